What follows belongs to an exercise in optimizing a design on an open flow for small area, a short achievable clock period and few clock cycles; a production flow would make more cautious choices. In this exercise RTL edits were held to simulation tests only and were not proved equivalent to the original. The runs stand in the order in which they began. Some may have run side by side, so a run need not build on the results above it, and the first need not be the original design. The series may have gaps, and a smaller design here may also do less where the tests do not look. Power is estimated from default activity; no workload was simulated.

==> design/flow/design.v <==
package bma_pkg;
    localparam int MaxLegs = 64;
    localparam int FracBits = 16;
    localparam int LegW = $clog2(MaxLegs + 1);
    localparam int TimeW = 48;
    localparam int TqW = 33 + FracBits + 1;
    localparam int DivW = 32 + FracBits;
    localparam logic [2:0] REG_AREA_W = 3'd0;
    localparam logic [2:0] REG_AREA_H = 3'd1;
    localparam logic [2:0] REG_START_X = 3'd2;
    localparam logic [2:0] REG_START_Y = 3'd3;
    localparam logic [2:0] REG_VEL_X = 3'd4;
    localparam logic [2:0] REG_VEL_Y = 3'd5;
    typedef enum logic [3:0] {
        ST_IDLE, ST_LEG, ST_DIVX, ST_WAITX, ST_DIVY, ST_WAITY,
        ST_MULX, ST_MULY, ST_UPDATE, ST_DONE
    } state_t;
    function automatic logic [31:0] neg_sat(input logic [31:0] v);
        neg_sat = (v == 32'h8000_0000) ? 32'h7FFF_FFFF : (~v + 32'd1);
    endfunction
endpackage
module bma_divider (
    input  logic                          aclk,
    input  logic                          aresetn,
    input  logic                          start,
    input  logic [bma_pkg::DivW-1:0]      dividend,
    input  logic [31:0]                   divisor,
    output logic                          busy,
    output logic                          done,
    output logic [bma_pkg::DivW-1:0]      quotient
);
    localparam int CntW = $clog2(bma_pkg::DivW + 1);
    logic [bma_pkg::DivW-1:0] q_reg, q_next;
    logic [32:0] r_reg, r_next;
    logic [31:0] d_reg, d_next;
    logic [CntW-1:0] cnt_reg, cnt_next;
    logic busy_reg, busy_next, done_reg, done_next;
    logic [32:0] trial;
    logic [32:0] shifted;
    always_comb begin
        q_next = q_reg;
        r_next = r_reg;
        d_next = d_reg;
        cnt_next = cnt_reg;
        busy_next = busy_reg;
        done_next = 1'b0;
        shifted = {r_reg[31:0], q_reg[bma_pkg::DivW-1]};
        trial = shifted - {1'b0, d_reg};
        if (start) begin
            q_next = dividend;
            r_next = '0;
            d_next = divisor;
            cnt_next = CntW'(bma_pkg::DivW);
            busy_next = 1'b1;
        end else if (busy_reg) begin
            if (cnt_reg == '0) begin
                if (r_reg != '0) q_next = q_reg + 1'b1;
                busy_next = 1'b0;
                done_next = 1'b1;
            end else begin
                if (!trial[32]) begin
                    r_next = trial;
                    q_next = {q_reg[bma_pkg::DivW-2:0], 1'b1};
                end else begin
                    r_next = shifted;
                    q_next = {q_reg[bma_pkg::DivW-2:0], 1'b0};
                end
                cnt_next = cnt_reg - 1'b1;
            end
        end
    end
    always_ff @(posedge aclk) begin
        if (!aresetn) begin
            busy_reg <= 1'b0;
            done_reg <= 1'b0;
            cnt_reg <= '0;
        end else begin
            busy_reg <= busy_next;
            done_reg <= done_next;
            cnt_reg <= cnt_next;
        end
        q_reg <= q_next;
        r_reg <= r_next;
        d_reg <= d_next;
    end
    assign busy = busy_reg;
    assign done = done_reg;
    assign quotient = q_reg;
endmodule
module bma_mover (
    input  logic                     aclk,
    input  logic                     load,
    input  logic [31:0]              pos,
    input  logic [31:0]              vel,
    input  logic [bma_pkg::TqW-1:0]  t,
    input  logic [31:0]              lim,
    output logic [31:0]              new_pos
);
    localparam int F = bma_pkg::FracBits;
    logic [31:0] av;
    logic [63:0] p_hi_reg, p_lo_reg;
    logic        big_reg, neg_reg, zero_reg;
    logic [31:0] pos_reg, lim_reg;
    logic [64:0] disp;
    logic [35:0] disp_s;
    logic signed [37:0] np;
    logic [bma_pkg::TqW-F-1:0] hi;
    assign av = vel[31] ? (~vel + 32'd1) : vel;
    assign hi = t[bma_pkg::TqW-1:F];
    always_ff @(posedge aclk) begin
        if (load) begin
            p_hi_reg <= av * hi[31:0];
            p_lo_reg <= av * {{(32-F){1'b0}}, t[F-1:0]};
            big_reg <= |hi[bma_pkg::TqW-F-1:32];
            neg_reg <= vel[31];
            zero_reg <= (av == '0);
            pos_reg <= pos;
            lim_reg <= lim;
        end
    end
    always_comb begin
        disp = {1'b0, p_hi_reg} + {{(F+1){1'b0}}, p_lo_reg[63:F]};
        if (zero_reg) disp_s = '0;
        else if (big_reg || disp > 65'(64'h4_0000_0000)) disp_s = 36'h4_0000_0000;
        else disp_s = disp[35:0];
        if (neg_reg) np = $signed({6'd0, pos_reg}) - $signed({2'd0, disp_s});
        else np = $signed({6'd0, pos_reg}) + $signed({2'd0, disp_s});
        if (np > $signed({6'd0, lim_reg})) new_pos = lim_reg;
        else if (np < 0) new_pos = '0;
        else new_pos = np[31:0];
    end
endmodule
module billiard_motion_advance (
    input  logic        aclk,
    input  logic        aresetn,
    input  logic        s_tvalid,
    output logic        s_tready,
    input  logic [47:0] s_tdata,    
    input  logic        s_tuser,    
    output logic        m_tvalid,
    input  logic        m_tready,
    output logic [119:0] m_tdata,   
    output logic        m_tuser,    
    input  logic        cfg_valid,
    output logic        cfg_ready,
    input  logic [2:0]  cfg_index,
    input  logic [31:0] cfg_data
);
    localparam int F = bma_pkg::FracBits;
    localparam int TQ = bma_pkg::TqW;
    bma_pkg::state_t state_reg, state_next;
    logic [31:0] aw_reg, ah_reg, sx_reg, sy_reg, svx_reg, svy_reg;
    logic [31:0] cx_reg, cy_reg, vx_reg, vy_reg;
    logic [47:0] lt_reg, tgt_reg;
    logic [TQ-1:0] best_reg;
    logic at_end_reg;
    logic [bma_pkg::LegW-1:0] legs_reg;
    logic [6:0] refl_reg;
    logic capped_reg;
    logic out_valid_reg;
    logic div_start, div_busy, div_done;
    logic [bma_pkg::DivW-1:0] dividend, quot;
    logic [31:0] divisor;
    logic [31:0] nx, ny;
    logic [47:0] rem;
    logic x_ahead, y_ahead;
    logic [31:0] dist_x, dist_y, avx, avy;
    logic mover_load;
    assign s_tready = (state_reg == bma_pkg::ST_IDLE) && !out_valid_reg;
    assign cfg_ready = 1'b1;
    assign m_tvalid = out_valid_reg;
    assign m_tdata = {1'b0, refl_reg, lt_reg, cy_reg, cx_reg};
    assign m_tuser = capped_reg;
    always_comb begin
        avx = vx_reg[31] ? (~vx_reg + 32'd1) : vx_reg;
        avy = vy_reg[31] ? (~vy_reg + 32'd1) : vy_reg;
        dist_x = vx_reg[31] ? cx_reg : aw_reg - cx_reg;
        dist_y = vy_reg[31] ? cy_reg : ah_reg - cy_reg;
        x_ahead = (vx_reg != '0) && (vx_reg[31] ? (cx_reg != '0) : (aw_reg > cx_reg));
        y_ahead = (vy_reg != '0) && (vy_reg[31] ? (cy_reg != '0) : (ah_reg > cy_reg));
        rem = tgt_reg - lt_reg;
        dividend = (state_reg == bma_pkg::ST_DIVX) ? {dist_x, {F{1'b0}}}
                                                    : {dist_y, {F{1'b0}}};
        divisor = (state_reg == bma_pkg::ST_DIVX) ? avx : avy;
        div_start = (state_reg == bma_pkg::ST_DIVX) || (state_reg == bma_pkg::ST_DIVY);
        mover_load = (state_reg == bma_pkg::ST_MULX);
    end
    bma_divider u_div (
        .aclk(aclk), .aresetn(aresetn), .start(div_start), .dividend(dividend),
        .divisor(divisor), .busy(div_busy), .done(div_done), .quotient(quot)
    );
    bma_mover u_mx (
        .aclk(aclk), .load(mover_load), .pos(cx_reg), .vel(vx_reg),
        .t(best_reg), .lim(aw_reg), .new_pos(nx)
    );
    bma_mover u_my (
        .aclk(aclk), .load(mover_load), .pos(cy_reg), .vel(vy_reg),
        .t(best_reg), .lim(ah_reg), .new_pos(ny)
    );
    always_comb begin
        state_next = state_reg;
        unique case (state_reg)
            bma_pkg::ST_IDLE:
                if (s_tvalid && s_tready) state_next = s_tuser ? bma_pkg::ST_DONE
                                                               : bma_pkg::ST_LEG;
            bma_pkg::ST_LEG:
                if (lt_reg >= tgt_reg) state_next = bma_pkg::ST_DONE;
                else if (legs_reg >= bma_pkg::LegW'(bma_pkg::MaxLegs))
                    state_next = bma_pkg::ST_DONE;
                else if (x_ahead) state_next = bma_pkg::ST_DIVX;
                else if (y_ahead) state_next = bma_pkg::ST_DIVY;
                else state_next = bma_pkg::ST_MULX;
            bma_pkg::ST_DIVX: state_next = bma_pkg::ST_WAITX;
            bma_pkg::ST_WAITX:
                if (div_done) state_next = y_ahead ? bma_pkg::ST_DIVY : bma_pkg::ST_MULX;
            bma_pkg::ST_DIVY: state_next = bma_pkg::ST_WAITY;
            bma_pkg::ST_WAITY: if (div_done) state_next = bma_pkg::ST_MULX;
            bma_pkg::ST_MULX: state_next = bma_pkg::ST_MULY;
            bma_pkg::ST_MULY: state_next = bma_pkg::ST_UPDATE;
            bma_pkg::ST_UPDATE:
                state_next = at_end_reg ? bma_pkg::ST_DONE : bma_pkg::ST_LEG;
            bma_pkg::ST_DONE: state_next = bma_pkg::ST_IDLE;
            default: state_next = bma_pkg::ST_IDLE;
        endcase
    end
    always_ff @(posedge aclk) begin
        if (!aresetn) state_reg <= bma_pkg::ST_IDLE;
        else state_reg <= state_next;
    end
    always_ff @(posedge aclk) begin
        if (!aresetn) begin
            aw_reg <= 32'd6553600;
            ah_reg <= 32'd6553600;
            sx_reg <= '0;
            sy_reg <= '0;
            svx_reg <= 32'd65536;
            svy_reg <= 32'd65536;
            cx_reg <= '0;
            cy_reg <= '0;
            vx_reg <= 32'd65536;
            vy_reg <= 32'd65536;
            lt_reg <= '0;
            out_valid_reg <= 1'b0;
            legs_reg <= '0;
            refl_reg <= '0;
            capped_reg <= 1'b0;
        end else begin
            if (cfg_valid) begin
                unique case (cfg_index)
                    bma_pkg::REG_AREA_W: aw_reg <= cfg_data;
                    bma_pkg::REG_AREA_H: ah_reg <= cfg_data;
                    bma_pkg::REG_START_X: sx_reg <= cfg_data;
                    bma_pkg::REG_START_Y: sy_reg <= cfg_data;
                    bma_pkg::REG_VEL_X: svx_reg <= cfg_data;
                    bma_pkg::REG_VEL_Y: svy_reg <= cfg_data;
                    default: ;
                endcase
            end
            if (out_valid_reg && m_tready) out_valid_reg <= 1'b0;
            unique case (state_reg)
                bma_pkg::ST_IDLE:
                    if (s_tvalid && s_tready) begin
                        tgt_reg <= s_tdata;
                        legs_reg <= '0;
                        refl_reg <= '0;
                        capped_reg <= 1'b0;
                        if (s_tuser) begin
                            cx_reg <= sx_reg;
                            cy_reg <= sy_reg;
                            vx_reg <= svx_reg;
                            vy_reg <= svy_reg;
                            lt_reg <= '0;
                        end
                    end
                bma_pkg::ST_LEG: begin
                    if (lt_reg < tgt_reg && legs_reg >= bma_pkg::LegW'(bma_pkg::MaxLegs))
                        capped_reg <= 1'b1;
                    legs_reg <= legs_reg + 1'b1;
                    at_end_reg <= 1'b1;
                    if (rem[47:33] != '0) best_reg <= TQ'(1) << (33 + F);
                    else best_reg <= TQ'({rem[32:0], {F{1'b0}}});
                end
                bma_pkg::ST_WAITX, bma_pkg::ST_WAITY:
                    if (div_done && TQ'(quot) < best_reg) begin
                        best_reg <= TQ'(quot);
                        at_end_reg <= 1'b0;
                    end
                bma_pkg::ST_UPDATE: begin
                    cx_reg <= nx;
                    cy_reg <= ny;
                    if (at_end_reg) lt_reg <= tgt_reg;
                    else begin
                        lt_reg <= lt_reg + 48'(best_reg[TQ-1:F]);
                        if ((!vx_reg[31] && vx_reg != '0 && nx == aw_reg) ||
                            (vx_reg[31] && nx == '0))
                            vx_reg <= bma_pkg::neg_sat(vx_reg);
                        else vy_reg <= bma_pkg::neg_sat(vy_reg);
                        if (refl_reg != 7'h7F) refl_reg <= refl_reg + 1'b1;
                    end
                end
                bma_pkg::ST_DONE: out_valid_reg <= 1'b1;
                default: ;
            endcase
        end
    end
endmodule
==> design/flow/run.sh <==
#!/bin/bash
# synth_recipe.tcl (not shown) runs the flow's synth.tcl, then flattens the netlist and writes it again
# the make line also repeats each setting of config.mk as NAME=value (left out here)
make -C /OpenROAD-flow-scripts/flow DESIGN_CONFIG=/design/flow/config.mk WORK_HOME=/design/flow/orfs CLKGATE_MAP_FILE= SYNTH_SCRIPT=/design/flow/synth_recipe.tcl finish
==> design/flow/config.mk <==
export PLATFORM = sky130hd
export DESIGN_NAME = billiard_motion_advance
export DESIGN_NICKNAME = billiard_motion_advance
export VERILOG_FILES = /design/flow/design.v
export SDC_FILE = /design/flow/constraint.sdc
export NUM_CORES = 4
export LEC_CHECK = 0
export CAP_MARGIN = 20
export CORE_MARGIN = 2
export CORE_UTILIZATION = 40
export SLEW_MARGIN = 20
==> design/flow/constraint.sdc <==
create_clock -name core_clock -period 13.0 [get_ports {aclk}]
set_input_delay 2.6000 -clock core_clock [delete_from_list [all_inputs] [get_ports {aclk}]]
set_output_delay 2.6000 -clock core_clock [all_outputs]
set_load 0.01 [all_outputs]
==> run summary, run 1 <==
Clocking
Clock tree synthesis selected as its root buffer the cell clkbuf_16. The total clock buffers created by CTS is roughly 120. The tree built by TritonCTS fans out to around 930 sinks. The number of hold buffers added after cts is 0. The H-tree was split into 3 levels. The clock reaches the later pin of the worst-skew pair after ~0.93 ns.

The CTS tree is done. The maximum buffer depth of the clock tree is 4. After clock tree synthesis, the clock-pin slew on the worst setup and hold paths is 0.06 ns.

Layout
The post-route netlist has 6.28% of its cells at a drive strength greater than 1. The fraction of the core area covered by cells at the end of the flow is around 44%. The layout overhead on the synthesized area is 9.76%. The net count of the finished layout is approximately 22000. The filler cells instantiated in the layout total 38800. After routing the design area is 173000 sq um. The non-filler instance count after layout is between 20000 and 25000.

Synth
Counting flops and latches in the post-synthesis netlist gives between 900 and 1000. The commonest cells after synthesis are nand2_1 (3344), inv_1 (3294), fa_1 (2637). Among all cell types in the netlist, the one instantiated most often is nand2_1. Of all flip-flops after synthesis, the portion carrying an async set or reset was 0%. The proportion of synthesized chip area in sequential cells is between 15 and 20%. Counting flops with a built-in enable in the synthesized netlist gives between 500 and 600. After synthesis, the cell types taking the most area are fa_1 (33%), ha_1 (9.9%), edfxtp_1 (9.6%). The number of distinct library cell variants in the gate-level netlist after synthesis is between 100 and 150. The cell count after synthesis came out at ~18000.

Synthesis produced a netlist with a net count of between 20000 and 25000. The synthesized netlist occupies a cell area of 158000 sq um. The share of Yosys cell area claimed by the top area cell type is ~33%. The Yosys step of the flow raised 3 warnings. The per-instance average area after synthesis is 8.57 sq um.

Of all cell types, the one taking the most synthesized area is fa_1. Among all flip-flop cells after synthesis, the most frequent one is edfxtp_1.

Setup path
At the worst endpoint, the arrival time is between 10 and 15 ns. The highest fanout seen on the critical path is 30. For the worst setup path, the data required time is approximately 14 ns. The critical path is of the flip-flop to flip-flop type. The stage delay of the slowest cell on the critical path is between 0.6 and 0.7 ns. The kind of capture point of the worst setup path is a flip-flop. The worst setup path is launched from a flip-flop.

The most frequent cell on the critical path is buf_4. The worst-path cell with the longest stage delay is or4_4.

Status
The run finished with no timing, DRC or antenna violations.

Floorplanning
The number of rows in the core area is between 200 and 250. roughly 210 I/O pins were placed. The floorplan step defined a die boundary enclosing 400000 sq um. The initial utilization of the core area, before any placement, comes to approximately 40%.

The die outline height is around 630 um. The horizontal die dimension is between 600 and 700 um. The area of the core is 393000 sq um.

Timing
The smallest clock period supported by the final layout is computed as 12.53 ns. The share of the clock period used by the worst path after layout is between 90 and 100%. For the final routed database, the setup TNS stands at 0 ns. The transition at the pin with the smallest max-transition slack is ~1.3 ns. The largest clock skew in the final design is approximately 0.12 ns.

In this run the tightest slew margin relative to its limit is around 16%. Static timing analysis puts the maximum clock frequency at around 0.080 GHz. The number of setup violations in the final report is 0. The number of hold violations in the final report is 0. The total count of max-transition violations in the final report is 0.

Setup repair after global routing could not meet its margin everywhere.

Global route
Global routing finished with a remaining overflow of 0. The number of antenna violations at the first check in global routing is 31. Global routing used ~28% of the available tracks. The number of global-route vias before repair is 133000. The first global-routing pass estimated between 800 and 900 mm of wire. The maximum number of pins on one net before global-route repair is approximately 120.

Placement
The number of input and output port buffers inserted is 210. At the end of routability-driven placement, the weighted congestion stood at just under 1. The placed instances occupy a cell area of 169000 sq um.

Including well taps, the total number of placed cells is around 24000. The wire-length estimate of the detail-placed layout is ~440 mm.

Detailed routing
The remaining design rule violation count is 0. For this block, the initial DRC count from the detailed router was roughly 13000. The routed via count is about 130k.

Dividing the detail-routed via count by the number of cells gives approximately 5.6. The final routed wirelength across all metal layers is about 570 mm. After detailed routing, the average wire length per cell comes to 23.8 um. Before antenna repair, the detailed router went through 9 iterations.

The count of nets left with antenna violations after detail routing is 0.

Job
Max-cap violations in this run came to 0.

Hold path
The path class of the tightest hold or removal check is flip-flop to flip-flop.
[kinds of logic (layout without fill, tap and decap cells)]
group / count (synthesis) / count (layout) / synth area share (%)
fa+ha+maj: 3889 / 3889 / 43.4
xor+xnor: 501 / 501 / 2.78
buf+inv: 4318 / 4426 / 10.3
simple gates: 6115 / 6115 / 17.4
other cells: 2 / 24 / 0.00476
mux: 76 / 76 / 0.490
compound gates: 2594 / 2594 / 10.6
flops: 933 / 933 / 15.0
[metrics by stage]
| step | hold slack [ns] | setup WS (ns) |
|---|---|---|
| 6_report | 0.454 | 0.471 |
| 4_1_cts | 0.453 | 0.0170 |
| 3_5_place_dp | 0.444 | 0.0454 |
| 2_1_floorplan | 0.430 | 0.0773 |
| 5_1_grt | 0.464 | -0.0474 |
| 3_3_place_gp | 0.439 | 0.154 |
[timing repair]
item / CTS / global route
gates cloned: 0 / 1
setup buffers: 0 / 6
setup endpoints to repair: 3 / 92
pin swaps: 0 / 18
resized for setup: 3 / 81
[per-layer routing]
metal | global-route usage, % | up-vias | routed length (um)
li1 | - | 58400 | -
met1 | 37.5 | 66900 | 230000
met2 | 44.5 | 5676 | 253000
met3 | 5.45 | 1064 | 50400
met4 | 13.7 | 8 | 32400
met5 | 0 | - | 45
[worst paths after layout]
kind / end / start / slack, ns / depth (start not counted)
max reg2reg: vy_reg[28]$_SDFFE_PN0P_ / u_mx.p_lo_reg[16]$_DFFE_PP_ / 0.47 / 50
min reg2reg: sy_reg[29]$_SDFFE_PN0P_ / sy_reg[29]$_SDFFE_PN0P_ / 0.45 / 2
min: sy_reg[29]$_SDFFE_PN0P_ / sy_reg[29]$_SDFFE_PN0P_ / 0.45 / 2
max: vy_reg[28]$_SDFFE_PN0P_ / u_mx.p_lo_reg[16]$_DFFE_PP_ / 0.47 / 50
[critical path: cells and delay by family (launching register included)]
kind | cells | cell delay [ns]
flip-flops | 1 | 0.37
buffers and inverters | 9 | 1.86
AND/OR/NAND/NOR | 20 | 4.80
XOR/XNOR | 2 | 0.55
AO/OA/AOI/OAI | 15 | 3.40
adder cells (fa/ha/maj) | 4 | 1.33
[final cells by class]
| cell class | count | area, sq um | share of cell area [%] |
|---|---|---|---|
| multi-input combinational | 13200 | 119000 | 68.6 |
| clock buffer | 145 | 3250 | 1.88 |
| antenna | 22 | 55.1 | 0.0318 |
| timing repair buffer | 909 | 7690 | 4.44 |
| tap | 5220 | 6530 | 3.77 |
| clock inverter | 74 | 737 | 0.425 |
| sequential | 933 | 23700 | 13.7 |
| inverter | 3298 | 12400 | 7.15 |
[placed cells by master, fill, tap and decap left out, types with 283 or more instances in the layout]
| cell type | instances |
|---|---|
| a21oi_1 | 818 |
| and2_1 | 695 |
| buf_4 | 666 |
| dfxtp_1 | 427 |
| edfxtp_1 | 504 |
| fa_1 | 2637 |
| ha_1 | 1249 |
| inv_1 | 3292 |
| nand2_1 | 3336 |
| nor2_1 | 802 |
| o21ai_0 | 478 |
| xnor2_1 | 283 |
Testbench counts, summed over its fixed seeds: cycles 590,333.
Power of run 1 is not shown: default switching activity piles up to over one toggle a cycle in this logic, so the estimate is an artifact.
==> run 2: changes to the inputs <==
==> design/flow/design.v (replaced) <==
package bma_pkg;
    localparam int MaxLegs = 64;
    localparam int FracBits = 16;
    localparam int LegW = $clog2(MaxLegs + 1);
    localparam int TimeW = 48;
    localparam int WW = 50;           
    localparam logic [2:0] REG_AREA_W = 3'd0;
    localparam logic [2:0] REG_AREA_H = 3'd1;
    localparam logic [2:0] REG_START_X = 3'd2;
    localparam logic [2:0] REG_START_Y = 3'd3;
    localparam logic [2:0] REG_VEL_X = 3'd4;
    localparam logic [2:0] REG_VEL_Y = 3'd5;
    typedef enum logic [2:0] {
        ST_IDLE, ST_LEG, ST_SEARCH, ST_FIN, ST_UPDATE
    } state_t;
    function automatic logic [31:0] neg_sat(input logic [31:0] v);
        neg_sat = (v == 32'h8000_0000) ? 32'h7FFF_FFFF : (~v + 32'd1);
    endfunction
endpackage
module bma_divider (
    input  logic        aclk,
    input  logic        load,        
    input  logic        step,        
    input  logic        fin,         
    input  logic        acc,         
    input  logic        short_mode,  
    input  logic [1:0]  nsel,        
    input  logic [4:0]  nidx,
    input  logic [31:0] pos,
    input  logic [31:0] lim,
    input  logic [31:0] vel,
    output logic        ahead,
    output logic        ok,
    output logic [31:0] new_pos,
    output logic        at_wall
);
    localparam int WW = bma_pkg::WW;
    logic [WW-1:0] w_reg;
    logic          f_reg;
    logic          nb_reg;
    logic [32:0]   dsum;
    logic [31:0]   dm1;
    logic          vneg, vzero, vpos;
    logic [WW-1:0] vsel, bop, x;
    logic          neg;
    logic [31:0]   uhi;
    logic          ge;
    logic [32:0]   nsum;
    logic [31:0]   ninc;
    assign vneg = vel[31];
    assign vzero = (vel == '0);
    assign vpos = !vneg && !vzero;
    assign dsum = {1'b0, vneg ? pos : lim} + {1'b0, vneg ? 32'hFFFF_FFFF : ~pos};
    assign dm1 = dsum[31:0];
    assign ahead = !vzero && dsum[32];
    always_comb begin
        if (fin) begin
            vsel = f_reg ? '0 : {{(WW-33){vel[31]}}, vel, 1'b0};
            neg = !f_reg && !vneg;
        end else begin
            vsel = {{(WW-32){vel[31]}}, vel};
            neg = !(f_reg ^ vneg);
        end
        bop = vsel ^ {WW{neg}};
        x = {w_reg[WW-2:0], nb_reg & !fin} + bop + {{(WW-1){1'b0}}, neg};
    end
    assign ok = !x[WW-1];
    always_ff @(posedge aclk) begin
        if (load) begin
            w_reg <= short_mode ? {{(WW-27){1'b0}}, dm1[31:5]} : '0;
            f_reg <= 1'b0;
            nb_reg <= short_mode ? dm1[4] : dm1[31];
        end else begin
            if (step || fin) w_reg <= x;
            if (step) begin
                f_reg <= !acc;
                nb_reg <= (nsel == 2'd0) ? dm1[nidx] : (nsel == 2'd1);
            end
        end
    end
    assign uhi = w_reg[48:17];
    assign ge = !w_reg[WW-1];
    assign nsum = {1'b0, lim} + {1'b0, ~uhi};
    assign ninc = uhi + 32'd1;
    always_comb begin
        if (ahead) begin
            if (ge) new_pos = vpos ? nsum[31:0] : (nsum[32] ? ninc : lim);
            else new_pos = vpos ? lim : '0;
        end else begin
            if (vneg) new_pos = '0;
            else if (vpos) new_pos = lim;
            else new_pos = dsum[32] ? pos : lim;
        end
    end
    assign at_wall = !vzero && (!ahead || !ge || (vneg && (lim == '0)));
endmodule
module billiard_motion_advance (
    input  logic        aclk,
    input  logic        aresetn,
    input  logic        s_tvalid,
    output logic        s_tready,
    input  logic [47:0] s_tdata,    
    input  logic        s_tuser,    
    output logic        m_tvalid,
    input  logic        m_tready,
    output logic [119:0] m_tdata,   
    output logic        m_tuser,    
    input  logic        cfg_valid,
    output logic        cfg_ready,
    input  logic [2:0]  cfg_index,
    input  logic [31:0] cfg_data
);
    bma_pkg::state_t state_reg;
    logic [31:0] aw_reg, ah_reg, sx_reg, sy_reg, svx_reg, svy_reg;
    logic [31:0] cx_reg, cy_reg, vx_reg, vy_reg;
    logic [47:0] lt_reg, tgt_reg;
    logic        op_reg;
    logic [bma_pkg::LegW-1:0] legs_reg;
    logic [6:0]  refl_reg;
    logic        capped_reg;
    logic        out_valid_reg;
    logic [5:0]  cnt_reg;
    logic [31:0] hi_reg;
    logic        lo_ones_reg;
    logic        t_free_reg;
    logic        tb_reg;
    logic [48:0] rem1;
    logic        done_leg, short_mode;
    logic        load, step, fin;
    logic        x_ahead, y_ahead, x_ok, y_ok, x_wall, y_wall;
    logic        acc;
    logic [5:0]  nxt;
    logic [4:0]  nidx;
    logic [1:0]  nsel;
    logic [31:0] nx, ny;
    logic        at_end;
    assign s_tready = (state_reg == bma_pkg::ST_IDLE);
    assign cfg_ready = 1'b1;
    assign m_tvalid = out_valid_reg;
    assign m_tdata = {1'b0, refl_reg, lt_reg, cy_reg, cx_reg};
    assign m_tuser = capped_reg;
    assign rem1 = {1'b0, tgt_reg} - {1'b0, lt_reg} - 49'd1;
    assign done_leg = rem1[48];
    assign short_mode = (rem1[47:5] == '0);
    assign load = (state_reg == bma_pkg::ST_LEG) && !out_valid_reg && !op_reg && !done_leg &&
                  (legs_reg != bma_pkg::LegW'(bma_pkg::MaxLegs));
    assign step = (state_reg == bma_pkg::ST_SEARCH);
    assign fin = (state_reg == bma_pkg::ST_FIN);
    assign nxt = cnt_reg - 6'd1;
    assign nidx = 5'(nxt - 6'd16);
    assign nsel = (cnt_reg == '0) ? 2'd2 : ((nxt >= 6'd16) ? 2'd0 : 2'd1);
    assign acc = (t_free_reg || tb_reg) && (!x_ahead || x_ok) && (!y_ahead || y_ok);
    assign at_end = !t_free_reg;
    bma_divider u_x (
        .aclk(aclk), .load(load), .step(step), .fin(fin), .acc(acc),
        .short_mode(short_mode), .nsel(nsel), .nidx(nidx),
        .pos(cx_reg), .lim(aw_reg), .vel(vx_reg),
        .ahead(x_ahead), .ok(x_ok), .new_pos(nx), .at_wall(x_wall)
    );
    bma_divider u_y (
        .aclk(aclk), .load(load), .step(step), .fin(fin), .acc(acc),
        .short_mode(short_mode), .nsel(nsel), .nidx(nidx),
        .pos(cy_reg), .lim(ah_reg), .vel(vy_reg),
        .ahead(y_ahead), .ok(y_ok), .new_pos(ny), .at_wall(y_wall)
    );
    always_ff @(posedge aclk) begin
        if (load) begin
            cnt_reg <= short_mode ? 6'd20 : 6'd47;
            hi_reg <= '0;
            lo_ones_reg <= 1'b1;
            t_free_reg <= (x_ahead || y_ahead) && !short_mode && (rem1[47:32] != '0);
            tb_reg <= short_mode ? rem1[4] : rem1[31];
        end else if (step) begin
            cnt_reg <= nxt;
            if (cnt_reg >= 6'd16) hi_reg <= {hi_reg[30:0], acc};
            else lo_ones_reg <= lo_ones_reg && acc;
            if (tb_reg && !acc) t_free_reg <= 1'b1;
            tb_reg <= (nsel == 2'd0) ? rem1[nidx] : 1'b1;
        end
    end
    always_ff @(posedge aclk) begin
        if (!aresetn) begin
            state_reg <= bma_pkg::ST_IDLE;
            aw_reg <= 32'd6553600;
            ah_reg <= 32'd6553600;
            sx_reg <= '0;
            sy_reg <= '0;
            svx_reg <= 32'd65536;
            svy_reg <= 32'd65536;
            cx_reg <= '0;
            cy_reg <= '0;
            vx_reg <= 32'd65536;
            vy_reg <= 32'd65536;
            lt_reg <= '0;
            out_valid_reg <= 1'b0;
            legs_reg <= '0;
            refl_reg <= '0;
            capped_reg <= 1'b0;
        end else begin
            if (cfg_valid) begin
                unique case (cfg_index)
                    bma_pkg::REG_AREA_W: aw_reg <= cfg_data;
                    bma_pkg::REG_AREA_H: ah_reg <= cfg_data;
                    bma_pkg::REG_START_X: sx_reg <= cfg_data;
                    bma_pkg::REG_START_Y: sy_reg <= cfg_data;
                    bma_pkg::REG_VEL_X: svx_reg <= cfg_data;
                    bma_pkg::REG_VEL_Y: svy_reg <= cfg_data;
                    default: ;
                endcase
            end
            if (out_valid_reg && m_tready) begin
                out_valid_reg <= 1'b0;
                refl_reg <= '0;
                capped_reg <= 1'b0;
            end
            unique case (state_reg)
                bma_pkg::ST_IDLE:
                    if (s_tvalid) begin
                        tgt_reg <= s_tdata;
                        op_reg <= s_tuser;
                        legs_reg <= '0;
                        state_reg <= bma_pkg::ST_LEG;
                    end
                bma_pkg::ST_LEG:
                    if (!out_valid_reg) begin
                        if (op_reg) begin
                            cx_reg <= sx_reg;
                            cy_reg <= sy_reg;
                            vx_reg <= svx_reg;
                            vy_reg <= svy_reg;
                            lt_reg <= '0;
                            out_valid_reg <= 1'b1;
                            state_reg <= bma_pkg::ST_IDLE;
                        end else if (done_leg) begin
                            out_valid_reg <= 1'b1;
                            state_reg <= bma_pkg::ST_IDLE;
                        end else if (legs_reg == bma_pkg::LegW'(bma_pkg::MaxLegs)) begin
                            capped_reg <= 1'b1;
                            out_valid_reg <= 1'b1;
                            state_reg <= bma_pkg::ST_IDLE;
                        end else begin
                            legs_reg <= legs_reg + 1'b1;
                            state_reg <= (x_ahead || y_ahead) ? bma_pkg::ST_SEARCH
                                                              : bma_pkg::ST_UPDATE;
                        end
                    end
                bma_pkg::ST_SEARCH:
                    if (cnt_reg == '0) state_reg <= bma_pkg::ST_FIN;
                bma_pkg::ST_FIN: state_reg <= bma_pkg::ST_UPDATE;
                bma_pkg::ST_UPDATE: begin
                    cx_reg <= nx;
                    cy_reg <= ny;
                    if (at_end) begin
                        lt_reg <= tgt_reg;
                        out_valid_reg <= 1'b1;
                        state_reg <= bma_pkg::ST_IDLE;
                    end else begin
                        lt_reg <= lt_reg + {16'd0, hi_reg} + {47'd0, lo_ones_reg};
                        if (x_wall) vx_reg <= bma_pkg::neg_sat(vx_reg);
                        else vy_reg <= bma_pkg::neg_sat(vy_reg);
                        if (refl_reg != 7'h7F) refl_reg <= refl_reg + 1'b1;
                        state_reg <= bma_pkg::ST_LEG;
                    end
                end
                default: state_reg <= bma_pkg::ST_IDLE;
            endcase
        end
    end
endmodule
==> run 2 against run 1 <==
Effect of this change:
- hold slack got worse by 0.0031 ns
- core utilization increased by 1.2 points
- flip-flop and latch count decreased by 353
==> run summary, run 2 <==
Job
The max-capacitance violation count is 0.

Detailed routing
The first routing iteration left 4663 violations. The number of detailed-routing iterations run before antenna repair is 8. Dividing the detail-routed via count by the number of cells gives a little over 6. The routed layout has between 40000 and 50000 vias. The remaining design rule violation count is 0. The final layout contains routed wiring with a total length of 179 mm.

After detailed routing, the average wire length per cell comes to 23.5 um. The detail route stage leaves a number of antenna-violating nets equal to 0.

Setup path
The arrival time at the worst endpoint is around 6.8 ns. The startpoint identified for the worst register-to-register timing path is u_x.f_reg$_SDFFE_PP0P_. The number of cells on the worst reg-to-reg path is 20. The nature of the critical path startpoint is a flip-flop. For flop-to-flop paths, the worst setup slack is between 6 and 7 ns. The highest fanout seen on the critical path is 51. The beginning of the critical path is u_x.f_reg$_SDFFE_PP0P_.

The timing endpoint of the critical path is t_free_reg$_SDFFCE_PN1P_. For the worst setup path, the data required time is 13.41 ns. The worst register-to-register path ends at t_free_reg$_SDFFCE_PN1P_. The critical path is of the flip-flop to flip-flop type. The kind of capture point of the worst setup path is a flip-flop.

Clocking
Post-CTS repair changed the size of 0 cells. The CTS tree is done. The clock slew seen by the registers of the worst setup and hold paths is about 0.060 ns. For the worst-skew pair, the clock arrives at the later sink with an insertion delay of between 0.6 and 0.7 ns. After clock tree synthesis, the flow added hold-fix buffers numbering 0.

The number of levels in the clock H-tree is 3. In this run the deepest clock path goes through 3 buffers. Counting the buffers created by CTS gives 75.

The tree built by TritonCTS fans out to 580 sinks. CTS placed an instance of clkbuf_16 at the clock tree root. The number of buffers inserted to repair setup after CTS is 0.

Timing
The shortest clock period the worst path allows after layout is about 6.4 ns. Setup repair after global routing left no endpoint under its margin. Setup violations remaining at the end of the flow were counted as 0.

Headroom to the max-slew limit came out at between 10% and 20%. The top achievable clock speed is 0.155 GHz. Dividing the final minimum period by the clock period gives roughly half. The number of hold violations in the final report is 0. The sum of negative setup slack is 0 ns. Clock skew on the completed layout was measured at approximately 0.027 ns.

The total count of max-transition violations in the final report is 0. The transition at the pin with the smallest max-transition slack is between 1 and 1.5 ns.

Pwr
Of the total power, combinational logic draws 44.9%. The net switching share of the total power is around 40%. The fraction of power consumed by sequential logic is 28.4%. The static power due to leakage is 19.8 nW. The total power divided by cell area is 157 nW/um^2. The switching power summed over all nets is between 3 and 4 mW.

The power after layout is roughly 8 mW. The worst vdd rail ir drop is just under 90 uV. The part of the power in the clock network is between 20% and 30%.

The cell internal power dissipation is just under 5 mW.

Synth
Counting flops with a built-in enable in the synthesized netlist gives 159. After synthesis, the netlist uses just under 100 different library cells. After synthesis, the cell types taking the most area are dfxtp_1 (18%), edfxtp_1 (10%), ha_1 (8.6%).

Summing every instance area after synthesis gives between 40000 and 50000 sq um. The proportion of synthesized chip area in sequential cells is between 20% and 30%. The most common flop cell mapped by yosys is dfxtp_1.

The number of warnings issued by yosys is 2. The share of Yosys cell area claimed by the top area cell type is approximately 18%. Sorting the synthesized cells by how often they occur yields nand2_1 (989), a21oi_1 (760), nor2_1 (425). The per-instance average area after synthesis is between 7 and 8 sq um. The number of nets produced by synthesis is between 6000 and 7000. The share of synthesized flip-flops with an asynchronous set or reset is 0%. Synthesis produced a little over 6000 cells. The flop and latch count out of synthesis is 580. Summed over all instances, the cell type with the most area after synthesis is dfxtp_1. Yosys instantiated no cell more often than nand2_1.

Placement
Once detailed placement completed, the half-perimeter wirelength came to 131 mm. Routability-driven placement finished with a final weighted congestion of around 0.95. The number of input and output port buffers inserted is 210.

Floorplanning
The number of I/O pins is 213. The die outline height is ~340 um. The area of the core is approximately 110000 sq um.

After floorplanning, the core was divided into 124 placement rows. The starting density of the core is approximately two fifths. The die covers 118000 sq um. From left edge to right edge, the die measures between 300 and 400 um.

Global route
The global-route wire length before repair is between 200 and 300 mm. For this run, the total global-route usage over all layers was measured as a little under 30%. The number of antenna violations at the first check in global routing is 11. The number of global-route vias before repair is 42200. The maximum number of pins on one net before global-route repair is between 80 and 90. The total overflow left after global routing is 0.

Hold path
The start point of the worst min-delay path is svx_reg[12]$_SDFFE_PN0P_. The type of the tightest min-delay check is flip-flop to flip-flop.

Layout
From synthesis to final layout, the design area changed by 12.5%. The most frequent standard cell in the layout excluding fill and tap cells is nand2_1. The top cell types in the final layout, fill and taps aside, are nand2_1 (985), a21oi_1 (759), dfxtp_1 (419).

The net count reported at finish is between 6000 and 7000. The fraction of layout instances using a drive strength above 1 is under 10%.

Status
The flow ran to the end and the layout has no timing, DRC or antenna violations.
==> run 2: cell families after synthesis <==
logic type	Yosys count	synth area share, %
buffers and inverters	582	4.86
muxes	59	1.48
AOI/OAI and AO/OA	1994	27.4
other	2	0.0163
xor gates and xnor gates	414	7.87
DFF	580	28.7
adders and majority gates	325	8.97
and+or+nand+nor	2126	20.8
==> run 2: worst max-delay path: stages, from the launching register on <==
cell	delay (ns)
dfxtp_1	0.46
inv_2	0.41
buf_4	0.51
ha_1	0.23
nand4bb_1	0.21
a21boi_4	0.20
buf_4	0.48
xnor2_1	0.14
ha_1	0.38
and4_1	0.26
a221oi_1	0.38
a21oi_1	0.12
a31oi_1	0.16
o311a_1	0.29
nor4_1	0.12
a311o_1	0.36
a21oi_1	0.21
o21ai_0	0.13
xnor2_1	0.47
o221ai_1	0.29
a31o_2	0.31
==> run 2: per-stage QoR <==
stage / util (%) / setup WS [ns] / cell area, sq um / std cells / hold slack, ns
5_1_grt: 45.3 / 6.28 / 51800 / 7641 / 0.467
3_3_place_gp: 43.1 / 6.67 / 49300 / 7502 / 0.438
3_5_place_dp: 43.1 / 6.64 / 49300 / 7502 / 0.442
2_1_floorplan: - / 7.14 / 46100 / 6082 / 0.432
4_1_cts: 45.3 / 6.62 / 51800 / 7640 / 0.451
6_report: 45.3 / 6.57 / 51800 / 7642 / 0.451
==> run 2: how the worst min path moves through the flow <==
stage,end,slack [ns],cells past startpoint
global placement,sy_reg[18]$_SDFFE_PN0P_,0.44,2
finish,svx_reg[12]$_SDFFE_PN0P_,0.45,2
detailed placement,sy_reg[18]$_SDFFE_PN0P_,0.44,2
floorplan,sy_reg[8]$_SDFFE_PN0P_,0.43,2
CTS,sy_reg[18]$_SDFFE_PN0P_,0.45,2
global route,sx_reg[16]$_SDFFE_PN0P_,0.47,2
==> run 2: metal layers <==
layer  up-vias  routed length, um  track usage (%)
met5         -                125                0
met4        20               7740             12.3
met3       331              15800             5.71
met2      1956              77400             45.0
met1     22000              78200             40.2
li1      22000                  -                -
==> run 2: cell type report <==
class,instances,area (sq um)
diodes,1,2.50
clock buffers,117,2320
clock inverters,21,191
fillers,11500,62500
inverters,216,818
multi-input cells,4920,30800
flip-flops and latches,580,13200
well taps,1512,1890
repair buffers,275,2600
==> run 2: power by group through the flow <==
stage	clock, mW	sequential (mW)	combinational (mW)
after floorplan	0	2.24	2.72
after global placement	0	2.34	3.57
after detailed placement	0	2.34	3.58
after CTS	2.20	2.30	3.60
after global routing	2.26	2.31	4.01
final	2.17	2.31	3.64
Testbench counts for the RTL of run 2, summed over its fixed seeds: cycles 168,944.
==> run 3: changes to the inputs <==
==> design/flow/design.v (replaced) <==
package bma_pkg;
    localparam int MaxLegs = 64;
    localparam int FracBits = 16;
    localparam int LegW = $clog2(MaxLegs + 1);
    localparam int TimeW = 48;
    localparam int WW = 50;           
    localparam logic [2:0] REG_AREA_W = 3'd0;
    localparam logic [2:0] REG_AREA_H = 3'd1;
    localparam logic [2:0] REG_START_X = 3'd2;
    localparam logic [2:0] REG_START_Y = 3'd3;
    localparam logic [2:0] REG_VEL_X = 3'd4;
    localparam logic [2:0] REG_VEL_Y = 3'd5;
    typedef enum logic [2:0] {
        ST_IDLE, ST_LEG, ST_SEARCH, ST_PROBE, ST_FIN, ST_UPDATE
    } state_t;
endpackage
module bma_divider (
    input  logic        aclk,
    input  logic        load,        
    input  logic        step,        
    input  logic        fin_cfg,     
    input  logic        fin_wr,      
    input  logic        fast,        
    input  logic        acc,         
    input  logic        short_mode,  
    input  logic [2:0]  m,
    input  logic [4:0]  nidx,        
    input  logic [1:0]  nsel,        
    input  logic [31:0] pos,
    input  logic [31:0] lim,
    input  logic        vs,          
    input  logic [31:0] vm,
    input  logic        ve,
    output logic        vzero,
    output logic        ahead,
    output logic        ok,
    output logic [31:0] new_pos,
    output logic        at_wall
);
    localparam int WW = bma_pkg::WW;
    logic [WW-1:0] w_reg;
    logic          f_reg;
    logic          nb_reg;
    logic [32:0]   dsum;
    logic [31:0]   dm1;
    logic          vpos;
    logic [WW-1:0] bop, x;
    logic          cin;
    logic [31:0]   uhi;
    logic          ge;
    logic [32:0]   nsum;
    logic [31:0]   ninc;
    assign vzero = (vm == '0) && !ve;
    assign vpos = !vs && !vzero;
    assign dsum = {1'b0, vs ? pos : lim} + {1'b0, vs ? 32'hFFFF_FFFF : ~pos};
    assign dm1 = dsum[31:0];
    assign ahead = !vzero && dsum[32];
    always_comb begin
        if (!fin_cfg) begin
            bop = {{(WW-32){!f_reg}}, vm ^ {32{!f_reg}}};
            cin = ve ^ !f_reg;
        end else if (!f_reg) begin
            bop = {{(WW-33){1'b1}}, ~vm, !ve};
            cin = !ve;
        end else begin
            bop = '0;
            cin = 1'b0;
        end
        x = {w_reg[WW-2:0], nb_reg & !fin_cfg} + bop + {{(WW-1){1'b0}}, cin};
    end
    assign ok = !x[WW-1];
    always_ff @(posedge aclk) begin
        if (load) begin
            w_reg <= short_mode ? {{(WW-32){1'b0}}, dm1 >> m} : '0;
            f_reg <= 1'b0;
            nb_reg <= (short_mode && (m == '0)) ? 1'b1 : dm1[nidx];
        end else begin
            if (step || fin_wr) w_reg <= x;
            if (step) begin
                f_reg <= !acc;
                nb_reg <= (nsel == 2'd0) ? dm1[nidx] : (nsel == 2'd1);
            end
        end
    end
    assign uhi = fast ? w_reg[32:1] : w_reg[48:17];
    assign ge = !w_reg[WW-1];
    assign nsum = {1'b0, lim} + {1'b0, ~uhi};
    assign ninc = uhi + 32'd1;
    always_comb begin
        if (ahead) begin
            if (ge) new_pos = vpos ? nsum[31:0] : (nsum[32] ? ninc : lim);
            else new_pos = vpos ? lim : '0;
        end else begin
            if (vs) new_pos = '0;
            else if (vpos) new_pos = lim;
            else new_pos = dsum[32] ? pos : lim;
        end
    end
    assign at_wall = !vzero && (!ahead || !ge || (vs && (lim == '0)));
endmodule
module billiard_motion_advance (
    input  logic        aclk,
    input  logic        aresetn,
    input  logic        s_tvalid,
    output logic        s_tready,
    input  logic [47:0] s_tdata,    
    input  logic        s_tuser,    
    output logic        m_tvalid,
    input  logic        m_tready,
    output logic [119:0] m_tdata,   
    output logic        m_tuser,    
    input  logic        cfg_valid,
    output logic        cfg_ready,
    input  logic [2:0]  cfg_index,
    input  logic [31:0] cfg_data
);
    bma_pkg::state_t state_reg;
    logic [31:0] aw_reg, ah_reg, sx_reg, sy_reg, svx_reg, svy_reg;
    logic [31:0] cx_reg, cy_reg;
    logic        vxs_reg, vys_reg, vxe_reg, vye_reg;
    logic [31:0] vxm_reg, vym_reg;
    logic [47:0] lt_reg, tgt_reg;
    logic        op_reg;
    logic [bma_pkg::LegW-1:0] legs_reg;
    logic [6:0]  refl_reg;
    logic        capped_reg;
    logic        out_valid_reg;
    logic [5:0]  cnt_reg;
    logic [31:0] hi_reg;       
    logic        lo_ones_reg;
    logic        t_free_reg;
    logic        fast_reg;
    logic        is_idle, is_leg, is_upd, take_req;
    logic [48:0] tsum;
    logic [47:0] rem1;
    logic        done_leg, short_mode;
    logic [2:0]  m;
    logic        load, step, probe, fin;
    logic        x_ahead, y_ahead, x_ok, y_ok, x_wall, y_wall, x_zero, y_zero;
    logic        tbit, acc, pass, t_free_next;
    logic [4:0]  nidx;
    logic [1:0]  nsel;
    logic [31:0] nx, ny;
    logic        at_end;
    assign is_idle = (state_reg == bma_pkg::ST_IDLE);
    assign is_leg = (state_reg == bma_pkg::ST_LEG);
    assign is_upd = (state_reg == bma_pkg::ST_UPDATE);
    assign at_end = !t_free_reg;
    assign s_tready = is_idle || (!out_valid_reg && ((is_upd && at_end) || (is_leg && op_reg)));
    assign take_req = s_tvalid && s_tready;
    assign cfg_ready = 1'b1;
    assign m_tvalid = out_valid_reg;
    assign m_tdata = {1'b0, refl_reg, lt_reg, cy_reg, cx_reg};
    assign m_tuser = capped_reg;
    assign tsum = {1'b0, is_upd ? lt_reg : tgt_reg} + {1'b0, is_upd ? {16'd0, hi_reg} : ~lt_reg} +
                  {48'd0, is_upd && lo_ones_reg};
    assign rem1 = tsum[47:0];
    assign done_leg = !tsum[48];
    assign short_mode = (rem1[47:5] == '0);
    always_comb begin
        if (rem1[4]) m = 3'd5;
        else if (rem1[3]) m = 3'd4;
        else if (rem1[2]) m = 3'd3;
        else if (rem1[1]) m = 3'd2;
        else if (rem1[0]) m = 3'd1;
        else m = 3'd0;
    end
    assign load = is_leg && !op_reg && !done_leg &&
                  (legs_reg != bma_pkg::LegW'(bma_pkg::MaxLegs));
    assign step = (state_reg == bma_pkg::ST_SEARCH);
    assign probe = (state_reg == bma_pkg::ST_PROBE);
    assign fin = (state_reg == bma_pkg::ST_FIN);
    always_comb begin
        if (load) begin
            nidx = short_mode ? 5'(m - 3'd1) : 5'd31;
            nsel = 2'd0;
        end else begin
            nidx = 5'(cnt_reg - 6'd17);
            nsel = (cnt_reg == '0) ? 2'd2 : ((cnt_reg >= 6'd17) ? 2'd0 : 2'd1);
        end
    end
    assign tbit = (cnt_reg >= 6'd16) ? hi_reg[31] : 1'b1;
    assign acc = (t_free_reg || tbit) && (!x_ahead || x_ok) && (!y_ahead || y_ok);
    assign pass = (!x_ahead || x_ok) && (!y_ahead || y_ok);
    assign t_free_next = t_free_reg || (tbit && !acc);
    bma_divider u_x (
        .aclk(aclk), .load(load), .step(step), .fin_cfg(probe || fin), .fin_wr(fin),
        .fast(fast_reg), .acc(acc), .short_mode(short_mode), .m(m), .nidx(nidx), .nsel(nsel),
        .pos(cx_reg), .lim(aw_reg), .vs(vxs_reg), .vm(vxm_reg), .ve(vxe_reg),
        .vzero(x_zero), .ahead(x_ahead), .ok(x_ok), .new_pos(nx), .at_wall(x_wall)
    );
    bma_divider u_y (
        .aclk(aclk), .load(load), .step(step), .fin_cfg(probe || fin), .fin_wr(fin),
        .fast(fast_reg), .acc(acc), .short_mode(short_mode), .m(m), .nidx(nidx), .nsel(nsel),
        .pos(cy_reg), .lim(ah_reg), .vs(vys_reg), .vm(vym_reg), .ve(vye_reg),
        .vzero(y_zero), .ahead(y_ahead), .ok(y_ok), .new_pos(ny), .at_wall(y_wall)
    );
    always_ff @(posedge aclk) begin
        if (load) begin
            cnt_reg <= short_mode ? 6'(6'd15 + {3'd0, m}) : 6'd47;
            hi_reg <= short_mode ? ({rem1[4:0], 27'd0} << (3'd5 - m)) : rem1[31:0];
            lo_ones_reg <= 1'b1;
            t_free_reg <= (x_ahead || y_ahead) && !short_mode && (rem1[47:32] != '0);
            fast_reg <= 1'b0;
        end else if (step) begin
            if (cnt_reg != '0) cnt_reg <= cnt_reg - 6'd1;
            if (cnt_reg >= 6'd16) hi_reg <= {hi_reg[30:0], acc};
            else lo_ones_reg <= lo_ones_reg && acc;
            t_free_reg <= t_free_next;
        end else if (probe) begin
            fast_reg <= pass;
        end
    end
    always_ff @(posedge aclk) begin
        if (!aresetn) begin
            state_reg <= bma_pkg::ST_IDLE;
            aw_reg <= 32'd6553600;
            ah_reg <= 32'd6553600;
            sx_reg <= '0;
            sy_reg <= '0;
            svx_reg <= 32'd65536;
            svy_reg <= 32'd65536;
            cx_reg <= '0;
            cy_reg <= '0;
            vxs_reg <= 1'b0;
            vys_reg <= 1'b0;
            vxm_reg <= 32'd65536;
            vym_reg <= 32'd65536;
            vxe_reg <= 1'b0;
            vye_reg <= 1'b0;
            lt_reg <= '0;
            out_valid_reg <= 1'b0;
            legs_reg <= '0;
            refl_reg <= '0;
            capped_reg <= 1'b0;
        end else begin
            if (cfg_valid) begin
                unique case (cfg_index)
                    bma_pkg::REG_AREA_W: aw_reg <= cfg_data;
                    bma_pkg::REG_AREA_H: ah_reg <= cfg_data;
                    bma_pkg::REG_START_X: sx_reg <= cfg_data;
                    bma_pkg::REG_START_Y: sy_reg <= cfg_data;
                    bma_pkg::REG_VEL_X: svx_reg <= cfg_data;
                    bma_pkg::REG_VEL_Y: svy_reg <= cfg_data;
                    default: ;
                endcase
            end
            if (out_valid_reg && m_tready) begin
                out_valid_reg <= 1'b0;
                refl_reg <= '0;
                capped_reg <= 1'b0;
            end
            if (take_req) begin
                tgt_reg <= s_tdata;
                op_reg <= s_tuser;
                legs_reg <= '0;
            end
            unique case (state_reg)
                bma_pkg::ST_IDLE:
                    if (s_tvalid) state_reg <= bma_pkg::ST_LEG;
                bma_pkg::ST_LEG:
                    if (load) begin
                        legs_reg <= legs_reg + 1'b1;
                        if (!x_ahead && !y_ahead) state_reg <= bma_pkg::ST_UPDATE;
                        else if (short_mode && (m == '0)) state_reg <= bma_pkg::ST_PROBE;
                        else state_reg <= bma_pkg::ST_SEARCH;
                    end else if (!out_valid_reg) begin
                        out_valid_reg <= 1'b1;
                        if (op_reg) begin
                            cx_reg <= sx_reg;
                            cy_reg <= sy_reg;
                            vxs_reg <= svx_reg[31];
                            vxm_reg <= svx_reg ^ {32{svx_reg[31]}};
                            vxe_reg <= svx_reg[31];
                            vys_reg <= svy_reg[31];
                            vym_reg <= svy_reg ^ {32{svy_reg[31]}};
                            vye_reg <= svy_reg[31];
                            lt_reg <= '0;
                            state_reg <= s_tvalid ? bma_pkg::ST_LEG : bma_pkg::ST_IDLE;
                        end else begin
                            if (!done_leg) capped_reg <= 1'b1;
                            state_reg <= bma_pkg::ST_IDLE;
                        end
                    end
                bma_pkg::ST_SEARCH:
                    if (cnt_reg == '0) state_reg <= bma_pkg::ST_FIN;
                    else if (cnt_reg == 6'd16 && !t_free_next) state_reg <= bma_pkg::ST_PROBE;
                bma_pkg::ST_PROBE:
                    state_reg <= pass ? bma_pkg::ST_FIN : bma_pkg::ST_SEARCH;
                bma_pkg::ST_FIN: state_reg <= bma_pkg::ST_UPDATE;
                bma_pkg::ST_UPDATE:
                    if (!out_valid_reg) begin
                        cx_reg <= nx;
                        cy_reg <= ny;
                        if (at_end) begin
                            lt_reg <= tgt_reg;
                            out_valid_reg <= 1'b1;
                            state_reg <= s_tvalid ? bma_pkg::ST_LEG : bma_pkg::ST_IDLE;
                        end else begin
                            lt_reg <= tsum[47:0];
                            if (x_wall) begin
                                vxs_reg <= !vxs_reg && !x_zero;
                                if (vxs_reg && vxe_reg && (vxm_reg == 32'h7FFF_FFFF))
                                    vxe_reg <= 1'b0;
                            end else begin
                                vys_reg <= !vys_reg && !y_zero;
                                if (vys_reg && vye_reg && (vym_reg == 32'h7FFF_FFFF))
                                    vye_reg <= 1'b0;
                            end
                            if (refl_reg != 7'h7F) refl_reg <= refl_reg + 1'b1;
                            state_reg <= bma_pkg::ST_LEG;
                        end
                    end
                default: state_reg <= bma_pkg::ST_IDLE;
            endcase
        end
    end
endmodule
==> run 3 against run 2 <==
Effect of this change:
- highest routed layer unchanged
- final area increased by 1.3%
- first-iteration DRC count increased by 9.6%
- flip-flop and latch count increased by 2
- count of clock-buffer cells in the layout decreased by 18
- setup slack got worse by 1.8 ns
- hold slack improved by 0.0017 ns
- total power increased by 59%
- critical path type unchanged
- clock power decreased by 4%
- wire length increased by 3.6%
- critical path depth increased by 2
- synthesized cell count increased by 0.90%
==> run summary, run 3 <==
Synth
By area the synthesized netlist is led by dfxtp_1 (17%), edfxtp_1 (12%), ha_1 (9.2%). Counting instances in the post-synthesis netlist gives the leading cell types as nand2_1 (1099), a21oi_1 (656), nor2_1 (584). During synthesis, Yosys emitted a total of 2 warnings. Of the total synthesized cell area, the portion taken by AND, OR, NAND and NOR gates is between 20% and 30%. For this run, the register share of the synthesized area comes to a little under 30%. Among all flip-flop cells after synthesis, the most frequent one is dfxtp_1.

The cell area that synthesis handed to floorplanning was roughly 47000 sq um. In the post-synthesis netlist, the cell with the most instances is nand2_1. Averaged over all synthesized cells, the footprint is 7.66 sq um. The fraction of the mapped netlist area in compound gates is 23.4%. The biggest area contributor in the post-synthesis netlist is dfxtp_1. The share of synthesized flip-flops with an asynchronous set or reset is 0%. The flop and latch count out of synthesis is between 500 and 600. The combinational family with the most area after synthesis is compound AO/OA/AOI/OAI gates. The mux contribution to synthesized area is under 10%. Of the post-synthesis cell area, the dominant cell type holds 16.7%. The arithmetic-cell share of the synthesized area counting full adders, half adders and majority gates is 9.66%. The number of distinct library cell variants in the gate-level netlist after synthesis is between 100 and 150.

Summing the areas of all xor and xnor instances in the mapped netlist gives 6.26% of the synthesized area. Counting every instance in the synthesized netlist gives 6137. The number of nets handed over by synthesis was between 6000 and 7000. Counting flops with a built-in enable in the synthesized netlist gives between 150 and 200.

Placement
The congestion estimate from routability-driven global placement came to between 0.9 and 1. In this run the cell area measured after placement is about 50000 sq um. The cell count after placement is between 7000 and 8000. Detailed placement ended at an HPWL of between 100 and 150 mm. In this run the tool buffered the top-level ports with 210 buffer cells.

Layout
The number of antenna diodes in the final layout is 0. After the flow finishes, the layout carries non-filler instances totaling a little under 8000. The total non-filler cell area in the finished layout is between 50000 and 60000 sq um. Cells with a size suffix above 1 make up under 10% of the layout. Leaving out fill and tap cells, the most frequent cells in the layout are nand2_1 (1095), a21oi_1 (656), nor2_1 (577).

The most frequent standard cell in the layout excluding fill and tap cells is nand2_1. The layout overhead on the synthesized area is 11.7%. The net count reported at finish is roughly 6600. The fraction of the core area covered by cells at the end of the flow is 45.1%.

Setup path
Data on the critical path arrives at its endpoint at between 8 and 9 ns. The critical path is of the flip-flop to flip-flop type. STA classifies the critical path startpoint as a flip-flop. The required time at the endpoint of the critical path is between 10 and 15 ns.

STA classifies the critical path endpoint as a flip-flop. In this run the worst path has a maximum fanout of between 70 and 80.

Timing
For the pin with the worst max-slew slack, the measured transition is around 1.1 ns. The worst pin sits at a relative slew slack of 25.8%. The number of setup violations in the final report is 0. Setup repair after global routing left no endpoint under its margin. The worst-case hold slack is around 0.45 ns. Dividing the final minimum period by the clock period gives 63.0%. The sum of negative setup slack is 0 ns. For the final database, setup skew stands at between 0.03 and 0.04 ns. The number of hold violations in the final report is 0. The total count of max-transition violations in the final report was 0. The worst path in the final design needs a cycle of between 8 and 9 ns, including I/O delays and setup. The top achievable clock speed is ~0.12 GHz.

Detailed routing
After detailed routing, the number of remaining DRC violations is 0. The routed length per instance is 24.1 um. The final routed wirelength across all metal layers is between 150 and 200 mm. Detailed routing inserted a total of about 46000 vias. The number of DRC violations after detailed-routing iteration 0 is around 5100.

Before antenna repair, the detailed router went through 8 iterations. The count of nets left with antenna violations after detail routing is 0. After detailed routing, the number of vias per cell comes to between 6 and 7.

Clocking
The CTS tree is done. The clock reaches the later pin of the worst-skew pair after 0.66 ns. Clock-pin slew was measured on the worst setup and hold paths at ~0.06 ns. CTS built an H-tree with a depth of 3. The clock passes through at most 3 buffers. CTS placed an instance of clkbuf_16 at the clock tree root. Hold repair after CTS inserted 0 buffers. After clock tree synthesis, the repair step resized 0 gates.

Once the clock tree was built, the setup fixing pass inserted 0 buffers. The number of clock sinks seen by CTS is around 580. Counting the buffers created by CTS gives 73.

Pwr
Cell internal power was estimated by the tool at 6.63 mW. The net switching share of the total power is about half. For this design the ratio of total power to cell area is roughly 250 nW/um^2.

The switching power summed over all nets is around 6.3 mW. The static power due to leakage is slightly below 20 nW. The clock network accounts for roughly 16% of the total power.

The worst vdd rail ir drop is between 100 and 150 uV. Combinational logic is responsible for a little over 60% of the overall power. The fraction of power consumed by sequential logic is 22.6%.

Global route
The first global-routing pass estimated 276 mm of wire. The maximum number of pins on one net before global-route repair is ~160. The overall global routing resource usage is 29.8%. The number of antenna violations at the first check in global routing is 10. The total overflow left after global routing is 0. The number of global-route vias before repair came to about 42000.

Floorplanning
The overall die area is 120000 sq um. The area of the core is approximately 120000 sq um. The initial utilization of the core area, before any placement, comes to roughly two fifths. The die outline height is ~350 um. The number of rows in the core area is about 130. Measured along the x axis, the die boundary spans approximately 350 um. The number of I/O pins is approximately 210.

Job
The max-capacitance violation count is 0.

Hold path
The type of the tightest min-delay check is flip-flop to flip-flop.

Status
The flow ran to the end and the layout has no timing, DRC or antenna violations.
==> run 3: area by class of cell <==
| cell class | count | area, sq um |
|---|---|---|
| inverter | 176 | 669 |
| timing repair buffer | 274 | 2590 |
| clock buffer | 99 | 2080 |
| clock inverter | 31 | 304 |
| sequential | 582 | 13600 |
| multi-input combinational | 5023 | 31400 |
| fill | 11800 | 63900 |
| tap | 1524 | 1910 |
==> run 3: worst paths after layout <==
| check | from | to | slack, ns | cells past startpoint |
|---|---|---|---|---|
| max reg2reg | state_reg[1]$_SDFFE_PN0P_ | u_x.nb_reg$_DFFE_PP_ | 4.81 | 22 |
| max | state_reg[1]$_SDFFE_PN0P_ | u_x.nb_reg$_DFFE_PP_ | 4.81 | 22 |
| min reg2reg | sy_reg[28]$_SDFFE_PN0P_ | sy_reg[28]$_SDFFE_PN0P_ | 0.45 | 2 |
| min | sy_reg[28]$_SDFFE_PN0P_ | sy_reg[28]$_SDFFE_PN0P_ | 0.45 | 2 |
==> run 3: through the flow <==
stage	power, mW	setup slack (ns)
after floorplan	8.39	4.23
after global routing	13.7	4.33
final	12.9	4.81
after CTS	12.7	4.86
after global placement	10.6	5.02
after detailed placement	10.6	4.87
==> run 3: critical path, cell delays in order, from the launching register on <==
cell	delay [ns]
dfxtp_1	0.64
or2_4	0.55
buf_4	0.73
mux2i_1	0.20
fa_1	0.45
fa_1	0.49
nand2b_1	0.19
a21o_1	0.23
a211oi_2	0.29
o21ai_1	0.21
o2111ai_1	0.49
a311oi_1	0.22
o211ai_1	0.37
nand2_4	0.24
buf_4	0.44
nor4b_4	0.51
a32oi_4	0.14
buf_4	0.32
mux2_4	0.36
o311ai_2	0.22
a211o_1	0.13
nand4_1	0.09
o32a_1	0.35
==> run 3: layer usage <==
layer | up-vias | part of all wire, % | wire length [um] | GRT usage [%]
li1 | 21900 | - | - | -
met1 | 22100 | 44 | 81600 | 42.1
met2 | 2072 | 43 | 79600 | 45.5
met3 | 324 | 9.1 | 16900 | 5.07
met4 | 8 | 4.1 | 7580 | 10.8
met5 | - | 0.032 | 60 | 0
==> run 3: power groups by stage <==
stage                     Clock, mW  Combinational, mW  Sequential, mW
after floorplan                   0               5.68            2.70
after global placement            0               7.64            2.93
after detailed placement          0               7.68            2.93
after CTS                      2.12               7.74            2.89
after global routing           2.18               8.63            2.93
final                          2.09               7.89            2.92
==> run 3: cells by family (layout without fill, tap and decap cells) <==
logic type / count (synthesis) / count (layout)
adder cells (fa/ha/maj): 357 / 357
other: 2 / 2
multiplexers: 220 / 220
AO/OA/AOI/OAI: 1751 / 1751
XOR/XNOR: 336 / 336
flip-flops: 582 / 582
buffers and inverters: 532 / 580
AND/OR/NAND/NOR: 2357 / 2357
Testbench counts for the RTL of run 3, summed over its fixed seeds: cycles 101,017.
==> run 4: changes to the inputs <==
--- a/design/flow/design.v
+++ b/design/flow/design.v
@@ -32,14 +32,16 @@
     input  logic [31:0] vm,
     input  logic        ve,
     output logic        vzero,
-    output logic        ahead,
+    output logic        ahead,       
+    output logic        act,         
     output logic        ok,
     output logic [31:0] new_pos,
     output logic        at_wall
 );
     localparam int WW = bma_pkg::WW;
     logic [WW-1:0] w_reg;
-    logic          f_reg;
+    logic          f_reg, nf_reg;    
+    logic          act_reg;
     logic          nb_reg;
     logic [32:0]   dsum;
     logic [31:0]   dm1;
@@ -57,9 +59,9 @@
     assign ahead = !vzero && dsum[32];
     always_comb begin
         if (!fin_cfg) begin
-            bop = {{(WW-32){!f_reg}}, vm ^ {32{!f_reg}}};
+            bop = {{(WW-32){nf_reg}}, vm[31:16] ^ {16{nf_reg}}, vm[15:0] ^ {16{!f_reg}}};
             cin = ve ^ !f_reg;
-        end else if (!f_reg) begin
+        end else if (nf_reg) begin
             bop = {{(WW-33){1'b1}}, ~vm, !ve};
             cin = !ve;
         end else begin
@@ -73,11 +75,14 @@
         if (load) begin
             w_reg <= short_mode ? {{(WW-32){1'b0}}, dm1 >> m} : '0;
             f_reg <= 1'b0;
+            nf_reg <= 1'b1;
+            act_reg <= ahead;
             nb_reg <= (short_mode && (m == '0)) ? 1'b1 : dm1[nidx];
         end else begin
             if (step || fin_wr) w_reg <= x;
             if (step) begin
                 f_reg <= !acc;
+                nf_reg <= acc;
                 nb_reg <= (nsel == 2'd0) ? dm1[nidx] : (nsel == 2'd1);
             end
         end
@@ -86,8 +91,9 @@
     assign ge = !w_reg[WW-1];
     assign nsum = {1'b0, lim} + {1'b0, ~uhi};
     assign ninc = uhi + 32'd1;
+    assign act = act_reg;
     always_comb begin
-        if (ahead) begin
+        if (act_reg) begin
             if (ge) new_pos = vpos ? nsum[31:0] : (nsum[32] ? ninc : lim);
             else new_pos = vpos ? lim : '0;
         end else begin
@@ -96,7 +102,7 @@
             else new_pos = dsum[32] ? pos : lim;
         end
     end
-    assign at_wall = !vzero && (!ahead || !ge || (vs && (lim == '0)));
+    assign at_wall = !vzero && (!act_reg || !ge || (vs && (lim == '0)));
 endmodule
 module billiard_motion_advance (
     input  logic        aclk,
@@ -130,13 +136,14 @@
     logic        lo_ones_reg;
     logic        t_free_reg;
     logic        fast_reg;
+    logic        noprobe_reg;  
     logic        is_idle, is_leg, is_upd, take_req;
     logic [48:0] tsum;
     logic [47:0] rem1;
     logic        done_leg, short_mode;
     logic [2:0]  m;
     logic        load, step, probe, fin;
-    logic        x_ahead, y_ahead, x_ok, y_ok, x_wall, y_wall, x_zero, y_zero;
+    logic        x_ahead, y_ahead, x_act, y_act, x_ok, y_ok, x_wall, y_wall, x_zero, y_zero;
     logic        tbit, acc, pass, t_free_next;
     logic [4:0]  nidx;
     logic [1:0]  nsel;
@@ -166,7 +173,7 @@
         else m = 3'd0;
     end
     assign load = is_leg && !op_reg && !done_leg &&
-                  (legs_reg != bma_pkg::LegW'(bma_pkg::MaxLegs));
+                  (noprobe_reg || (legs_reg != bma_pkg::LegW'(bma_pkg::MaxLegs)));
     assign step = (state_reg == bma_pkg::ST_SEARCH);
     assign probe = (state_reg == bma_pkg::ST_PROBE);
     assign fin = (state_reg == bma_pkg::ST_FIN);
@@ -180,20 +187,20 @@
         end
     end
     assign tbit = (cnt_reg >= 6'd16) ? hi_reg[31] : 1'b1;
-    assign acc = (t_free_reg || tbit) && (!x_ahead || x_ok) && (!y_ahead || y_ok);
-    assign pass = (!x_ahead || x_ok) && (!y_ahead || y_ok);
+    assign acc = (t_free_reg || tbit) && (!x_act || x_ok) && (!y_act || y_ok);
+    assign pass = (!x_act || x_ok) && (!y_act || y_ok);
     assign t_free_next = t_free_reg || (tbit && !acc);
     bma_divider u_x (
-        .aclk(aclk), .load(load), .step(step), .fin_cfg(probe || fin), .fin_wr(fin),
+        .aclk(aclk), .load(load), .step(step), .fin_cfg(probe || fin), .fin_wr(probe || fin),
         .fast(fast_reg), .acc(acc), .short_mode(short_mode), .m(m), .nidx(nidx), .nsel(nsel),
         .pos(cx_reg), .lim(aw_reg), .vs(vxs_reg), .vm(vxm_reg), .ve(vxe_reg),
-        .vzero(x_zero), .ahead(x_ahead), .ok(x_ok), .new_pos(nx), .at_wall(x_wall)
+        .vzero(x_zero), .ahead(x_ahead), .act(x_act), .ok(x_ok), .new_pos(nx), .at_wall(x_wall)
     );
     bma_divider u_y (
-        .aclk(aclk), .load(load), .step(step), .fin_cfg(probe || fin), .fin_wr(fin),
+        .aclk(aclk), .load(load), .step(step), .fin_cfg(probe || fin), .fin_wr(probe || fin),
         .fast(fast_reg), .acc(acc), .short_mode(short_mode), .m(m), .nidx(nidx), .nsel(nsel),
         .pos(cy_reg), .lim(ah_reg), .vs(vys_reg), .vm(vym_reg), .ve(vye_reg),
-        .vzero(y_zero), .ahead(y_ahead), .ok(y_ok), .new_pos(ny), .at_wall(y_wall)
+        .vzero(y_zero), .ahead(y_ahead), .act(y_act), .ok(y_ok), .new_pos(ny), .at_wall(y_wall)
     );
     always_ff @(posedge aclk) begin
         if (load) begin
@@ -230,6 +237,7 @@
             vye_reg <= 1'b0;
             lt_reg <= '0;
             out_valid_reg <= 1'b0;
+            noprobe_reg <= 1'b0;
             legs_reg <= '0;
             refl_reg <= '0;
             capped_reg <= 1'b0;
@@ -260,9 +268,10 @@
                     if (s_tvalid) state_reg <= bma_pkg::ST_LEG;
                 bma_pkg::ST_LEG:
                     if (load) begin
-                        legs_reg <= legs_reg + 1'b1;
+                        if (!noprobe_reg) legs_reg <= legs_reg + 1'b1;
                         if (!x_ahead && !y_ahead) state_reg <= bma_pkg::ST_UPDATE;
-                        else if (short_mode && (m == '0)) state_reg <= bma_pkg::ST_PROBE;
+                        else if (short_mode && (m == '0) && !noprobe_reg)
+                            state_reg <= bma_pkg::ST_PROBE;
                         else state_reg <= bma_pkg::ST_SEARCH;
                     end else if (!out_valid_reg) begin
                         out_valid_reg <= 1'b1;
@@ -284,12 +293,18 @@
                     end
                 bma_pkg::ST_SEARCH:
                     if (cnt_reg == '0) state_reg <= bma_pkg::ST_FIN;
-                    else if (cnt_reg == 6'd16 && !t_free_next) state_reg <= bma_pkg::ST_PROBE;
+                    else if (cnt_reg == 6'd16 && !t_free_next && !noprobe_reg)
+                        state_reg <= bma_pkg::ST_PROBE;
                 bma_pkg::ST_PROBE:
-                    state_reg <= pass ? bma_pkg::ST_FIN : bma_pkg::ST_SEARCH;
+                    if (pass) state_reg <= bma_pkg::ST_UPDATE;
+                    else begin
+                        noprobe_reg <= 1'b1;
+                        state_reg <= bma_pkg::ST_LEG;
+                    end
                 bma_pkg::ST_FIN: state_reg <= bma_pkg::ST_UPDATE;
                 bma_pkg::ST_UPDATE:
                     if (!out_valid_reg) begin
+                        noprobe_reg <= 1'b0;
                         cx_reg <= nx;
                         cy_reg <= ny;
                         if (at_end) begin
==> run 4 against run 3 <==
Effect of this change:
- count of clock-buffer cells in the layout is 1 lower
- critical path type unchanged
- global-route usage is 0.26 points higher
- wire length is 0.85% lower
- combinational power is 11% higher
- clock skew is 0.0029 ns lower
==> run summary, run 4 <==
Hold path
The type of the tightest min-delay check is flip-flop to flip-flop. The worst hold path terminates at sy_reg[20]$_SDFFE_PN0P_. Counting instances, the worst hold path has a depth of 2. The start point of the worst min-delay path is sy_reg[20]$_SDFFE_PN0P_.

Global route
The number of global-route vias before repair was about 42000. Global routing used a little under a third of the available tracks across all layers. The global-route wire length before repair is 271 mm. Entering global routing, the biggest net connects 127 pins. The number of antenna violations at the first check in global routing is 12. The total overflow left after global routing is 0.

Timing
The worst-case setup margin in the final layout is around 4.3 ns. The shortest clock period the worst path allows after layout is 8.68 ns. The total count of max-transition violations in the final report is 0.

The worst-case hold slack is ~0.45 ns. For the final database, setup skew stands at between 0.03 and 0.04 ns. The transition at the pin with the smallest max-transition slack is 1.19 ns. Derived from the worst setup path, the maximum achievable clock frequency is 0.115 GHz.

Setup violations remaining at the end of the flow were counted as 0. The worst max-slew margin expressed relative to the limit is just over 20%. Setup repair after global routing left no endpoint under its margin. After layout, the worst path uses 66.7% of the clock period. The number of hold violations in the final report is 0. The sum of negative setup slack is 0 ns.

Layout
With fillers left out, the area of the finished cells amounts to between 50000 and 60000 sq um. The layout overhead on the synthesized area is 12.3%. The total area of sequential cells is approximately 14000 sq um. The area used by multi-input combinational logic is 31000 sq um.

The layout has between 10000 and 15000 filler cells. The most frequent standard cell in the layout excluding fill and tap cells is nand2_1. The post-route netlist has under 10% of its cells at a drive strength greater than 1. At the end of the flow, the number of nets in the layout was 6447. The library cells used most frequently in the layout, excluding fill and tap cells, are nand2_1 (1028), a21oi_1 (667), nor2_1 (542).

Synth
After synthesis, the most frequently instantiated cells are nand2_1 (1031), a21oi_1 (668), nor2_1 (546). Among all flip-flop cells after synthesis, the most frequent one is dfxtp_1. The mapped cell area is 46400 sq um.

After synthesis, the cell types taking the most area are dfxtp_1 (17%), edfxtp_1 (12%), ha_1 (8.4%). The number of flops mapped to enable cells by yosys is ~190. The number of warnings issued by yosys is 2. A synthesized cell averages just under 8 sq um. The flop and latch count out of synthesis is 586.

The biggest area contributor in the post-synthesis netlist is dfxtp_1. After synthesis, flip-flops and latches occupy just under 30% of the total area. The number of nets produced by synthesis is between 6000 and 7000.

The top cell type by area accounts for around 17% of the synthesized area. Among all cell types in the netlist, the one instantiated most often is nand2_1. The number of distinct library cell variants in the gate-level netlist after synthesis is 95. For this run, asynchronously set or reset flops after synthesis account for 0%.

The number of standard cells after synthesis is just over 6000.

Pwr
The proportion of power drawn by combinational gates is around 62%. Power spread over the standard cell area amounts to 269 nW/um^2. The cell internal power dissipation is 7.15 mW. The part of the power in the clock network is 15.5%. The worst vdd rail ir drop is about 170 uV. The static power due to leakage is 19.5 nW. The fraction of power consumed by sequential logic is approximately 22%.

The switching power summed over all nets is between 6 and 7 mW. The net switching share of the total power is between 40% and 50%.

Status
The run finished with no timing, DRC or antenna violations.

Clocking
The number of levels in the clock H-tree is 3. The CTS tree is done. The number of gates given a new drive strength after cts is 0. The number of hold buffers added after cts is 0.

The number of buffers inserted to repair setup after CTS is 0. At the later pin of the worst-skew pair, clock insertion delay measures ~0.67 ns. Clock-pin slew was measured on the worst setup and hold paths at approximately 0.070 ns. The number of clock sinks seen by CTS is 586. The total clock buffers created by CTS is 74. Clock tree synthesis selected as its root buffer the cell clkbuf_16. The maximum buffer depth of the clock tree is 3.

Detailed routing
The detail route stage leaves a number of antenna-violating nets equal to 0. The uppermost layer routed is met5. Before antenna repair, the detailed router went through 6 iterations. The wire length on met3 is between 10 and 15 mm.

Dividing the detail-routed wire length by the instance count gives about 24 um. The number of DRC violations after detailed-routing iteration 0 is about 5000. The met1 routed wirelength after detailed routing is approximately 80 mm. In the routed design, unresolved DRC markers number 0. In the routed layout, each cell is associated on average with a via count of between 6 and 7. After detailed routing, the met2 layer carries roughly 81 mm of wire. The final routed wirelength across all metal layers is 184 mm. The routed via count is approximately 46000.

Placement
The final weighted congestion in routability-driven placement is 0.988. The number of input and output port buffers inserted is 210. Prior to clock tree synthesis, the placed netlist has a worst setup slack of between 4 and 5 ns.

Once detailed placement completed, the half-perimeter wirelength came to 135 mm. Once placement finished, the instance area stood at a little under 50000 sq um.

Floorplanning
The number of rows in the core area is approximately 120. between 200 and 250 I/O pins were placed. The horizontal die dimension is approximately 340 um. The starting density of the core is around two fifths. The overall die area is 119000 sq um. The area of the core is approximately 110000 sq um.

The die outline height is between 300 and 400 um.

Setup path
The critical path class is flip-flop to flip-flop. The depth of the most critical reg-to-reg path is 24. In this run the critical register-to-register path is captured at u_y.nb_reg$_DFFE_PP_. The required time at the endpoint of the critical path is 13.39 ns.

The reg-to-reg startpoint is state_reg[0]$_SDFFE_PN0P_. The nature of the critical path startpoint is a flip-flop. The highest fanout seen on the critical path is 87. The kind of capture point of the worst setup path is a flip-flop.

Data on the critical path arrives at its endpoint at between 9 and 10 ns. The slack of the worst reg-to-reg path is 4.32 ns. The beginning of the critical path is state_reg[0]$_SDFFE_PN0P_.

Job
The tool flagged a number of max-cap violations equal to 0.
## run 4: cells by family (layout without fill, tap and decap cells)
family / count (synthesis) / after routing / share of synthesized area [%]
simple gates: 2265 / 2265 / 21.8
flops: 586 / 586 / 29.4
other cells: 2 / 7 / 0.0162
fa+ha+maj: 323 / 323 / 8.87
xor+xnor: 385 / 385 / 7.26
buf+inv: 485 / 538 / 4.09
mux: 222 / 222 / 4.98
compound gates: 1775 / 1775 / 23.5
## run 4: cell type report
cell class | count | share of cell area, %
diodes | 5 | 0.0240
clock buffers | 98 | 4.02
clock inverters | 39 | 0.758
inverters | 131 | 0.962
multi-input cells | 4972 | 59.5
flip-flops and latches | 586 | 26.2
well taps | 1512 | 3.63
repair buffers | 270 | 4.92
## run 4: worst max-delay path, stage by stage (launching register included)
cell and delay [ns]:
dfxtp_1 0.56, nor2b_1 0.41, nand2_4 0.29, buf_4 0.47, nor2_1 0.19, a21oi_1 0.09, fa_1 0.50, a211oi_1 0.42
o21ai_4 0.17, o311ai_2 0.40, nand2_1 0.20, xor2_1 0.20, or4_1 0.48, nor4b_1 0.33, nand4b_1 0.14, nor4bb_1 0.80
nand4_4 0.14, buf_4 0.39, o21ai_4 0.82, inv_2 0.38, nand2_1 0.15, a21oi_1 0.07, or4_1 0.48, o2bb2ai_1 0.17
o31ai_1 0.09
## run 4: per-stage QoR
step	power (mW)	util, %	cells
5_1_grt	15.0	45.5	7610
3_5_place_dp	11.7	43.3	7471
4_1_cts	13.9	45.5	7608
6_report	14.0	45.5	7613
3_3_place_gp	11.7	43.3	7471
2_1_floorplan	9.22	-	6043
## run 4: power by group through the flow
stage | Sequential [mW] | Clock [mW] | Combinational, mW
3_5_place_dp | 3.13 | 0 | 8.55
2_1_floorplan | 2.82 | 0 | 6.40
6_report | 3.11 | 2.17 | 8.76
3_3_place_gp | 3.13 | 0 | 8.52
5_1_grt | 3.14 | 2.27 | 9.58
4_1_cts | 3.10 | 2.20 | 8.62
## run 4: how the worst max path moves through the flow
stage | end | slack [ns] | cells past startpoint
2_1_floorplan | u_x.w_reg[0]$_DFFE_PP_ | 5.14 | 24
3_3_place_gp | u_y.nb_reg$_DFFE_PP_ | 4.59 | 24
3_5_place_dp | u_y.nb_reg$_DFFE_PP_ | 4.43 | 24
4_1_cts | u_y.nb_reg$_DFFE_PP_ | 4.38 | 24
5_1_grt | u_y.nb_reg$_DFFE_PP_ | 3.80 | 24
6_report | u_y.nb_reg$_DFFE_PP_ | 4.32 | 24
## run 4: per-layer routing
metal / GRT usage (%) / up-vias
li1: - / 21700
met1: 39.8 / 21700
met2: 46.7 / 1925
met3: 5.17 / 416
met4: 16.2 / 4
met5: 0 / -
Testbench counts for the RTL of run 4, summed over its fixed seeds: cycles 98,686.
==> run 5: changes to the inputs <==
--- a/design/flow/design.v
+++ b/design/flow/design.v
@@ -20,6 +20,7 @@
     input  logic        step,        
     input  logic        fin_cfg,     
     input  logic        fin_wr,      
+    input  logic        fin,         
     input  logic        fast,        
     input  logic        acc,         
     input  logic        short_mode,  
@@ -42,6 +43,8 @@
     logic [WW-1:0] w_reg;
     logic          f_reg, nf_reg;    
     logic          act_reg;
+    logic          cy_reg;           
+    logic [32:0]   ext;
     logic          nb_reg;
     logic [32:0]   dsum;
     logic [31:0]   dm1;
@@ -57,6 +60,7 @@
     assign dsum = {1'b0, vs ? pos : lim} + {1'b0, vs ? 32'hFFFF_FFFF : ~pos};
     assign dm1 = dsum[31:0];
     assign ahead = !vzero && dsum[32];
+    assign ext = {dm1, 1'b1} >> m;
     always_comb begin
         if (!fin_cfg) begin
             bop = {{(WW-32){nf_reg}}, vm[31:16] ^ {16{nf_reg}}, vm[15:0] ^ {16{!f_reg}}};
@@ -73,13 +77,15 @@
     assign ok = !x[WW-1];
     always_ff @(posedge aclk) begin
         if (load) begin
-            w_reg <= short_mode ? {{(WW-32){1'b0}}, dm1 >> m} : '0;
+            w_reg <= short_mode ? {{(WW-32){1'b0}}, ext[32:1]} : '0;
             f_reg <= 1'b0;
             nf_reg <= 1'b1;
             act_reg <= ahead;
-            nb_reg <= (short_mode && (m == '0)) ? 1'b1 : dm1[nidx];
+            cy_reg <= dsum[32];
+            nb_reg <= short_mode ? ext[0] : dm1[31];
         end else begin
-            if (step || fin_wr) w_reg <= x;
+            if (step || fin) w_reg <= x;
+            else if (fin_wr) w_reg <= {x[WW-17:0], 16'd0};
             if (step) begin
                 f_reg <= !acc;
                 nf_reg <= acc;
@@ -87,7 +93,7 @@
             end
         end
     end
-    assign uhi = fast ? w_reg[32:1] : w_reg[48:17];
+    assign uhi = w_reg[48:17];
     assign ge = !w_reg[WW-1];
     assign nsum = {1'b0, lim} + {1'b0, ~uhi};
     assign ninc = uhi + 32'd1;
@@ -99,7 +105,7 @@
         end else begin
             if (vs) new_pos = '0;
             else if (vpos) new_pos = lim;
-            else new_pos = dsum[32] ? pos : lim;
+            else new_pos = cy_reg ? pos : lim;
         end
     end
     assign at_wall = !vzero && (!act_reg || !ge || (vs && (lim == '0)));
@@ -142,7 +148,8 @@
     logic [47:0] rem1;
     logic        done_leg, short_mode;
     logic [2:0]  m;
-    logic        load, step, probe, fin;
+    logic        load, setup, step, probe, fin;
+    logic        upd_sel_reg;  
     logic        x_ahead, y_ahead, x_act, y_act, x_ok, y_ok, x_wall, y_wall, x_zero, y_zero;
     logic        tbit, acc, pass, t_free_next;
     logic [4:0]  nidx;
@@ -159,8 +166,9 @@
     assign m_tvalid = out_valid_reg;
     assign m_tdata = {1'b0, refl_reg, lt_reg, cy_reg, cx_reg};
     assign m_tuser = capped_reg;
-    assign tsum = {1'b0, is_upd ? lt_reg : tgt_reg} + {1'b0, is_upd ? {16'd0, hi_reg} : ~lt_reg} +
-                  {48'd0, is_upd && lo_ones_reg};
+    assign tsum = {1'b0, upd_sel_reg ? lt_reg : tgt_reg} +
+                  {1'b0, upd_sel_reg ? {16'd0, hi_reg} : ~lt_reg} +
+                  {48'd0, upd_sel_reg && lo_ones_reg};
     assign rem1 = tsum[47:0];
     assign done_leg = !tsum[48];
     assign short_mode = (rem1[47:5] == '0);
@@ -174,36 +182,30 @@
     end
     assign load = is_leg && !op_reg && !done_leg &&
                   (noprobe_reg || (legs_reg != bma_pkg::LegW'(bma_pkg::MaxLegs)));
+    assign setup = is_leg;
     assign step = (state_reg == bma_pkg::ST_SEARCH);
     assign probe = (state_reg == bma_pkg::ST_PROBE);
     assign fin = (state_reg == bma_pkg::ST_FIN);
-    always_comb begin
-        if (load) begin
-            nidx = short_mode ? 5'(m - 3'd1) : 5'd31;
-            nsel = 2'd0;
-        end else begin
-            nidx = 5'(cnt_reg - 6'd17);
-            nsel = (cnt_reg == '0) ? 2'd2 : ((cnt_reg >= 6'd17) ? 2'd0 : 2'd1);
-        end
-    end
+    assign nidx = 5'(cnt_reg - 6'd17);
+    assign nsel = (cnt_reg == '0) ? 2'd2 : ((cnt_reg >= 6'd17) ? 2'd0 : 2'd1);
     assign tbit = (cnt_reg >= 6'd16) ? hi_reg[31] : 1'b1;
     assign acc = (t_free_reg || tbit) && (!x_act || x_ok) && (!y_act || y_ok);
     assign pass = (!x_act || x_ok) && (!y_act || y_ok);
     assign t_free_next = t_free_reg || (tbit && !acc);
     bma_divider u_x (
-        .aclk(aclk), .load(load), .step(step), .fin_cfg(probe || fin), .fin_wr(probe || fin),
+        .aclk(aclk), .load(setup), .step(step), .fin_cfg(probe || fin), .fin_wr(probe || fin), .fin(fin),
         .fast(fast_reg), .acc(acc), .short_mode(short_mode), .m(m), .nidx(nidx), .nsel(nsel),
         .pos(cx_reg), .lim(aw_reg), .vs(vxs_reg), .vm(vxm_reg), .ve(vxe_reg),
         .vzero(x_zero), .ahead(x_ahead), .act(x_act), .ok(x_ok), .new_pos(nx), .at_wall(x_wall)
     );
     bma_divider u_y (
-        .aclk(aclk), .load(load), .step(step), .fin_cfg(probe || fin), .fin_wr(probe || fin),
+        .aclk(aclk), .load(setup), .step(step), .fin_cfg(probe || fin), .fin_wr(probe || fin), .fin(fin),
         .fast(fast_reg), .acc(acc), .short_mode(short_mode), .m(m), .nidx(nidx), .nsel(nsel),
         .pos(cy_reg), .lim(ah_reg), .vs(vys_reg), .vm(vym_reg), .ve(vye_reg),
         .vzero(y_zero), .ahead(y_ahead), .act(y_act), .ok(y_ok), .new_pos(ny), .at_wall(y_wall)
     );
     always_ff @(posedge aclk) begin
-        if (load) begin
+        if (setup) begin
             cnt_reg <= short_mode ? 6'(6'd15 + {3'd0, m}) : 6'd47;
             hi_reg <= short_mode ? ({rem1[4:0], 27'd0} << (3'd5 - m)) : rem1[31:0];
             lo_ones_reg <= 1'b1;
@@ -219,6 +221,11 @@
         end
     end
     always_ff @(posedge aclk) begin
+        if (!aresetn) upd_sel_reg <= 1'b0;
+        else upd_sel_reg <= (load && !x_ahead && !y_ahead) || (probe && pass) || fin ||
+                            (is_upd && out_valid_reg);
+    end
+    always_ff @(posedge aclk) begin
         if (!aresetn) begin
             state_reg <= bma_pkg::ST_IDLE;
             aw_reg <= 32'd6553600;
==> run 5 against run 4 <==
Effect of this change:
- largest power group unchanged
- count of clock-buffer cells in the layout grew 8
- non-clock buffer count increased by 13
- first-iteration DRC count grew 5.0%
- highest routed layer unchanged
- wire length rose by 6.5%
- critical path type unchanged
==> run summary, run 5 <==
Synth
The mapped cell area is roughly 48000 sq um. Yosys mapped a number of flops with a built-in enable equal to 194. The proportion of synthesized chip area in sequential cells is between 20 and 30%. The most used flip-flop cell after synthesis is dfxtp_1. By count the netlist is led by nand2_1 (1006), a21oi_1 (631), nor2_1 (511). The number of warnings issued by yosys is 2. The most common cell in the synthesized netlist is nand2_1. The number of standard cells after synthesis is a little over 6000.

Synthesis inferred a little under 600 register bits. When the netlist entered floorplanning its net count stood at roughly 6600. The share of synthesized flip-flops with an asynchronous set or reset is 0%.

The share of Yosys cell area claimed by the top area cell type is around 17%. The per-instance average area after synthesis is roughly 7.7 sq um. Yosys attributes the largest share of cell area to dfxtp_1 (17%), edfxtp_1 (12%), ha_1 (8.2%).

After synthesis, the netlist uses just under 100 different library cells. The largest total area in the synthesized netlist belongs to dfxtp_1.

Job
The tool flagged a number of max-cap violations equal to 0.

Placement
The half-perimeter wire length after placement is between 100 and 150 mm. The cell count after placement is approximately 7700. Routability-driven placement finished with a final weighted congestion of 0.984. The number of input and output port buffers inserted is 210. Once placement finished, the instance area stood at between 50000 and 60000 sq um. The setup slack at placement is 5.69 ns.

Global route
The number of global-route vias before repair is about 44000. The maximum number of pins on one net before global-route repair is between 100 and 150. Global routing used 31.1% of the available tracks. The global-route wire length before repair is a little under 300 mm. For this run the aggregate overflow at the end of global routing stands at 0. The number of antenna violations at the first check in global routing is 7.

Timing
At the pin with the least slew margin, the transition time is ~1.3 ns. The sum of negative setup slack is 0 ns. The worst-case setup margin in the final layout is between 5 and 6 ns. Setup violations remaining at the end of the flow were counted as 0.

The worst max-slew margin expressed relative to the limit is between 10% and 20%. The top achievable clock speed is roughly 0.13 GHz. The total count of max-transition violations in the final report was 0. The shortest clock period the worst path allows after layout is 7.49 ns. The clock arrives with roughly 0.028 ns of skew. In the finished design, the share of the clock period the worst path needs comes to 57.6%.

The number of hold violations in the final report was 0. Setup repair after global routing left no endpoint under its margin. The tightest hold path in the finished design has a slack of ~0.45 ns.

Clocking
The root buffer cell chosen for the clock tree is clkbuf_16. The number of hold buffers added after cts is 0. TritonCTS built the clock tree. The H-tree generated during clock tree synthesis spans 3 levels. The total clock buffers created by CTS is between 70 and 80.

The number of clock sinks seen by CTS is between 500 and 600. After clock tree synthesis, the clock-pin slew on the worst setup and hold paths is 0.06 ns. The number of buffers inserted to repair setup after CTS is 0. The later pin in the worst-skew pair is clocked with a latency of ~0.67 ns. The maximum buffer depth of the clock tree is 3. In this run, post-CTS repair resized a total of 0 instances.

Detailed routing
The number of DRC violations after detailed-routing iteration 0 is around 5200. The via density per instance is between 6 and 7. The remaining design rule violation count is 0. For this run, the detailed router's first-pass iteration total came to 7. The routed length per instance is between 20 and 30 um. In the detailed route, the total length drawn on met3 is between 15 and 20 mm.

The detail route stage leaves a number of antenna-violating nets equal to 0. The uppermost layer routed is met5. The routed via count is about 48000. After detailed routing, the total wire length is about 200 mm. The met1 routed wirelength after detailed routing is 86.3 mm. The met2 routed wirelength is just over 80 mm.

Status
The flow ran to the end and the layout has no timing, DRC or antenna violations.

Pwr
In this run the static leakage power is roughly 20 nW. VDD sags by at most 144 uV. The total power divided by cell area is 258 nW/um^2. The proportion of power drawn by combinational gates is a little over three fifths. The part of the power in the clock network is around 16%. Of the total power, registers draw around a fifth. The net switching share of the total power is between 50% and 60%. The cell internal power dissipation is slightly below 7 mW.

Summed over all nets, the switching power comes to 7.05 mW.

Layout
The finished layout holds ~7800 standard cells, fillers aside. The total non-filler cell area in the finished layout is about 54000 sq um. After the last flow step, the layout net total stands at 6619. The fraction of layout instances using a drive strength above 1 is under 10%. Leaving out fill and tap cells, the most frequent cells in the layout are nand2_1 (1001), a21oi_1 (628), nor2_1 (501). The most frequent standard cell in the layout excluding fill and tap cells is nand2_1. The layout overhead on the synthesized area is 12.5%.

Setup path
In this design, the stage delay of the slowest critical-path cell is slightly below 0.9 ns. The arrival time at the worst endpoint is between 7 and 8 ns. STA puts the critical path data required time at between 10 and 15 ns. The kind of capture point of the worst setup path is a flip-flop. The kind of cell adding the most delay to the critical path is compound AO/OA/AOI/OAI gates. The signal on the critical path passes through buf_4 > nor2_1 > a21oi_1 > fa_1 > inv_1 > fa_1 > a211oi_1 > o21ai_1 > nand3_1 > a21oi_1 > o211a_1 > o211ai_1 > a2111o_1 > o211ai_1 > nor4_2 > and3_1 > nand2_4 > o41ai_2. The critical path class is flip-flop to flip-flop.

The highest fanout seen on the critical path is 76. Together, buffers and inverters on the worst path number 2. The nature of the critical path startpoint is a flip-flop. The slowest stage of the critical path belongs to the cell and3_1.

Hold path
The min-delay analysis places its worst path in the category flip-flop to flip-flop.

Floorplanning
The number of I/O pins is between 200 and 250. The die outline height is 349 um. The overall die area is roughly 120000 sq um.

In this run the standard cell core region covers 118000 sq um. The horizontal die dimension is approximately 350 um. Once the floorplan was initialized, standard cells occupied just over 40% of the core.

In this run the core area contains 126 standard-cell rows.
-- run 5: changes by cell type in the layout (fill, tap and decap cells not counted), sizes merged, moves of 25 or more --
| cell | change |
|---|---|
| nor2 | -35 |
| xor2 | -34 |
| mux2 | +59 |
| a22oi | +58 |
| inv | +47 |
| o21ai | +83 |
| nand2b | -28 |
| mux2i | -97 |
| a21oi | -32 |
| xnor2 | +26 |
| o22ai | -25 |
-- run 5: cell type report --
type | instances | area, sq um
repair buffers | 283 | 2650
well taps | 1536 | 1920
fillers | 11800 | 64600
flip-flops and latches | 588 | 13700
diodes | 1 | 2.50
multi-input cells | 5066 | 32000
clock inverters | 34 | 347
inverters | 191 | 724
clock buffers | 106 | 2250
-- run 5: cells by family after synthesis --
family          share of synthesized area, %
compound gates                          26.2
xor+xnor                                6.92
fa+ha+maj                               8.63
buf+inv                                 4.51
flops                                   28.7
mux                                     4.34
other cells                           0.0157
simple gates                            20.6
-- run 5: final timing paths --
| path | startpoint | end | slack, ns | depth (start not counted) |
|---|---|---|---|---|
| worst max register to register | upd_sel_reg$_SDFF_PN0_ | u_x.w_reg[31]$_DFFE_PP_ | 5.51 | 18 |
| worst max-delay path | upd_sel_reg$_SDFF_PN0_ | u_x.w_reg[31]$_DFFE_PP_ | 5.51 | 18 |
| worst min-delay path | sx_reg[28]$_SDFFE_PN0P_ | sx_reg[28]$_SDFFE_PN0P_ | 0.45 | 2 |
| worst min register to register | sx_reg[28]$_SDFFE_PN0P_ | sx_reg[28]$_SDFFE_PN0P_ | 0.45 | 2 |
-- run 5: per-layer routing --
layer	up-vias	track usage, %
met5	-	0
met4	8	13.6
met3	354	6.31
met2	2000	46.8
met1	22800	42.9
li1	22500	-
-- run 5: tightest hold or removal path, cell delays in order, from the launching register on --
cell	delay [ns]
dfxtp_1	0.30
nand2_1	0.05
a21oi_1	0.05
-- run 5: through the flow --
step / utilization (%) / power [mW]
final: 45.4 / 13.8
after global routing: 45.4 / 14.7
after CTS: 45.4 / 13.6
after detailed placement: 43.2 / 11.3
after global placement: 43.2 / 11.3
after floorplan: - / 8.60
-- run 5: power groups by stage --
stage,Sequential [mW],Clock (mW),Combinational [mW]
floorplan,2.71,0,5.89
global placement,2.93,0,8.41
detailed placement,2.92,0,8.39
CTS,2.89,2.28,8.46
global route,2.92,2.35,9.40
finish,2.91,2.25,8.69
Testbench counts for the RTL of run 5, summed over its fixed seeds: cycles 98,686.
==> run 6: changes to the inputs <==
--- a/design/flow/config.mk
+++ b/design/flow/config.mk
@@ -7,5 +7,6 @@
 export LEC_CHECK = 0
 export CAP_MARGIN = 20
 export CORE_MARGIN = 2
-export CORE_UTILIZATION = 40
+export CORE_UTILIZATION = 60
+export PLACE_DENSITY = 0.7
 export SLEW_MARGIN = 20
==> run 6 against run 5 <==
Effect of this change:
- flip-flop and latch count stayed put
- core utilization up 21 points
- setup slack improved by 0.69 ns
- synthesized cell count unchanged
- clock power shrank about 10%
- total power fell by 3.0%
- sequential share of layout area up 0.44 points
- critical path depth grew 2
- largest power group unchanged
==> run summary, run 6 <==
Status
The run finished with no timing, DRC or antenna violations.

Layout
The fraction of the core area covered by cells at the end of the flow is 66.9%. The library cells used most frequently in the layout, excluding fill and tap cells, are nand2_1 (1003), a21oi_1 (628), nor2_1 (502). The number of fillers in the final layout is 6756. The layout overhead on the synthesized area is 10.6%.

The fraction of layout instances using a drive strength above 1 is under 10%. The library cell used most frequently in the layout, excluding fill and tap cells, is nand2_1. The finished layout holds between 7000 and 8000 standard cells, fillers aside.

The final layout contains roughly 6600 nets.

Synth
The number of nets in the synthesized netlist is 6628. Yosys instantiated no cell more often than nand2_1. The share of Yosys cell area claimed by the top area cell type is between 15 and 20%. The fraction of the mapped netlist area in compound gates is 26.2%. The xor and xnor area share after synthesis is 6.92%. The number of warnings issued by yosys is 2. The number of standard cells after synthesis is just over 6000. The synthesized design contains roughly 190 enable-type register cells. In the synthesized netlist, the cells that appear most often are nand2_1 (1006), a21oi_1 (631), nor2_1 (511). The per-instance average area after synthesis is roughly 7.7 sq um. The mapped cell area is 47700 sq um. In this run, distinct cell masters in the synthesized netlist total just under 100. By area the synthesized netlist is led by dfxtp_1 (17%), edfxtp_1 (12%), ha_1 (8.2%).

The biggest area contributor in the post-synthesis netlist is dfxtp_1. The arithmetic-cell share of the synthesized area counting full adders, half adders and majority gates is under 10%. In this run, synthesis produced a sequential element count of 588. In the synthesized netlist the dominant register cell turns out to be dfxtp_1. Multiplexer cells account for under 10% of the synthesized area.

The combinational family with the most area after synthesis is compound AO/OA/AOI/OAI gates. The share of synthesized flip-flops with an asynchronous set or reset is 0%. The proportion of synthesized chip area in sequential cells is 28.7%. The simple logic cell fraction of the synthesized area is around a fifth.

Clocking
The number of gates given a new drive strength after cts is 0. The tree built by TritonCTS fans out to ~600 sinks. The number of hold buffers added after cts is 0. TritonCTS built the clock tree. In this run the number of H-tree levels came out at 3. The root buffer cell chosen for the clock tree is clkbuf_16. The maximum buffer depth of the clock tree is 3. For the worst-skew pair, the clock arrives at the later sink with an insertion delay of between 0.6 and 0.7 ns.

The clock slew seen by the registers of the worst setup and hold paths is around 0.060 ns. After clock tree synthesis, the setup repair step added 0 buffers. The total clock buffers created by CTS is slightly below 70.

Global route
For this run the aggregate overflow at the end of global routing stands at 0. Entering global routing, the biggest net connects ~190 pins. The met2 capacity usage during global routing is ~64%. The global routing usage on met1 is roughly 58%. The number of antenna violations at the first check in global routing is 4.

Global routing consumed, on the met3 layer, ~11% of the routing resources. The global-route wire length before repair is ~270 mm. The number of global-route vias before repair is roughly 45000.

met2 is the most crowded layer. In the global route stage, overall resource usage came out at approximately 43%.

Timing
The worst-case hold slack is roughly 0.45 ns. The number of hold violations in the final report is 0. The share of the clock period used by the worst path after layout is between 50 and 60%. At the pin with the least slew margin, the transition time is ~1.2 ns. The worst max-slew margin expressed relative to the limit is 18.4%. The sum of negative setup slack is 0 ns. Subtracting the final worst setup slack from the clock period gives 6.80 ns.

The number of setup violations in the final report is 0. The total count of max-transition violations in the final report is 0. Setup repair after global routing left no endpoint under its margin. Across the routed clock network, the largest skew measured is between 0.02 and 0.03 ns. Static timing analysis puts the maximum clock frequency at about 0.15 GHz.

Floorplanning
The starting density of the core is 60.5%. In this run the core area contains roughly 100 standard-cell rows. The horizontal die dimension is between 200 and 300 um. The area of the core is slightly below 80000 sq um.

The number of I/O pins is roughly 210. Measured along the y axis, the die boundary spans approximately 290 um. The overall die area is about 82000 sq um.

Setup path
The worst setup path is of the flip-flop to flip-flop kind. The kind of capture point of the worst setup path is a flip-flop. Along the worst path, the maximum fanout reaches 128.

The nature of the critical path startpoint is a flip-flop. Data on the critical path is required at its endpoint by about 13 ns. Traced cell by cell, the critical path runs through nor2b_1 > nand2_1 > nand2_8 > nor2_1 > a21oi_1 > o21ai_0 > fa_1 > fa_1 > a211o_1 > a211oi_1 > o32ai_1 > a31oi_1 > o21ai_0 > a31oi_1 > o21ai_0 > a31oi_1 > o211ai_1 > xor2_1 > a22oi_1 > o41ai_2. The stage delay of the slowest cell on the critical path is 0.62 ns. The worst-path cell with the longest stage delay is dfxtp_1. The arrival time at the worst endpoint is 7.16 ns.

Detailed routing
Dividing the detail-routed wire length by the instance count gives approximately 25 um. Summed over all layers, the routed wires come to ~180 mm. The number of DRC violations after detailed-routing iteration 0 is about 6000. The number of detailed-routing iterations run before antenna repair is 7.

The via density per instance is roughly 6.7. The count of nets left with antenna violations after detail routing is 0. The routed layout has 48900 vias. For this run, design rule violations remaining after detail routing come to 0.

Placement
The number of input and output port buffers inserted is 210. The half-perimeter wire length after placement is between 100 and 150 mm. The congestion estimate from routability-driven global placement came to 1.07. After detailed placement, the design holds a cell count of approximately 7200.

Pwr
The cell internal power dissipation is roughly 6.6 mW. The analysis attributes to net switching a power of around 7 mW. The part of the power in the clock network is about 15%.

The share of total power dissipated in sequential elements is between 20% and 30%. The static power due to leakage is just under 20 nW. The total power divided by cell area is roughly 250 nW/um^2. Of the total power, the share spent switching nets is roughly 50%.

In this run, the combinational gates consume a little over three fifths of the power. The worst-case IR drop observed on VDD is roughly 170 uV.

Hold path
The min-delay analysis places its worst path in the category flip-flop to flip-flop.

Job
Across the run, the number of max-cap violations was 0.
run 6: cell counts after synthesis:
Identical to the previous run, type by type.
run 6: power by group through the flow:
| stage | clock network [mW] | logic [mW] | registers, mW |
|---|---|---|---|
| after global placement | 0 | 8.03 | 2.96 |
| after CTS | 2.03 | 8.13 | 2.93 |
| after floorplan | 0 | 5.89 | 2.71 |
| final | 2.02 | 8.45 | 2.96 |
| after detailed placement | 0 | 8.07 | 2.96 |
| after global routing | 2.09 | 9.11 | 2.96 |
run 6: through the flow:
stage | total power, mW | worst slack, ns | area, sq um
after floorplan | 8.60 | 7.19 | 47700
after global placement | 11.0 | 6.39 | 50400
after detailed placement | 11.0 | 6.18 | 50400
after CTS | 13.1 | 6.13 | 52700
after global routing | 14.2 | 5.79 | 52700
final | 13.4 | 6.20 | 52700
run 6: final cells by class:
cell class | instances | area (sq um) | share of cell area (%)
repair buffers | 283 | 2670 | 5.05
diodes | 5 | 12.5 | 0.0237
clock inverters | 29 | 343 | 0.650
clock buffers | 96 | 1950 | 3.70
flip-flops and latches | 588 | 13700 | 26.0
well taps | 1050 | 1310 | 2.49
inverters | 191 | 724 | 1.37
multi-input cells | 5066 | 32000 | 60.7
run 6: cells by family (layout without fill, tap and decap cells):
logic type	count (synthesis)	after routing
AOI/OAI and AO/OA	1971	1971
and+or+nand+nor	2206	2206
adders and majority gates	323	323
buffers and inverters	562	599
other	2	7
xor gates and xnor gates	377	377
DFF	588	588
muxes	187	187
run 6: final timing paths:
check	slack (ns)	startpoint	cells past startpoint	endpoint
setup reg to reg	6.20	state_reg[1]$_SDFFE_PN0P_	20	u_y.w_reg[30]$_DFFE_PP_
hold / removal	0.45	sy_reg[29]$_SDFFE_PN0P_	2	sy_reg[29]$_SDFFE_PN0P_
hold reg to reg	0.45	sy_reg[29]$_SDFFE_PN0P_	2	sy_reg[29]$_SDFFE_PN0P_
setup / recovery	6.20	state_reg[1]$_SDFFE_PN0P_	20	u_y.w_reg[30]$_DFFE_PP_
run 6: worst max-delay path: cells and delay by family, from the launching register on:
| family | cells | cell delay [ns] |
|---|---|---|
| fa+ha+maj | 2 | 0.97 |
| xor+xnor | 1 | 0.19 |
| flops | 1 | 0.62 |
| simple gates | 4 | 1.27 |
| compound gates | 13 | 3.41 |
run 6: routing by layer:
layer  vias up  wire (um)  part of all wire (%)
met3       506      22300                    12
met1     23000      73400                    40
met2      2889      76400                    42
met4         2      10900                   6.0
li1      22500          -                     -
met5         -         13                0.0071
==> run 7: changes to the inputs <==
--- a/design/flow/design.v
+++ b/design/flow/design.v
@@ -11,7 +11,7 @@
     localparam logic [2:0] REG_VEL_X = 3'd4;
     localparam logic [2:0] REG_VEL_Y = 3'd5;
     typedef enum logic [2:0] {
-        ST_IDLE, ST_LEG, ST_SEARCH, ST_PROBE, ST_FIN, ST_UPDATE
+        ST_IDLE, ST_LEG, ST_SEARCH, ST_PROBE, ST_FIN, ST_UPDATE, ST_LONG
     } state_t;
 endpackage
 module bma_divider (
@@ -21,9 +21,8 @@
     input  logic        fin_cfg,     
     input  logic        fin_wr,      
     input  logic        fin,         
-    input  logic        fast,        
     input  logic        acc,         
-    input  logic        short_mode,  
+    input  logic        long_init,   
     input  logic [2:0]  m,
     input  logic [4:0]  nidx,        
     input  logic [1:0]  nsel,        
@@ -77,12 +76,15 @@
     assign ok = !x[WW-1];
     always_ff @(posedge aclk) begin
         if (load) begin
-            w_reg <= short_mode ? {{(WW-32){1'b0}}, ext[32:1]} : '0;
+            w_reg <= {{(WW-32){1'b0}}, ext[32:1]};
             f_reg <= 1'b0;
             nf_reg <= 1'b1;
             act_reg <= ahead;
             cy_reg <= dsum[32];
-            nb_reg <= short_mode ? ext[0] : dm1[31];
+            nb_reg <= ext[0];
+        end else if (long_init) begin
+            w_reg <= '0;
+            nb_reg <= dm1[31];
         end else begin
             if (step || fin) w_reg <= x;
             else if (fin_wr) w_reg <= {x[WW-17:0], 16'd0};
@@ -141,14 +143,13 @@
     logic [31:0] hi_reg;       
     logic        lo_ones_reg;
     logic        t_free_reg;
-    logic        fast_reg;
     logic        noprobe_reg;  
     logic        is_idle, is_leg, is_upd, take_req;
     logic [48:0] tsum;
     logic [47:0] rem1;
     logic        done_leg, short_mode;
     logic [2:0]  m;
-    logic        load, setup, step, probe, fin;
+    logic        load, setup, long_init, step, probe, fin;
     logic        upd_sel_reg;  
     logic        x_ahead, y_ahead, x_act, y_act, x_ok, y_ok, x_wall, y_wall, x_zero, y_zero;
     logic        tbit, acc, pass, t_free_next;
@@ -183,6 +184,7 @@
     assign load = is_leg && !op_reg && !done_leg &&
                   (noprobe_reg || (legs_reg != bma_pkg::LegW'(bma_pkg::MaxLegs)));
     assign setup = is_leg;
+    assign long_init = (state_reg == bma_pkg::ST_LONG);
     assign step = (state_reg == bma_pkg::ST_SEARCH);
     assign probe = (state_reg == bma_pkg::ST_PROBE);
     assign fin = (state_reg == bma_pkg::ST_FIN);
@@ -194,30 +196,31 @@
     assign t_free_next = t_free_reg || (tbit && !acc);
     bma_divider u_x (
         .aclk(aclk), .load(setup), .step(step), .fin_cfg(probe || fin), .fin_wr(probe || fin), .fin(fin),
-        .fast(fast_reg), .acc(acc), .short_mode(short_mode), .m(m), .nidx(nidx), .nsel(nsel),
+        .acc(acc), .long_init(long_init), .m(m), .nidx(nidx), .nsel(nsel),
         .pos(cx_reg), .lim(aw_reg), .vs(vxs_reg), .vm(vxm_reg), .ve(vxe_reg),
         .vzero(x_zero), .ahead(x_ahead), .act(x_act), .ok(x_ok), .new_pos(nx), .at_wall(x_wall)
     );
     bma_divider u_y (
         .aclk(aclk), .load(setup), .step(step), .fin_cfg(probe || fin), .fin_wr(probe || fin), .fin(fin),
-        .fast(fast_reg), .acc(acc), .short_mode(short_mode), .m(m), .nidx(nidx), .nsel(nsel),
+        .acc(acc), .long_init(long_init), .m(m), .nidx(nidx), .nsel(nsel),
         .pos(cy_reg), .lim(ah_reg), .vs(vys_reg), .vm(vym_reg), .ve(vye_reg),
         .vzero(y_zero), .ahead(y_ahead), .act(y_act), .ok(y_ok), .new_pos(ny), .at_wall(y_wall)
     );
     always_ff @(posedge aclk) begin
         if (setup) begin
-            cnt_reg <= short_mode ? 6'(6'd15 + {3'd0, m}) : 6'd47;
-            hi_reg <= short_mode ? ({rem1[4:0], 27'd0} << (3'd5 - m)) : rem1[31:0];
+            cnt_reg <= 6'(6'd15 + {3'd0, m});
+            hi_reg <= {rem1[4:0], 27'd0} << (3'd5 - m);
             lo_ones_reg <= 1'b1;
-            t_free_reg <= (x_ahead || y_ahead) && !short_mode && (rem1[47:32] != '0);
-            fast_reg <= 1'b0;
+            t_free_reg <= 1'b0;
+        end else if (long_init) begin
+            cnt_reg <= 6'd47;
+            hi_reg <= rem1[31:0];
+            t_free_reg <= rem1[47:32] != '0;
         end else if (step) begin
             if (cnt_reg != '0) cnt_reg <= cnt_reg - 6'd1;
             if (cnt_reg >= 6'd16) hi_reg <= {hi_reg[30:0], acc};
             else lo_ones_reg <= lo_ones_reg && acc;
             t_free_reg <= t_free_next;
-        end else if (probe) begin
-            fast_reg <= pass;
         end
     end
     always_ff @(posedge aclk) begin
@@ -277,7 +280,8 @@
                     if (load) begin
                         if (!noprobe_reg) legs_reg <= legs_reg + 1'b1;
                         if (!x_ahead && !y_ahead) state_reg <= bma_pkg::ST_UPDATE;
-                        else if (short_mode && (m == '0) && !noprobe_reg)
+                        else if (!short_mode) state_reg <= bma_pkg::ST_LONG;
+                        else if ((m == '0) && !noprobe_reg)
                             state_reg <= bma_pkg::ST_PROBE;
                         else state_reg <= bma_pkg::ST_SEARCH;
                     end else if (!out_valid_reg) begin
@@ -309,6 +313,7 @@
                         state_reg <= bma_pkg::ST_LEG;
                     end
                 bma_pkg::ST_FIN: state_reg <= bma_pkg::ST_UPDATE;
+                bma_pkg::ST_LONG: state_reg <= bma_pkg::ST_SEARCH;
                 bma_pkg::ST_UPDATE:
                     if (!out_valid_reg) begin
                         noprobe_reg <= 1'b0;
--- a/design/flow/config.mk
+++ b/design/flow/config.mk
@@ -7,6 +7,5 @@
 export LEC_CHECK = 0
 export CAP_MARGIN = 20
 export CORE_MARGIN = 2
-export CORE_UTILIZATION = 60
-export PLACE_DENSITY = 0.7
+export CORE_UTILIZATION = 40
 export SLEW_MARGIN = 20
==> run 7 against run 6 <==
Effect of this change:
- core utilization is 21 points lower
- critical path depth increased by 5
- count of clock-buffer cells in the layout increased by 9
- register-to-register slack worse by 1.1 ns
- wire length up 14%
- final area rose by 1.3%
- flip-flop and latch count unchanged
- synthesized area fell by 1.1%
- die area increased by 48%
- synthesized cell count decreased by 1.4%
- clock skew grew 0.014 ns
- via count decreased by 1.3%
==> run summary, run 7 <==
Status
The flow ran to the end and the layout has no timing, DRC or antenna violations.

Synth
Counting every instance in the synthesized netlist gives 6128. The per-instance average area after synthesis is about 7.7 sq um. The number of warnings issued by yosys is 2. When the netlist entered floorplanning its net count stood at around 6500.

The number of flops mapped to enable cells by yosys is ~160. Among all cell types in the netlist, the one instantiated most often is nand2_1. The flop and latch count out of synthesis is roughly 590.

The share of Yosys cell area claimed by the top area cell type is about 18%. Yosys attributes the largest share of cell area to dfxtp_1 (18%), edfxtp_1 (10%), ha_1 (8.3%). The share of synthesized flip-flops with an asynchronous set or reset is 0%. The largest total area in the synthesized netlist belongs to dfxtp_1. The number of distinct library cell variants in the gate-level netlist after synthesis is 100. Among all flip-flop cells after synthesis, the most frequent one is dfxtp_1. The mapped cell area is 47200 sq um. By count the netlist is led by nand2_1 (982), a21oi_1 (575), nor2_1 (492). Summing the sequential cell areas from Yosys gives 28.3% of the chip area.

Clocking
The number of hold buffers added after cts is 0. The library cell used as clock root buffer is clkbuf_16. The number of gates given a new drive strength after cts is 0.

Counting every sink on the clock net gives between 500 and 600. TritonCTS created 74 clock buffers. The source-to-sink clock delay at the later pin of the worst-skew pair is about 0.7 ns.

In this run the deepest clock path goes through 3 buffers. The number of setup buffers added after CTS is 0. The clock slew seen by the registers of the worst setup and hold paths is 0.06 ns. The CTS tree is done. The number of levels in the clock H-tree is 3.

Setup path
For this design, the slowest cell found on the critical path is a2111oi_0. The required time at the endpoint of the critical path is 13.57 ns. Among the stages of the critical path, the cell type that occurs most often is buf_4. The critical path class is flip-flop to flip-flop. Setup slack on the worst reg-to-reg path comes out at a little over 5 ns.

On the worst path, the slowest cell contributes a delay of 0.73 ns. The highest fanout seen on the critical path is 63. The depth of the most critical reg-to-reg path is 25. The worst setup path is captured at a flip-flop. The nature of the critical path startpoint is a flip-flop. The arrival time at the worst endpoint is roughly 8.5 ns.

Job
The max-capacitance violation count is 0.

Layout
The layout overhead on the synthesized area is 13.3%. The most frequent standard cell in the layout excluding fill and tap cells is nand2_1. In the layout the commonest cells are nand2_1 (980), a21oi_1 (574), nor2_1 (479). The net count reported at finish is between 6000 and 7000. The count of cells in the finished layout, fillers not included, comes to ~7800. The fraction of layout instances using a drive strength above 1 is 7.52%.

Hold path
The worst hold path passes through 2 cells. The type of the tightest min-delay check is flip-flop to flip-flop.

Global route
Global routing used about 33% of the available tracks. The number of global-route vias before repair is ~45000. The number of antenna violations at the first check in global routing is 11.

Entering global routing, the biggest net connects between 150 and 200 pins. The sum of overflow across all layers after global routing is 0. The first global-routing pass estimated between 300 and 400 mm of wire.

Timing
The number of hold violations in the final report is 0. The transition at the pin with the smallest max-transition slack is 1.21 ns. Setup repair after global routing left no endpoint under its margin. The smallest clock period supported by the final layout is computed as just under 8 ns. The largest clock skew in the final design is about 0.04 ns. Derived from the worst setup path, the maximum achievable clock frequency is ~0.13 GHz. The total count of max-transition violations in the final report came to 0. Setup violations remaining at the end of the flow were counted as 0. The worst max-slew margin expressed relative to the limit is approximately a fifth. The share of the clock period used by the worst path after layout is between 60% and 70%. Setup total negative slack on the finished layout was measured at 0 ns.

Floorplanning
The die is 347 um tall. The number of rows in the core area is ~130. 213 I/O pins were placed. The die is 347 um wide.

For this configuration, the core starts out at a cell density of 40.5%. The core region is roughly 120000 sq um. The floorplan step defined a die boundary enclosing ~120000 sq um.

Detailed routing
The first routing iteration left 5314 violations. The number of detailed-routing iterations run before antenna repair is 7. The routed design has roughly 210 mm of wire.

The routed length per instance is 26.9 um. Dividing the detail-routed via count by the number of cells gives a little over 6. The detail route stage leaves a number of antenna-violating nets equal to 0. The routed layout has 48200 vias.

The remaining design rule violation count is 0.

Placement
The congestion estimate from routability-driven global placement came to 1.02. The number of input and output port buffers inserted is 210. In this run, placement finished with an instance count of ~7600. The half-perimeter wire length after placement is 154 mm.
-- run 7: changes by cell type in the layout (fill, tap and decap cells not counted), sizes merged, moves of 14 or more --
cell,previous run,this run
a21oi,636,575
dfxtp,394,431
edfxtp,194,157
buf,76,112
o221ai,8,37
nor3,97,125
nand2,1007,982
a21o,130,150
nand3,131,111
nor2,511,492
mux2,129,145
and2,46,31
o22ai,36,22
-- run 7: cell families after synthesis --
group / share of synthesized area [%]
AND/OR/NAND/NOR: 20.4
AO/OA/AOI/OAI: 26.1
flip-flops: 28.3
buffers and inverters: 4.40
XOR/XNOR: 7.22
adder cells (fa/ha/maj): 8.73
multiplexers: 4.82
other: 0.0159
-- run 7: worst max-delay path, delay by kind of cell, from the launching register on --
kind,cells,cell delay (ns)
fa+ha+maj,1,0.49
simple gates,7,1.94
flops,1,0.31
buf+inv,6,2.02
compound gates,10,2.55
mux,1,0.42
-- run 7: through the flow --
step	instance area, sq um	setup slack [ns]	utilization (%)	hold slack, ns
after floorplan	47200	7.21	-	0.432
after global placement	50800	5.54	43.6	0.437
after detailed placement	50800	5.47	43.6	0.444
after CTS	53400	5.43	45.8	0.453
after global routing	53400	4.88	45.8	0.466
final	53400	5.10	45.8	0.455
-- run 7: final cells by class --
type                            instances  area, sq um
Clock buffer                          105         2190
Sequential cell                       588        13400
Timing Repair Buffer                  320         2940
Tap cell                             1524         1910
Clock inverter                         32          368
Multi-Input combinational cell       4993        31900
Inverter                              186          706
Fill cell                           11700        63100
Antenna cell                            7         17.5
-- run 7: final timing paths --
path                             start                       to
max          state_reg[1]$_SDFFE_PN0P_  t_free_reg$_SDFFE_PP0P_
min            sy_reg[24]$_SDFFE_PN0P_  sy_reg[24]$_SDFFE_PN0P_
max reg2reg  state_reg[1]$_SDFFE_PN0P_  t_free_reg$_SDFFE_PP0P_
min reg2reg    sy_reg[24]$_SDFFE_PN0P_  sy_reg[24]$_SDFFE_PN0P_
-- run 7: routing by layer --
metal | share of wire, % | global-route usage, %
met1 | 41 | 42.5
met2 | 44 | 51.5
met3 | 8.3 | 6.43
met4 | 7.3 | 20.9
met5 | 0.029 | 0
Testbench counts for the RTL of run 7, summed over its fixed seeds: cycles 98,686.
Power of run 7 is not shown: the default activity estimate is doubtful for this run.
==> run 8: changes to the inputs <==
==> design/flow/flow/run.sh (new file) <==
#!/bin/bash
set -euo pipefail
bash standard.sh SETUP_SLACK_MARGIN=7.5 finish > standard_flow.log 2>&1
==> design/flow/standard.sh (new file) <==
#!/bin/bash
# synth_recipe.tcl (not shown) runs the flow's synth.tcl, then flattens the netlist and writes it again
# the make line also repeats each setting of config.mk as NAME=value (left out here)
make -C /OpenROAD-flow-scripts/flow DESIGN_CONFIG=/design/flow/config.mk WORK_HOME=/design/flow/orfs CLKGATE_MAP_FILE= SYNTH_SCRIPT=/design/flow/synth_recipe.tcl "${@:-finish}"
removed: design/flow/run.sh
==> run 8 against run 7 <==
Effect of this change:
- first-iteration DRC count grew 1.6%
- via count grew 0.59%
- synthesized cell count is the same
- highest routed layer unchanged
- non-clock buffer count grew 8
- critical path type unchanged
- core utilization grew 0.51 points
- hold slack lost 0.0027 ns
- count of clock-buffer cells in the layout grew 4
- synthesized area is the same
- cell count grew 0.12%
- still clean
- wire length grew 2.0%
==> run summary, run 8 <==
Status
The run finished with no timing, DRC or antenna violations.

Clocking
The number of levels in the clock H-tree is 3. The total clock buffers created by CTS is 77. The library cell used as clock root buffer is clkbuf_16. Clock latency on the worst-skew pair, taken at its later pin, is 0.70 ns.

Hold repair after CTS inserted 0 buffers. The CTS tree is done. No sink is reached through more buffers than the 3 on the longest clock path. After clock tree synthesis, the clock-pin slew on the worst setup and hold paths is about 0.060 ns. The number of clock sinks seen by CTS is 588.

Timing
The top achievable clock speed is roughly 0.19 GHz. The total count of max-transition violations in the final report is 0. The share of the clock period used by the worst path after layout is around two fifths. The tightest hold path in the finished design has a slack of about 0.45 ns.

The number of hold violations in the final report is 0. The worst-case setup margin in the final layout is 7.60 ns. After layout, the minimum clock period comes to 5.40 ns. The sum of negative setup slack is 0 ns. The worst max-slew margin expressed relative to the limit is 18.4%. Setup repair after global routing could not meet its margin everywhere. For the pin with the worst max-slew slack, the measured transition is roughly 1.2 ns. Setup violations remaining at the end of the flow were counted as 0. Across the routed clock network, the largest skew measured is ~0.030 ns.

Layout
Counting the fill cells in the layout gives approximately 12000. The post-route netlist has slightly above 8% of its cells at a drive strength greater than 1. The area used by multi-input combinational logic is around 32000 sq um. The most frequent standard cell in the layout excluding fill and tap cells is nand2_1. The layout overhead on the synthesized area is 14.5%. The library cells used most frequently in the layout, excluding fill and tap cells, are nand2_1 (978), a21oi_1 (568), nor2_1 (475). The total area of sequential cells is between 10000 and 15000 sq um.

The net count reported at finish is around 6600.

Synth
The number of standard cells after synthesis is 6128. Of the synthesized area, sequential elements account for between 20% and 30%. The flop and latch count out of synthesis is slightly below 600.

The most common cell in the synthesized netlist is nand2_1. The number of warnings issued by yosys is 2. After synthesis, the mean cell area works out to slightly below 8 sq um. The number of nets produced by synthesis is 6540.

In the post-synthesis netlist, the biggest area contributors are dfxtp_1 (18%), edfxtp_1 (10%), ha_1 (8.3%). The cell taking the most area after synthesis is dfxtp_1. The top cell type by area accounts for about 18% of the synthesized area. The number of flops mapped to enable cells by yosys is 157. The mapped cell area is between 40000 and 50000 sq um. The most common flop cell mapped by yosys is dfxtp_1. The share of synthesized flip-flops with an asynchronous set or reset is 0%. After synthesis, the most frequently instantiated cells are nand2_1 (982), a21oi_1 (575), nor2_1 (492). The number of distinct library cell variants in the gate-level netlist after synthesis is 100.

Setup path
The worst register-to-register path ends at t_free_reg$_SDFFE_PP0P_. The depth of the most critical reg-to-reg path is 15. The slack of the worst reg-to-reg path is about 7.6 ns. The critical path is of the flip-flop to flip-flop type. The worst setup path is launched from a flip-flop.

The highest fanout seen on the critical path is 69. The arrival time at the worst endpoint is roughly 6.0 ns. The required time at the endpoint of the critical path is ~14 ns. The worst register-to-register path begins at u_x.nf_reg$_SDFFE_PP1P_. STA classifies the critical path endpoint as a flip-flop.

Detailed routing
After detailed routing, the average wire length per cell comes to 27.4 um. For this block, the initial DRC count from the detailed router was 5399. The count of nets left with antenna violations after detail routing is 0. After detailed routing, the number of vias per cell comes to approximately 6.2. Across all layers, the routed design uses 48500 vias. The final routed wirelength across all metal layers is approximately 210 mm. For this run, the detailed router's first-pass iteration total came to 8. After detailed routing, the number of remaining DRC violations is 0.

Global route
Entering global routing, the biggest net connects 87 pins. The number of global-route vias before repair was roughly 45000. The number of antenna violations at the first check in global routing is 8. The first global-routing pass estimated between 300 and 400 mm of wire.

The overall global routing resource usage is 33.8%. The sum of overflow across all layers after global routing is 0.

Hold path
The start point of the worst min-delay path is sy_reg[29]$_SDFFE_PN0P_. Counting instances, the worst hold path has a depth of 2. The type of the tightest min-delay check is flip-flop to flip-flop. The hold-critical path endpoint is sy_reg[29]$_SDFFE_PN0P_.

Floorplanning
The die covers between 100000 and 150000 sq um. The starting density of the core is 40.5%. In this run the core area contains between 100 and 150 standard-cell rows.

The horizontal die dimension is approximately 350 um. The area of the core is approximately 120000 sq um. The die outline height is about 350 um. The number of I/O pins is approximately 210.

Placement
The wire-length estimate of the detail-placed layout is 157 mm. Port buffering added 210 buffers. The setup slack at placement is roughly 6.6 ns. The final weighted congestion in routability-driven placement is roughly 1.0.

Job
The max-capacitance violation count is 0.
-- run 8: cell counts after synthesis --
No cell type changed its count.
-- run 8: routing by layer --
| layer | global-route usage [%] | share of wire, % | up-vias |
|---|---|---|---|
| met1 | 43.8 | 41 | 23200 |
| met4 | 19.8 | 7.2 | 6 |
| li1 | - | - | 22400 |
| met2 | 52.5 | 43 | 2333 |
| met5 | 0 | 0.023 | - |
| met3 | 6.32 | 8.5 | 579 |
-- run 8: repair_timing --
item	4_1_cts	5_1_grt
cloned	0	3
setup buffers	3	5
endpoints found under the setup margin	91	89
gates resized for setup	27	32
pin swaps	0	5
-- run 8: cell type report --
class / count / share of cell area [%]
Antenna cell: 5 / 0.0232
Clock buffer: 109 / 4.25
Clock inverter: 31 / 0.811
Inverter: 186 / 1.32
Multi-Input combinational cell: 4993 / 59.4
Sequential cell: 588 / 24.7
Tap cell: 1524 / 3.53
Timing Repair Buffer: 328 / 5.87
-- run 8: kinds of logic (layout without fill, tap and decap cells) --
logic type	after synthesis	in the layout	share of synthesized area, %
AND/OR/NAND/NOR	2147	2147	20.4
AO/OA/AOI/OAI	1928	1928	26.1
flip-flops	588	588	28.3
buffers and inverters	547	654	4.40
XOR/XNOR	389	389	7.22
adder cells (fa/ha/maj)	323	323	8.73
multiplexers	204	204	4.82
other	2	7	0.0159
-- run 8: through the flow --
stage / util (%) / cell area [sq um] / std cells
floorplan: - / 47200 / 6128
global placement: 43.6 / 50800 / 7605
detailed placement: 43.7 / 50900 / 7608
CTS: 46.1 / 53700 / 7751
global route: 46.3 / 54000 / 7759
finish: 46.4 / 54000 / 7764
-- run 8: worst max-delay path: stages (launching register included) --
cell and delay [ns]:
dfxtp_4 0.97, buf_4 0.58, ha_1 0.32, o21ai_0 0.30
ha_1 0.30, a21oi_1 0.15, a21boi_0 0.15, a31oi_1 0.38
nand4b_1 0.31, a2111oi_4 0.42, o21ai_2 0.18, nor2_1 0.18
mux2_2 0.43, o22ai_2 0.16, a21oi_1 0.11, o221a_2 0.26
-- run 8: how the worst max path moves through the flow --
stage                                   start  slack, ns                         end
floorplan             u_x.nf_reg$_SDFFE_PP1P_       7.75  u_y.w_reg[41]$_SDFFE_PP0P_
global placement    state_reg[0]$_SDFFE_PN0P_       6.64   state_reg[2]$_SDFFE_PN0P_
detailed placement  state_reg[0]$_SDFFE_PN0P_       6.61  u_x.w_reg[37]$_SDFFE_PP0P_
CTS                 state_reg[0]$_SDFFE_PN0P_       7.49     t_free_reg$_SDFFE_PP0P_
global route          u_x.nf_reg$_SDFFE_PP1P_       7.49     t_free_reg$_SDFFE_PP0P_
finish                u_x.nf_reg$_SDFFE_PP1P_       7.60     t_free_reg$_SDFFE_PP0P_
Power of run 8 is not shown: the default activity estimate is doubtful for this run.
==> run 9: changes to the inputs <==
--- a/design/flow/design.v
+++ b/design/flow/design.v
@@ -151,6 +151,8 @@
     logic [2:0]  m;
     logic        load, setup, long_init, step, probe, fin;
     logic        upd_sel_reg;  
+    logic        fcfg_reg;     
+    bma_pkg::state_t st_nxt;
     logic        x_ahead, y_ahead, x_act, y_act, x_ok, y_ok, x_wall, y_wall, x_zero, y_zero;
     logic        tbit, acc, pass, t_free_next;
     logic [4:0]  nidx;
@@ -195,13 +197,13 @@
     assign pass = (!x_act || x_ok) && (!y_act || y_ok);
     assign t_free_next = t_free_reg || (tbit && !acc);
     bma_divider u_x (
-        .aclk(aclk), .load(setup), .step(step), .fin_cfg(probe || fin), .fin_wr(probe || fin), .fin(fin),
+        .aclk(aclk), .load(setup), .step(step), .fin_cfg(fcfg_reg), .fin_wr(probe || fin), .fin(fin),
         .acc(acc), .long_init(long_init), .m(m), .nidx(nidx), .nsel(nsel),
         .pos(cx_reg), .lim(aw_reg), .vs(vxs_reg), .vm(vxm_reg), .ve(vxe_reg),
         .vzero(x_zero), .ahead(x_ahead), .act(x_act), .ok(x_ok), .new_pos(nx), .at_wall(x_wall)
     );
     bma_divider u_y (
-        .aclk(aclk), .load(setup), .step(step), .fin_cfg(probe || fin), .fin_wr(probe || fin), .fin(fin),
+        .aclk(aclk), .load(setup), .step(step), .fin_cfg(fcfg_reg), .fin_wr(probe || fin), .fin(fin),
         .acc(acc), .long_init(long_init), .m(m), .nidx(nidx), .nsel(nsel),
         .pos(cy_reg), .lim(ah_reg), .vs(vys_reg), .vm(vym_reg), .ve(vye_reg),
         .vzero(y_zero), .ahead(y_ahead), .act(y_act), .ok(y_ok), .new_pos(ny), .at_wall(y_wall)
@@ -223,10 +225,43 @@
             t_free_reg <= t_free_next;
         end
     end
+    always_comb begin
+        st_nxt = state_reg;
+        unique case (state_reg)
+            bma_pkg::ST_IDLE:
+                if (s_tvalid) st_nxt = bma_pkg::ST_LEG;
+            bma_pkg::ST_LEG:
+                if (load) begin
+                    if (!x_ahead && !y_ahead) st_nxt = bma_pkg::ST_UPDATE;
+                    else if (!short_mode) st_nxt = bma_pkg::ST_LONG;
+                    else if ((m == '0) && !noprobe_reg) st_nxt = bma_pkg::ST_PROBE;
+                    else st_nxt = bma_pkg::ST_SEARCH;
+                end else if (!out_valid_reg) begin
+                    st_nxt = (op_reg && s_tvalid) ? bma_pkg::ST_LEG : bma_pkg::ST_IDLE;
+                end
+            bma_pkg::ST_SEARCH:
+                if (cnt_reg == '0) st_nxt = bma_pkg::ST_FIN;
+                else if (cnt_reg == 6'd16 && !t_free_next && !noprobe_reg)
+                    st_nxt = bma_pkg::ST_PROBE;
+            bma_pkg::ST_PROBE: st_nxt = pass ? bma_pkg::ST_UPDATE : bma_pkg::ST_LEG;
+            bma_pkg::ST_FIN: st_nxt = bma_pkg::ST_UPDATE;
+            bma_pkg::ST_LONG: st_nxt = bma_pkg::ST_SEARCH;
+            bma_pkg::ST_UPDATE:
+                if (!out_valid_reg) begin
+                    if (at_end) st_nxt = s_tvalid ? bma_pkg::ST_LEG : bma_pkg::ST_IDLE;
+                    else st_nxt = bma_pkg::ST_LEG;
+                end
+            default: st_nxt = bma_pkg::ST_IDLE;
+        endcase
+    end
     always_ff @(posedge aclk) begin
-        if (!aresetn) upd_sel_reg <= 1'b0;
-        else upd_sel_reg <= (load && !x_ahead && !y_ahead) || (probe && pass) || fin ||
-                            (is_upd && out_valid_reg);
+        if (!aresetn) begin
+            upd_sel_reg <= 1'b0;
+            fcfg_reg <= 1'b0;
+        end else begin
+            upd_sel_reg <= (st_nxt == bma_pkg::ST_UPDATE);
+            fcfg_reg <= (st_nxt == bma_pkg::ST_PROBE) || (st_nxt == bma_pkg::ST_FIN);
+        end
     end
     always_ff @(posedge aclk) begin
         if (!aresetn) begin
@@ -268,22 +303,16 @@
                 refl_reg <= '0;
                 capped_reg <= 1'b0;
             end
+            state_reg <= st_nxt;
             if (take_req) begin
                 tgt_reg <= s_tdata;
                 op_reg <= s_tuser;
                 legs_reg <= '0;
             end
             unique case (state_reg)
-                bma_pkg::ST_IDLE:
-                    if (s_tvalid) state_reg <= bma_pkg::ST_LEG;
                 bma_pkg::ST_LEG:
                     if (load) begin
                         if (!noprobe_reg) legs_reg <= legs_reg + 1'b1;
-                        if (!x_ahead && !y_ahead) state_reg <= bma_pkg::ST_UPDATE;
-                        else if (!short_mode) state_reg <= bma_pkg::ST_LONG;
-                        else if ((m == '0) && !noprobe_reg)
-                            state_reg <= bma_pkg::ST_PROBE;
-                        else state_reg <= bma_pkg::ST_SEARCH;
                     end else if (!out_valid_reg) begin
                         out_valid_reg <= 1'b1;
                         if (op_reg) begin
@@ -296,24 +325,12 @@
                             vym_reg <= svy_reg ^ {32{svy_reg[31]}};
                             vye_reg <= svy_reg[31];
                             lt_reg <= '0;
-                            state_reg <= s_tvalid ? bma_pkg::ST_LEG : bma_pkg::ST_IDLE;
                         end else begin
                             if (!done_leg) capped_reg <= 1'b1;
-                            state_reg <= bma_pkg::ST_IDLE;
                         end
                     end
-                bma_pkg::ST_SEARCH:
-                    if (cnt_reg == '0) state_reg <= bma_pkg::ST_FIN;
-                    else if (cnt_reg == 6'd16 && !t_free_next && !noprobe_reg)
-                        state_reg <= bma_pkg::ST_PROBE;
                 bma_pkg::ST_PROBE:
-                    if (pass) state_reg <= bma_pkg::ST_UPDATE;
-                    else begin
-                        noprobe_reg <= 1'b1;
-                        state_reg <= bma_pkg::ST_LEG;
-                    end
-                bma_pkg::ST_FIN: state_reg <= bma_pkg::ST_UPDATE;
-                bma_pkg::ST_LONG: state_reg <= bma_pkg::ST_SEARCH;
+                    if (!pass) noprobe_reg <= 1'b1;
                 bma_pkg::ST_UPDATE:
                     if (!out_valid_reg) begin
                         noprobe_reg <= 1'b0;
@@ -322,7 +339,6 @@
                         if (at_end) begin
                             lt_reg <= tgt_reg;
                             out_valid_reg <= 1'b1;
-                            state_reg <= s_tvalid ? bma_pkg::ST_LEG : bma_pkg::ST_IDLE;
                         end else begin
                             lt_reg <= tsum[47:0];
                             if (x_wall) begin
@@ -335,10 +351,9 @@
                                     vye_reg <= 1'b0;
                             end
                             if (refl_reg != 7'h7F) refl_reg <= refl_reg + 1'b1;
-                            state_reg <= bma_pkg::ST_LEG;
                         end
                     end
-                default: state_reg <= bma_pkg::ST_IDLE;
+                default: ;
             endcase
         end
     end
==> design/flow/flow/run.sh (replaced) <==
#!/bin/bash
set -euo pipefail
bash standard.sh SETUP_SLACK_MARGIN=8.5 finish > standard_flow.log 2>&1
==> run 9 against run 8 <==
Effect of this change:
- still clean on timing, DRC and antenna
- flip-flop and latch count grew 1
- first-iteration DRC count grew 5.0%
- final area grew 3.3%
- critical path depth grew 2
- count of clock-buffer cells in the layout shrank 7
- wire length shrank 5.4%
- cell count grew 0.37%
- clock skew grew 0.030 ns
- via count shrank 0.19%
- sequential share of layout area shrank 0.72 points
==> run summary, run 9 <==
Synth
The mux contribution to synthesized area is just under 6%. The share of Yosys cell area claimed by the top area cell type is between 10% and 20%. After synthesis, the mean cell area works out to 7.79 sq um. By area, the combinational part of the netlist is dominated by compound AO/OA/AOI/OAI gates. Sequential elements use roughly 28% of the synthesized area. Counting every instance in the synthesized netlist gives 6079. The number of flops mapped to enable cells by yosys is about 160. Summing the areas of all compound-gate instances in the mapped netlist gives approximately 25% of the synthesized area. By area the synthesized netlist is led by dfxtp_1 (18%), edfxtp_1 (10%), ha_1 (8.3%).

The number of nets produced by synthesis is 6491. The number of distinct library cell variants in the gate-level netlist after synthesis is 113. Of all cell types, the one taking the most synthesized area is dfxtp_1. After Yosys synthesis, full adders, half adders and majority gates account for a little under 9% of the synthesized area.

By count the netlist is led by nand2_1 (858), a21oi_1 (628), nor2_1 (510). The share of synthesized flip-flops with an asynchronous set or reset is 0%. The most common flop cell mapped by yosys is dfxtp_1.

The number of warnings issued by yosys is 2. The most used standard cell by instance count after synthesis is nand2_1. The flop and latch count out of synthesis is slightly below 600. The xor and xnor area share after synthesis is under 10%. Summing every instance area after synthesis gives roughly 47000 sq um. The simple logic cell fraction of the synthesized area is roughly 20%.

Setup path
The arrival time at the worst endpoint is 5.11 ns. The critical path class is flip-flop to flip-flop. STA classifies the critical path endpoint as a flip-flop. The kind of cell adding the most delay to the critical path is compound AO/OA/AOI/OAI gates. The total buffers and inverters traversed by the critical path is 3. The worst-path cell with the longest stage delay is a2111oi_2. The most frequent cell on the critical path is buf_4. STA classifies the critical path startpoint as a flip-flop.

The largest single stage delay on the critical path is between 0.4 and 0.5 ns. The critical path goes through buf_4 > bufbuf_16 > o21ai_0 > ha_1 > o211ai_1 > nand4_1 > o311a_1 > o2111ai_2 > a2111oi_2 > nand3b_1 > a21oi_1 > xnor2_2 > buf_4 > a22o_2 > a211o_1 > a31oi_1 > nor2b_1. STA puts the critical path data required time at around 14 ns. The highest fanout seen on the critical path is 40.

Timing
The share of the clock period used by the worst path after layout is 34.6%. The total count of max-transition violations in the final report is 0. Setup repair after global routing could not meet its margin everywhere. The worst max-slew margin expressed relative to the limit is 22.1%.

The top achievable clock speed is around 0.22 GHz. The number of hold violations in the final report was 0. At the pin with the least slew margin, the transition time is 1.16 ns. The sum of negative setup slack is 0 ns. The largest clock skew in the final design is ~0.06 ns. Setup violations remaining at the end of the flow were counted as 0.

The shortest clock period the worst path allows after layout is 4.50 ns.

Floorplanning
For this configuration, the core starts out at a cell density of about two fifths. Pin placement for this block handled 213 I/O pins. The die is between 300 and 400 um tall. The number of rows in the core area is 126. The horizontal die dimension is about 350 um. The overall die area is about 120000 sq um.

In this run the standard cell core region covers around 120000 sq um.

Clocking
The number of clock sinks seen by CTS is slightly below 600. The total clock buffers created by CTS is 74. The number of levels in the clock H-tree is 3. The library cell used as clock root buffer is clkbuf_16. The clock passes through at most 3 buffers. The source-to-sink clock delay at the later pin of the worst-skew pair is approximately 0.70 ns.

TritonCTS built the clock tree. The clock slew seen by the registers of the worst setup and hold paths is roughly 0.060 ns.

Detailed routing
For this block, the initial DRC count from the detailed router was 5670. The via density per instance is 6.21. The count of nets left with antenna violations after detail routing is 0.

The routed length per instance is around 26 um. The routed via count is 48400. The remaining design rule violation count is 0. The final routed wirelength across all metal layers is slightly above 200 mm. The number of detailed-routing iterations run before antenna repair is 8.

Pwr
The analysis attributes to cell leakage a power of about 21 nW. IR analysis of the VDD net gives a maximum drop of between 100 and 150 uV. The total power divided by cell area is around 210 nW/um^2.

Layout
With fillers left out, the area of the finished cells amounts to between 50000 and 60000 sq um. The final layout contains ~6600 nets. Cells with a size suffix above 1 make up between 10% and 20% of the layout. Compared with the post-synthesis result, the final layout area differs by 17.8%. The top cell types in the final layout, fill and taps aside, are nand2_1 (852), a21oi_1 (603), nor2_1 (496). The library cell used most frequently in the layout, excluding fill and tap cells, is nand2_1.

Global route
The sum of overflow across all layers after global routing is 0. The first global-routing pass estimated 291 mm of wire. The number of global-route vias before repair is between 40000 and 50000.

The number of antenna violations at the first check in global routing came to 6. Entering global routing, the biggest net connects 152 pins. The overall global routing resource usage is a little under a third.

Placement
Detailed placement finished with a half-perimeter wire length of about 150 mm. The number of input and output port buffers inserted is 210. The instance area at placement is 50800 sq um. The final weighted congestion in routability-driven placement is 1.01.

Status
The run finished with no timing, DRC or antenna violations.

Job
The max-capacitance violation count is 0.

Hold path
The path class of the tightest hold or removal check is flip-flop to flip-flop.
## run 9: what timing repair did
action,in CTS,in global routing
cloned,7,8
setup endpoints to repair,259,160
hold buffers,0,0
setup buffers,40,47
gates resized for setup,130,170
pin swaps,27,67
## run 9: worst paths after layout
path | to | cells after the start | slack [ns] | start
max | upd_sel_reg$_SDFF_PN0_ | 17 | 8.50 | fcfg_reg$_SDFF_PN0_
min | sy_reg[19]$_SDFFE_PN0P_ | 2 | 0.45 | sy_reg[19]$_SDFFE_PN0P_
max reg2reg | upd_sel_reg$_SDFF_PN0_ | 17 | 8.50 | fcfg_reg$_SDFF_PN0_
min reg2reg | sy_reg[19]$_SDFFE_PN0P_ | 2 | 0.45 | sy_reg[19]$_SDFFE_PN0P_
## run 9: cell type report
class | instances | area, sq um
fillers | 11600 | 62000
inverters | 220 | 846
well taps | 1536 | 1920
flip-flops and latches | 589 | 13400
repair buffers | 389 | 4070
diodes | 3 | 7.51
clock inverters | 33 | 437
clock buffers | 102 | 2070
multi-input cells | 4921 | 33000
## run 9: logic make-up (layout without fill, tap and decap cells)
kind of cell,count (synthesis),count (layout)
flip-flops,589,589
AND/OR/NAND/NOR,2103,2103
adder cells (fa/ha/maj),323,323
AO/OA/AOI/OAI,1834,1834
buffers and inverters,569,744
multiplexers,262,262
other,2,5
XOR/XNOR,397,397
## run 9: report_power, final
| group | switching, mW | internal (mW) | leakage, nW |
|---|---|---|---|
| combinational | 4.37 | 2.64 | 14.6 |
| clock | 0.929 | 1.22 | 1.19 |
| sequential | 0.381 | 2.18 | 5.00 |
## run 9: through the flow
step	std cells	hold WS (ns)	power, mW	utilization [%]	setup slack [ns]
finish	7793	0.451	11.7	47.4	8.50
global route	7790	0.472	12.3	47.4	8.34
CTS	7735	0.451	11.3	46.2	8.47
detailed placement	7553	0.444	8.84	43.1	7.12
global placement	7552	0.437	8.83	43.1	7.17
floorplan	6079	0.422	6.83	-	8.50
## run 9: worst min-delay path: stages (launching register included)
cell     delay (ns)
dfxtp_1        0.30
nand2_1        0.05
a21oi_1        0.05
## run 9: layer usage
metal	global-route usage [%]	vias to the layer above	share of wire (%)	wire length, um
li1	-	22400	-	-
met1	40.6	23200	41	81700
met2	49.7	2345	44	89000
met3	5.82	509	8.8	17600
met4	17.1	6	6.3	12700
met5	0	-	0.018	37
Testbench counts for the RTL of run 9, summed over its fixed seeds: cycles 98,686.
==> run 10: changes to the inputs <==
--- a/design/flow/config.mk
+++ b/design/flow/config.mk
@@ -7,5 +7,6 @@
 export LEC_CHECK = 0
 export CAP_MARGIN = 20
 export CORE_MARGIN = 2
-export CORE_UTILIZATION = 40
+export CORE_UTILIZATION = 55
+export PLACE_DENSITY = 0.7
 export SLEW_MARGIN = 20
==> run 10 against run 9 <==
Effect of this change:
- flip-flop and latch count did not move
- sequential share of layout area grew 0.38 points
- combinational power shrank 2%
- core utilization up 17 points
- fmax is 2.0% lower
- global-route usage up 10 points
- still clean on timing, DRC and antenna
- non-clock buffer count decreased by 10
- hold slack lost 0.0015 ns
==> run summary, run 10 <==
Status
The flow ran to the end and the layout has no timing, DRC or antenna violations.

Setup path
The required time at the endpoint of the critical path is roughly 14 ns. Grouping stages by cell kind, the critical path spends the most delay in simple AND/OR/NAND/NOR gates. The largest individual stage delay along the critical path comes from the cell nor2_4.

The arrival time at the worst endpoint is approximately 5.2 ns. The highest fanout seen on the critical path is 32. The kind of capture point of the worst setup path is a flip-flop. The worst setup path is of the primary input to flip-flop kind. The stage delay of the slowest cell on the critical path is roughly 0.83 ns. The nature of the critical path startpoint is a primary input.

The total buffers and inverters traversed by the critical path is 1. The signal on the critical path passes through clkdlybuf4s50_1 > nor2b_1 > nand2_1 > nor2_4 > nand2_1 > a21oi_1. By instance count, the cell type seen most on the critical path is nand2_1.

Timing
After routing, the total negative slack on setup checks comes to 0 ns. The total count of max-transition violations in the final report is 0. On the final layout, the worst clock skew is about 0.021 ns.

The shortest clock period the worst path allows after layout is 4.59 ns. At the pin with the least slew margin, the transition time is 1.29 ns. Timing would allow up to 0.218 GHz. Setup repair after global routing could not meet its margin everywhere. The worst max-slew margin expressed relative to the limit is ~14%. The number of hold violations in the final report is 0. The share of the clock period used by the worst path after layout is a little over a third. The number of setup violations in the final report is 0.

Clocking
The total clock buffers created by CTS is 70. For this design, the sink count on the clock tree is 589. The H-tree was split into 3 levels. The library cell used as clock root buffer is clkbuf_16.

Clock-pin slew was measured on the worst setup and hold paths at around 0.060 ns. TritonCTS built the clock tree. In this run the deepest clock path goes through 3 buffers. The source-to-sink clock delay at the later pin of the worst-skew pair is 0.65 ns.

Floorplanning
The floorplan step defined a core boundary enclosing 85300 sq um. The horizontal die dimension is 297 um. The die outline height is approximately 300 um. The die covers 88500 sq um. The number of I/O pins is 213. The floorplan has 107 rows.

The starting density of the core is between 50% and 60%.

Pwr
Overall power consumption after layout is estimated at 11.5 mW. The worst-case IR drop observed on VDD is 193 uV. The static power due to leakage is slightly above 20 nW. For this design the ratio of total power to cell area is ~210 nW/um^2.

Synth
The number of distinct library cell variants in the gate-level netlist after synthesis is between 100 and 150. The flop and latch count out of synthesis is 589. The number of standard cells after synthesis is 6079.

By instance count, the leading cell after synthesis is nand2_1. After synthesis, the cell types taking the most area are dfxtp_1 (18%), edfxtp_1 (10%), ha_1 (8.3%). The mapped netlist covers roughly 47000 sq um. The most common flop cell mapped by yosys is dfxtp_1.

Ranked by instance count, the synthesized netlist is headed by nand2_1 (858), a21oi_1 (628), nor2_1 (510). The number of warnings issued by yosys is 2. Sequential cells were found to cover 28.2% of the synthesized design area. Counting flops with an async set or reset pin after synthesis yields a share of 0%. The number of nets produced by synthesis is 6491. The biggest area contributor in the post-synthesis netlist is dfxtp_1. The share of Yosys cell area claimed by the top area cell type is between 15 and 20%. The synthesized design contains approximately 160 enable-type register cells. A synthesized cell averages between 7 and 8 sq um.

Detailed routing
The count of nets left with antenna violations after detail routing is 0. The remaining design rule violation count is 0. The routed via count is slightly below 50000.

The detailed router finished its first iteration with approximately 5600 violations. Before antenna repair, the detailed router went through 8 iterations. The final layout contains routed wiring with a total length of slightly below 200 mm. Using the TritonRoute via totals, the vias-per-cell ratio works out to roughly 6.6.

The routed length per instance is between 20 and 30 um.

Global route
The number of global-route vias before repair was 44200. The sum of overflow across all layers after global routing is 0. The global-route wire length before repair is roughly 280 mm. The number of antenna violations at the first check in global routing is 6.

The overall global routing resource usage is about two fifths. Entering global routing, the biggest net connects about 190 pins.

Layout
In the layout the commonest cells are nand2_1 (852), a21oi_1 (593), nor2_1 (494). The fraction of layout instances using a drive strength above 1 is a little over a tenth. The most frequent standard cell in the layout excluding fill and tap cells is nand2_1. The layout overhead on the synthesized area is 15.9%. For this run, the post-layout net count is around 6600. At the end of the flow the core is filled with cells to 64.4%. The number of fillers in the final layout is about 7600.

Placement
In this run the tool buffered the top-level ports with 210 buffer cells. The final weighted congestion in routability-driven placement is 1.09. The half-perimeter wire length after placement is 138 mm.

Hold path
The path class of the tightest hold or removal check is flip-flop to flip-flop.

Job
The max-capacitance violation count is 0.
[run 10: cell counts after synthesis]
No cell type changed its count.
[run 10: path summary, 6_finish.rpt]
path / startpoint / end / slack (ns) / cells after the start
hold / removal: lo_ones_reg$_SDFFE_PP1P_ / lo_ones_reg$_SDFFE_PP1P_ / 0.45 / 2
hold reg to reg: lo_ones_reg$_SDFFE_PP1P_ / lo_ones_reg$_SDFFE_PP1P_ / 0.45 / 2
setup reg to reg: upd_sel_reg$_SDFF_PN0_ / fcfg_reg$_SDFF_PN0_ / 8.49 / 20
setup / recovery: cfg_valid / sx_reg[5]$_SDFFE_PN0P_ / 8.41 / 6
[run 10: metal layers]
layer | global-route usage [%] | wire length [um] | vias up
li1 | - | - | 22300
met1 | 52.6 | 74000 | 23100
met2 | 62.6 | 82200 | 2833
met3 | 9.41 | 21600 | 645
met4 | 29.4 | 16100 | 2
met5 | 0 | 13 | -
[run 10: layout make-up]
cell class                 count  area, sq um  share of cell area [%]
tap                         1144         1430                    2.61
clock inverter                31          323                   0.588
sequential                   589        13400                    24.4
clock buffer                  95         2080                    3.79
timing repair buffer         379         3870                    7.05
antenna                       13         32.5                  0.0593
inverter                     220          845                    1.54
multi-input combinational   4921        32900                    60.0
[run 10: report_power, final]
group | total (mW) | internal [mW] | switching, mW
logic | 6.84 | 2.58 | 4.26
clock network | 2.08 | 1.20 | 0.886
registers | 2.57 | 2.18 | 0.389
[run 10: kinds of logic (layout without fill, tap and decap cells)]
logic type,after synthesis,after routing,share of synthesized area [%]
adders and majority gates,323,323,8.69
and+or+nand+nor,2103,2103,20.3
DFF,589,589,28.2
buffers and inverters,569,725,4.72
muxes,262,262,5.95
xor gates and xnor gates,397,397,7.34
AOI/OAI and AO/OA,1834,1834,24.8
other,2,15,0.0159
[run 10: tightest hold or removal path, stage by stage, from the launching register on]
cell and delay, ns:
dfxtp_1 0.31, nand2_1 0.05, nand2_1 0.04
[run 10: through the flow]
step | hold WS (ns) | setup slack (ns) | cell area [sq um] | std cells
3_5_place_dp | 0.443 | 7.46 | 50300 | 7160
4_1_cts | 0.451 | 8.43 | 53700 | 7322
6_report | 0.450 | 8.41 | 54900 | 7392
5_1_grt | 0.467 | 8.34 | 54900 | 7379
2_1_floorplan | 0.422 | 8.50 | 47400 | 6079
3_3_place_gp | 0.434 | 7.61 | 50200 | 7159
[run 10: repair_timing]
action	in CTS	in global routing
hold buffers	0	0
pin swaps	15	61
endpoints found under the setup margin	188	146
setup buffers	30	52
hold endpoints to repair	0	0
cloned	6	4
resized for setup	126	156
==> run 11: changes to the inputs <==
==> design/flow/flow/run.sh (replaced) <==
#!/bin/bash
set -euo pipefail
bash standard.sh SETUP_SLACK_MARGIN=9.3 finish > standard_flow.log 2>&1
--- a/design/flow/config.mk
+++ b/design/flow/config.mk
@@ -7,6 +7,5 @@
 export LEC_CHECK = 0
 export CAP_MARGIN = 20
 export CORE_MARGIN = 2
-export CORE_UTILIZATION = 55
-export PLACE_DENSITY = 0.7
+export CORE_UTILIZATION = 40
 export SLEW_MARGIN = 20
==> run 11 against run 10 <==
Effect of this change:
- highest routed layer unchanged
- die area rose by 37%
- largest cell class unchanged
- cell count rose by 12%
- critical endpoint is now u_x.w_reg[2]$_DFFE_PP_
- core utilization decreased by 8.3 points
- wire length is 14% higher
- final area up 20%
- setup slack improved by 0.20 ns
==> run summary, run 11 <==
Timing
The transition at the pin with the smallest max-transition slack is around 1.1 ns. The shortest clock period the worst path allows after layout is 4.39 ns. The sum of negative setup slack is 0 ns. The largest clock skew in the final design is about 0.055 ns. The worst pin sits at a relative slew slack of between 20% and 30%. Final hold analysis gives a worst-case slack of 0.454 ns. Setup violations remaining at the end of the flow were counted as 0. Setup repair after global routing could not meet its margin everywhere. The total count of max-transition violations in the final report came to 0. Timing would allow up to 0.228 GHz.

The share of the clock period used by the worst path after layout is ~34%. The number of hold violations in the final report is 0. Setup slack closes at 8.61 ns.

Placement
Once detailed placement completed, the half-perimeter wirelength came to approximately 150 mm. After detailed placement, the total cell area comes to 51200 sq um. Routability-driven placement finished with a final weighted congestion of roughly 1.0. The setup slack at placement is about 7.3 ns. During placement, the flow inserted port buffers numbering 210.

Synth
After technology mapping, the gate count stands at 6079. Sequential elements use 28.2% of the synthesized area. The per-instance average area after synthesis is ~8 sq um. The number of flops mapped to enable cells by yosys is roughly 160. The cell taking the most area after synthesis is dfxtp_1.

During synthesis, Yosys emitted a total of 2 warnings. Counting distinct cell types in the post-synthesis netlist gives between 100 and 150. The flop and latch count out of synthesis is 589. Ranked by total cell area, the synthesized netlist is headed by dfxtp_1 (18%), edfxtp_1 (10%), ha_1 (8.3%). The most used flip-flop cell after synthesis is dfxtp_1. After synthesis, the most frequently instantiated cells are nand2_1 (858), a21oi_1 (628), nor2_1 (510).

The top cell type by area accounts for around 18% of the synthesized area. For this run, asynchronously set or reset flops after synthesis account for 0%. The mapped cell area is ~47000 sq um. nand2_1 is the most common cell in the netlist. The number of nets produced by synthesis is 6491.

Hold path
The worst hold path was traced through 2 stages. The startpoint identified for the worst hold timing path is sy_reg[0]$_SDFFE_PN0P_. The type of the tightest min-delay check is flip-flop to flip-flop.

The hold-critical path endpoint is sy_reg[0]$_SDFFE_PN0P_.

Clocking
In this run the deepest clock path goes through 3 buffers. The number of clock sinks seen by CTS is 589. The clock slew seen by the registers of the worst setup and hold paths is around 0.060 ns.

At the later pin of the worst-skew pair, clock insertion delay measures 0.68 ns. The library cell used as clock root buffer is clkbuf_16. The CTS tree is done. Counting the buffers created by CTS gives 73. The H-tree was split into 3 levels.

Setup path
Data on the critical path arrives at its endpoint at about 4.8 ns. The worst setup path is launched from a flip-flop. The capture instance of the worst register-to-register path is u_x.w_reg[2]$_DFFE_PP_. Of all nets on the critical path, the largest fanout is 8. The critical path is of the flip-flop to flip-flop type. The reg-to-reg startpoint is upd_sel_reg$_SDFF_PN0_. The kind of capture point of the worst setup path is a flip-flop. The depth of the most critical reg-to-reg path is 24. The slack of the worst reg-to-reg path is 8.61 ns. Data on the critical path is required at its endpoint by 13.38 ns.

Pwr
The total power divided by cell area is between 200 and 250 nW/um^2. The static power due to leakage is 25.2 nW. The power after layout is 14.6 mW. The worst vdd rail ir drop is 144 uV.

Global route
The number of antenna violations at the first check in global routing is 5. The first global-routing pass estimated 317 mm of wire. The sum of overflow across all layers after global routing is 0.

The number of global-route vias before repair is 48900. The maximum number of pins on one net before global-route repair is between 80 and 90. Global routing consumed, over all layers together, 34.4% of the routing resources.

Floorplanning
The number of rows in the core area is around 130. The region available for standard cell placement spans ~120000 sq um. From left edge to right edge, the die measures 348 um.

around 210 I/O pins were placed. The die covers 121000 sq um. The initial utilization of the core area, before any placement, comes to between 40% and 50%.

The die is about 350 um tall.

Layout
In the final layout, the share of cells above drive strength 1 is between 20% and 30%. The net count reported at finish is roughly 7100. The number of fillers in the final layout is roughly 10000. Compared with the post-synthesis result, the final layout area differs by 39.6%.

The most frequent standard cell in the layout excluding fill and tap cells is nand2_1. Leaving out fill and tap cells, the most frequent cells in the layout are nand2_1 (816), a21oi_1 (508), buf_4 (463). The total non-filler cell area in the finished layout is approximately 66000 sq um.

Detailed routing
The number of detailed-routing iterations run before antenna repair is 9. The routed via count is 52500. The remaining design rule violation count is 0. The detail route stage leaves a number of antenna-violating nets equal to 0. The via density per instance is ~6.3. The final routed wirelength across all metal layers is between 200 and 250 mm. The number of DRC violations after detailed-routing iteration 0 is 6362. After detailed routing, the average wire length per cell comes to 26.7 um.

Status
The flow ran to the end and the layout has no timing, DRC or antenna violations.

Job
The tool flagged a number of max-cap violations equal to 0.
==> run 11: repair_timing <==
item,in CTS,in global routing
endpoints found under the setup margin,560,566
hold buffers,0,0
resized for setup,1708,490
setup buffers,428,140
cloned,41,5
pin swaps,304,289
==> run 11: cell families after synthesis <==
kind of cell	synth area share, %
multiplexers	5.95
other	0.0159
buffers and inverters	4.72
AO/OA/AOI/OAI	24.8
AND/OR/NAND/NOR	20.3
XOR/XNOR	7.34
flip-flops	28.2
adder cells (fa/ha/maj)	8.69
==> run 11: how the worst max path moves through the flow <==
stage / start / end / slack [ns] / cells past startpoint
after floorplan: u_x.nf_reg$_SDFFE_PP1P_ / u_x.w_reg[48]$_SDFFE_PP0P_ / 8.78 / 18
after CTS: state_reg[0]$_SDFF_PN0_ / s_tready / 8.62 / 6
after global routing: upd_sel_reg$_SDFF_PN0_ / u_x.nb_reg$_DFFE_PP_ / 8.49 / 23
after detailed placement: upd_sel_reg$_SDFF_PN0_ / hi_reg[30]$_DFFE_PP_ / 7.35 / 15
final: upd_sel_reg$_SDFF_PN0_ / u_x.w_reg[2]$_DFFE_PP_ / 8.61 / 24
after global placement: upd_sel_reg$_SDFF_PN0_ / upd_sel_reg$_SDFF_PN0_ / 7.39 / 17
==> run 11: final cells by class <==
class | count | area (sq um) | area share [%]
Timing Repair Buffer | 889 | 9230 | 14.0
Sequential cell | 589 | 13800 | 20.9
Clock buffer | 106 | 2200 | 3.32
Timing Repair inverter | 5 | 66.3 | 0.100
Clock inverter | 28 | 384 | 0.581
Tap cell | 1536 | 1920 | 2.91
Multi-Input combinational cell | 4928 | 37600 | 56.9
Antenna cell | 2 | 5.00 | 0.00757
Inverter | 220 | 920 | 1.39
==> run 11: per-layer routing <==
layer  vias to the layer above  share of wire [%]  global-route usage (%)
met5                         -              0.012                       0
met4                         4                8.4                    22.8
met3                       895                 10                    7.21
met2                      3049                 44                    53.6
met1                     25100                 38                    42.8
li1                      23400                  -                       -
==> run 11: worst max-delay path, cell delays in order (launching register included) <==
cell and delay, ns:
dfxtp_4 0.40, buf_12 0.13, buf_16 0.14, mux2i_4 0.24, fa_2 0.25, inv_2 0.04
fa_2 0.36, buf_4 0.15, buf_6 0.10, buf_6 0.10, buf_6 0.11, a21o_1 0.19
a21oi_4 0.20, xor2_2 0.20, buf_4 0.17, o21ai_4 0.08, buf_4 0.15, buf_6 0.11
buf_8 0.14, buf_16 0.15, buf_4 0.15, mux2i_4 0.21, nand2_1 0.09, nand3_1 0.11
o221ai_2 0.10
==> run 11: power by group <==
part | internal (mW) | switching, mW | leakage, nW
registers | 2.17 | 0.355 | 5.09
logic | 4.29 | 5.58 | 18.8
clock network | 1.32 | 0.903 | 1.26
==> run 11: per-stage QoR <==
step / instances / utilization [%]
5_1_grt: 8302 / 56.1
2_1_floorplan: 6079 / -
3_3_place_gp: 7552 / 43.4
3_5_place_dp: 7553 / 43.4
6_report: 8303 / 56.1
4_1_cts: 8156 / 53.2
==> run 12: changes to the inputs <==
==> design/flow/flow/run.sh (replaced) <==
#!/bin/bash
set -euo pipefail
bash standard.sh SETUP_SLACK_MARGIN=8.7 finish > standard_flow.log 2>&1
==> run 12 against run 11 <==
Effect of this change:
- fmax fell by 0.91%
- synthesized cell count did not move
- hold slack improved by 0.00095 ns
- final area fell by 13%
- sequential power barely moved
- non-clock buffer count fell by 444
- die area did not move
- global-route usage fell by 1.5 points
- sequential share of layout area rose by 2.6 points
- highest routed layer unchanged
- total power fell by 16%
- register-to-register slack improved by 0.02 ns
- synthesized area did not move
- still clean
==> run summary, run 12 <==
Floorplanning
The number of I/O pins is approximately 210. The core region is roughly 120000 sq um. For this configuration, the core starts out at a cell density of between 40% and 50%. Row generation in the floorplan step produced about 130 rows.

The overall die area is approximately 120000 sq um. The horizontal die dimension is 348 um. From bottom edge to top edge, the die measures roughly 350 um.

Pwr
The fraction of power consumed by sequential logic is a little over a fifth. The static power due to leakage is 21.5 nW. The internal power of the cells totals between 6 and 7 mW.

The worst vdd rail ir drop is ~140 uV. The part of the power in the clock network is about a fifth. The total power divided by cell area is about 210 nW/um^2. The proportion of power drawn by combinational gates is between 60 and 70%. In this run switching power makes up roughly 48% of total power. Summed over all nets, the switching power comes to a little under 6 mW. The power after layout is 12.3 mW.

Synth
The share of synthesized flip-flops with an asynchronous set or reset is 0%. The fraction of the mapped netlist area in compound gates is roughly 25%. The number of flops mapped to enable cells by yosys is approximately 160. Summing every instance area after synthesis gives between 40000 and 50000 sq um. Of the total synthesized cell area, the portion taken by full adders, half adders and majority gates is 8.69%. Synthesis handed over a netlist of ~6100 instances.

Dividing the synthesized area by the synthesized cell count gives 7.79 sq um. The mux contribution to synthesized area is under 10%. The proportion of synthesized chip area in sequential cells is roughly 28%. The cell taking the most area after synthesis is dfxtp_1. The flop and latch count out of synthesis is approximately 600. The share of synthesized area in the top cell type comes to between 10% and 20%. In this run, distinct cell masters in the synthesized netlist total roughly 110. The xor and xnor area share after synthesis is ~7.3%. The number of warnings issued by yosys is 2. The most used flip-flop cell after synthesis is dfxtp_1.

By area the synthesized netlist is led by dfxtp_1 (18%), edfxtp_1 (10%), ha_1 (8.3%). By area, the combinational part of the netlist is dominated by compound AO/OA/AOI/OAI gates. Sorting the synthesized cells by how often they occur yields nand2_1 (858), a21oi_1 (628), nor2_1 (510). The number of nets produced by synthesis is between 6000 and 7000. The simple logic cell fraction of the synthesized area is approximately a fifth. In the post-synthesis netlist, the cell with the most instances is nand2_1.

Timing
On the final layout, the worst clock skew is 0.0351 ns. Headroom to the max-slew limit came out at a little under a fifth. The number of setup violations in the final report is 0. The total count of max-transition violations in the final report is 0. The top achievable clock speed is between 0.2 and 0.25 GHz. Setup repair after global routing could not meet its margin everywhere. Setup total negative slack on the finished layout was measured at 0 ns. The number of hold violations in the final report was 0.

For the pin with the worst max-slew slack, the measured transition is about 1.2 ns. The share of the clock period used by the worst path after layout is between 30% and 40%. The worst-case hold slack is between 0.4 and 0.5 ns. The shortest clock period the worst path allows after layout is 4.43 ns.

Global route
The sum of overflow across all layers after global routing is 0. The first global-routing pass estimated 302 mm of wire. Entering global routing, the biggest net connects 109 pins. The number of global-route vias before repair was 45300. Global routing used around 33% of the available tracks across all layers. The number of antenna violations at the first check in global routing is 8.

Clocking
The maximum buffer depth of the clock tree is 3. The library cell used as clock root buffer is clkbuf_16. The clock tree synthesis step divided the H-tree into 3 levels.

The clock reaches the later pin of the worst-skew pair after 0.68 ns. Clock tree synthesis inserted a total of 74 buffers. TritonCTS built the clock tree.

The clock slew seen by the registers of the worst setup and hold paths is 0.06 ns. The number of clock sinks seen by CTS is slightly below 600.

Setup path
STA puts the critical path data required time at between 10 and 15 ns. The worst setup path is of the flip-flop to output port kind. The highest fanout seen on the critical path is 2.

The nature of the critical path startpoint is a flip-flop. The kind of capture point of the worst setup path is an output port. The arrival time at the worst endpoint is 1.83 ns.

Layout
In the final design database the tool counted around 6700 nets. Relative to the synthesized area, the layout overhead comes to 21.4%. The fraction of layout instances using a drive strength above 1 is 14.9%. The number of fillers in the final layout is around 11000.

The most frequent standard cell in the layout excluding fill and tap cells is nand2_1. The top cell types in the final layout, fill and taps aside, are nand2_1 (849), a21oi_1 (577), nor2_1 (491).

Detailed routing
Dividing the detail-routed wire length by the instance count gives approximately 27 um. The final layout contains routed wiring with a total length of roughly 210 mm. The number of detailed-routing iterations run before antenna repair is 6.

The via density per instance is about 6.3. Once detail routing completed, the nets flagged for antenna violations numbered 0. In the routed design, unresolved DRC markers number 0. The routed via count is just under 50000. After the first detailed-routing iteration, the DRC count stood at about 5800.

Placement
The wire-length estimate of the detail-placed layout is 147 mm. During placement, the flow inserted port buffers numbering 210. The final weighted congestion in routability-driven placement is around 1.

Job
Across the run, the number of max-cap violations was 0.

Status
The run finished with no timing, DRC or antenna violations.

Hold path
The type of the tightest min-delay check is flip-flop to flip-flop.
==> run 12: final timing paths <==
check,endpoint,depth (start not counted),slack (ns),startpoint
setup reg to reg,u_x.w_reg[48]$_SDFFE_PP0P_,19,8.63,u_x.f_reg$_SDFFE_PP0P_
hold / removal,sy_reg[4]$_SDFFE_PN0P_,2,0.45,sy_reg[4]$_SDFFE_PN0P_
hold reg to reg,sy_reg[4]$_SDFFE_PN0P_,2,0.45,sy_reg[4]$_SDFFE_PN0P_
setup / recovery,s_tready,5,8.57,op_reg$_DFFE_PP_
==> run 12: metal layers <==
layer	up-vias	wire length (um)	global-route usage [%]
met2	2441	91700	51.2
met4	8	15500	20.4
met1	23600	83800	42.4
li1	22400	-	-
met5	-	44	0.160
met3	594	18900	5.62
==> run 12: layout make-up <==
class | instances | area [sq um] | area share [%]
flip-flops and latches | 589 | 13500 | 23.5
clock buffers | 109 | 2310 | 4.03
clock inverters | 28 | 359 | 0.625
diodes | 2 | 5.00 | 0.00871
repair buffers | 445 | 4690 | 8.16
multi-input cells | 4921 | 33800 | 58.9
inverters | 220 | 837 | 1.46
well taps | 1536 | 1920 | 3.34
==> run 12: logic make-up (layout without fill, tap and decap cells) <==
kind of cell,after synthesis,after routing
AOI/OAI and AO/OA,1834,1834
and+or+nand+nor,2103,2103
xor gates and xnor gates,397,397
muxes,262,262
DFF,589,589
other,2,4
adders and majority gates,323,323
buffers and inverters,569,802
==> run 12: metrics by stage <==
stage               area [sq um]  util [%]  instances  setup WS [ns]
finish                     57500      48.8       7850           8.57
CTS                        55600      47.2       7773           8.55
global route               57500      48.8       7848           8.43
floorplan                  47400         -       6079           8.70
detailed placement         50800      43.1       7551           7.09
global placement           50700      43.1       7550           7.14
==> run 12: repair_timing <==
item	CTS	global route
pin swaps	55	114
cloned	15	7
gates resized for setup	291	268
hold buffers	0	0
endpoints found under the setup margin	347	317
setup buffers	70	68
==> run 12: worst max-delay path, stage by stage (launching register included) <==
cell and delay (ns):
edfxtp_1 0.47, inv_2 0.06, o22ai_2 0.16, a21oi_2 0.09, nor2_4 0.24, buf_6 0.15
==> run 12: power by group through the flow <==
stage          registers [mW]  logic, mW  clock network, mW
2_1_floorplan            2.39       4.45                  0
3_3_place_gp             2.60       6.25                  0
3_5_place_dp             2.60       6.26                  0
4_1_cts                  2.53       6.80               2.32
5_1_grt                  2.55       7.92               2.38
6_report                 2.56       7.46               2.30
==> run 13: changes to the inputs <==
==> design/flow/run.sh (new file) <==
#!/bin/bash
# synth_recipe.tcl (not shown) runs the flow's synth.tcl, then flattens the netlist and writes it again
# the make line also repeats each setting of config.mk as NAME=value (left out here)
make -C /OpenROAD-flow-scripts/flow DESIGN_CONFIG=/design/flow/config.mk WORK_HOME=/design/flow/orfs CLKGATE_MAP_FILE= SYNTH_SCRIPT=/design/flow/synth_recipe.tcl finish
--- a/design/flow/config.mk
+++ b/design/flow/config.mk
@@ -8,4 +8,5 @@
 export CAP_MARGIN = 20
 export CORE_MARGIN = 2
 export CORE_UTILIZATION = 40
+export SETUP_SLACK_MARGIN = 5
 export SLEW_MARGIN = 20
removed: design/flow/flow/run.sh
removed: design/flow/standard.sh
==> run 13 against run 12 <==
Effect of this change:
- setup slack lost 1.8 ns
- synthesized cell count is the same
- count of clock-buffer cells in the layout grew 5
- total power shrank 9.3%
- die area is the same
- flip-flop and latch count is the same
- critical path depth grew 9
- clock skew grew 0.0063 ns
- core utilization shrank 3.5 points
- synthesized area is the same
- hold slack lost 0.0032 ns
- cell count shrank 2.0%
- critical path type is now flip-flop to flip-flop
==> run summary, run 13 <==
Timing
The number of hold violations in the final report is 0. At the pin with the least slew margin, the transition time is roughly 1.2 ns. The shortest clock period the worst path allows after layout is 6.26 ns. Setup repair after global routing left no endpoint under its margin. The top achievable clock speed is about 0.16 GHz. Summed over all failing endpoints, the final setup total negative slack is 0 ns. The number of setup violations in the final report is 0. The worst max-slew margin expressed relative to the limit is between 10% and 20%. The worst-case setup margin in the final layout is between 6 and 7 ns. The total count of max-transition violations in the final report is 0. The largest clock skew in the final design is ~0.041 ns. The share of the clock period used by the worst path after layout is about half.

Clocking
The total clock buffers created by CTS is 76. The source-to-sink clock delay at the later pin of the worst-skew pair is between 0.6 and 0.7 ns. CTS built an H-tree with a depth of 3.

Clock-pin slew was measured on the worst setup and hold paths at approximately 0.050 ns. Counting along the longest clock path gives a buffer depth of 3. Post-CTS timing repair inserted 0 buffers for setup. The number of hold buffers added after cts is 0. The library cell used as clock root buffer is clkbuf_16.

The number of clock sinks seen by CTS is ~590. The number of gates given a new drive strength after cts is 0. The CTS tree is done.

Detailed routing
The remaining design rule violation count is 0. The routed length per instance is between 20 and 30 um. The number of detailed-routing iterations run before antenna repair is 6. The number of DRC violations after detailed-routing iteration 0 is about 5000. The routed via count is roughly 47000. The final routed wirelength across all metal layers is 194 mm. The via density per instance is roughly 6.2.

The count of nets left with antenna violations once routing finished came out at 0.

Layout
From synthesis to final layout, the design area changed by 12.6%. The most frequent standard cell in the layout excluding fill and tap cells is nand2_1. The top cell types in the final layout, fill and taps aside, are nand2_1 (857), a21oi_1 (623), nor2_1 (502). 0 antenna diodes ended up in the layout.

Of the cells placed in the final design, the portion with a size suffix greater than 1 is approximately 7%. The net count reported at finish is 6506. The non-filler instance count after layout is approximately 7700.

Setup path
Of all nets on the critical path, the largest fanout is 79. The required time at the endpoint of the critical path is 13.37 ns. Counting cells, the worst reg-to-reg path comes to 14. The reg-to-reg startpoint is upd_sel_reg$_SDFF_PN0_.

In this run the critical register-to-register path is captured at u_x.nb_reg$_DFFE_PP_. At the worst endpoint, the arrival time is ~6.6 ns. The kind of capture point of the worst setup path is a flip-flop. The timing endpoint of the critical path is u_x.nb_reg$_DFFE_PP_. The critical path class is flip-flop to flip-flop. The beginning of the critical path is upd_sel_reg$_SDFF_PN0_. The slack of the worst reg-to-reg path is 6.74 ns. STA classifies the critical path startpoint as a flip-flop.

Synth
The synthesized netlist occupies a cell area of roughly 47000 sq um. When the netlist entered floorplanning its net count stood at 6491. Yosys mapped a number of flops with a built-in enable equal to roughly 160. Counting flops with an async set or reset pin after synthesis yields a share of 0%.

The top cell type by area accounts for a little under a fifth of the synthesized area. By count the netlist is led by nand2_1 (858), a21oi_1 (628), nor2_1 (510). Synthesis produced ~6100 cells. The most used standard cell by instance count after synthesis is nand2_1.

The biggest area contributor in the post-synthesis netlist is dfxtp_1. For this run, the leading register cell type out of synthesis is dfxtp_1. The per-instance average area after synthesis is 7.79 sq um. After synthesis, flip-flops and latches occupy between 20% and 30% of the total area. The number of warnings issued by yosys is 2. By area the synthesized netlist is led by dfxtp_1 (18%), edfxtp_1 (10%), ha_1 (8.3%). In this run, distinct cell masters in the synthesized netlist total ~110.

The flop and latch count out of synthesis is a little under 600.

Status
The flow ran to the end and the layout has no timing, DRC or antenna violations.

Pwr
The static power due to leakage is 19.9 nW. Dividing total power by cell area gives a power density of between 200 and 250 nW/um^2. The part of the power in the clock network is between 15 and 20%. IR analysis of the VDD net gives a maximum drop of around 120 uV. The switching power summed over all nets is 5.36 mW. Net switching is 48.0% of the power. The proportion of power drawn by combinational gates is between 50% and 60%. The power after layout is between 10 and 15 mW. Internal power comes to between 5 and 6 mW.

Sequential cells account for a little under a quarter of the total power.

Placement
After legalization and detailed placement, the total HPWL measured between 100 and 150 mm. The final weighted congestion in routability-driven placement is 0.995. The setup slack at placement is 7.10 ns.

Buffers placed on the I/O ports in this run total 210. The cell count after placement is 7551.

Global route
The number of global-route vias before repair is about 44000. The overall global routing resource usage is a little under a third. The maximum number of pins on one net before global-route repair is 111. The sum of overflow across all layers after global routing is 0. The first global-routing pass estimated about 290 mm of wire. The number of antenna violations at the first check in global routing is 6.

Floorplanning
Once the floorplan was initialized, standard cells occupied 40.2% of the core. The die covers between 100000 and 150000 sq um. The floorplan has between 100 and 150 rows. The die is ~350 um tall.

The core region is 118000 sq um. The number of I/O pins is roughly 210. The die is between 300 and 400 um wide.

Hold path
In this run the worst hold path is classified as flip-flop to flip-flop. The cell depth of the worst min-delay path is 2.

Job
The tool flagged a number of max-cap violations equal to 0.
==> run 13: cell counts after synthesis <==
No cell type changed its count.
==> run 13: worst min path at each step <==
stage	from	endpoint	slack, ns
finish	lo_ones_reg$_SDFFE_PP1P_	lo_ones_reg$_SDFFE_PP1P_	0.45
global route	sy_reg[27]$_SDFFE_PN0P_	sy_reg[27]$_SDFFE_PN0P_	0.47
CTS	sy_reg[27]$_SDFFE_PN0P_	sy_reg[27]$_SDFFE_PN0P_	0.45
detailed placement	sy_reg[27]$_SDFFE_PN0P_	sy_reg[27]$_SDFFE_PN0P_	0.44
global placement	sy_reg[7]$_SDFFE_PN0P_	sy_reg[7]$_SDFFE_PN0P_	0.44
floorplan	lo_ones_reg$_SDFFE_PP1P_	lo_ones_reg$_SDFFE_PP1P_	0.42
==> run 13: per-layer routing <==
metal | global-route usage (%) | routed length, um | vias to the layer above
met3 | 5.69 | 15700 | 443
met4 | 15.4 | 10900 | 10
met5 | 0 | 57 | -
met2 | 49.1 | 86500 | 2107
li1 | - | - | 22100
met1 | 39.9 | 80700 | 22700
==> run 13: logic make-up after synthesis <==
logic type / synth area share, %
flops: 28.2
compound gates: 24.8
simple gates: 20.3
other cells: 0.0159
fa+ha+maj: 8.69
mux: 5.95
buf+inv: 4.72
xor+xnor: 7.34
==> run 13: worst max-delay path, stage by stage, from the launching register on <==
cell,delay [ns]
dfxtp_4,0.73
buf_4,0.71
a21oi_1,0.19
fa_1,0.48
inv_1,0.10
fa_1,0.52
o21a_1,0.27
o21ai_4,0.13
buf_4,0.54
clkinv_2,0.92
or3_1,0.62
a31oi_1,0.26
nand2_1,0.08
nor3_1,0.20
a32oi_1,0.16
==> run 13: power by group through the flow <==
stage / Combinational (mW) / Sequential (mW) / Clock [mW]
floorplan: 4.44 / 2.39 / 0
global placement: 6.19 / 2.60 / 0
detailed placement: 6.21 / 2.60 / 0
CTS: 6.25 / 2.56 / 2.23
global route: 6.90 / 2.58 / 2.31
finish: 6.39 / 2.58 / 2.21
==> run 13: area by class of cell <==
cell class	instances	area (sq um)
Fill cell	11700	64400
Multi-Input combinational cell	4921	31900
Sequential cell	589	13400
Timing Repair Buffer	286	2690
Clock buffer	114	2330
Tap cell	1536	1920
Inverter	220	835
Clock inverter	26	264
==> run 13: stage by stage <==
step | instance area [sq um] | hold WS, ns | util (%)
6_report | 53300 | 0.452 | 45.3
5_1_grt | 53300 | 0.471 | 45.3
4_1_cts | 53300 | 0.452 | 45.3
3_5_place_dp | 50700 | 0.444 | 43.1
3_3_place_gp | 50700 | 0.439 | 43.1
2_1_floorplan | 47400 | 0.422 | -

[static timing again, ports no longer ideal]
How much do the figures lean on ideal ports? The routed layouts below were timed once more, with nothing changed but the port constraints. Step 1: set_driving_cell puts a clkbuf_16 on aclk and a buf_2 on each other input, an assumption about the parent block. Step 2 adds t to the input delays and takes it off the output delays; t is the mean of the earliest and latest rising clock arrival at the registers after step 1. Input paths then give back, and output paths get back, about the clock's delay inside the block. Three values: no drivers, after step 1, after step 2; two values: the first two.
run | t (ns) | slack for setup (ns) | slew at the worst register clock pin (ns) | worst data-port slew with drivers (ns) | pins driven straight from the clock port
run 1 | 0.981 | 0.471 / 0.471 / 0.471 | 0.08 / 0.08 | 0.06 | 1
run 2 | 0.714 | 6.569 / 6.569 / 6.569 | 0.07 / 0.07 | 0.12 | 1
run 3 | 0.716 | 4.806 / 4.806 / 4.806 | 0.07 / 0.07 | 0.25 | 1
run 4 | 0.730 | 4.323 / 4.323 / 4.323 | 0.07 / 0.07 | 0.19 | 1
run 5 | 0.727 | 5.509 / 5.509 / 5.509 | 0.07 / 0.07 | 0.11 | 1
run 6 | 0.716 | 6.196 / 6.196 / 6.196 | 0.07 / 0.07 | 0.04 | 1
run 7 | 0.767 | 5.098 / 5.098 / 5.098 | 0.07 / 0.07 | 0.06 | 1
run 8 | 0.768 | 7.604 / 7.604 / 7.231 | 0.07 / 0.07 | 0.05 | 1
run 9 | 0.738 | 8.501 / 8.477 / 7.894 | 0.07 / 0.07 | 0.05 | 1
run 10 | 0.714 | 8.408 / 8.423 / 7.724 | 0.07 / 0.07 | 0.05 | 1
run 11 | 0.729 | 8.608 / 8.555 / 8.387 | 0.07 / 0.07 | 0.05 | 1
run 12 | 0.744 | 8.567 / 8.488 / 8.066 | 0.07 / 0.07 | 0.07 | 1
run 13 | 0.734 | 6.744 / 6.744 / 6.744 | 0.07 / 0.07 | 0.05 | 1
After both steps setup and hold are still met in every run listed. The setup slack of run 10, which loses most, moves by +0.015 ns with the drivers and by -0.684 ns with both steps.
